This is an optimization exercise on Yosys and OpenROAD, whose aim is small area, a short achievable clock period and few clock cycles per item, not a production implementation. At most, simulation tests tie the RTL to the original design; equivalence was not proved. Runs are listed by start time; runs that overlapped did not see each other's results, and the first one shown may already differ from the original design. Not every run is shown, and edits may drop behaviour that the tests do not exercise. Function not checked in run 1: the RTL went through the layout flow alone.

===== config.mk =====
export PLATFORM = sky130hd
export DESIGN_NAME = alu
export DESIGN_NICKNAME = alu
export VERILOG_FILES = /design/flow/design.v
export SDC_FILE = /design/flow/constraint.sdc
export NUM_CORES = 4
export LEC_CHECK = 0
export CAP_MARGIN = 20
export CORE_MARGIN = 2
export CORE_UTILIZATION = 40
export SLEW_MARGIN = 20

===== constraint.sdc =====
create_clock -name core_clock -period 8.0 [get_ports {clock}]
set_input_delay 1.6000 -clock core_clock [delete_from_list [all_inputs] [get_ports {clock}]]
set_output_delay 1.6000 -clock core_clock [all_outputs]
set_load 0.01 [all_outputs]

===== design.v =====
`default_nettype none
package alu_pkg;
    localparam int data_width = 32;
    localparam int shift_width = 5;
    localparam int muldiv_steps = 32;
    typedef logic [data_width-1:0] alu_word_t;
    typedef enum logic [3:0] {
        op_add = 4'd0,
        op_sub = 4'd1,
        op_and = 4'd2,
        op_or  = 4'd3,
        op_sll = 4'd4,
        op_sra = 4'd5,
        op_mul = 4'd6,
        op_div = 4'd7,
        op_xor = 4'd8
    } alu_op_e;
    typedef enum logic [1:0] {
        st_idle = 2'd0,
        st_mul  = 2'd1,
        st_div  = 2'd2,
        st_hold = 2'd3
    } alu_state_e;
endpackage
`default_nettype wire
`default_nettype none
module sum_is_zero (
    input  wire logic [31:0] a,
    input  wire logic [31:0] b,
    input  wire logic        cin,
    output logic             zero
);
    assign zero = ((a ^ b) == {a[30:0] | b[30:0], cin});
endmodule
`default_nettype wire
`default_nettype none
module barrel_shifter (
    input  wire logic [31:0] value,
    input  wire logic [4:0]  shift_amount,
    input  wire logic        left,
    output logic [31:0]      shifted
);
    logic [31:0] rev_in, r, rev_out;
    logic        fill;
    always_comb begin
        for (int i = 0; i < 32; i++) rev_in[i] = value[31-i];
    end
    assign fill = !left && value[31];
    logic [32:0] r33;
    assign r33 = $unsigned($signed({fill, left ? rev_in : value}) >>> shift_amount);
    assign r = r33[31:0];
    always_comb begin
        for (int i = 0; i < 32; i++) rev_out[i] = r[31-i];
    end
    assign shifted = left ? rev_out : r;
endmodule
`default_nettype wire
`default_nettype none
module multiplier (
    input  wire logic        clock,
    input  wire logic        arst_n,
    input  wire logic        start,       
    input  wire logic [31:0] mag_a,
    input  wire logic [31:0] mag_b,
    input  wire logic [3:0]  dig_a,       
    input  wire logic [3:0]  dig_b,
    input  wire logic        sign,        
    input  wire logic        take,        
    output logic             busy,        
    output logic             ready,       
    output logic [31:0]      mag,         
    output logic             neg,
    output logic             ovf
);
    typedef enum logic [2:0] {S_IDLE, S_NORM, S_STEP, S_FIN, S_DONE} st_e;
    st_e st;
    logic [31:0] mcand, mplier;
    logic [3:0]  cnt;
    logic [31:0] s_q, c_q;
    logic        sticky;
    logic [3:0]  d;
    logic [37:0] x0, x1, x2, x3, x4, x5;
    logic [37:0] l1s, l1c, l2s, l2c, l3s, l3c, l4s, l4c;
    assign d  = mplier[31:28];
    assign x0 = {2'b0, s_q, 4'b0};
    assign x1 = {2'b0, c_q, 4'b0};
    assign x2 = {6'b0, mcand & {32{d[0]}}};
    assign x3 = {5'b0, mcand & {32{d[1]}}, 1'b0};
    assign x4 = {4'b0, mcand & {32{d[2]}}, 2'b0};
    assign x5 = {3'b0, mcand & {32{d[3]}}, 3'b0};
    assign l1s = x0 ^ x1 ^ x2;
    assign l1c = ((x0 & x1) | (x0 & x2) | (x1 & x2)) << 1;
    assign l2s = x3 ^ x4 ^ x5;
    assign l2c = ((x3 & x4) | (x3 & x5) | (x4 & x5)) << 1;
    assign l3s = l1s ^ l1c ^ l2s;
    assign l3c = ((l1s & l1c) | (l1s & l2s) | (l1c & l2s)) << 1;
    assign l4s = l3s ^ l3c ^ l2c;
    assign l4c = ((l3s & l3c) | (l3s & l2c) | (l3c & l2c)) << 1;
    logic [32:0] fin_sum;
    assign fin_sum = {1'b0, s_q} + {1'b0, c_q};
    logic        swap;
    logic [3:0]  n;
    assign swap = (dig_a < dig_b);
    assign n    = swap ? dig_a : dig_b;
    assign busy  = (st != S_IDLE);
    assign ready = (st == S_DONE);
    assign mag   = s_q;
    always_ff @(posedge clock or negedge arst_n) begin
        if (!arst_n) begin
            st <= S_IDLE;
        end else begin
            case (st)
                S_IDLE: if (start) st <= (n == 4'd0) ? S_FIN : S_NORM;
                S_NORM: st <= S_STEP;
                S_STEP: if (cnt == 4'd1) st <= S_FIN;
                S_FIN:  st <= S_DONE;
                S_DONE: if (take) st <= S_IDLE;
                default: st <= S_IDLE;
            endcase
        end
    end
    always_ff @(posedge clock) begin
        case (st)
            S_IDLE: begin
                mcand  <= swap ? mag_b : mag_a;
                mplier <= swap ? mag_a : mag_b;
                cnt    <= n;
                neg    <= sign;
                s_q    <= '0;
                c_q    <= '0;
                sticky <= 1'b0;
            end
            S_NORM: begin
                mplier <= mplier << {(4'd8 - cnt), 2'b00};
            end
            S_STEP: begin
                mplier <= mplier << 4;
                cnt    <= cnt - 4'd1;
                s_q    <= l4s[31:0];
                c_q    <= l4c[31:0];
                sticky <= sticky | (|l4s[37:32]) | (|l4c[37:32]);
            end
            S_FIN: begin
                s_q <= fin_sum[31:0];
                ovf <= sticky | fin_sum[32] | (fin_sum[31] & (!neg | (|fin_sum[30:0])));
            end
            default: ;
        endcase
    end
endmodule
`default_nettype wire
`default_nettype none
module divider (
    input  wire logic        clock,
    input  wire logic        arst_n,
    input  wire logic        start,
    input  wire logic [31:0] mag_a,
    input  wire logic [31:0] mag_b,
    input  wire logic [5:0]  len_a,       
    input  wire logic [5:0]  len_b,       
    input  wire logic        b_zero,
    input  wire logic        sign,
    input  wire logic        flag,        
    input  wire logic        take,
    output logic             busy,
    output logic             ready,
    output logic [31:0]      mag,
    output logic             neg,
    output logic             ovf
);
    typedef enum logic [1:0] {S_IDLE, S_NORM, S_STEP, S_DONE} st_e;
    st_e st;
    logic [31:0] rem, bm, q;
    logic [32:0] dv;
    logic [4:0]  k;
    logic [5:0]  cnt;
    logic [33:0] trial;
    logic [6:0]  diff;
    logic        none;
    assign diff = {1'b0, len_a} - {1'b0, len_b};
    assign none = diff[6] || b_zero;
    assign trial = {2'b0, rem} - {1'b0, dv};
    assign busy  = (st != S_IDLE);
    assign ready = (st == S_DONE);
    assign mag   = q;
    always_ff @(posedge clock or negedge arst_n) begin
        if (!arst_n) begin
            st <= S_IDLE;
        end else begin
            case (st)
                S_IDLE: if (start) st <= none ? S_DONE : S_NORM;
                S_NORM: st <= S_STEP;
                S_STEP: if (cnt == 6'd1) st <= S_DONE;
                S_DONE: if (take) st <= S_IDLE;
                default: st <= S_IDLE;
            endcase
        end
    end
    always_ff @(posedge clock) begin
        case (st)
            S_IDLE: begin
                rem <= mag_a;
                bm  <= mag_b;
                q   <= '0;
                neg <= sign;
                ovf <= flag;
                k   <= (diff[5:0] > 6'd31) ? 5'd31 : diff[4:0];
                cnt <= (diff[5:0] > 6'd31) ? 6'd32 : diff[5:0] + 6'd1;
            end
            S_NORM: begin
                dv <= {1'b0, bm} << k;
            end
            S_STEP: begin
                cnt <= cnt - 6'd1;
                dv  <= dv >> 1;
                if (!trial[33]) begin
                    rem <= trial[31:0];
                    q   <= {q[30:0], 1'b1};
                end else begin
                    q   <= {q[30:0], 1'b0};
                end
            end
            default: ;
        endcase
    end
endmodule
`default_nettype wire
`default_nettype none
module alu (
    input  wire logic                            clock,
    input  wire logic                            arst_n,
    input  wire logic                            in_valid,
    output logic                                 in_ready,
    input  wire logic [3:0]                      op,
    input  wire alu_pkg::alu_word_t              operand_a,
    input  wire alu_pkg::alu_word_t              operand_b,
    input  wire logic [alu_pkg::shift_width-1:0] shift_amount,
    output logic                                 out_valid,
    input  wire logic                            out_ready,
    output alu_pkg::alu_word_t                   result,
    output logic                                 not_equal,
    output logic                                 less_than,
    output logic                                 overflow
);
    localparam int QD = 4;
    logic        xv;
    logic [3:0]  xop;
    logic [31:0] xa, xb;
    logic [4:0]  xsh;
    logic x_go;
    assign in_ready = !xv || x_go;
    always_ff @(posedge clock or negedge arst_n) begin
        if (!arst_n) xv <= 1'b0;
        else if (in_ready) xv <= in_valid;
    end
    always_ff @(posedge clock) begin
        if (in_ready) begin
            xop <= op;
            xa  <= operand_a;
            xb  <= operand_b;
            xsh <= shift_amount;
        end
    end
    logic is_mul, is_div;
    assign is_mul = (xop == 4'd6);
    assign is_div = (xop == 4'd7);
    logic        sub;
    logic [31:0] bx, sum;
    logic        cout, add_ovf, add_zero;
    assign sub = (xop == 4'd1);
    assign bx  = sub ? ~xb : xb;
    assign {cout, sum} = {1'b0, xa} + {1'b0, bx} + {32'd0, sub};
    assign add_ovf = (xa[31] == bx[31]) && (sum[31] != xa[31]);
    sum_is_zero u_zero (.a(xa), .b(bx), .cin(sub), .zero(add_zero));
    logic [31:0] shifted;
    barrel_shifter u_shift (
        .value(xa), .shift_amount(xsh), .left(xop == 4'd4), .shifted(shifted)
    );
    logic [34:0] simple_res;
    always_comb begin
        case (xop)
            4'd0, 4'd1: simple_res = {sum, !add_zero, sum[31] ^ add_ovf, add_ovf};
            4'd2:       simple_res = {xa & xb, 3'b000};
            4'd3:       simple_res = {xa | xb, 3'b000};
            4'd8:       simple_res = {xa ^ xb, 3'b000};
            4'd4, 4'd5: simple_res = {shifted, 3'b000};
            default:    simple_res = '0;
        endcase
    end
    logic        sa, sb;
    logic [31:0] ya, yb, mag_a, mag_b;
    assign sa = xa[31];
    assign sb = xb[31];
    assign ya = xa ^ {32{sa}};
    assign yb = xb ^ {32{sb}};
    assign mag_a = ya + {31'd0, sa};
    assign mag_b = yb + {31'd0, sb};
    function automatic [5:0] bitlen(input [31:0] v);
        reg [5:0] l;
        integer i;
        begin
            l = 6'd0;
            for (i = 0; i < 32; i = i + 1) if (v[i]) l = i + 1;
            bitlen = l;
        end
    endfunction
    function automatic [3:0] hexdigits(input [31:0] x);
        reg [31:0] y;
        reg [3:0]  nd;
        reg        ones;
        reg        corr;
        integer    i;
        begin
            y  = x ^ {32{x[31]}};
            nd = 4'd0;
            for (i = 0; i < 8; i = i + 1) if (|y[4*i +: 4]) nd = i + 1;
            corr = 1'b0;
            ones = 1'b1;
            for (i = 0; i < 8; i = i + 1) begin
                if (nd == i) corr = ones;
                ones = ones & (&y[4*i +: 4]);
            end
            hexdigits = nd + {3'd0, x[31] & corr};
        end
    endfunction
    logic [3:0] dig_a, dig_b;
    assign dig_a = hexdigits(xa);
    assign dig_b = hexdigits(xb);
    logic [5:0] len_a, len_b;
    assign len_a = bitlen(ya) + {5'd0, sa};
    assign len_b = bitlen(yb);
    logic b_zero, div_flag;
    assign b_zero   = (xb == 32'd0);
    assign div_flag = b_zero || ((xa == 32'h80000000) && (&xb));
    logic [1:0]  q_kind [QD];
    logic [34:0] q_data [QD];
    logic [1:0]  q_head, q_tail;
    logic [2:0]  q_cnt;
    logic mul_busy, mul_ready, mul_neg, mul_ovf;
    logic div_busy, div_ready, div_neg, div_ovf;
    logic [31:0] mul_mag, div_mag;
    assign x_go = xv && (q_cnt != QD)
               && (is_mul ? !mul_busy : is_div ? !div_busy : 1'b1);
    logic [1:0] h_kind;
    logic       h_ready, o_load, take_mul, take_div;
    assign h_kind  = q_kind[q_head];
    assign h_ready = (q_cnt != 3'd0)
                  && ((h_kind == 2'd0) || ((h_kind == 2'd1) && mul_ready)
                                       || ((h_kind == 2'd2) && div_ready));
    assign o_load   = h_ready && (!out_valid || out_ready);
    assign take_mul = o_load && (h_kind == 2'd1);
    assign take_div = o_load && (h_kind == 2'd2);
    always_ff @(posedge clock or negedge arst_n) begin
        if (!arst_n) begin
            q_head <= '0;
            q_tail <= '0;
            q_cnt  <= '0;
        end else begin
            if (x_go)   q_tail <= q_tail + 2'd1;
            if (o_load) q_head <= q_head + 2'd1;
            q_cnt <= q_cnt + {2'd0, x_go} - {2'd0, o_load};
        end
    end
    always_ff @(posedge clock) begin
        if (x_go) begin
            q_kind[q_tail] <= is_mul ? 2'd1 : is_div ? 2'd2 : 2'd0;
            q_data[q_tail] <= simple_res;
        end
    end
    multiplier u_mul (
        .clock(clock), .arst_n(arst_n),
        .start(x_go && is_mul),
        .mag_a(mag_a), .mag_b(mag_b), .dig_a(dig_a), .dig_b(dig_b),
        .sign(sa ^ sb), .take(take_mul),
        .busy(mul_busy), .ready(mul_ready), .mag(mul_mag), .neg(mul_neg), .ovf(mul_ovf)
    );
    divider u_div (
        .clock(clock), .arst_n(arst_n),
        .start(x_go && is_div),
        .mag_a(mag_a), .mag_b(mag_b), .len_a(len_a), .len_b(len_b),
        .b_zero(b_zero), .sign(sa ^ sb), .flag(div_flag), .take(take_div),
        .busy(div_busy), .ready(div_ready), .mag(div_mag), .neg(div_neg), .ovf(div_ovf)
    );
    logic [31:0] u_mag, u_res;
    logic        u_neg, u_ovf;
    assign u_mag = (h_kind == 2'd1) ? mul_mag : div_mag;
    assign u_neg = (h_kind == 2'd1) ? mul_neg : div_neg;
    assign u_ovf = (h_kind == 2'd1) ? mul_ovf : div_ovf;
    assign u_res = (u_mag ^ {32{u_neg}}) + {31'd0, u_neg};
    always_ff @(posedge clock or negedge arst_n) begin
        if (!arst_n) out_valid <= 1'b0;
        else if (!out_valid || out_ready) out_valid <= h_ready;
    end
    always_ff @(posedge clock) begin
        if (o_load) begin
            if (h_kind == 2'd0) {result, not_equal, less_than, overflow} <= q_data[q_head];
            else                {result, not_equal, less_than, overflow} <= {u_res, 2'b00, u_ovf};
        end
    end
endmodule
`default_nettype wire

===== run.sh =====
#!/bin/bash
# synth_recipe.tcl (not shown) runs the flow's synth.tcl, then flattens the netlist and writes it again
# the make line also repeats each setting of config.mk as NAME=value (left out here)
make -C /OpenROAD-flow-scripts/flow DESIGN_CONFIG=/design/flow/config.mk WORK_HOME=/design/flow/orfs CLKGATE_MAP_FILE= SYNTH_SCRIPT=/design/flow/synth_recipe.tcl finish

==> out/qor.yml, run 1 <==
yosys:
  avgSynthCellArea_um2: 9.704
  synthArstFlopShare_pct: 2.574
  synth_cells: 4431
  synth_top_area_share_pct: 37.02
  synth_warnings: 4
  yosysUniqueCellTypes: 93
  synth_area_leaders: "edfxtp_1 (37%), ha_1 (6.8%), fa_1 (5.8%)"
  syn_nets: 4868
  synthFlopType: "edfxtp_1"
  yosysTopAreaCell: "edfxtp_1"
  synth_edf_count: 530
  syn_area_um2: 43000
  ys_seq_area_share_pct: 37.83
  ys_seq_elements: 544
finish:
  final_nets: 4836
  drive_gt1_share_pct: 7.189
  final_cell_mix: "edfxtp_1 (530), nand2_1 (375), a21oi_1 (356), nor2_1 (328), inv_1 (317)"
  final_common_cell: "edfxtp_1"
  n_fill_cell: 10220
  syn2layout_area_growth_pct: 10.82
floorplanning:
  core_area_um2: 106900
  dieHeight_um: 331.9
  die_area_um2: 110100
  start_util_pct: 40.22
  die_x_um: 331.9
  row_count: 120
  io_pins: 114
clocking:
  postCtsSetupRepairBufs: 0
  tritoncts: "done"
  ctsResizeCount: 0
  clockBufferDepth: 3
  htreeDepth: 3
  holdBufCountCts: 0
  cts_buffers: 66
  cts_root_buf: "clkbuf_16"
  insertion_delay_ns: 0.66
  clk_pin_slew_ns: 0.06
  cts.sinks: 544
sta:
  final_max_slew_viol_count: 0
  worst_pin_slew_ns: 1.182
  setup_violations: 0
  fmax_mhz: 167.2
  period_needed_ns: 5.981
  relSlewSlack_pct: 20.80
  period_share_pct: 74.76
  rsz0062_at_grt: "no"
  hold_viol_final: 0
  clock_skew_ns: 0.02343
  tns_ns: 0
routing:
  vias: 34750
  drc: 0
  wl_per_cell_um: 25.23
  ant_nets: 0
  postRouteWirelength_um: 147700
  drtIter0Drc: 4229
  first_pass_iters: 6
  vias_per_cell: 5.934
worst_setup_path:
  worstPathMaxFanout: 92
  required_ns: 8.37
  arrival_ns: 6.35
  r2r_cells: 23
  worstSetupPathType: "reg2reg"
  setup.worst_path.start_class: "flip-flop"
  r2r-start: "xb[31]"
  r2r-end: "u_div.cnt[5]"
  rrSetupSlack_ns: 2.02
  endpoint_kind: "flip-flop"
place:
  dp_hpwl_um: 111300
  gp_congestion: 1.017
  io_buffer_count: 113
grt:
  grtUsageTotal_pct: 26.42
  grt_pass1_vias: 33330
  gr-total-overflow: 0
  grt_pass1_wl_um: 219500
  antenna_found_initial: 6
  grt_max_degree: 93
hold_path:
  hold_depth: 1
  hold_end: "q_cnt[2]"
  min_from: "q_cnt[2]"
  hold_class: "reg2reg"
status:
  status: "finished clean"
flow_run:
  cap_violations: 0
[cells in the mapped netlist, types with 13 or more instances]
cell,n
nor4_1,28
mux2i_1,139
fa_1,125
inv_1,318
ha_1,235
o22ai_1,29
a21oi_1,358
and2_1,146
and3_1,43
buf_2,13
a31oi_1,41
nand4_1,27
a22oi_1,27
clkinv_1,16
a22o_1,21
o21bai_1,18
a211oi_1,63
nand2_1,376
o211ai_1,23
nor2_1,332
o31ai_1,24
dfrtp_1,14
mux4_2,73
nor3_1,78
nand3_1,98
xor2_1,109
o21ai_0,260
nand2b_1,45
clkbuf_1,217
a221oi_1,29
or3_1,18
xnor2_1,206
nor2b_1,43
buf_1,47
edfxtp_1,530
o221ai_1,20
a21o_1,38
mux2_2,29
o21a_1,21
[flip-flops by register name (all words and copies together), names as in the netlist, 5 cells and up]
signal / count
xb: 32
u_div.bm: 32
u_mul.mcand: 32
xa: 32
u_div.dv: 33
xsh: 5
q_kind: 8
result: 32
u_div.k: 5
u_div.cnt: 6
q_data: 140
u_mul.mplier: 32
u_mul.s_q: 32
u_mul.c_q: 29
u_div.q: 32
u_div.rem: 32
[worst max-delay path, stage by stage, from the launching register on]
cell       delay [ns]
edfxtp_1         0.34
buf_4            0.72
ha_1             0.45
a21oi_1          0.17
o22ai_1          0.14
a21oi_1          0.17
o21ai_0          0.09
a2111oi_0        0.75
o31ai_1          0.18
a21oi_1          0.19
o2111ai_1        0.14
nand3_1          0.18
a21oi_1          0.08
o211ai_1         0.20
a31o_2           0.20
ha_1             0.20
nor2b_1          0.06
o21ai_0          0.15
nand2b_1         0.10
a21o_1           0.18
a21oi_1          0.18
xnor2_1          0.42
o311a_1          0.30
a21oi_1          0.04
[metal layers]
metal	track usage [%]	up-vias	part of all wire (%)
li1	-	15840	-
met3	4.723	301	8.5
met4	10.77	4	4.5
met2	39.54	1691	43
met1	37.76	16910	44
met5	0	-	0.018
[through the flow]
step	instance area, um^2	utilization [%]	std cells	hold WS [ns]	setup WS [ns]
floorplan	43000	-	4431	0.4665	0.5733
global placement	45390	42.46	5733	0.4855	2.329
detailed placement	45400	42.47	5733	0.4924	2.222
CTS	47620	44.55	5853	0.5022	2.180
global route	47640	44.57	5854	0.5226	1.623
finish	47650	44.57	5855	0.5041	2.019
[how the worst max path moves through the flow]
stage           startpoint      endpoint  slack [ns]  depth (start not counted)
4_1_cts             xb[31]  u_div.cnt[5]        2.18                         23
3_5_place_dp        xb[31]  u_div.cnt[5]        2.22                         23
3_3_place_gp        xb[31]  u_div.cnt[5]        2.33                         23
6_report            xb[31]  u_div.cnt[5]        2.02                         23
5_1_grt             xb[31]  u_div.cnt[5]        1.62                         23
2_1_floorplan  u_mul.st[2]      in_ready        0.57                          5
[cell families (layout without fill, tap and decap cells)]
family,after synthesis,after routing,synth area share [%]
AND/OR/NAND/NOR,1278,1278,14.17
AO/OA/AOI/OAI,1078,1078,15.61
buffers and inverters,613,633,5.416
flip-flops,544,544,37.83
adder cells (fa/ha/maj),361,361,12.68
XOR/XNOR,315,315,6.417
multiplexers,242,242,7.872
other,0,1,0
[layout make-up]
class	instances	area, um^2	area share, %
multi-input combinational	3274	24510	51.44
antenna	1	2.502	0.005252
inverter	334	1254	2.631
sequential	544	16270	34.14
clock inverter	34	441.7	0.9270
tap	1403	1755	3.684
timing repair buffer	179	1642	3.445
clock buffer	86	1777	3.729
Power of run 1 is not shown: the default activity estimate is doubtful for this run.
==> run 2: changes to the inputs <==
--- a/design.v
+++ b/design.v
@@ -25,11 +25,13 @@
 `default_nettype wire
 `default_nettype none
-module sum_is_zero (
-    input  wire logic [31:0] a,
-    input  wire logic [31:0] b,
-    input  wire logic        cin,
-    output logic             zero
+module sum_is_zero #(
+    parameter int W = 32
+) (
+    input  wire logic [W-1:0] a,
+    input  wire logic [W-1:0] b,
+    input  wire logic         cin,
+    output logic              zero
 );
-    assign zero = ((a ^ b) == {a[30:0] | b[30:0], cin});
+    assign zero = ((a ^ b) == {a[W-2:0] | b[W-2:0], cin});
 endmodule
 `default_nettype wire
@@ -41,13 +43,14 @@
     output logic [31:0]      shifted
 );
-    logic [31:0] rev_in, r, rev_out;
+    logic [31:0] rev_in, in_sel, r, rev_out;
+    logic [63:0] wide;
     logic        fill;
     always_comb begin
         for (int i = 0; i < 32; i++) rev_in[i] = value[31-i];
     end
-    assign fill = !left && value[31];
-    logic [32:0] r33;
-    assign r33 = $unsigned($signed({fill, left ? rev_in : value}) >>> shift_amount);
-    assign r = r33[31:0];
+    assign fill   = !left && value[31];
+    assign in_sel = left ? rev_in : value;
+    assign wide   = {{32{fill}}, in_sel} >> shift_amount;
+    assign r      = wide[31:0];
     always_comb begin
         for (int i = 0; i < 32; i++) rev_out[i] = r[31-i];
@@ -69,9 +72,10 @@
     output logic             busy,        
     output logic             ready,       
-    output logic [31:0]      mag,         
-    output logic             neg,
-    output logic             ovf
+    output logic [31:0]      s_out,
+    output logic [31:0]      c_out,
+    output logic             big,         
+    output logic             neg
 );
-    typedef enum logic [2:0] {S_IDLE, S_NORM, S_STEP, S_FIN, S_DONE} st_e;
+    typedef enum logic [1:0] {S_IDLE, S_STEP, S_DONE} st_e;
     st_e st;
     logic [31:0] mcand, mplier;
@@ -97,13 +101,15 @@
     assign l4s = l3s ^ l3c ^ l2c;
     assign l4c = ((l3s & l3c) | (l3s & l2c) | (l3c & l2c)) << 1;
-    logic [32:0] fin_sum;
-    assign fin_sum = {1'b0, s_q} + {1'b0, c_q};
     logic        swap;
     logic [3:0]  n;
-    assign swap = (dig_a < dig_b);
-    assign n    = swap ? dig_a : dig_b;
+    logic [31:0] mpl_sel;
+    assign swap    = (dig_a < dig_b);
+    assign n       = swap ? dig_a : dig_b;
+    assign mpl_sel = swap ? mag_a : mag_b;
     assign busy  = (st != S_IDLE);
     assign ready = (st == S_DONE);
-    assign mag   = s_q;
+    assign s_out = s_q;
+    assign c_out = c_q;
+    assign big   = sticky;
     always_ff @(posedge clock or negedge arst_n) begin
         if (!arst_n) begin
@@ -111,8 +117,6 @@
         end else begin
             case (st)
-                S_IDLE: if (start) st <= (n == 4'd0) ? S_FIN : S_NORM;
-                S_NORM: st <= S_STEP;
-                S_STEP: if (cnt == 4'd1) st <= S_FIN;
-                S_FIN:  st <= S_DONE;
+                S_IDLE: if (start) st <= (n == 4'd0) ? S_DONE : S_STEP;
+                S_STEP: if (cnt == 4'd1) st <= S_DONE;
                 S_DONE: if (take) st <= S_IDLE;
                 default: st <= S_IDLE;
@@ -124,5 +128,5 @@
             S_IDLE: begin
                 mcand  <= swap ? mag_b : mag_a;
-                mplier <= swap ? mag_a : mag_b;
+                mplier <= mpl_sel << {(4'd8 - n), 2'b00};
                 cnt    <= n;
                 neg    <= sign;
@@ -131,7 +135,4 @@
                 sticky <= 1'b0;
             end
-            S_NORM: begin
-                mplier <= mplier << {(4'd8 - cnt), 2'b00};
-            end
             S_STEP: begin
                 mplier <= mplier << 4;
@@ -141,8 +142,4 @@
                 sticky <= sticky | (|l4s[37:32]) | (|l4c[37:32]);
             end
-            S_FIN: begin
-                s_q <= fin_sum[31:0];
-                ovf <= sticky | fin_sum[32] | (fin_sum[31] & (!neg | (|fin_sum[30:0])));
-            end
             default: ;
         endcase
@@ -169,15 +166,16 @@
     output logic             ovf
 );
-    typedef enum logic [1:0] {S_IDLE, S_NORM, S_STEP, S_DONE} st_e;
+    typedef enum logic [1:0] {S_IDLE, S_STEP, S_DONE} st_e;
     st_e st;
-    logic [31:0] rem, bm, q;
+    logic [31:0] rem, q;
     logic [32:0] dv;
-    logic [4:0]  k;
     logic [5:0]  cnt;
     logic [33:0] trial;
     logic [6:0]  diff;
     logic        none;
+    logic [4:0]  k;
     assign diff = {1'b0, len_a} - {1'b0, len_b};
     assign none = diff[6] || b_zero;
+    assign k    = diff[5] ? 5'd31 : diff[4:0];
     assign trial = {2'b0, rem} - {1'b0, dv};
     assign busy  = (st != S_IDLE);
@@ -189,6 +187,5 @@
         end else begin
             case (st)
-                S_IDLE: if (start) st <= none ? S_DONE : S_NORM;
-                S_NORM: st <= S_STEP;
+                S_IDLE: if (start) st <= none ? S_DONE : S_STEP;
                 S_STEP: if (cnt == 6'd1) st <= S_DONE;
                 S_DONE: if (take) st <= S_IDLE;
@@ -201,13 +198,9 @@
             S_IDLE: begin
                 rem <= mag_a;
-                bm  <= mag_b;
+                dv  <= {1'b0, mag_b} << k;
+                cnt <= {1'b0, k} + 6'd1;
                 q   <= '0;
                 neg <= sign;
                 ovf <= flag;
-                k   <= (diff[5:0] > 6'd31) ? 5'd31 : diff[4:0];
-                cnt <= (diff[5:0] > 6'd31) ? 6'd32 : diff[5:0] + 6'd1;
-            end
-            S_NORM: begin
-                dv <= {1'b0, bm} << k;
             end
             S_STEP: begin
@@ -244,56 +237,4 @@
 );
     localparam int QD = 4;
-    logic        xv;
-    logic [3:0]  xop;
-    logic [31:0] xa, xb;
-    logic [4:0]  xsh;
-    logic x_go;
-    assign in_ready = !xv || x_go;
-    always_ff @(posedge clock or negedge arst_n) begin
-        if (!arst_n) xv <= 1'b0;
-        else if (in_ready) xv <= in_valid;
-    end
-    always_ff @(posedge clock) begin
-        if (in_ready) begin
-            xop <= op;
-            xa  <= operand_a;
-            xb  <= operand_b;
-            xsh <= shift_amount;
-        end
-    end
-    logic is_mul, is_div;
-    assign is_mul = (xop == 4'd6);
-    assign is_div = (xop == 4'd7);
-    logic        sub;
-    logic [31:0] bx, sum;
-    logic        cout, add_ovf, add_zero;
-    assign sub = (xop == 4'd1);
-    assign bx  = sub ? ~xb : xb;
-    assign {cout, sum} = {1'b0, xa} + {1'b0, bx} + {32'd0, sub};
-    assign add_ovf = (xa[31] == bx[31]) && (sum[31] != xa[31]);
-    sum_is_zero u_zero (.a(xa), .b(bx), .cin(sub), .zero(add_zero));
-    logic [31:0] shifted;
-    barrel_shifter u_shift (
-        .value(xa), .shift_amount(xsh), .left(xop == 4'd4), .shifted(shifted)
-    );
-    logic [34:0] simple_res;
-    always_comb begin
-        case (xop)
-            4'd0, 4'd1: simple_res = {sum, !add_zero, sum[31] ^ add_ovf, add_ovf};
-            4'd2:       simple_res = {xa & xb, 3'b000};
-            4'd3:       simple_res = {xa | xb, 3'b000};
-            4'd8:       simple_res = {xa ^ xb, 3'b000};
-            4'd4, 4'd5: simple_res = {shifted, 3'b000};
-            default:    simple_res = '0;
-        endcase
-    end
-    logic        sa, sb;
-    logic [31:0] ya, yb, mag_a, mag_b;
-    assign sa = xa[31];
-    assign sb = xb[31];
-    assign ya = xa ^ {32{sa}};
-    assign yb = xb ^ {32{sb}};
-    assign mag_a = ya + {31'd0, sa};
-    assign mag_b = yb + {31'd0, sb};
     function automatic [5:0] bitlen(input [31:0] v);
         reg [5:0] l;
@@ -324,22 +265,70 @@
         end
     endfunction
-    logic [3:0] dig_a, dig_b;
-    assign dig_a = hexdigits(xa);
-    assign dig_b = hexdigits(xb);
-    logic [5:0] len_a, len_b;
-    assign len_a = bitlen(ya) + {5'd0, sa};
-    assign len_b = bitlen(yb);
-    logic b_zero, div_flag;
-    assign b_zero   = (xb == 32'd0);
-    assign div_flag = b_zero || ((xa == 32'h80000000) && (&xb));
+    logic        xv;
+    logic [31:0] xa, xb;
+    logic [4:0]  xsh;
+    logic        x_add, x_sub, x_and, x_or, x_xor, x_sll, x_sh, is_mul, is_div;
+    logic [3:0]  x_da, x_db;
+    logic [5:0]  x_la, x_lb;
+    logic        x_bz, x_dflag;
+    logic x_go;
+    always_ff @(posedge clock or negedge arst_n) begin
+        if (!arst_n) xv <= 1'b0;
+        else if (in_ready) xv <= in_valid;
+    end
+    always_ff @(posedge clock) begin
+        if (in_ready) begin
+            xa     <= operand_a;
+            xb     <= (op == 4'd1) ? ~operand_b : operand_b;
+            xsh    <= shift_amount;
+            x_add  <= (op == 4'd0) || (op == 4'd1);
+            x_sub  <= (op == 4'd1);
+            x_and  <= (op == 4'd2);
+            x_or   <= (op == 4'd3);
+            x_xor  <= (op == 4'd8);
+            x_sll  <= (op == 4'd4);
+            x_sh   <= (op == 4'd4) || (op == 4'd5);
+            is_mul <= (op == 4'd6);
+            is_div <= (op == 4'd7);
+            x_da   <= hexdigits(operand_a);
+            x_db   <= hexdigits(operand_b);
+            x_la   <= bitlen(operand_a ^ {32{operand_a[31]}}) + {5'd0, operand_a[31]};
+            x_lb   <= bitlen(operand_b ^ {32{operand_b[31]}});
+            x_bz   <= (operand_b == 32'd0);
+            x_dflag <= (operand_b == 32'd0) || ((operand_a == 32'h80000000) && (&operand_b));
+        end
+    end
+    logic [31:0] sum;
+    logic        add_ovf, add_zero;
+    assign sum     = xa + xb + {31'd0, x_sub};
+    assign add_ovf = (xa[31] == xb[31]) && (sum[31] != xa[31]);
+    sum_is_zero #(.W(32)) u_zero (.a(xa), .b(xb), .cin(x_sub), .zero(add_zero));
+    logic [31:0] shifted;
+    barrel_shifter u_shift (
+        .value(xa), .shift_amount(xsh), .left(x_sll), .shifted(shifted)
+    );
+    logic [34:0] simple_res;
+    assign simple_res = ({35{x_add}} & {sum, !add_zero, sum[31] ^ add_ovf, add_ovf})
+                      | ({35{x_and}} & {xa & xb, 3'b000})
+                      | ({35{x_or}}  & {xa | xb, 3'b000})
+                      | ({35{x_xor}} & {xa ^ xb, 3'b000})
+                      | ({35{x_sh}}  & {shifted, 3'b000});
+    logic        sa, sb;
+    logic [31:0] mag_a, mag_b;
+    assign sa = xa[31];
+    assign sb = xb[31];
+    assign mag_a = (xa ^ {32{sa}}) + {31'd0, sa};
+    assign mag_b = (xb ^ {32{sb}}) + {31'd0, sb};
     logic [1:0]  q_kind [QD];
     logic [34:0] q_data [QD];
     logic [1:0]  q_head, q_tail;
     logic [2:0]  q_cnt;
-    logic mul_busy, mul_ready, mul_neg, mul_ovf;
-    logic div_busy, div_ready, div_neg, div_ovf;
-    logic [31:0] mul_mag, div_mag;
-    assign x_go = xv && (q_cnt != QD)
-               && (is_mul ? !mul_busy : is_div ? !div_busy : 1'b1);
+    logic        mul_busy, mul_ready, mul_big, mul_neg;
+    logic [31:0] mul_s, mul_c;
+    logic        div_busy, div_ready, div_neg, div_ovf;
+    logic [31:0] div_mag;
+    logic full;
+    assign full = (q_cnt == QD);
+    assign x_go = xv && !full && (is_mul ? !mul_busy : is_div ? !div_busy : 1'b1);
     logic [1:0] h_kind;
     logic       h_ready, o_load, take_mul, take_div;
@@ -363,29 +352,44 @@
     end
     always_ff @(posedge clock) begin
-        if (x_go) begin
+        if (!full) begin
             q_kind[q_tail] <= is_mul ? 2'd1 : is_div ? 2'd2 : 2'd0;
             q_data[q_tail] <= simple_res;
         end
     end
+    logic       xv_n, mul_n, div_n, ismul_n, isdiv_n, full_n;
+    assign xv_n    = in_ready ? in_valid : xv;
+    assign ismul_n = in_ready ? (op == 4'd6) : is_mul;
+    assign isdiv_n = in_ready ? (op == 4'd7) : is_div;
+    assign mul_n   = (mul_busy && !take_mul) || (x_go && is_mul);
+    assign div_n   = (div_busy && !take_div) || (x_go && is_div);
+    assign full_n  = ((q_cnt == QD) && !o_load) || ((q_cnt == QD - 1) && x_go && !o_load);
+    always_ff @(posedge clock or negedge arst_n) begin
+        if (!arst_n) in_ready <= 1'b0;
+        else in_ready <= !xv_n || (!full_n && (ismul_n ? !mul_n : isdiv_n ? !div_n : 1'b1));
+    end
     multiplier u_mul (
         .clock(clock), .arst_n(arst_n),
         .start(x_go && is_mul),
-        .mag_a(mag_a), .mag_b(mag_b), .dig_a(dig_a), .dig_b(dig_b),
+        .mag_a(mag_a), .mag_b(mag_b), .dig_a(x_da), .dig_b(x_db),
         .sign(sa ^ sb), .take(take_mul),
-        .busy(mul_busy), .ready(mul_ready), .mag(mul_mag), .neg(mul_neg), .ovf(mul_ovf)
+        .busy(mul_busy), .ready(mul_ready), .s_out(mul_s), .c_out(mul_c),
+        .big(mul_big), .neg(mul_neg)
     );
     divider u_div (
         .clock(clock), .arst_n(arst_n),
         .start(x_go && is_div),
-        .mag_a(mag_a), .mag_b(mag_b), .len_a(len_a), .len_b(len_b),
-        .b_zero(b_zero), .sign(sa ^ sb), .flag(div_flag), .take(take_div),
+        .mag_a(mag_a), .mag_b(mag_b), .len_a(x_la), .len_b(x_lb),
+        .b_zero(x_bz), .sign(sa ^ sb), .flag(x_dflag), .take(take_div),
         .busy(div_busy), .ready(div_ready), .mag(div_mag), .neg(div_neg), .ovf(div_ovf)
     );
-    logic [31:0] u_mag, u_res;
-    logic        u_neg, u_ovf;
-    assign u_mag = (h_kind == 2'd1) ? mul_mag : div_mag;
-    assign u_neg = (h_kind == 2'd1) ? mul_neg : div_neg;
-    assign u_ovf = (h_kind == 2'd1) ? mul_ovf : div_ovf;
-    assign u_res = (u_mag ^ {32{u_neg}}) + {31'd0, u_neg};
+    logic [31:0] mul_res;
+    logic [32:0] mul_m;
+    logic        mul_lowz, mul_ovf;
+    assign mul_res = (mul_s ^ {32{mul_neg}}) + (mul_c ^ {32{mul_neg}}) + {30'd0, mul_neg, 1'b0};
+    assign mul_m   = {1'b0, mul_s} + {1'b0, mul_c};
+    sum_is_zero #(.W(31)) u_mz (.a(mul_s[30:0]), .b(mul_c[30:0]), .cin(1'b0), .zero(mul_lowz));
+    assign mul_ovf = mul_big || mul_m[32] || (mul_m[31] && (!mul_neg || !mul_lowz));
+    logic [31:0] div_res;
+    assign div_res = (div_mag ^ {32{div_neg}}) + {31'd0, div_neg};
     always_ff @(posedge clock or negedge arst_n) begin
         if (!arst_n) out_valid <= 1'b0;
@@ -394,6 +398,9 @@
     always_ff @(posedge clock) begin
         if (o_load) begin
-            if (h_kind == 2'd0) {result, not_equal, less_than, overflow} <= q_data[q_head];
-            else                {result, not_equal, less_than, overflow} <= {u_res, 2'b00, u_ovf};
+            case (h_kind)
+                2'd1:    {result, not_equal, less_than, overflow} <= {mul_res, 2'b00, mul_ovf};
+                2'd2:    {result, not_equal, less_than, overflow} <= {div_res, 2'b00, div_ovf};
+                default: {result, not_equal, less_than, overflow} <= q_data[q_head];
+            endcase
         end
     end
--- a/config.mk
+++ b/config.mk
@@ -9,3 +9,4 @@
 export CORE_MARGIN = 2
 export CORE_UTILIZATION = 40
+export SETUP_SLACK_MARGIN = 4.5
 export SLEW_MARGIN = 20
==> run 2 against run 1 <==
  * Non-clock buffer count increased by 314
  * Synthesized area grew 1.7%
  * Synthesized cell count increased by 3.0%
  * Sequential share of layout area decreased by 5.5 points
  * Final area grew 17%
  * Count of clock-buffer cells in the layout is 13 lower
  * Clock skew is 0.028 ns higher
  * Utilization up 6.5 points
  * Worst hold slack improved by 0.016 ns
  * Register-to-register slack better by 2.0 ns
  * Worst setup slack better by 2.0 ns
  * Final cell count is 8.3% higher
  * Largest cell class unchanged
  * Highest routed layer unchanged
==> out/qor.yml, run 2 <==
yosys:
  ys_seq_area_share_pct: 36.32
  synthFlopType: "edfxtp_1"
  synth_top_area_share_pct: 35.43
  synthArstFlopShare_pct: 2.632
  yosysTopAreaCell: "edfxtp_1"
  ys_seq_elements: 532
  synth_cells: 4566
  synth_area_leaders: "edfxtp_1 (35%), ha_1 (7.3%), fa_1 (5.7%)"
  synth_common_cells: "edfxtp_1 (516), nand2_1 (371), nor2_1 (370)"
  synth_warnings: 4
  syn_area_um2: 43730
  yosysUniqueCellTypes: 96
  yosysMostFrequentCell: "edfxtp_1"
  syn_nets: 5023
  synth_edf_count: 516
  avgSynthCellArea_um2: 9.578
finish:
  syn2layout_area_growth_pct: 26.95
  final_nets: 5326
  top_regs: "q_data x140, u_div.dv x33"
  regMostFlops: "q_data"
  final_cell_mix: "edfxtp_1 (516), nand2_1 (358), nor2_1 (338), inv_1 (333), buf_4 (282)"
  final_common_cell: "edfxtp_1"
  finalInstanceArea_um2: 55520
  drive_gt1_share_pct: 23.88
  n_fill_cell: 9747
  largest_reg_flops: 140
  fin_util_pct: 51.07
clocking:
  cts_buffers: 68
  cts.sinks: 532
  clockBufferDepth: 3
  cts_root_buf: "clkbuf_16"
  tritoncts: "done"
  clk_pin_slew_ns: 0.07
  htreeDepth: 3
  insertion_delay_ns: 0.69
worst_setup_path:
  cp-endpoint: "u_div.dv[21]"
  arrival_ns: 4.43
  startpoint: "xb[31]"
  rrSetupSlack_ns: 3.97
  cp_slowest_cell: "or4_4"
  r2r_cells: 17
  crit_chain: "buf_12, buf_6, and3b_2, o22ai_4, or4_4, buf_6, o41ai_4, a21boi_4, xnor2_4, buf_6, mux2i_4, mux2i_2, nand2_1, nand2_2, nand2_2, a211oi_2, a21oi_1"
  worstPathMaxFanout: 7
  setup.worst_path.start_class: "flip-flop"
  r2r-start: "xb[31]"
  crit_top_cell: "buf_6"
  required_ns: 8.40
  worstSetupPathType: "reg2reg"
  r2r-end: "u_div.dv[21]"
  worst_path_largest_cell_delay_ns: 0.58
  endpoint_kind: "flip-flop"
sta:
  relSlewSlack_pct: 20.09
  period_share_pct: 50.35
  setup_violations: 0
  tns_ns: 0
  worst_pin_slew_ns: 1.190
  clock_skew_ns: 0.05159
  setup_ws_ns: 3.972
  final_max_slew_viol_count: 0
  fmax_mhz: 248.2
  rsz0062_at_grt: "yes"
  hold_viol_final: 0
  period_needed_ns: 4.028
grt:
  gr-total-overflow: 0
  grt_pass1_vias: 35550
  grtUsageTotal_pct: 26.59
  grt_max_degree: 94
  grt_pass1_wl_um: 226000
  antenna_found_initial: 8
routing:
  postRouteWirelength_um: 155700
  drtIter0Drc: 4392
  first_pass_iters: 7
  wl_per_cell_um: 24.55
  vias_per_cell: 5.966
  ant_nets: 0
  drc: 0
  vias: 37830
status:
  status: "finished clean"
floorplanning:
  die_area_um2: 112000
  die_x_um: 334.7
  start_util_pct: 40.23
  io_pins: 114
  row_count: 121
  dieHeight_um: 334.7
  core_area_um2: 108700
hold_path:
  hold_class: "reg2reg"
place:
  dp_hpwl_um: 107100
  postPlaceCellArea_um2: 46410
  gp_congestion: 1.001
  io_buffer_count: 113
  place_ws_ns: 3.047
flow_run:
  cap_violations: 0
## run 2: changes by cell type in the layout (fill, tap and decap cells not counted), moves of 39 or more
cell             before  now
and2_1              141  199
a211oi_1             63   19
clkdlybuf4s50_1     112   64
o21ai_0             259  206
xor2_1              109  148
xnor2_2               1   45
buf_4                65  282
xnor2_1             205  140
buf_6                 0   54
mux2i_1             139   92
a21oi_2               4   61
a21oi_1             356  222
o21ai_1               8   48
## run 2: how the worst min path moves through the flow
stage                                 from                to  slack [ns]  depth (start not counted)
after floorplan                    x_dflag         u_div.ovf        0.40                          0
after global placement    u_mul.mplier[22]  u_mul.mplier[26]        0.49                          2
after detailed placement                xv                xv        0.51                          1
after CTS                               xv                xv        0.52                          1
after global routing                    xv                xv        0.53                          1
final                     u_mul.mplier[27]  u_mul.mplier[31]        0.52                          2
## run 2: final cells by class
type                            count  area, um^2  area share [%]
Timing Repair inverter              5       32.53         0.05860
Clock buffer                       73        1740           3.135
Sequential cell                   532       15890           28.62
Inverter                          358        1400           2.522
Antenna cell                        1       2.502        0.004507
Clock inverter                     53       640.6           1.154
Tap cell                         1414        1769           3.187
Timing Repair Buffer              493        4917           8.857
Multi-Input combinational cell   3411       29120           52.46
## run 2: cell families (layout without fill, tap and decap cells)
| logic type | count (synthesis) | in the layout | synth area share (%) |
|---|---|---|---|
| and+or+nand+nor | 1369 | 1370 | 15.26 |
| muxes | 215 | 215 | 7.027 |
| adders and majority gates | 380 | 380 | 13.02 |
| xor gates and xnor gates | 357 | 357 | 7.184 |
| DFF | 532 | 532 | 36.32 |
| other | 0 | 1 | 0 |
| AOI/OAI and AO/OA | 1088 | 1089 | 15.76 |
| buffers and inverters | 625 | 982 | 5.427 |
## run 2: repair_timing
item                                    in CTS  in global routing
resized for setup                          543                471
endpoints found under the setup margin     338                272
setup buffers                              183                112
hold buffers                                 0                  0
pin swaps                                  198                249
cloned                                      22                 10
## run 2: worst max-delay path, delay by kind of cell (launching register included)
kind / cells / cell delay [ns]
xor+xnor: 1 / 0.34
mux: 2 / 0.25
compound gates: 5 / 0.86
buf+inv: 4 / 0.62
flops: 1 / 0.47
simple gates: 5 / 1.20
## run 2: stage by stage
| stage | hold slack (ns) | std cells |
|---|---|---|
| 6_report | 0.5200 | 6340 |
| 3_5_place_dp | 0.5117 | 5886 |
| 4_1_cts | 0.5249 | 6217 |
| 3_3_place_gp | 0.4933 | 5886 |
| 5_1_grt | 0.5329 | 6340 |
| 2_1_floorplan | 0.4003 | 4566 |
## run 2: layer usage
layer  track usage [%]  part of all wire [%]  up-vias
met3             4.707                   8.5      450
li1                  -                     -    17000
met4             12.76                   5.5        4
met5                 0                 0.015        -
met2             41.15                    44     1870
met1             36.11                    42    18510
Testbench counts for the RTL of run 2, summed over its fixed seeds: cycles 46,637, items 24,000.
Power of run 2 is not shown: the default activity estimate is doubtful for this run.
==> run 3: changes to the inputs <==
--- a/design.v
+++ b/design.v
@@ -72,8 +72,6 @@
     output logic             busy,        
     output logic             ready,       
-    output logic [31:0]      s_out,
-    output logic [31:0]      c_out,
-    output logic             big,         
-    output logic             neg
+    output logic [31:0]      res,
+    output logic             ovf
 );
     typedef enum logic [1:0] {S_IDLE, S_STEP, S_DONE} st_e;
@@ -82,5 +80,5 @@
     logic [3:0]  cnt;
     logic [31:0] s_q, c_q;
-    logic        sticky;
+    logic        sticky, neg;
     logic [3:0]  d;
     logic [37:0] x0, x1, x2, x3, x4, x5;
@@ -107,9 +105,14 @@
     assign n       = swap ? dig_a : dig_b;
     assign mpl_sel = swap ? mag_a : mag_b;
+    logic [33:0] xs, xc, hs, hc, t;
+    assign xs = {2'b00, s_q} ^ {34{neg}};
+    assign xc = {2'b00, c_q} ^ {34{neg}};
+    assign hs = xs ^ xc ^ {32'd0, neg, 1'b0};
+    assign hc = ((xs & xc) | ({32'd0, neg, 1'b0} & (xs ^ xc))) << 1;
+    assign t  = hs + hc;
     assign busy  = (st != S_IDLE);
     assign ready = (st == S_DONE);
-    assign s_out = s_q;
-    assign c_out = c_q;
-    assign big   = sticky;
+    assign res   = t[31:0];
+    assign ovf   = sticky || (neg ? !(&t[33:31]) : (t[32] || t[31]));
     always_ff @(posedge clock or negedge arst_n) begin
         if (!arst_n) begin
@@ -117,6 +120,6 @@
         end else begin
             case (st)
-                S_IDLE: if (start) st <= (n == 4'd0) ? S_DONE : S_STEP;
-                S_STEP: if (cnt == 4'd1) st <= S_DONE;
+                S_IDLE: if (start) st <= n[3] ? S_STEP : S_DONE;
+                S_STEP: if (cnt[2:0] == 3'd0) st <= S_DONE;
                 S_DONE: if (take) st <= S_IDLE;
                 default: st <= S_IDLE;
@@ -128,7 +131,7 @@
             S_IDLE: begin
                 mcand  <= swap ? mag_b : mag_a;
-                mplier <= mpl_sel << {(4'd8 - n), 2'b00};
+                mplier <= mpl_sel << {~n[2:0], 2'b00};
                 cnt    <= n;
-                neg    <= sign;
+                neg    <= sign && n[3];
                 s_q    <= '0;
                 c_q    <= '0;
@@ -154,8 +157,9 @@
     input  wire logic [31:0] mag_a,
     input  wire logic [31:0] mag_b,
-    input  wire logic [5:0]  len_a,       
-    input  wire logic [5:0]  len_b,       
+    input  wire logic [4:0]  len_a,       
+    input  wire logic [4:0]  len_b,       
     input  wire logic        b_zero,
     input  wire logic        sign,
+    input  wire logic        neg_a,       
     input  wire logic        flag,        
     input  wire logic        take,
@@ -175,5 +179,5 @@
     logic        none;
     logic [4:0]  k;
-    assign diff = {1'b0, len_a} - {1'b0, len_b};
+    assign diff = {2'b0, len_a} + {6'd0, neg_a} - {2'b0, len_b};
     assign none = diff[6] || b_zero;
     assign k    = diff[5] ? 5'd31 : diff[4:0];
@@ -237,30 +241,62 @@
 );
     localparam int QD = 4;
-    function automatic [5:0] bitlen(input [31:0] v);
-        reg [5:0] l;
+    function automatic [4:0] msbpos(input [31:0] v);
+        reg [15:0] n1; reg [15:0] p1;
+        reg [7:0]  n2; reg [15:0] p2;
+        reg [3:0]  n3; reg [11:0] p3;
+        reg [1:0]  n4; reg [7:0]  p4;
         integer i;
         begin
-            l = 6'd0;
-            for (i = 0; i < 32; i = i + 1) if (v[i]) l = i + 1;
-            bitlen = l;
+            for (i = 0; i < 16; i = i + 1) begin
+                n1[i] = v[2*i+1] | v[2*i];
+                p1[i] = v[2*i+1];
+            end
+            for (i = 0; i < 8; i = i + 1) begin
+                n2[i] = n1[2*i+1] | n1[2*i];
+                p2[2*i +: 2] = n1[2*i+1] ? {1'b1, p1[2*i+1]} : {1'b0, p1[2*i]};
+            end
+            for (i = 0; i < 4; i = i + 1) begin
+                n3[i] = n2[2*i+1] | n2[2*i];
+                p3[3*i +: 3] = n2[2*i+1] ? {1'b1, p2[2*(2*i+1) +: 2]} : {1'b0, p2[2*(2*i) +: 2]};
+            end
+            for (i = 0; i < 2; i = i + 1) begin
+                n4[i] = n3[2*i+1] | n3[2*i];
+                p4[4*i +: 4] = n3[2*i+1] ? {1'b1, p3[3*(2*i+1) +: 3]} : {1'b0, p3[3*(2*i) +: 3]};
+            end
+            msbpos = n4[1] ? {1'b1, p4[7:4]} : {1'b0, p4[3:0]};
+        end
+    endfunction
+    function automatic [4:0] onelen(input [31:0] x);
+        reg [31:0] y;
+        begin
+            y = x ^ {32{x[31]}};
+            onelen = msbpos({y[30:0], 1'b1});
         end
     endfunction
-    function automatic [3:0] hexdigits(input [31:0] x);
+    function automatic [3:0] hexdig(input [31:0] x);
         reg [31:0] y;
-        reg [3:0]  nd;
-        reg        ones;
-        reg        corr;
-        integer    i;
+        reg [7:0]  nz, ff, lowf, highz, m;
+        integer i;
         begin
-            y  = x ^ {32{x[31]}};
-            nd = 4'd0;
-            for (i = 0; i < 8; i = i + 1) if (|y[4*i +: 4]) nd = i + 1;
-            corr = 1'b0;
-            ones = 1'b1;
+            y = x ^ {32{x[31]}};
             for (i = 0; i < 8; i = i + 1) begin
-                if (nd == i) corr = ones;
-                ones = ones & (&y[4*i +: 4]);
+                nz[i] = |y[4*i +: 4];
+                ff[i] = &y[4*i +: 4];
+            end
+            lowf[0] = 1'b1;
+            for (i = 1; i < 8; i = i + 1) lowf[i] = lowf[i-1] & ff[i-1];
+            highz[7] = !nz[7];
+            for (i = 6; i >= 0; i = i - 1) highz[i] = highz[i+1] & !nz[i];
+            m = nz | ({8{x[31]}} & lowf & highz);
+            hexdig[3] = |m;
+            if (|m[7:4]) begin
+                hexdig[2] = 1'b1;
+                if (|m[7:6]) hexdig[1:0] = {1'b1, m[7]};
+                else         hexdig[1:0] = {1'b0, m[5]};
+            end else begin
+                hexdig[2] = 1'b0;
+                if (|m[3:2]) hexdig[1:0] = {1'b1, m[3]};
+                else         hexdig[1:0] = {1'b0, m[1]};
             end
-            hexdigits = nd + {3'd0, x[31] & corr};
         end
     endfunction
@@ -269,6 +305,6 @@
     logic [4:0]  xsh;
     logic        x_add, x_sub, x_and, x_or, x_xor, x_sll, x_sh, is_mul, is_div;
-    logic [3:0]  x_da, x_db;
-    logic [5:0]  x_la, x_lb;
+    logic [3:0]  x_ha, x_hb;
+    logic [4:0]  x_la, x_lb;
     logic        x_bz, x_dflag;
     logic x_go;
@@ -291,8 +327,8 @@
             is_mul <= (op == 4'd6);
             is_div <= (op == 4'd7);
-            x_da   <= hexdigits(operand_a);
-            x_db   <= hexdigits(operand_b);
-            x_la   <= bitlen(operand_a ^ {32{operand_a[31]}}) + {5'd0, operand_a[31]};
-            x_lb   <= bitlen(operand_b ^ {32{operand_b[31]}});
+            x_ha   <= hexdig(operand_a);
+            x_hb   <= hexdig(operand_b);
+            x_la   <= onelen(operand_a);
+            x_lb   <= onelen(operand_b);
             x_bz   <= (operand_b == 32'd0);
             x_dflag <= (operand_b == 32'd0) || ((operand_a == 32'h80000000) && (&operand_b));
@@ -300,8 +336,9 @@
     end
     logic [31:0] sum;
-    logic        add_ovf, add_zero;
-    assign sum     = xa + xb + {31'd0, x_sub};
+    logic [32:0] sum_w;
+    logic        add_ovf;
+    assign sum_w   = {xa, 1'b1} + {xb, x_sub};
+    assign sum     = sum_w[32:1];
     assign add_ovf = (xa[31] == xb[31]) && (sum[31] != xa[31]);
-    sum_is_zero #(.W(32)) u_zero (.a(xa), .b(xb), .cin(x_sub), .zero(add_zero));
     logic [31:0] shifted;
     barrel_shifter u_shift (
@@ -309,5 +346,5 @@
     );
     logic [34:0] simple_res;
-    assign simple_res = ({35{x_add}} & {sum, !add_zero, sum[31] ^ add_ovf, add_ovf})
+    assign simple_res = ({35{x_add}} & {sum, 1'b1, sum[31] ^ add_ovf, add_ovf})
                       | ({35{x_and}} & {xa & xb, 3'b000})
                       | ({35{x_or}}  & {xa | xb, 3'b000})
@@ -324,6 +361,6 @@
     logic [1:0]  q_head, q_tail;
     logic [2:0]  q_cnt;
-    logic        mul_busy, mul_ready, mul_big, mul_neg;
-    logic [31:0] mul_s, mul_c;
+    logic        mul_busy, mul_ready, mul_ovf;
+    logic [31:0] mul_res;
     logic        div_busy, div_ready, div_neg, div_ovf;
     logic [31:0] div_mag;
@@ -371,8 +408,7 @@
         .clock(clock), .arst_n(arst_n),
         .start(x_go && is_mul),
-        .mag_a(mag_a), .mag_b(mag_b), .dig_a(x_da), .dig_b(x_db),
+        .mag_a(mag_a), .mag_b(mag_b), .dig_a(x_ha), .dig_b(x_hb),
         .sign(sa ^ sb), .take(take_mul),
-        .busy(mul_busy), .ready(mul_ready), .s_out(mul_s), .c_out(mul_c),
-        .big(mul_big), .neg(mul_neg)
+        .busy(mul_busy), .ready(mul_ready), .res(mul_res), .ovf(mul_ovf)
     );
     divider u_div (
@@ -380,14 +416,7 @@
         .start(x_go && is_div),
         .mag_a(mag_a), .mag_b(mag_b), .len_a(x_la), .len_b(x_lb),
-        .b_zero(x_bz), .sign(sa ^ sb), .flag(x_dflag), .take(take_div),
+        .b_zero(x_bz), .sign(sa ^ sb), .neg_a(sa), .flag(x_dflag), .take(take_div),
         .busy(div_busy), .ready(div_ready), .mag(div_mag), .neg(div_neg), .ovf(div_ovf)
     );
-    logic [31:0] mul_res;
-    logic [32:0] mul_m;
-    logic        mul_lowz, mul_ovf;
-    assign mul_res = (mul_s ^ {32{mul_neg}}) + (mul_c ^ {32{mul_neg}}) + {30'd0, mul_neg, 1'b0};
-    assign mul_m   = {1'b0, mul_s} + {1'b0, mul_c};
-    sum_is_zero #(.W(31)) u_mz (.a(mul_s[30:0]), .b(mul_c[30:0]), .cin(1'b0), .zero(mul_lowz));
-    assign mul_ovf = mul_big || mul_m[32] || (mul_m[31] && (!mul_neg || !mul_lowz));
     logic [31:0] div_res;
     assign div_res = (div_mag ^ {32{div_neg}}) + {31'd0, div_neg};
@@ -401,5 +430,6 @@
                 2'd1:    {result, not_equal, less_than, overflow} <= {mul_res, 2'b00, mul_ovf};
                 2'd2:    {result, not_equal, less_than, overflow} <= {div_res, 2'b00, div_ovf};
-                default: {result, not_equal, less_than, overflow} <= q_data[q_head];
+                default: {result, not_equal, less_than, overflow} <= {q_data[q_head][34:3],
+                             q_data[q_head][2] && (|q_data[q_head][34:3]), q_data[q_head][1:0]};
             endcase
         end
--- a/config.mk
+++ b/config.mk
@@ -8,5 +8,5 @@
 export CAP_MARGIN = 20
 export CORE_MARGIN = 2
-export CORE_UTILIZATION = 40
-export SETUP_SLACK_MARGIN = 4.5
+export CORE_UTILIZATION = 60
+export SETUP_SLACK_MARGIN = 4.0
 export SLEW_MARGIN = 20
==> run 3 against run 2 <==
  * Worst hold slack worse by 0.060 ns
  * Critical path depth shrank 4
  * Count of clock-buffer cells in the layout down 6
  * Wire length fell by 12%
  * Maximum frequency decreased by 0.38%
  * Clock skew up 0.025 ns
  * Critical endpoint is now u_mul.mplier[30]
  * Largest cell class unchanged
==> out/qor.yml, run 3 <==
clocking:
  clk_pin_slew_ns: 0.06
  cts.sinks: 530
  holdBufCountCts: 0
  cts_buffers: 56
  clockBufferDepth: 3
  insertion_delay_ns: 0.67
  htreeDepth: 2
  tritoncts: "done"
  cts_root_buf: "clkbuf_16"
yosys:
  synth_comb_area_leader: "simple AND/OR/NAND/NOR gates"
  yosysUniqueCellTypes: 107
  synth_top_area_share_pct: 35.59
  synthXorXnorAreaFrac_pct: 5.912
  synthFlopType: "edfxtp_1"
  avgSynthCellArea_um2: 9.588
  syn_area_um2: 43370
  syn_nets: 4932
  synth_area_leaders: "edfxtp_1 (36%), ha_1 (6.0%), fa_1 (5.7%)"
  synth_warnings: 4
  synthArstFlopShare_pct: 2.642
  yosysTopAreaCell: "edfxtp_1"
  yosysMostFrequentCell: "edfxtp_1"
  synth_fa_ha_area_share_pct: 11.71
  synth_edf_count: 514
  synth_common_cells: "edfxtp_1 (514), nor2_1 (405), nand2_1 (345)"
  ys_seq_elements: 530
  synth_compound_area_share_pct: 16.24
  synth_cells: 4523
  ys_seq_area_share_pct: 36.49
  synth.mux.area_fraction_pct: 7.259
  yosys.area_share.simple_pct: 17.03
sta:
  worst_pin_slew_ns: 1.216
  hold_viol_final: 0
  fmax_mhz: 247.3
  period_needed_ns: 4.044
  setup_violations: 0
  tns_ns: 0
  clock_skew_ns: 0.07640
  final_max_slew_viol_count: 0
  relSlewSlack_pct: 18.36
  rsz0062_at_grt: "yes"
  period_share_pct: 50.54
grt:
  grtUsageTotal_pct: 36.23
  gr-total-overflow: 0
  grt_pass1_vias: 33620
  grt_pass1_wl_um: 205900
  antenna_found_initial: 3
  grt_max_degree: 93
routing:
  vias: 36400
  ant_nets: 0
  drtIter0Drc: 4223
  wl_per_cell_um: 24.69
  first_pass_iters: 6
  vias_per_cell: 6.534
  drc: 0
  postRouteWirelength_um: 137500
finish:
  final_nets: 4983
  drive_gt1_share_pct: 11.19
  regMostFlops: "q_data"
  largest_reg_flops: 140
  antennaDiodeCount: 0
  final_cell_mix: "edfxtp_1 (514), nor2_1 (399), nand2_1 (340), inv_1 (328), a21oi_1 (265)"
  fin_util_pct: 68.20
  top_regs: "q_data x140, u_div.dv x33"
  syn2layout_area_growth_pct: 12.43
  n_fill_cell: 5691
  final_common_cell: "edfxtp_1"
worst_setup_path:
  worstPathMaxFanout: 7
  setup.worst_path.start_class: "flip-flop"
  worstSetupPathType: "reg2reg"
  arrival_ns: 4.49
  required_ns: 8.44
  endpoint_kind: "flip-flop"
floorplanning:
  io_pins: 114
  row_count: 98
  die_area_um2: 74440
  die_x_um: 272.8
  core_area_um2: 71490
  start_util_pct: 60.66
  dieHeight_um: 272.8
hold_path:
  hold_class: "reg2reg"
place:
  dp_hpwl_um: 100700
  io_buffer_count: 113
  gp_congestion: 1.004
status:
  status: "finished clean"
flow_run:
  cap_violations: 0
## run 3: cell types whose count changed after synthesis, moves of 22 or more
cell      before  now
xnor2_1      199  147
ha_1         255  209
o21ai_0      295  253
nor2_1       370  405
and2_1       206  232
nand2_1      371  345
o211ai_1      25   48
a31oi_1       29   51
mux2i_1      127  105
## run 3: cell type report
class	count	area, um^2	share of cell area (%)
timing repair buffer	256	2457	5.040
inverter	338	1321	2.710
timing repair inverter	2	17.52	0.03593
clock inverter	37	469.2	0.9624
sequential	530	15830	32.47
clock buffer	67	1473	3.021
tap	950	1189	2.438
multi-input combinational	3390	25990	53.32
## run 3: repair_timing
item	4_1_cts	5_1_grt
cloned	3	6
gates resized for setup	69	111
setup buffers	7	58
endpoints found under the setup margin	155	152
pin swaps	7	23
## run 3: kinds of logic after synthesis
group / count (synthesis)
AND/OR/NAND/NOR: 1461
AO/OA/AOI/OAI: 1090
buffers and inverters: 603
adder cells (fa/ha/maj): 332
XOR/XNOR: 291
multiplexers: 216
flip-flops: 530
## run 3: worst paths after layout
check / depth (start not counted) / from / end / slack, ns
setup / recovery: 13 / xa[0] / u_mul.mplier[30] / 3.96
hold / removal: 1 / u_mul.mplier[11] / u_mul.mplier[15] / 0.46
setup reg to reg: 13 / xa[0] / u_mul.mplier[30] / 3.96
hold reg to reg: 1 / u_mul.mplier[11] / u_mul.mplier[15] / 0.46
max in group asynchronous: 1 / arst_n / in_ready / 5.79
min in group asynchronous: 1 / arst_n / q_head[0] / 1.50
## run 3: layer usage
layer	wire length [um]	global-route usage, %	vias up
li1	-	-	16500
met1	55280	50.20	17540
met2	60860	55.33	1970
met3	13700	6.669	387
met4	7686	17.06	4
met5	27	0	-
## run 3: worst max-delay path, stage by stage (launching register included)
cell and delay, ns:
edfxtp_1 0.51, inv_1 0.27, ha_1 0.29, ha_1 0.32, inv_1 0.14, nor3_1 0.52, a21oi_1 0.16, o22ai_1 0.22
xnor2_1 0.14, buf_4 0.27, o221ai_1 0.18, o21ai_0 0.38, a21oi_1 0.13, o21ai_0 0.33
## run 3: per-stage QoR
step                cell area, um^2  hold WS [ns]  cells  setup WS, ns
floorplan                     43480        0.4003   4523         3.883
global placement              45320        0.5012   5391         2.952
detailed placement            45320        0.5163   5391         2.855
CTS                           47670        0.4549   5505         3.954
global route                  48750        0.4917   5570         3.908
finish                        48750        0.4604   5570         3.956
Testbench counts for the RTL of run 3, summed over its fixed seeds: cycles 46,637, items 24,000.
Power of run 3 is not shown: the default activity estimate is doubtful for this run.
==> run 4: changes to the inputs <==
--- a/design.v
+++ b/design.v
@@ -145,5 +145,8 @@
                 sticky <= sticky | (|l4s[37:32]) | (|l4c[37:32]);
             end
-            default: ;
+            default: begin
+                mplier <= mplier << 4;
+                cnt    <= cnt - 4'd1;
+            end
         endcase
     end
@@ -161,5 +164,6 @@
     input  wire logic        b_zero,
     input  wire logic        sign,
-    input  wire logic        neg_a,       
+    input  wire logic        ext_a,       
+    input  wire logic        ext_b,
     input  wire logic        flag,        
     input  wire logic        take,
@@ -173,14 +177,14 @@
     st_e st;
     logic [31:0] rem, q;
-    logic [32:0] dv;
+    logic [31:0] dv;
     logic [5:0]  cnt;
-    logic [33:0] trial;
+    logic [32:0] trial;
     logic [6:0]  diff;
     logic        none;
     logic [4:0]  k;
-    assign diff = {2'b0, len_a} + {6'd0, neg_a} - {2'b0, len_b};
+    assign diff = ({2'b0, len_a} + {6'd0, ext_a}) - ({2'b0, len_b} + {6'd0, ext_b});
     assign none = diff[6] || b_zero;
-    assign k    = diff[5] ? 5'd31 : diff[4:0];
-    assign trial = {2'b0, rem} - {1'b0, dv};
+    assign k    = diff[4:0];
+    assign trial = {1'b0, rem} - {1'b0, dv};
     assign busy  = (st != S_IDLE);
     assign ready = (st == S_DONE);
@@ -202,5 +206,5 @@
             S_IDLE: begin
                 rem <= mag_a;
-                dv  <= {1'b0, mag_b} << k;
+                dv  <= mag_b << k;
                 cnt <= {1'b0, k} + 6'd1;
                 q   <= '0;
@@ -211,5 +215,5 @@
                 cnt <= cnt - 6'd1;
                 dv  <= dv >> 1;
-                if (!trial[33]) begin
+                if (!trial[32]) begin
                     rem <= trial[31:0];
                     q   <= {q[30:0], 1'b1};
@@ -218,5 +222,8 @@
                 end
             end
-            default: ;
+            default: begin
+                cnt <= cnt - 6'd1;
+                dv  <= dv >> 1;
+            end
         endcase
     end
@@ -274,4 +281,15 @@
         end
     endfunction
+    function automatic pow2neg(input [31:0] x);
+        reg [31:0] y;
+        reg        m;
+        integer i;
+        begin
+            y = ~x;
+            m = x[31];
+            for (i = 0; i < 31; i = i + 1) m = m & (y[i] | !y[i+1]);
+            pow2neg = m;
+        end
+    endfunction
     function automatic [3:0] hexdig(input [31:0] x);
         reg [31:0] y;
@@ -301,4 +319,15 @@
         end
     endfunction
+    function automatic [31:0] cond_neg(input [31:0] x, input s);
+        reg [31:0] p;
+        integer l, i;
+        begin
+            p = x;
+            for (l = 0; l < 5; l = l + 1)
+                for (i = 0; i < 32; i = i + 1)
+                    if ((i >> l) & 1) p[i] = p[i] | p[((i >> l) << l) - 1];
+            cond_neg = x ^ ({p[30:0], 1'b0} & {32{s}});
+        end
+    endfunction
     logic        xv;
     logic [31:0] xa, xb;
@@ -307,4 +336,5 @@
     logic [3:0]  x_ha, x_hb;
     logic [4:0]  x_la, x_lb;
+    logic        x_ca, x_cb;
     logic        x_bz, x_dflag;
     logic x_go;
@@ -331,4 +361,6 @@
             x_la   <= onelen(operand_a);
             x_lb   <= onelen(operand_b);
+            x_ca   <= pow2neg(operand_a);
+            x_cb   <= pow2neg(operand_b);
             x_bz   <= (operand_b == 32'd0);
             x_dflag <= (operand_b == 32'd0) || ((operand_a == 32'h80000000) && (&operand_b));
@@ -355,6 +387,6 @@
     assign sa = xa[31];
     assign sb = xb[31];
-    assign mag_a = (xa ^ {32{sa}}) + {31'd0, sa};
-    assign mag_b = (xb ^ {32{sb}}) + {31'd0, sb};
+    assign mag_a = cond_neg(xa, sa);
+    assign mag_b = cond_neg(xb, sb);
     logic [1:0]  q_kind [QD];
     logic [34:0] q_data [QD];
@@ -416,9 +448,9 @@
         .start(x_go && is_div),
         .mag_a(mag_a), .mag_b(mag_b), .len_a(x_la), .len_b(x_lb),
-        .b_zero(x_bz), .sign(sa ^ sb), .neg_a(sa), .flag(x_dflag), .take(take_div),
+        .b_zero(x_bz), .sign(sa ^ sb), .ext_a(x_ca), .ext_b(x_cb), .flag(x_dflag), .take(take_div),
         .busy(div_busy), .ready(div_ready), .mag(div_mag), .neg(div_neg), .ovf(div_ovf)
     );
     logic [31:0] div_res;
-    assign div_res = (div_mag ^ {32{div_neg}}) + {31'd0, div_neg};
+    assign div_res = cond_neg(div_mag, div_neg);
     always_ff @(posedge clock or negedge arst_n) begin
         if (!arst_n) out_valid <= 1'b0;
==> run 4 against run 3 <==
  * Still clean
  * Sequential cell count up 1
  * Critical path depth down 3
  * Worst setup slack improved by 0.061 ns
  * Synthesized cell count down 7.0%
  * Sequential share of layout area grew 0.94 points
  * Maximum frequency increased by 1.5%
  * Die area shrank 6.3%
  * Clock skew shrank 0.034 ns
  * Final cell count decreased by 7.5%
  * Final area down 7.1%
  * First-iteration DRC count decreased by 8.9%
  * Utilization fell by 0.63 points
  * Critical endpoint is now u_div.dv[30]
==> out/qor.yml, run 4 <==
status:
  status: "finished clean"
yosys:
  syn_nets: 4614
  synth_edf_count: 442
  ys_seq_area_share_pct: 37.25
  yosysUniqueCellTypes: 87
  synth_area_leaders: "edfxtp_1 (33%), ha_1 (6.4%), fa_1 (6.1%)"
  ys_seq_elements: 531
  synth_top_area_share_pct: 32.69
  synthFlopType: "edfxtp_1"
  synth_cells: 4206
  syn_area_um2: 40600
  avgSynthCellArea_um2: 9.653
  synth_warnings: 4
  yosysTopAreaCell: "edfxtp_1"
  synth_common_cells: "edfxtp_1 (442), nand2_1 (336), inv_1 (326)"
  synthArstFlopShare_pct: 2.637
  yosysMostFrequentCell: "edfxtp_1"
sta:
  clock_skew_ns: 0.04267
  relSlewSlack_pct: 17.70
  hold_viol_final: 0
  worst_pin_slew_ns: 1.226
  setup_violations: 0
  rsz0062_at_grt: "yes"
  tns_ns: 0
  period_share_pct: 49.78
  final_max_slew_viol_count: 0
  whs_ns: 0.4307
  fmax_mhz: 251.1
  period_needed_ns: 3.982
worst_setup_path:
  crit_family: "compound AO/OA/AOI/OAI gates"
  worst_path_largest_cell_delay_ns: 0.63
  path_buf_inv: 0
  worstSetupPathType: "reg2reg"
  cp_slowest_cell: "or4_4"
  setup.worst_path.start_class: "flip-flop"
  endpoint_kind: "flip-flop"
  arrival_ns: 4.58
  required_ns: 8.60
  worstPathMaxFanout: 9
  crit_chain: "or4_4, or3_2, o31ai_1, xnor2_1, o221a_2, a21oi_1, mux2i_1, nor2_1, a211oi_2, o211a_1"
floorplanning:
  core_area_um2: 67040
  die_x_um: 264.1
  die_area_um2: 69760
  dieHeight_um: 264.1
  row_count: 95
  start_util_pct: 60.56
  io_pins: 114
routing:
  ant_nets: 0
  postRouteWirelength_um: 127200
  drc: 0
  first_pass_iters: 6
  vias_per_cell: 6.446
  drtIter0Drc: 3849
  vias: 33210
  wl_per_cell_um: 24.68
clocking:
  insertion_delay_ns: 0.66
  tritoncts: "done"
  holdBufCountCts: 0
  clk_pin_slew_ns: 0.07
  clockBufferDepth: 3
  cts_root_buf: "clkbuf_16"
  cts.sinks: 531
  cts_buffers: 58
  htreeDepth: 2
finish:
  final_common_cell: "edfxtp_1"
  largest_reg_flops: 140
  finalInstanceArea_um2: 45300
  regMostFlops: "q_data"
  drive_gt1_share_pct: 9.539
  final_nets: 4635
  syn2layout_area_growth_pct: 11.58
  final_cell_mix: "edfxtp_1 (442), nand2_1 (333), inv_1 (325), nor2_1 (323), a21oi_1 (285)"
place:
  gp_congestion: 0.9767
  postPlaceCellArea_um2: 42390
  io_buffer_count: 113
  dp_hpwl_um: 94790
flow_run:
  cap_violations: 0
grt:
  grt_pass1_vias: 31570
  grt_max_degree: 76
  met3_usage_pct: 5.444
  gr-total-overflow: 0
  grt_use_met1_pct: 49.63
  grtUsageMet2_pct: 56.88
  antenna_found_initial: 4
  grtUsageTotal_pct: 36.21
  top_usage_layer: "met2"
  grt_pass1_wl_um: 193400
hold_path:
  hold_class: "reg2reg"
run 4: changes by cell type after synthesis, sizes merged, moves of 17 or more:
cell,change
buf,-17
a22oi,+17
nor2,-81
mux2i,-29
a21o,-25
a21oi,+18
edfxtp,-72
o31ai,+21
nor3,-38
o211ai,-18
dfxtp,+73
run 4: cells by family after synthesis:
family                     Yosys count  share of synthesized area (%)
and+or+nand+nor                   1264                          15.29
AOI/OAI and AO/OA                 1033                          16.10
buffers and inverters              572                          5.544
DFF                                531                          37.25
adders and majority gates          331                          12.48
xor gates and xnor gates           292                          6.299
muxes                              183                          7.039
run 4: path summary, 6_finish.rpt:
kind                                  from               end  slack, ns  cells after the start
hold reg to reg            u_mul.mplier[8]  u_mul.mplier[12]       0.43                      2
max in group asynchronous           arst_n          in_ready       5.77                      1
setup reg to reg                     xb[3]      u_div.dv[30]       4.02                     10
setup / recovery                     xb[3]      u_div.dv[30]       4.02                     10
min in group asynchronous           arst_n         q_head[1]       1.50                      1
hold / removal             u_mul.mplier[8]  u_mul.mplier[12]       0.43                      2
run 4: worst min-delay path, stage by stage, from the launching register on:
cell and delay [ns]:
dfxtp_1 0.31, nand2_1 0.04, o21ai_0 0.05
run 4: layout make-up:
class	instances	area (um^2)
clock buffers	74	1648
inverters	331	1249
diodes	2	5.005
repair buffers	201	1942
well taps	873	1092
multi-input cells	3104	23720
flip-flops and latches	531	15140
fillers	5373	21740
clock inverters	36	510.5
run 4: repair_timing:
action                     in CTS  in global routing
gates resized for setup        40                 74
setup endpoints to repair     112                120
pin swaps                       4                 16
gates cloned                    2                  2
setup buffers                   8                 13
run 4: layer usage:
metal  up-vias  wire [um]
li1      15170          -
met1     16060      51530
met2      1661      57910
met3       322      10740
met4         2       6964
met5         -         13
run 4: stage by stage:
step	cells	setup slack (ns)	utilization, %
floorplan	4206	4.016	-
global placement	5014	3.086	63.21
detailed placement	5014	3.035	63.23
CTS	5134	3.984	66.80
global route	5150	3.961	67.56
finish	5152	4.018	67.57
Testbench counts for the RTL of run 4, summed over its fixed seeds: cycles 46,130, items 24,000.
Power of run 4 is left out: the tool's default activity adds up to more than one toggle a clock period on the data nets, which glitch-free logic cannot reach.
==> run 5: changes to the inputs <==
--- a/design.v
+++ b/design.v
@@ -162,8 +162,8 @@
     input  wire logic [4:0]  len_a,       
     input  wire logic [4:0]  len_b,       
-    input  wire logic        b_zero,
-    input  wire logic        sign,
     input  wire logic        ext_a,       
     input  wire logic        ext_b,
+    input  wire logic        b_zero,
+    input  wire logic        sign,
     input  wire logic        flag,        
     input  wire logic        take,
@@ -177,7 +177,6 @@
     st_e st;
     logic [31:0] rem, q;
-    logic [31:0] dv;
-    logic [5:0]  cnt;
-    logic [32:0] trial;
+    logic [32:0] dv;
+    logic [4:0]  cnt;
     logic [6:0]  diff;
     logic        none;
@@ -185,6 +184,22 @@
     assign diff = ({2'b0, len_a} + {6'd0, ext_a}) - ({2'b0, len_b} + {6'd0, ext_b});
     assign none = diff[6] || b_zero;
-    assign k    = diff[4:0];
-    assign trial = {1'b0, rem} - {1'b0, dv};
+    assign k    = diff[4:0] | 5'd1;
+    logic [32:0] h;
+    logic [33:0] t1, t2a;
+    logic [34:0] xs, xy, xz, cs, cc, t2b;
+    logic        b1, b2;
+    assign h   = {1'b0, dv[32:1]};
+    assign t1  = {2'b0, rem} - {1'b0, dv};
+    assign t2a = {2'b0, rem} - {1'b0, h};
+    assign xs  = {3'b0, rem};
+    assign xy  = ~{2'b0, dv};
+    assign xz  = ~{2'b0, h};
+    assign cs  = xs ^ xy ^ xz;
+    assign cc  = {((xs[33:0] & xy[33:0]) | (xs[33:0] & xz[33:0]) | (xy[33:0] & xz[33:0])), 1'b1};
+    logic [35:0] t2w;
+    assign t2w = {cs, 1'b1} + {cc, 1'b1};
+    assign t2b = t2w[35:1];
+    assign b1  = !t1[33];
+    assign b2  = b1 ? !t2b[34] : !t2a[33];
     assign busy  = (st != S_IDLE);
     assign ready = (st == S_DONE);
@@ -196,5 +211,5 @@
             case (st)
                 S_IDLE: if (start) st <= none ? S_DONE : S_STEP;
-                S_STEP: if (cnt == 6'd1) st <= S_DONE;
+                S_STEP: if (cnt == 5'd1) st <= S_DONE;
                 S_DONE: if (take) st <= S_IDLE;
                 default: st <= S_IDLE;
@@ -206,6 +221,6 @@
             S_IDLE: begin
                 rem <= mag_a;
-                dv  <= mag_b << k;
-                cnt <= {1'b0, k} + 6'd1;
+                dv  <= {1'b0, mag_b} << k;
+                cnt <= {1'b0, k[4:1]} + 5'd1;
                 q   <= '0;
                 neg <= sign;
@@ -213,16 +228,12 @@
             end
             S_STEP: begin
-                cnt <= cnt - 6'd1;
-                dv  <= dv >> 1;
-                if (!trial[32]) begin
-                    rem <= trial[31:0];
-                    q   <= {q[30:0], 1'b1};
-                end else begin
-                    q   <= {q[30:0], 1'b0};
-                end
+                cnt <= cnt - 5'd1;
+                dv  <= dv >> 2;
+                rem <= b1 ? (b2 ? t2b[31:0] : t1[31:0]) : (b2 ? t2a[31:0] : rem);
+                q   <= {q[29:0], b1, b2};
             end
             default: begin
-                cnt <= cnt - 6'd1;
-                dv  <= dv >> 1;
+                cnt <= cnt - 5'd1;
+                dv  <= dv >> 2;
             end
         endcase
==> run 5 against run 4 <==
  * Synthesized cell count up 11%
  * Non-clock buffer count is 60 higher
  * Utilization grew 1.1 points
  * Count of clock-buffer cells in the layout decreased by 5
  * Sequential share of layout area decreased by 3.1 points
  * Worst hold slack worse by 0.017 ns
  * Still clean
  * Via count up 13%
  * Sequential cell count did not move
  * Final cell count increased by 12%
  * First-iteration DRC count is 8.6% higher
  * Final area rose by 10%
==> out/qor.yml, run 5 <==
status:
  status: "finished clean"
worst_setup_path:
  rrSetupSlack_ns: 3.85
  crit_top_cell: "buf_6"
  crit_chain: "fa_1, ha_4, o211ai_1, a21oi_4, o41ai_2, buf_4, a41oi_4, a21boi_2, o21ai_2, o211ai_2, a2111oi_4, buf_6, o21ai_4, buf_6, mux2i_1, o221ai_1"
  worstPathMaxFanout: 7
  r2r-end: "u_div.rem[2]"
  setup.worst_path.start_class: "flip-flop"
  crit_family: "compound AO/OA/AOI/OAI gates"
  required_ns: 8.36
  worstSetupPathType: "reg2reg"
  endpoint_kind: "flip-flop"
  r2r_cells: 16
  path_buf_inv: 3
  cp_slowest_cell: "fa_1"
  r2r-start: "u_div.rem[3]"
  worst_path_largest_cell_delay_ns: 0.57
  arrival_ns: 4.51
routing:
  vias_per_cell: 6.519
  drc: 0
  postRouteWirelength_um: 143400
  drtIter0Drc: 4181
  first_pass_iters: 8
  wl_per_cell_um: 24.88
  ant_nets: 0
  vias: 37570
sta:
  rsz0062_at_grt: "yes"
  fmax_mhz: 241.2
  worst_pin_slew_ns: 1.281
  relSlewSlack_pct: 13.98
  final_max_slew_viol_count: 0
  period_needed_ns: 4.147
  period_share_pct: 51.83
  clock_skew_ns: 0.04790
  whs_ns: 0.4136
  hold_viol_final: 0
  setup_ws_ns: 3.853
  setup_violations: 0
  tns_ns: 0
grt:
  grt_pass1_wl_um: 212800
  gr-total-overflow: 0
  grt_pass1_vias: 34990
  antenna_found_initial: 4
  grt_max_degree: 84
  grtUsageTotal_pct: 37.19
yosys:
  yosysMostFrequentCell: "edfxtp_1"
  synth_area_leaders: "edfxtp_1 (30%), ha_1 (7.8%), fa_1 (7.1%)"
  ys_seq_elements: 531
  syn_area_um2: 43970
  synth_warnings: 4
  yosysTopAreaCell: "edfxtp_1"
  synth_top_area_share_pct: 30.18
  ys_seq_area_share_pct: 34.40
  synth_common_cells: "edfxtp_1 (442), nand2_1 (379), a21oi_1 (365)"
  syn_nets: 5167
  synthFlopType: "edfxtp_1"
  avgSynthCellArea_um2: 9.436
  synth_cells: 4660
  synthArstFlopShare_pct: 2.637
  yosysUniqueCellTypes: 93
  synth_edf_count: 442
place:
  gp_congestion: 1.027
  io_buffer_count: 113
  postPlaceCellArea_um2: 45960
  place_ws_ns: 2.575
  dp_hpwl_um: 103900
clocking:
  holdBufCountCts: 0
  clk_pin_slew_ns: 0.06
  insertion_delay_ns: 0.68
  cts.sinks: 531
  cts_root_buf: "clkbuf_16"
  clockBufferDepth: 3
  tritoncts: "done"
  cts_buffers: 61
  htreeDepth: 2
finish:
  largest_reg_flops: 140
  n_fill_cell: 5744
  final_nets: 5257
  seqCellArea_um2: 15140
  final_common_cell: "edfxtp_1"
  regMostFlops: "q_data"
  final_cell_mix: "edfxtp_1 (442), nand2_1 (373), a21oi_1 (346), inv_1 (333), nor2_1 (332)"
  finalInstanceArea_um2: 49950
  syn2layout_area_growth_pct: 13.60
  multi_input_area_um2: 27590
  top_regs: "q_data x140, u_div.dv x33"
  drive_gt1_share_pct: 11.79
hold_path:
  hold_class: "reg2reg"
  hold_end: "u_mul.mplier[10]"
  hold_depth: 2
  min_from: "u_mul.mplier[6]"
floorplanning:
  io_pins: 114
  dieHeight_um: 274.7
  core_area_um2: 72710
  die_x_um: 274.7
  start_util_pct: 60.48
  die_area_um2: 75470
  row_count: 99
flow_run:
  cap_violations: 0
==> run 5: repair_timing <==
item / in CTS / in global routing
resized for setup: 80 / 137
setup endpoints to repair: 158 / 173
setup buffers: 45 / 39
endpoints found under the hold margin: 0 / 0
cloned: 3 / 4
pin swaps: 18 / 74
==> run 5: how the worst max path moves through the flow <==
stage	start	endpoint	cells past startpoint
floorplan	u_mul.neg	overflow	16
global placement	u_div.dv[1]	u_div.rem[14]	16
detailed placement	u_div.dv[1]	u_div.rem[14]	16
CTS	u_mul.neg	result[25]	16
global route	u_div.rem[3]	u_div.rem[2]	16
finish	u_div.rem[3]	u_div.rem[2]	16
==> run 5: area by class of cell <==
type	instances	share of cell area (%)
diodes	2	0.01002
clock buffers	69	3.196
clock inverters	46	1.050
inverters	356	2.713
multi-input cells	3539	55.24
flip-flops and latches	531	30.31
well taps	959	2.402
repair buffers	261	5.082
==> run 5: cell families (layout without fill, tap and decap cells) <==
logic type / Yosys count / count (layout) / synth area share (%)
adders and majority gates: 430 / 430 / 14.92
muxes: 186 / 186 / 6.439
other: 0 / 2 / 0
buffers and inverters: 592 / 732 / 5.085
AOI/OAI and AO/OA: 1207 / 1209 / 17.08
and+or+nand+nor: 1389 / 1389 / 15.61
DFF: 531 / 531 / 34.40
xor gates and xnor gates: 325 / 325 / 6.473
==> run 5: worst min-delay path, stage by stage, from the launching register on <==
cell     delay [ns]
dfxtp_1        0.31
nand2_1        0.04
o31ai_1        0.06
==> run 5: through the flow <==
stage          utilization [%]  cells
3_3_place_gp             63.20   5555
2_1_floorplan                -   4660
6_report                 68.70   5763
5_1_grt                  68.69   5761
3_5_place_dp             63.21   5555
4_1_cts                  67.26   5718
==> run 5: metal layers <==
layer | vias up | share of wire [%] | GRT usage (%)
met5 | - | 0.019 | 0
met4 | 4 | 5.1 | 16.40
met3 | 416 | 9.4 | 6.799
met2 | 1998 | 45 | 58.48
met1 | 18150 | 40 | 50.53
li1 | 17000 | - | -
Testbench counts for the RTL of run 5, summed over its fixed seeds: cycles 39,525, items 24,000.
Power of run 5 is left out for the same reason.
==> run 6: changes to the inputs <==
--- a/design.v
+++ b/design.v
@@ -81,22 +81,31 @@
     logic [31:0] s_q, c_q;
     logic        sticky, neg;
-    logic [3:0]  d;
-    logic [37:0] x0, x1, x2, x3, x4, x5;
-    logic [37:0] l1s, l1c, l2s, l2c, l3s, l3c, l4s, l4c;
-    assign d  = mplier[31:28];
-    assign x0 = {2'b0, s_q, 4'b0};
-    assign x1 = {2'b0, c_q, 4'b0};
-    assign x2 = {6'b0, mcand & {32{d[0]}}};
-    assign x3 = {5'b0, mcand & {32{d[1]}}, 1'b0};
-    assign x4 = {4'b0, mcand & {32{d[2]}}, 2'b0};
-    assign x5 = {3'b0, mcand & {32{d[3]}}, 3'b0};
-    assign l1s = x0 ^ x1 ^ x2;
-    assign l1c = ((x0 & x1) | (x0 & x2) | (x1 & x2)) << 1;
-    assign l2s = x3 ^ x4 ^ x5;
-    assign l2c = ((x3 & x4) | (x3 & x5) | (x4 & x5)) << 1;
-    assign l3s = l1s ^ l1c ^ l2s;
-    assign l3c = ((l1s & l1c) | (l1s & l2s) | (l1c & l2s)) << 1;
-    assign l4s = l3s ^ l3c ^ l2c;
-    assign l4c = ((l3s & l3c) | (l3s & l2c) | (l3c & l2c)) << 1;
+    localparam int W = 42;
+    logic [7:0]   d;
+    logic [W-1:0] x [10];
+    logic [W-33:0] up_q;     
+    assign d = mplier[31:24];
+    assign x[0] = {2'b0, s_q, 8'b0};
+    assign x[1] = {2'b0, c_q, 8'b0};
+    for (genvar i = 0; i < 8; i++) begin : g_pp
+        assign x[2+i] = {{(W-32){1'b0}}, mcand & {32{d[i]}}} << i;
+    end
+    logic [W-1:0] a0, a1, a2, a3, a4, a5, b0, b1, b2, b3, c0, c1, e0, e1, f0, f1;
+    assign a0 = x[2] ^ x[3] ^ x[4];
+    assign a1 = ((x[2] & x[3]) | (x[2] & x[4]) | (x[3] & x[4])) << 1;
+    assign a2 = x[5] ^ x[6] ^ x[7];
+    assign a3 = ((x[5] & x[6]) | (x[5] & x[7]) | (x[6] & x[7])) << 1;
+    assign a4 = x[8] ^ x[9] ^ x[0];
+    assign a5 = ((x[8] & x[9]) | (x[8] & x[0]) | (x[9] & x[0])) << 1;
+    assign b0 = a0 ^ a1 ^ a2;
+    assign b1 = ((a0 & a1) | (a0 & a2) | (a1 & a2)) << 1;
+    assign b2 = a3 ^ a4 ^ a5;
+    assign b3 = ((a3 & a4) | (a3 & a5) | (a4 & a5)) << 1;
+    assign c0 = b0 ^ b1 ^ b2;
+    assign c1 = ((b0 & b1) | (b0 & b2) | (b1 & b2)) << 1;
+    assign e0 = c0 ^ c1 ^ b3;
+    assign e1 = ((c0 & c1) | (c0 & b3) | (c1 & b3)) << 1;
+    assign f0 = e0 ^ e1 ^ x[1];
+    assign f1 = ((e0 & e1) | (e0 & x[1]) | (e1 & x[1])) << 1;
     logic        swap;
     logic [3:0]  n;
@@ -114,5 +123,5 @@
     assign ready = (st == S_DONE);
     assign res   = t[31:0];
-    assign ovf   = sticky || (neg ? !(&t[33:31]) : (t[32] || t[31]));
+    assign ovf   = sticky || (|up_q) || (neg ? !(&t[33:31]) : (t[32] || t[31]));
     always_ff @(posedge clock or negedge arst_n) begin
         if (!arst_n) begin
@@ -121,5 +130,5 @@
             case (st)
                 S_IDLE: if (start) st <= n[3] ? S_STEP : S_DONE;
-                S_STEP: if (cnt[2:0] == 3'd0) st <= S_DONE;
+                S_STEP: if (cnt[1:0] == 2'd0) st <= S_DONE;
                 S_DONE: if (take) st <= S_IDLE;
                 default: st <= S_IDLE;
@@ -131,20 +140,22 @@
             S_IDLE: begin
                 mcand  <= swap ? mag_b : mag_a;
-                mplier <= mpl_sel << {~n[2:0], 2'b00};
-                cnt    <= n;
+                mplier <= mpl_sel << {~n[2:1], 3'b000};
+                cnt    <= {n[3], 1'b0, n[2:1]};
                 neg    <= sign && n[3];
                 s_q    <= '0;
                 c_q    <= '0;
                 sticky <= 1'b0;
+                up_q   <= '0;
             end
             S_STEP: begin
-                mplier <= mplier << 4;
+                mplier <= mplier << 8;
                 cnt    <= cnt - 4'd1;
-                s_q    <= l4s[31:0];
-                c_q    <= l4c[31:0];
-                sticky <= sticky | (|l4s[37:32]) | (|l4c[37:32]);
+                s_q    <= f0[31:0];
+                c_q    <= f1[31:0];
+                up_q   <= f0[W-1:32] | f1[W-1:32];
+                sticky <= sticky | (|up_q);
             end
             default: begin
-                mplier <= mplier << 4;
+                mplier <= mplier << 8;
                 cnt    <= cnt - 4'd1;
             end
==> run 6 against run 5 <==
  * Final area up 6.7%
  * Highest routed layer unchanged
  * Die area up 8.6%
  * Non-clock buffer count down 18
  * Worst hold slack worse by 0.012 ns
==> out/qor.yml, run 6 <==
status:
  status: "finished clean"
yosys:
  yosysTopAreaCell: "edfxtp_1"
  synth_top_area_share_pct: 28.19
  synth_cells: 5113
  yosysUniqueCellTypes: 86
  syn_area_um2: 47830
  avgSynthCellArea_um2: 9.354
  ys_seq_elements: 537
  synth_edf_count: 449
  synth_area_leaders: "edfxtp_1 (28%), fa_1 (12%), ha_1 (7.5%)"
  ys_seq_area_share_pct: 32.02
  synth_common_cells: "inv_1 (560), nand2_1 (487), edfxtp_1 (449)"
  synth_warnings: 5
  yosysMostFrequentCell: "inv_1"
  synthFlopType: "edfxtp_1"
  syn_nets: 5753
  synthArstFlopShare_pct: 2.607
finish:
  largest_reg_flops: 140
  syn2layout_area_growth_pct: 11.43
  final_cell_mix: "inv_1 (547), nand2_1 (485), edfxtp_1 (449), nor2_1 (371), a21oi_1 (333)"
  regMostFlops: "q_data"
  top_regs: "q_data x140, u_div.dv x33"
  fin_util_pct: 67.46
  final_nets: 5822
  n_fill_cell: 6467
  layoutNonFillerInstCount: 6284
  drive_gt1_share_pct: 8.924
  final_common_cell: "inv_1"
grt:
  grtUsageTotal_pct: 35.85
  grt_pass1_vias: 37500
  grt_pass1_wl_um: 225500
  grt_max_degree: 78
  gr-total-overflow: 0
  antenna_found_initial: 5
routing:
  drtIter0Drc: 4356
  postRouteWirelength_um: 148100
  vias_per_cell: 6.269
  vias: 39400
  wl_per_cell_um: 23.57
  ant_nets: 0
  drc: 0
  first_pass_iters: 7
floorplanning:
  row_count: 103
  dieHeight_um: 286.3
  die_area_um2: 81980
  die_x_um: 286.3
  io_pins: 114
  core_area_um2: 79000
  start_util_pct: 60.54
sta:
  tns_ns: 0
  clock_skew_ns: 0.1079
  final_max_slew_viol_count: 0
  fmax_mhz: 251.9
  hold_viol_final: 0
  rsz0062_at_grt: "yes"
  period_needed_ns: 3.970
  relSlewSlack_pct: 17.83
  setup_violations: 0
  period_share_pct: 49.63
  setup_ws_ns: 4.030
  worst_pin_slew_ns: 1.224
clocking:
  clk_pin_slew_ns: 0.06
  clockBufferDepth: 3
  cts_root_buf: "clkbuf_16"
  cts.sinks: 537
  insertion_delay_ns: 0.70
  htreeDepth: 2
  holdBufCountCts: 0
  cts_buffers: 60
  tritoncts: "done"
hold_path:
  hold_depth: 1
  hold_class: "reg2reg"
worst_setup_path:
  endpoint_kind: "flip-flop"
  crit_family: "compound AO/OA/AOI/OAI gates"
  setup.worst_path.start_class: "flip-flop"
  r2r_cells: 12
  arrival_ns: 4.51
  required_ns: 8.54
  worstSetupPathType: "reg2reg"
  crit_chain: "buf_4, or4_1, nor4_4, buf_4, nand2_1, o31ai_1, xnor2_1, o21ai_0, mux2_2, a21oi_1, a21oi_1, a311oi_1"
  path_buf_inv: 2
  worstPathMaxFanout: 8
  worst_path_largest_cell_delay_ns: 0.65
  cp_slowest_cell: "or4_1"
  cp_num_cells: 12
place:
  gp_congestion: 1.017
  dp_hpwl_um: 110900
  place_ws_ns: 2.758
  dp_cells: 6101
  io_buffer_count: 113
flow_run:
  cap_violations: 0
[run 6: changes by cell type after synthesis, sizes merged, moves of 21 or more]
cell / delta
inv: +209
fa: +120
nand2: +108
and3: -58
and2: +52
nor2: +36
mux2i: -27
nand3: -22
a21oi: -21
[run 6: routing by layer]
layer,global-route usage [%],share of wire (%),vias to the layer above
met5,0,0.032,-
li1,-,-,18110
met4,16.18,5.2,4
met2,55.82,45,1889
met3,5.032,8.4,370
met1,50.15,41,19030
[run 6: cells by family (layout without fill, tap and decap cells)]
group	count (synthesis)	after routing	synth area share (%)
compound gates	1224	1224	16.22
xor+xnor	328	328	6.007
fa+ha+maj	563	563	19.08
buf+inv	802	922	6.310
flops	537	537	32.02
mux	151	151	5.190
other cells	0	1	0
simple gates	1508	1508	15.17
[run 6: path summary, 6_finish.rpt]
check	startpoint	endpoint	slack [ns]
setup reg to reg	xa[2]	u_mul.mplier[28]	4.03
hold reg to reg	u_mul.mplier[14]	u_mul.mplier[22]	0.40
min in group asynchronous	arst_n	q_head[1]	1.42
hold / removal	u_mul.mplier[14]	u_mul.mplier[22]	0.40
setup / recovery	xa[2]	u_mul.mplier[28]	4.03
max in group asynchronous	arst_n	in_ready	5.91
[run 6: stage by stage]
step	hold WS (ns)	instance area, um^2
after floorplan	0.4003	47880
after global placement	0.4160	49930
after detailed placement	0.4281	49930
after CTS	0.4000	52530
after global routing	0.4225	53290
final	0.4014	53290
[run 6: layout make-up]
cell class                      instances  area [um^2]  share of cell area (%)
Antenna cell                            1        2.502                0.004696
Clock buffer                           80         1617                   3.033
Clock inverter                         33        395.4                  0.7419
Inverter                              565         2133                   4.003
Multi-Input combinational cell       3774        30110                   56.49
Sequential cell                       537        15330                   28.76
Tap cell                             1050         1314                   2.465
Timing Repair Buffer                  243         2392                   4.489
Timing Repair inverter                  1        5.005                0.009391
[run 6: timing repair]
item                       in CTS  in global routing
setup buffers                  19                 44
gates resized for setup        76                111
setup endpoints to repair     156                166
pin swaps                      13                 20
cloned                          5                  1
Testbench counts for the RTL of run 6, summed over its fixed seeds: cycles 34,713, items 24,000.
Power of run 6 is left out for the same reason.
==> run 7: changes to the inputs <==
--- a/config.mk
+++ b/config.mk
@@ -8,5 +8,5 @@
 export CAP_MARGIN = 20
 export CORE_MARGIN = 2
-export CORE_UTILIZATION = 60
-export SETUP_SLACK_MARGIN = 4.0
+export CORE_UTILIZATION = 70
+export SETUP_SLACK_MARGIN = 4.2
 export SLEW_MARGIN = 20
==> run 7 against run 6 <==
  * Final cell count fell by 1.4%
  * Register-to-register slack got worse by 0.13 ns
  * Worst setup slack got worse by 0.13 ns
  * Maximum frequency fell by 3.2%
  * Final area rose by 2.9%
  * Clock skew fell by 0.031 ns
  * Via count rose by 6.8%
  * Wire length rose by 6.3%
==> out/qor.yml, run 7 <==
status:
  status: "finished clean"
floorplanning:
  io_pins: 114
  row_count: 95
  core_area_um2: 67400
  dieHeight_um: 265.4
  start_util_pct: 70.96
  die_x_um: 265.4
  die_area_um2: 70430
finish:
  final_common_cell: "inv_1"
  drive_gt1_share_pct: 13.01
  top_regs: "q_data x140, u_div.dv x33"
  largest_reg_flops: 140
  final_nets: 5914
  final_cell_mix: "inv_1 (540), nand2_1 (469), edfxtp_1 (449), nor2_1 (362), a21oi_1 (326)"
  syn2layout_area_growth_pct: 14.61
  regMostFlops: "q_data"
  n_fill_cell: 4106
yosys:
  yosysTopAreaCell: "edfxtp_1"
  synthArstFlopShare_pct: 2.607
  avgSynthCellArea_um2: 9.354
  synth_edf_count: 449
  yosysMostFrequentCell: "inv_1"
  ys_seq_area_share_pct: 32.02
  synth_area_leaders: "edfxtp_1 (28%), fa_1 (12%), ha_1 (7.5%)"
  synth_warnings: 5
  syn_nets: 5753
  yosysUniqueCellTypes: 86
  synthFlopType: "edfxtp_1"
  synth_common_cells: "inv_1 (560), nand2_1 (487), edfxtp_1 (449)"
  synth_top_area_share_pct: 28.19
  ys_seq_elements: 537
  synth_cells: 5113
  syn_area_um2: 47830
routing:
  wl_per_cell_um: 25.41
  vias: 42080
  vias_per_cell: 6.788
  postRouteWirelength_um: 157500
  ant_nets: 0
  first_pass_iters: 7
  drtIter0Drc: 6263
  drc: 0
  dr_wl_met2_um: 69070
  routed.top_layer: "met4"
  route.met3.wl_um: 19420
  drt-met1-wl_um: 57210
grt:
  grt_max_degree: 78
  grtUsageTotal_pct: 42.43
  antenna_found_initial: 1
  gr-total-overflow: 0
  grt_pass1_vias: 38870
  grt_pass1_wl_um: 229100
clocking:
  cts_root_buf: "clkbuf_16"
  cts.sinks: 537
  clockBufferDepth: 3
  htreeDepth: 2
  insertion_delay_ns: 0.71
  cts_buffers: 59
  clk_pin_slew_ns: 0.06
  tritoncts: "done"
sta:
  clock_skew_ns: 0.07698
  tns_ns: 0
  fmax_mhz: 243.9
  worst_pin_slew_ns: 1.288
  rsz0062_at_grt: "yes"
  relSlewSlack_pct: 13.52
  final_max_slew_viol_count: 0
  period_share_pct: 51.24
  setup_violations: 0
  hold_viol_final: 0
  period_needed_ns: 4.099
worst_setup_path:
  worst_path_largest_cell_delay_ns: 0.52
  path_buf_inv: 5
  endpoint_kind: "flip-flop"
  crit_chain: "fa_1, ha_4, o21a_1, o31a_1, nor4_4, o31ai_2, buf_4, a41oi_4, o21ai_4, a41oi_4, buf_4, buf_6, buf_12, buf_16, or4_1, a31oi_1"
  cp_slowest_cell: "fa_1"
  worstSetupPathType: "reg2reg"
  setup.worst_path.start_class: "flip-flop"
  arrival_ns: 4.61
  required_ns: 8.51
  worstPathMaxFanout: 7
  crit_family: "compound AO/OA/AOI/OAI gates"
flow_run:
  cap_violations: 0
place:
  io_buffer_count: 113
  gp_congestion: 1.074
  dp_hpwl_um: 105900
hold_path:
  hold_class: "reg2reg"
-- run 7: cell types whose count changed in the layout (fill, tap and decap cells not counted), moves of 9 or more --
cell / delta
and2_1: -29
and2_4: +29
buf_12: +11
buf_4: +50
buf_6: +14
nand2_1: -16
nand2_2: +12
nor2_1: -9
o21ai_0: -9
xnor2_1: -15
xnor2_2: +15
-- run 7: worst paths after layout --
path,start,to,slack [ns],cells after the start
max in group asynchronous,arst_n,in_ready,5.87,1
setup reg to reg,u_div.rem[3],u_div.rem[17],3.90,16
setup / recovery,u_div.rem[3],u_div.rem[17],3.90,16
min in group asynchronous,arst_n,q_tail[1],1.43,1
hold / removal,u_mul.mplier[15],u_mul.mplier[23],0.43,1
hold reg to reg,u_mul.mplier[15],u_mul.mplier[23],0.43,1
-- run 7: repair_timing --
action,4_1_cts,5_1_grt
endpoints found under the hold margin,0,0
gates cloned,5,9
setup buffers,67,88
setup endpoints to repair,278,247
resized for setup,161,225
pin swaps,48,100
hold buffers,0,0
-- run 7: through the flow --
stage	setup WS (ns)	cell area (um^2)	std cells	utilization (%)	hold slack, ns
final	3.901	54810	6199	81.33	0.4271
after global routing	3.804	54810	6198	81.33	0.4524
after detailed placement	2.556	49660	5917	73.68	0.4231
after floorplan	4.082	47920	5113	-	0.4003
after CTS	4.028	53010	6101	78.65	0.4366
after global placement	2.674	49660	5917	73.68	0.4043
-- run 7: area by class of cell --
type | count | area (um^2) | area share (%)
multi-input cells | 3774 | 30720 | 56.05
repair buffers | 336 | 3512 | 6.408
clock inverters | 37 | 442.9 | 0.8081
diodes | 1 | 2.502 | 0.004565
repair inverters | 1 | 7.507 | 0.01370
inverters | 565 | 2137 | 3.899
flip-flops and latches | 537 | 15350 | 28.00
clock buffers | 75 | 1546 | 2.821
well taps | 873 | 1092 | 1.993
-- run 7: routing by layer --
metal  GRT usage [%]  vias up
li1                -    18300
met1           57.28    19980
met2           64.64     3082
met3           9.091      726
met4           22.75        0
met5               0        -
-- run 7: worst reg2reg max path: stages, from the launching register on --
cell,delay [ns]
edfxtp_1,0.43
fa_1,0.52
ha_4,0.34
o21a_1,0.14
o31a_1,0.23
nor4_4,0.08
o31ai_2,0.25
buf_4,0.20
a41oi_4,0.16
o21ai_4,0.23
a41oi_4,0.16
buf_4,0.18
buf_6,0.11
buf_12,0.13
buf_16,0.15
or4_1,0.41
a31oi_1,0.22
-- run 7: cell families after synthesis --
family | count (synthesis) | share of synthesized area [%]
and+or+nand+nor | 1508 | 15.17
adders and majority gates | 563 | 19.08
buffers and inverters | 802 | 6.310
muxes | 151 | 5.190
xor gates and xnor gates | 328 | 6.007
DFF | 537 | 32.02
AOI/OAI and AO/OA | 1224 | 16.22
Power of run 7 is left out for the same reason.
==> run 8: changes to the inputs <==
--- a/design.v
+++ b/design.v
@@ -81,31 +81,42 @@
     logic [31:0] s_q, c_q;
     logic        sticky, neg;
-    localparam int W = 42;
-    logic [7:0]   d;
-    logic [W-1:0] x [10];
-    logic [W-33:0] up_q;     
+    logic [7:0]  d;
+    logic [31:0] x [10];
+    logic [7:0]  hi [10];     
+    logic        up_q;        
     assign d = mplier[31:24];
-    assign x[0] = {2'b0, s_q, 8'b0};
-    assign x[1] = {2'b0, c_q, 8'b0};
+    assign x[0]  = {s_q[23:0], 8'b0};
+    assign hi[0] = s_q[31:24];
+    assign x[1]  = {c_q[23:0], 8'b0};
+    assign hi[1] = c_q[31:24];
     for (genvar i = 0; i < 8; i++) begin : g_pp
-        assign x[2+i] = {{(W-32){1'b0}}, mcand & {32{d[i]}}} << i;
+        logic [39:0] pp;
+        assign pp      = {8'b0, mcand & {32{d[i]}}} << i;
+        assign x[2+i]  = pp[31:0];
+        assign hi[2+i] = pp[39:32];
     end
-    logic [W-1:0] a0, a1, a2, a3, a4, a5, b0, b1, b2, b3, c0, c1, e0, e1, f0, f1;
+    logic [31:0] a0, a1, a2, a3, a4, a5, b0, b1, b2, b3, c0, c1, e0, e1, f0, f1;
+    logic [7:0]  drop;
     assign a0 = x[2] ^ x[3] ^ x[4];
-    assign a1 = ((x[2] & x[3]) | (x[2] & x[4]) | (x[3] & x[4])) << 1;
+    assign {drop[0], a1} = {((x[2] & x[3]) | (x[2] & x[4]) | (x[3] & x[4])), 1'b0};
     assign a2 = x[5] ^ x[6] ^ x[7];
-    assign a3 = ((x[5] & x[6]) | (x[5] & x[7]) | (x[6] & x[7])) << 1;
+    assign {drop[1], a3} = {((x[5] & x[6]) | (x[5] & x[7]) | (x[6] & x[7])), 1'b0};
     assign a4 = x[8] ^ x[9] ^ x[0];
-    assign a5 = ((x[8] & x[9]) | (x[8] & x[0]) | (x[9] & x[0])) << 1;
+    assign {drop[2], a5} = {((x[8] & x[9]) | (x[8] & x[0]) | (x[9] & x[0])), 1'b0};
     assign b0 = a0 ^ a1 ^ a2;
-    assign b1 = ((a0 & a1) | (a0 & a2) | (a1 & a2)) << 1;
+    assign {drop[3], b1} = {((a0 & a1) | (a0 & a2) | (a1 & a2)), 1'b0};
     assign b2 = a3 ^ a4 ^ a5;
-    assign b3 = ((a3 & a4) | (a3 & a5) | (a4 & a5)) << 1;
+    assign {drop[4], b3} = {((a3 & a4) | (a3 & a5) | (a4 & a5)), 1'b0};
     assign c0 = b0 ^ b1 ^ b2;
-    assign c1 = ((b0 & b1) | (b0 & b2) | (b1 & b2)) << 1;
+    assign {drop[5], c1} = {((b0 & b1) | (b0 & b2) | (b1 & b2)), 1'b0};
     assign e0 = c0 ^ c1 ^ b3;
-    assign e1 = ((c0 & c1) | (c0 & b3) | (c1 & b3)) << 1;
+    assign {drop[6], e1} = {((c0 & c1) | (c0 & b3) | (c1 & b3)), 1'b0};
     assign f0 = e0 ^ e1 ^ x[1];
-    assign f1 = ((e0 & e1) | (e0 & x[1]) | (e1 & x[1])) << 1;
+    assign {drop[7], f1} = {((e0 & e1) | (e0 & x[1]) | (e1 & x[1])), 1'b0};
+    logic up;
+    always_comb begin
+        up = |drop;
+        for (int i = 0; i < 10; i++) up = up | (|hi[i]);
+    end
     logic        swap;
     logic [3:0]  n;
@@ -123,5 +134,5 @@
     assign ready = (st == S_DONE);
     assign res   = t[31:0];
-    assign ovf   = sticky || (|up_q) || (neg ? !(&t[33:31]) : (t[32] || t[31]));
+    assign ovf   = sticky || up_q || (neg ? !(&t[33:31]) : (t[32] || t[31]));
     always_ff @(posedge clock or negedge arst_n) begin
         if (!arst_n) begin
@@ -146,5 +157,5 @@
                 c_q    <= '0;
                 sticky <= 1'b0;
-                up_q   <= '0;
+                up_q   <= 1'b0;
             end
             S_STEP: begin
@@ -153,6 +164,6 @@
                 s_q    <= f0[31:0];
                 c_q    <= f1[31:0];
-                up_q   <= f0[W-1:32] | f1[W-1:32];
-                sticky <= sticky | (|up_q);
+                up_q   <= up;
+                sticky <= sticky | up_q;
             end
             default: begin
--- a/config.mk
+++ b/config.mk
@@ -8,5 +8,5 @@
 export CAP_MARGIN = 20
 export CORE_MARGIN = 2
-export CORE_UTILIZATION = 70
-export SETUP_SLACK_MARGIN = 4.2
+export CORE_UTILIZATION = 60
+export SETUP_SLACK_MARGIN = 4.0
 export SLEW_MARGIN = 20
==> run 8 against run 7 <==
  * Still clean on timing, DRC and antenna
  * Via count is 6.9% lower
  * Worst setup slack got worse by 0.053 ns
  * Die area rose by 13%
  * Worst hold slack gained 0.00070 ns
  * Utilization down 13 points
  * Wire length shrank 5.4%
  * Sequential share of layout area up 0.56 points
  * Sequential cell count down 9
  * Synthesized area shrank 2.7%
  * Critical endpoint is now overflow
  * Highest routed layer is now met5
==> out/qor.yml, run 8 <==
status:
  status: "finished clean"
finish:
  regMostFlops: "q_data"
  multi_input_area_um2: 29680
  seqCellArea_um2: 15070
  layoutNonFillerInstCount: 6171
  top_regs: "q_data x140, u_div.dv x33"
  syn2layout_area_growth_pct: 13.34
  final_cell_mix: "inv_1 (466), nand2_1 (447), edfxtp_1 (440), nor2_1 (372), a21oi_1 (336)"
  drive_gt1_share_pct: 10.84
  largest_reg_flops: 140
  fin_util_pct: 68.46
  final_common_cell: "inv_1"
  n_fill_cell: 6214
  final_nets: 5674
worst_setup_path:
  r2r-start: "u_mul.neg"
  cp_num_cells: 16
  crit_family: "compound AO/OA/AOI/OAI gates"
  crit_chain: "buf_6, buf_12, buf_4, xor2_1, ha_1, ha_4, o21a_1, nor2_1, o21ai_2, a311oi_2, o41ai_4, a41oi_2, o311a_1, xnor2_2, or4b_1, and3_1"
  r2r_cells: 16
  arrival_ns: 4.57
  r2r-end: "overflow"
  rrSetupSlack_ns: 3.85
  setup.worst_path.start_class: "flip-flop"
  path_buf_inv: 3
  required_ns: 8.42
  worstPathMaxFanout: 5
  endpoint_kind: "flip-flop"
  cp_slowest_cell: "or4b_1"
  worst_path_largest_cell_delay_ns: 0.48
  worstSetupPathType: "reg2reg"
yosys:
  synth_edf_count: 440
  avgSynthCellArea_um2: 9.338
  synth_top_area_share_pct: 28.38
  ys_seq_elements: 528
  synth_common_cells: "inv_1 (489), nand2_1 (454), edfxtp_1 (440)"
  yosysTopAreaCell: "edfxtp_1"
  syn_nets: 5581
  synthArstFlopShare_pct: 2.652
  synth_area_leaders: "edfxtp_1 (28%), fa_1 (10%), ha_1 (7.4%)"
  yosysMostFrequentCell: "inv_1"
  synth_cells: 4986
  syn_area_um2: 46560
  synth_warnings: 6
  ys_seq_area_share_pct: 32.31
  synthFlopType: "edfxtp_1"
  yosysUniqueCellTypes: 95
routing:
  postRouteWirelength_um: 149000
  route.met3.wl_um: 12840
  dr_wl_met2_um: 68750
  first_pass_iters: 7
  ant_nets: 0
  drt-met1-wl_um: 60460
  drc: 0
  wl_per_cell_um: 24.14
  drtIter0Drc: 3983
  routed.top_layer: "met5"
  vias_per_cell: 6.348
  vias: 39180
sta:
  rsz0062_at_grt: "yes"
  tns_ns: 0
  worst_pin_slew_ns: 1.301
  period_needed_ns: 4.153
  fmax_mhz: 240.8
  setup_violations: 0
  hold_viol_final: 0
  clock_skew_ns: 0.06060
  period_share_pct: 51.91
  relSlewSlack_pct: 12.67
  final_max_slew_viol_count: 0
grt:
  gr-total-overflow: 0
  grt_pass1_wl_um: 219900
  grtUsageTotal_pct: 36.30
  antenna_found_initial: 3
  grt_pass1_vias: 36250
  grt_max_degree: 72
hold_path:
  hold_class: "reg2reg"
  hold_end: "u_mul.mplier[17]"
  hold_depth: 2
  min_from: "u_mul.mplier[9]"
floorplanning:
  dieHeight_um: 282.6
  core_area_um2: 77080
  die_x_um: 282.6
  die_area_um2: 79840
  start_util_pct: 60.40
  io_pins: 114
  row_count: 102
flow_run:
  cap_violations: 0
clocking:
  cts.sinks: 528
  cts_buffers: 60
  clk_pin_slew_ns: 0.07
  insertion_delay_ns: 0.67
  clockBufferDepth: 3
  htreeDepth: 2
  tritoncts: "done"
  cts_root_buf: "clkbuf_16"
place:
  gp_congestion: 1.021
  dp_cells: 5941
  io_buffer_count: 113
  dp_hpwl_um: 108900
==> run 8: changes by cell type after synthesis, sizes merged, moves of 19 or more <==
cell	change
a31oi	+19
and2	-42
and3	+39
fa	-34
inv	-69
mux2i	+37
nand2	-33
o21ai	-40
==> run 8: what timing repair did <==
action                                  in CTS  in global routing
setup buffers                               35                 72
pin swaps                                   28                 67
gates resized for setup                     83                153
endpoints found under the setup margin     157                173
hold buffers                                 0                  0
gates cloned                                 3                  6
==> run 8: kinds of logic (layout without fill, tap and decap cells) <==
| logic type | count (synthesis) | count (layout) | share of synthesized area, % |
|---|---|---|---|
| compound gates | 1189 | 1189 | 16.19 |
| mux | 187 | 187 | 5.966 |
| flops | 528 | 528 | 32.31 |
| xor+xnor | 324 | 324 | 6.095 |
| simple gates | 1496 | 1496 | 15.58 |
| fa+ha+maj | 518 | 518 | 17.84 |
| buf+inv | 744 | 887 | 6.020 |
| other cells | 0 | 2 | 0 |
==> run 8: worst register-to-register path: stages (launching register included) <==
cell and delay, ns:
edfxtp_1 0.42, buf_6 0.16, buf_12 0.12, buf_4 0.13, xor2_1 0.16, ha_1 0.36
ha_4 0.30, o21a_1 0.12, nor2_1 0.05, o21ai_2 0.18, a311oi_2 0.16, o41ai_4 0.44
a41oi_2 0.16, o311a_1 0.36, xnor2_2 0.15, or4b_1 0.48, and3_1 0.17
==> run 8: area by class of cell <==
type                            instances  share of cell area (%)
Clock buffer                           76                   3.139
Timing Repair Buffer                  281                   5.290
Inverter                              494                   3.540
Tap cell                             1040                   2.466
Sequential cell                       528                   28.56
Antenna cell                            2                0.009484
Clock inverter                         36                  0.7540
Multi-Input combinational cell       3714                   56.24
==> run 8: how the worst max path moves through the flow <==
stage	startpoint	end	slack, ns
after global routing	u_mul.neg	overflow	3.73
final	u_mul.neg	overflow	3.85
after floorplan	u_mul.neg	overflow	3.93
after detailed placement	u_div.dv[1]	u_div.rem[29]	2.57
after CTS	xb[0]	u_div.dv[18]	3.91
after global placement	u_div.dv[1]	u_div.rem[29]	2.69
==> run 8: per-stage QoR <==
stage | instance area, um^2 | hold slack [ns] | setup slack, ns
6_report | 52770 | 0.4278 | 3.847
3_3_place_gp | 48590 | 0.4022 | 2.691
5_1_grt | 52770 | 0.4499 | 3.729
2_1_floorplan | 46680 | 0.3990 | 3.927
4_1_cts | 51400 | 0.4248 | 3.905
3_5_place_dp | 48600 | 0.4129 | 2.570
==> run 8: routing by layer <==
metal,track usage (%),vias up
li1,-,17860
met3,5.740,372
met4,14.49,4
met5,0,-
met2,57.94,1870
met1,49.70,19080
Testbench counts for the RTL of run 8, summed over its fixed seeds: cycles 34,713, items 24,000.
Power of run 8 is left out for the same reason.
==> run 9: changes to the inputs <==
--- a/design.v
+++ b/design.v
@@ -66,6 +66,8 @@
     input  wire logic [31:0] mag_a,
     input  wire logic [31:0] mag_b,
-    input  wire logic [3:0]  dig_a,       
-    input  wire logic [3:0]  dig_b,
+    input  wire logic [4:0]  len_a,       
+    input  wire logic [4:0]  len_b,       
+    input  wire logic        ext_a,       
+    input  wire logic        ext_b,
     input  wire logic        sign,        
     input  wire logic        take,        
@@ -119,9 +121,17 @@
         for (int i = 0; i < 10; i++) up = up | (|hi[i]);
     end
-    logic        swap;
-    logic [3:0]  n;
+    logic        swap, nz_a, nz_b;
+    logic [4:0]  len_m;
+    logic        ext_m;
+    logic [5:0]  lm1;
+    logic [2:0]  n;
     logic [31:0] mpl_sel;
-    assign swap    = (dig_a < dig_b);
-    assign n       = swap ? dig_a : dig_b;
+    assign swap    = (len_a < len_b);
+    assign nz_a    = (len_a != 5'd0) || ext_a;
+    assign nz_b    = (len_b != 5'd0) || ext_b;
+    assign len_m   = swap ? len_a : len_b;
+    assign ext_m   = swap ? ext_a : ext_b;
+    assign lm1     = {1'b0, len_m} + {5'd0, ext_m} - 6'd1;
+    assign n       = {swap ? nz_a : nz_b, lm1[4:3]};
     assign mpl_sel = swap ? mag_a : mag_b;
     logic [33:0] xs, xc, hs, hc, t;
@@ -140,5 +150,5 @@
         end else begin
             case (st)
-                S_IDLE: if (start) st <= n[3] ? S_STEP : S_DONE;
+                S_IDLE: if (start) st <= n[2] ? S_STEP : S_DONE;
                 S_STEP: if (cnt[1:0] == 2'd0) st <= S_DONE;
                 S_DONE: if (take) st <= S_IDLE;
@@ -151,7 +161,7 @@
             S_IDLE: begin
                 mcand  <= swap ? mag_b : mag_a;
-                mplier <= mpl_sel << {~n[2:1], 3'b000};
-                cnt    <= {n[3], 1'b0, n[2:1]};
-                neg    <= sign && n[3];
+                mplier <= mpl_sel << {~n[1:0], 3'b000};
+                cnt    <= {2'b00, n[1:0]};
+                neg    <= sign && nz_a && nz_b;
                 s_q    <= '0;
                 c_q    <= '0;
@@ -325,31 +335,4 @@
         end
     endfunction
-    function automatic [3:0] hexdig(input [31:0] x);
-        reg [31:0] y;
-        reg [7:0]  nz, ff, lowf, highz, m;
-        integer i;
-        begin
-            y = x ^ {32{x[31]}};
-            for (i = 0; i < 8; i = i + 1) begin
-                nz[i] = |y[4*i +: 4];
-                ff[i] = &y[4*i +: 4];
-            end
-            lowf[0] = 1'b1;
-            for (i = 1; i < 8; i = i + 1) lowf[i] = lowf[i-1] & ff[i-1];
-            highz[7] = !nz[7];
-            for (i = 6; i >= 0; i = i - 1) highz[i] = highz[i+1] & !nz[i];
-            m = nz | ({8{x[31]}} & lowf & highz);
-            hexdig[3] = |m;
-            if (|m[7:4]) begin
-                hexdig[2] = 1'b1;
-                if (|m[7:6]) hexdig[1:0] = {1'b1, m[7]};
-                else         hexdig[1:0] = {1'b0, m[5]};
-            end else begin
-                hexdig[2] = 1'b0;
-                if (|m[3:2]) hexdig[1:0] = {1'b1, m[3]};
-                else         hexdig[1:0] = {1'b0, m[1]};
-            end
-        end
-    endfunction
     function automatic [31:0] cond_neg(input [31:0] x, input s);
         reg [31:0] p;
@@ -367,5 +350,4 @@
     logic [4:0]  xsh;
     logic        x_add, x_sub, x_and, x_or, x_xor, x_sll, x_sh, is_mul, is_div;
-    logic [3:0]  x_ha, x_hb;
     logic [4:0]  x_la, x_lb;
     logic        x_ca, x_cb;
@@ -390,6 +372,4 @@
             is_mul <= (op == 4'd6);
             is_div <= (op == 4'd7);
-            x_ha   <= hexdig(operand_a);
-            x_hb   <= hexdig(operand_b);
             x_la   <= onelen(operand_a);
             x_lb   <= onelen(operand_b);
@@ -473,5 +453,5 @@
         .clock(clock), .arst_n(arst_n),
         .start(x_go && is_mul),
-        .mag_a(mag_a), .mag_b(mag_b), .dig_a(x_ha), .dig_b(x_hb),
+        .mag_a(mag_a), .mag_b(mag_b), .len_a(x_la), .len_b(x_lb), .ext_a(x_ca), .ext_b(x_cb),
         .sign(sa ^ sb), .take(take_mul),
         .busy(mul_busy), .ready(mul_ready), .res(mul_res), .ovf(mul_ovf)
==> run 9 against run 8 <==
  * Still clean on timing, DRC and antenna
  * Utilization down 0.42 points
  * Final cell count down 3.8%
  * Maximum frequency up 3.9%
  * Final area down 2.4%
  * Clock skew up 0.017 ns
  * Register-to-register slack better by 0.15 ns
  * Critical endpoint is now u_div.dv[29]
==> out/qor.yml, run 9 <==
hold_path:
  hold_depth: 1
  hold_end: "u_mul.mplier[8]"
  hold_class: "reg2reg"
  min_from: "u_mul.mplier[0]"
floorplanning:
  start_util_pct: 60.49
  row_count: 101
  die_x_um: 280.2
  die_area_um2: 78540
  io_pins: 114
  core_area_um2: 75700
  dieHeight_um: 280.2
worst_setup_path:
  r2r-end: "u_div.dv[29]"
  worstSetupPathType: "reg2reg"
  startpoint: "xb[0]"
  endpoint_kind: "flip-flop"
  r2r-start: "xb[0]"
  worstPathMaxFanout: 10
  arrival_ns: 4.51
  rrSetupSlack_ns: 4.00
  required_ns: 8.51
  r2r_cells: 11
  setup.worst_path.start_class: "flip-flop"
place:
  io_buffer_count: 113
  gp_congestion: 1.026
  dp_hpwl_um: 106800
yosys:
  synth_compound_area_share_pct: 15.86
  synth_warnings: 6
  synth_fa_ha_area_share_pct: 18.14
  yosysUniqueCellTypes: 84
  synth_cells: 4834
  avgSynthCellArea_um2: 9.472
  synth_area_leaders: "edfxtp_1 (28%), fa_1 (11%), ha_1 (7.5%)"
  yosys.area_share.simple_pct: 14.87
  synth_comb_area_leader: "adder cells"
  synth_edf_count: 432
  synthXorXnorAreaFrac_pct: 6.504
  synth.mux.area_fraction_pct: 6.315
  yosysMostFrequentCell: "inv_1"
  ys_seq_area_share_pct: 32.33
  syn_area_um2: 45790
  yosysTopAreaCell: "edfxtp_1"
  syn_nets: 5429
  synthFlopType: "edfxtp_1"
  synthArstFlopShare_pct: 2.692
  synth_common_cells: "inv_1 (497), nand2_1 (475), edfxtp_1 (432)"
  synth_top_area_share_pct: 28.33
  ys_seq_elements: 520
routing:
  first_pass_iters: 8
  vias: 37980
  wl_per_cell_um: 24.42
  route.met3.wl_um: 12630
  vias_per_cell: 6.395
  dr_wl_met2_um: 66300
  ant_nets: 0
  postRouteWirelength_um: 145000
  drc: 0
  routed.top_layer: "met5"
  drtIter0Drc: 4186
  drt-met1-wl_um: 58750
finish:
  drive_gt1_share_pct: 10.85
  n_fill_cell: 6081
  regMostFlops: "q_data"
  syn2layout_area_growth_pct: 12.48
  final_cell_mix: "nand2_1 (474), inv_1 (472), edfxtp_1 (432), nor2_1 (341), o21ai_0 (257)"
  top_regs: "q_data x140, u_div.dv x33"
  final_nets: 5505
  largest_reg_flops: 140
  final_common_cell: "nand2_1"
sta:
  rsz0062_at_grt: "yes"
  setup_violations: 0
  period_share_pct: 49.97
  relSlewSlack_pct: 16.65
  period_needed_ns: 3.998
  final_max_slew_viol_count: 0
  tns_ns: 0
  worst_pin_slew_ns: 1.241
  clock_skew_ns: 0.07716
  hold_viol_final: 0
  fmax_mhz: 250.1
grt:
  grt_pass1_wl_um: 216500
  grtUsageTotal_pct: 36.25
  grt_max_degree: 66
  gr-total-overflow: 0
  antenna_found_initial: 2
  grt_pass1_vias: 35760
clocking:
  clk_pin_slew_ns: 0.07
  clockBufferDepth: 3
  tritoncts: "done"
  cts_root_buf: "clkbuf_16"
  cts.sinks: 520
  insertion_delay_ns: 0.68
  cts_buffers: 58
  htreeDepth: 2
status:
  status: "finished clean"
flow_run:
  cap_violations: 0
==> run 9: cell types whose count changed after synthesis, moves of 19 or more <==
cell	delta
o211ai_1	+19
xnor2_1	+26
and3_1	-21
a22oi_1	-21
nor2_1	-31
a221oi_1	+28
o21ai_0	+51
o21ai_1	-57
a21oi_1	-88
nand2_1	+21
==> run 9: layout make-up <==
cell class              instances  area [um^2]  area share [%]
repair inverters                1        5.005        0.009718
flip-flops and latches        520        14840           28.82
well taps                     978         1224           2.376
repair buffers                245         2362           4.587
inverters                     500         1891           3.671
clock inverters                44        543.0           1.054
clock buffers                  65         1563           3.034
diodes                          2        5.005        0.009718
multi-input cells            3584        29070           56.44
==> run 9: critical path, stage by stage, from the launching register on <==
cell      delay, ns
edfxtp_1       0.51
buf_4          0.21
nor4_4         0.40
nand3_2        0.32
or4b_2         0.76
nand2_1        0.11
xnor2_1        0.27
o21ai_0        0.38
mux2_2         0.23
nor3_1         0.04
a311oi_1       0.46
o22ai_1        0.13
==> run 9: cells by family after synthesis <==
logic type,after synthesis
adder cells (fa/ha/maj),518
flip-flops,520
multiplexers,191
AO/OA/AOI/OAI,1114
AND/OR/NAND/NOR,1421
XOR/XNOR,340
buffers and inverters,730
==> run 9: how the worst max path moves through the flow <==
stage,to,slack [ns],cells after the start
floorplan,q_cnt[2],3.93,16
global placement,u_div.rem[27],2.95,15
detailed placement,u_div.rem[29],2.84,14
CTS,u_div.rem[29],3.86,17
global route,u_div.dv[29],3.91,11
finish,u_div.dv[29],4.00,11
==> run 9: repair_timing <==
action | CTS | global route
setup buffers | 45 | 26
pin swaps | 19 | 35
gates cloned | 3 | 4
endpoints found under the setup margin | 225 | 158
resized for setup | 98 | 112
hold buffers | 0 | 0
==> run 9: stage by stage <==
step | worst slack (ns) | cell area, um^2 | util (%) | std cells | hold WS (ns)
6_report | 4.002 | 51500 | 68.04 | 5939 | 0.4250
5_1_grt | 3.914 | 51500 | 68.03 | 5937 | 0.4251
4_1_cts | 3.856 | 50730 | 67.01 | 5907 | 0.4124
3_5_place_dp | 2.839 | 47800 | 63.14 | 5750 | 0.4172
3_3_place_gp | 2.951 | 47790 | 63.13 | 5749 | 0.4073
2_1_floorplan | 3.933 | 45860 | - | 4834 | 0.4003
==> run 9: layer usage <==
metal / GRT usage, % / vias up
met5: 0 / -
met4: 15.62 / 2
met3: 6.045 / 385
met2: 57.45 / 1777
met1: 49.38 / 18510
li1: - / 17300
Testbench counts for the RTL of run 9, summed over its fixed seeds: cycles 34,713, items 24,000.
Power of run 9 is left out for the same reason.
==> run 10: changes to the inputs <==
--- a/design.v
+++ b/design.v
@@ -136,6 +136,6 @@
     assign mpl_sel = swap ? mag_a : mag_b;
     logic [33:0] xs, xc, hs, hc, t;
-    assign xs = {2'b00, s_q} ^ {34{neg}};
-    assign xc = {2'b00, c_q} ^ {34{neg}};
+    assign xs = {{2{neg}}, s_q};
+    assign xc = {{2{neg}}, c_q};
     assign hs = xs ^ xc ^ {32'd0, neg, 1'b0};
     assign hc = ((xs & xc) | ({32'd0, neg, 1'b0} & (xs ^ xc))) << 1;
@@ -172,6 +172,6 @@
                 mplier <= mplier << 8;
                 cnt    <= cnt - 4'd1;
-                s_q    <= f0[31:0];
-                c_q    <= f1[31:0];
+                s_q    <= f0[31:0] ^ {32{neg && (cnt[1:0] == 2'd0)}};
+                c_q    <= f1[31:0] ^ {32{neg && (cnt[1:0] == 2'd0)}};
                 up_q   <= up;
                 sticky <= sticky | up_q;
--- a/config.mk
+++ b/config.mk
@@ -9,4 +9,4 @@
 export CORE_MARGIN = 2
 export CORE_UTILIZATION = 60
-export SETUP_SLACK_MARGIN = 4.0
+export SETUP_SLACK_MARGIN = 4.2
 export SLEW_MARGIN = 20
==> run 10 against run 9 <==
  * Non-clock buffer count increased by 103
  * Critical path type unchanged
  * Highest routed layer unchanged
  * Worst setup slack got worse by 0.033 ns
  * Clock skew is 0.012 ns lower
  * Still clean
  * Wire length rose by 3.5%
  * Count of clock-buffer cells in the layout up 9
  * Critical path depth rose by 1
==> out/qor.yml, run 10 <==
status:
  status: "finished clean"
place:
  dp_hpwl_um: 107700
  postPlaceCellArea_um2: 48130
  gp_congestion: 0.9715
  io_buffer_count: 113
yosys:
  yosysTopAreaCell: "edfxtp_1"
  yosysMostFrequentCell: "inv_1"
  synth_top_area_share_pct: 28.25
  synthArstFlopShare_pct: 2.687
  synthFlopType: "edfxtp_1"
  syn_area_um2: 46020
  yosysUniqueCellTypes: 90
  synth_area_leaders: "edfxtp_1 (28%), fa_1 (11%), ha_1 (7.3%)"
  synth_edf_count: 433
  ys_seq_elements: 521
  ys_seq_area_share_pct: 32.23
  synth_cells: 4971
  synth_warnings: 6
  syn_nets: 5567
  avgSynthCellArea_um2: 9.258
  synth_common_cells: "inv_1 (510), nand2_1 (496), nor2_1 (462)"
worst_setup_path:
  endpoint_kind: "flip-flop"
  setup.worst_path.start_class: "flip-flop"
  worstPathMaxFanout: 6
  rrSetupSlack_ns: 3.97
  arrival_ns: 4.38
  worstSetupPathType: "reg2reg"
  required_ns: 8.35
routing:
  wl_per_cell_um: 24.13
  route.met3.wl_um: 13870
  ant_nets: 0
  postRouteWirelength_um: 150100
  routed.top_layer: "met5"
  vias_per_cell: 6.344
  first_pass_iters: 8
  drc: 0
  dr_wl_met2_um: 67540
  vias: 39480
  drt-met1-wl_um: 60940
  drtIter0Drc: 4704
clocking:
  tritoncts: "done"
  htreeDepth: 2
  clockBufferDepth: 3
  cts_root_buf: "clkbuf_16"
  holdBufCountCts: 0
  cts_buffers: 56
  cts.sinks: 521
  clk_pin_slew_ns: 0.06
  insertion_delay_ns: 0.68
sta:
  tns_ns: 0
  rsz0062_at_grt: "yes"
  setup_violations: 0
  worst_pin_slew_ns: 1.266
  final_max_slew_viol_count: 0
  period_share_pct: 50.39
  whs_ns: 0.4298
  fmax_mhz: 248.1
  clock_skew_ns: 0.06534
  relSlewSlack_pct: 15.00
  period_needed_ns: 4.031
  hold_viol_final: 0
finish:
  final_nets: 5739
  largest_reg_flops: 140
  regMostFlops: "q_data"
  syn2layout_area_growth_pct: 15.76
  drive_gt1_share_pct: 14.49
  finalInstanceArea_um2: 53280
  final_common_cell: "nand2_1"
  final_cell_mix: "nand2_1 (484), nor2_1 (453), inv_1 (450), edfxtp_1 (433), o21ai_0 (319)"
  fin_util_pct: 70.15
  top_regs: "q_data x140, u_div.dv x33"
floorplanning:
  start_util_pct: 60.60
  core_area_um2: 75950
  die_x_um: 281.0
  die_area_um2: 78940
  dieHeight_um: 281.0
  io_pins: 114
  row_count: 101
grt:
  grt_max_degree: 70
  grt_pass1_vias: 36900
  antenna_found_initial: 4
  gr-total-overflow: 0
  grt_pass1_wl_um: 223000
  grtUsageTotal_pct: 37.12
hold_path:
  hold_class: "reg2reg"
flow_run:
  cap_violations: 0
[run 10: cell types whose count changed after synthesis, moves of 12 or more]
cell,change
a21o_1,+20
a31oi_1,-12
o31ai_1,+15
xnor2_1,-16
nor2_1,+116
inv_1,+13
a22oi_1,-22
a21oi_1,+22
nand2_1,+21
and2_1,-57
mux2_2,-21
o21ai_0,+74
o2111ai_1,-16
[run 10: worst paths after layout]
kind | start | to | depth (start not counted)
setup / recovery | u_mul.mcand[20] | u_mul.s_q[22] | 12
hold / removal | u_mul.mplier[10] | u_mul.mplier[18] | 2
setup reg to reg | u_mul.mcand[20] | u_mul.s_q[22] | 12
hold reg to reg | u_mul.mplier[10] | u_mul.mplier[18] | 2
max in group asynchronous | arst_n | q_head[0] | 1
min in group asynchronous | arst_n | q_tail[0] | 1
[run 10: kinds of logic (layout without fill, tap and decap cells)]
group,after synthesis,after routing,synth area share [%]
simple gates,1494,1495,15.03
other cells,0,2,0
buf+inv,750,969,6.141
flops,521,521,32.23
xor+xnor,323,323,6.188
fa+ha+maj,519,519,18.19
mux,172,172,5.758
compound gates,1192,1192,16.47
[run 10: layer usage]
metal | GRT usage, % | vias to the layer above
met3 | 6.210 | 417
li1 | - | 17870
met5 | 0 | -
met1 | 51.53 | 19110
met2 | 57.88 | 2078
met4 | 15.47 | 6
[run 10: cell type report]
class / count / area (um^2)
Fill cell: 5863 / 22670
Timing Repair inverter: 1 / 5.005
Antenna cell: 2 / 5.005
Timing Repair Buffer: 348 / 3543
Clock buffer: 74 / 1560
Multi-Input combinational cell: 3701 / 29720
Inverter: 514 / 1958
Sequential cell: 521 / 14880
Clock inverter: 32 / 314.1
Tap cell: 1030 / 1289
[run 10: critical path, cell delays in order (launching register included)]
cell and delay [ns]:
edfxtp_1 0.55, and2_4 0.25, fa_1 0.55, inv_2 0.05, fa_1 0.52, inv_1 0.06, fa_1 0.47, inv_1 0.05
fa_1 0.49, inv_2 0.04, fa_2 0.52, xor2_1 0.15, nor2_1 0.07
[run 10: repair_timing]
action                                  CTS  global route
endpoints found under the setup margin  224           210
setup buffers                            87            81
cloned                                    4             7
gates resized for setup                 185           250
pin swaps                                60           143
[run 10: stage by stage]
stage / worst slack [ns] / cells
floorplan: 4.156 / 4971
global placement: 3.047 / 5935
detailed placement: 2.962 / 5935
CTS: 4.033 / 6132
global route: 3.899 / 6221
finish: 3.969 / 6223
Testbench counts for the RTL of run 10, summed over its fixed seeds: cycles 34,713, items 24,000.
Power of run 10 is left out for the same reason.
==> run 11: changes to the inputs <==
--- a/design.v
+++ b/design.v
@@ -25,16 +25,4 @@
 `default_nettype wire
 `default_nettype none
-module sum_is_zero #(
-    parameter int W = 32
-) (
-    input  wire logic [W-1:0] a,
-    input  wire logic [W-1:0] b,
-    input  wire logic         cin,
-    output logic              zero
-);
-    assign zero = ((a ^ b) == {a[W-2:0] | b[W-2:0], cin});
-endmodule
-`default_nettype wire
-`default_nettype none
 module barrel_shifter (
     input  wire logic [31:0] value,
@@ -191,5 +179,5 @@
     input  wire logic        start,
     input  wire logic [31:0] mag_a,
-    input  wire logic [31:0] mag_b,
+    input  wire logic [31:0] b,
     input  wire logic [4:0]  len_a,       
     input  wire logic [4:0]  len_b,       
@@ -209,5 +197,6 @@
     st_e st;
     logic [31:0] rem, q;
-    logic [32:0] dv;
+    logic [34:0] dn;      
+    logic        pb;      
     logic [4:0]  cnt;
     logic [6:0]  diff;
@@ -217,21 +206,21 @@
     assign none = diff[6] || b_zero;
     assign k    = diff[4:0] | 5'd1;
-    logic [32:0] h;
-    logic [33:0] t1, t2a;
-    logic [34:0] xs, xy, xz, cs, cc, t2b;
+    logic [34:0] bk;
+    assign bk = {{3{b[31]}}, b} << k;
+    logic [34:0] r, h, t1, t2a, cs, cc, t2b;
+    logic [35:0] t1w, t2aw, t2bw;
     logic        b1, b2;
-    assign h   = {1'b0, dv[32:1]};
-    assign t1  = {2'b0, rem} - {1'b0, dv};
-    assign t2a = {2'b0, rem} - {1'b0, h};
-    assign xs  = {3'b0, rem};
-    assign xy  = ~{2'b0, dv};
-    assign xz  = ~{2'b0, h};
-    assign cs  = xs ^ xy ^ xz;
-    assign cc  = {((xs[33:0] & xy[33:0]) | (xs[33:0] & xz[33:0]) | (xy[33:0] & xz[33:0])), 1'b1};
-    logic [35:0] t2w;
-    assign t2w = {cs, 1'b1} + {cc, 1'b1};
-    assign t2b = t2w[35:1];
-    assign b1  = !t1[33];
-    assign b2  = b1 ? !t2b[34] : !t2a[33];
+    assign r    = {3'b0, rem};
+    assign h    = {dn[34], dn[34:1]};
+    assign t1w  = {r, 1'b1} + {dn, pb};
+    assign t1   = t1w[35:1];
+    assign t2aw = {r, 1'b1} + {h, pb};
+    assign t2a  = t2aw[35:1];
+    assign cs   = r ^ dn ^ h;
+    assign cc   = {((r[33:0] & dn[33:0]) | (r[33:0] & h[33:0]) | (dn[33:0] & h[33:0])), pb};
+    assign t2bw = {cs, 1'b1} + {cc, pb};
+    assign t2b  = t2bw[35:1];
+    assign b1   = !t1[34];
+    assign b2   = b1 ? !t2b[34] : !t2a[34];
     assign busy  = (st != S_IDLE);
     assign ready = (st == S_DONE);
@@ -253,5 +242,6 @@
             S_IDLE: begin
                 rem <= mag_a;
-                dv  <= {1'b0, mag_b} << k;
+                pb  <= !b[31];
+                dn  <= bk ^ {35{!b[31]}};
                 cnt <= {1'b0, k[4:1]} + 5'd1;
                 q   <= '0;
@@ -261,5 +251,5 @@
             S_STEP: begin
                 cnt <= cnt - 5'd1;
-                dv  <= dv >> 2;
+                dn  <= {{2{dn[34]}}, dn[34:2]};
                 rem <= b1 ? (b2 ? t2b[31:0] : t1[31:0]) : (b2 ? t2a[31:0] : rem);
                 q   <= {q[29:0], b1, b2};
@@ -267,5 +257,5 @@
             default: begin
                 cnt <= cnt - 5'd1;
-                dv  <= dv >> 2;
+                dn  <= {{2{dn[34]}}, dn[34:2]};
             end
         endcase
@@ -460,5 +450,5 @@
         .clock(clock), .arst_n(arst_n),
         .start(x_go && is_div),
-        .mag_a(mag_a), .mag_b(mag_b), .len_a(x_la), .len_b(x_lb),
+        .mag_a(mag_a), .b(xb), .len_a(x_la), .len_b(x_lb),
         .b_zero(x_bz), .sign(sa ^ sb), .ext_a(x_ca), .ext_b(x_cb), .flag(x_dflag), .take(take_div),
         .busy(div_busy), .ready(div_ready), .mag(div_mag), .neg(div_neg), .ovf(div_ovf)
--- a/config.mk
+++ b/config.mk
@@ -9,4 +9,4 @@
 export CORE_MARGIN = 2
 export CORE_UTILIZATION = 60
-export SETUP_SLACK_MARGIN = 4.2
+export SETUP_SLACK_MARGIN = 4.0
 export SLEW_MARGIN = 20
==> run 11 against run 10 <==
  * Synthesized area up 0.56%
  * First-iteration DRC count up 5.4%
  * Via count up 0.36%
  * Register-to-register slack worse by 0.20 ns
  * Final cell count down 0.14%
  * Final area down 0.98%
  * Count of clock-buffer cells in the layout down 3
  * Critical path depth up 3
  * Synthesized cell count up 0.82%
  * Wire length up 1.4%
  * Still clean
==> out/qor.yml, run 11 <==
hold_path:
  hold_class: "reg2reg"
yosys:
  yosysTopAreaCell: "edfxtp_1"
  ys_seq_elements: 524
  synth_area_leaders: "edfxtp_1 (28%), fa_1 (11%), ha_1 (7.4%)"
  synth_cells: 5012
  syn_area_um2: 46280
  syn_nets: 5610
  avgSynthCellArea_um2: 9.234
  synth_common_cells: "nand2_1 (483), inv_1 (473), nor2_1 (467)"
  synth_top_area_share_pct: 28.22
  synthFlopType: "edfxtp_1"
  yosysUniqueCellTypes: 87
  ys_seq_area_share_pct: 32.23
  yosysMostFrequentCell: "nand2_1"
  synth_edf_count: 435
  synth_warnings: 6
  synthArstFlopShare_pct: 2.672
routing:
  vias: 39620
  first_pass_iters: 6
  routed.top_layer: "met5"
  postRouteWirelength_um: 152300
  drt-met1-wl_um: 61660
  route.met3.wl_um: 15130
  dr_wl_met2_um: 67240
  ant_nets: 0
  vias_per_cell: 6.376
  drtIter0Drc: 4960
  drc: 0
  wl_per_cell_um: 24.51
floorplanning:
  core_area_um2: 76200
  dieHeight_um: 281.7
  row_count: 101
  io_pins: 114
  start_util_pct: 60.73
  die_x_um: 281.7
  die_area_um2: 79370
flow_run:
  cap_violations: 0
sta:
  relSlewSlack_pct: 14.37
  clock_skew_ns: 0.06190
  setup_violations: 0
  worst_pin_slew_ns: 1.275
  fmax_mhz: 236.4
  rsz0062_at_grt: "yes"
  tns_ns: 0
  final_max_slew_viol_count: 0
  hold_viol_final: 0
  period_share_pct: 52.89
  period_needed_ns: 4.231
worst_setup_path:
  crit_family: "compound AO/OA/AOI/OAI gates"
  endpoint_kind: "flip-flop"
  required_ns: 8.48
  worst_path_largest_cell_delay_ns: 0.61
  worstPathMaxFanout: 4
  cp_slowest_cell: "fa_1"
  crit_top_cell: "a21oi_4"
  arrival_ns: 4.71
  setup.worst_path.start_class: "flip-flop"
  worstSetupPathType: "reg2reg"
  crit_chain: "fa_1, ha_4, a2111oi_4, o21ai_2, a311oi_4, o211ai_1, buf_4, a21oi_4, a21oi_4, xor2_4, o21a_4, nor2_4, buf_6, or4_4, a32oi_2"
  path_buf_inv: 2
grt:
  grt_max_degree: 79
  antenna_found_initial: 7
  grtUsageTotal_pct: 37.22
  grt_pass1_vias: 36730
  grt_pass1_wl_um: 224300
  gr-total-overflow: 0
clocking:
  cts_buffers: 57
  cts_root_buf: "clkbuf_16"
  clockBufferDepth: 3
  clk_pin_slew_ns: 0.06
  htreeDepth: 2
  tritoncts: "done"
  insertion_delay_ns: 0.67
  cts.sinks: 524
finish:
  final_nets: 5728
  fin_util_pct: 69.23
  final_cell_mix: "nand2_1 (471), inv_1 (463), nor2_1 (459), edfxtp_1 (435), a21oi_1 (375)"
  largest_reg_flops: 140
  top_regs: "q_data x140, u_div.dn x35"
  final_common_cell: "nand2_1"
  n_fill_cell: 5980
  regMostFlops: "q_data"
  syn2layout_area_growth_pct: 13.99
  drive_gt1_share_pct: 11.49
place:
  io_buffer_count: 113
  dp_hpwl_um: 110300
  gp_congestion: 1.079
status:
  status: "finished clean"
[run 11: cell types whose count changed after synthesis, sizes merged, moves of 17 or more]
cell    before  now
inv        511  476
a21oi      286  389
o21ai      346  321
xnor2      198  226
a221oi      47   20
nand3       74   91
[run 11: layout make-up]
type / count / area, um^2 / share of cell area (%)
clock inverters: 37 / 440.4 / 0.8348
flip-flops and latches: 524 / 14950 / 28.35
clock buffers: 71 / 1560 / 2.958
inverters: 481 / 1813 / 3.437
repair buffers: 295 / 2987 / 5.661
multi-input cells: 3771 / 29700 / 56.30
diodes: 5 / 12.51 / 0.02372
well taps: 1030 / 1289 / 2.443
[run 11: per-stage QoR]
stage / hold WS, ns / setup WS (ns) / instance area, um^2 / cells
global placement: 0.4050 / 2.961 / 48360 / 5963
finish: 0.3996 / 3.769 / 52760 / 6214
detailed placement: 0.4162 / 2.683 / 48370 / 5963
global route: 0.3993 / 3.735 / 52740 / 6209
floorplan: 0.4003 / 3.861 / 46420 / 5012
CTS: 0.3958 / 3.909 / 51250 / 6129
[run 11: worst paths after layout]
check | endpoint | cells after the start | slack (ns) | start
max | u_div.rem[15] | 15 | 3.77 | u_div.rem[5]
min | u_mul.mplier[22] | 2 | 0.40 | u_mul.mplier[14]
max reg2reg | u_div.rem[15] | 15 | 3.77 | u_div.rem[5]
min reg2reg | u_mul.mplier[22] | 2 | 0.40 | u_mul.mplier[14]
max in group asynchronous | in_ready | 1 | 5.84 | arst_n
min in group asynchronous | u_div.st[1] | 1 | 1.47 | arst_n
[run 11: cell families after synthesis]
group           count (synthesis)  synth area share, %
mux                           172                5.742
compound gates               1240                16.58
xor+xnor                      353                6.680
simple gates                 1483                14.79
buf+inv                       719                5.858
fa+ha+maj                     521                18.12
flops                         524                32.23
[run 11: tightest hold or removal path: stages (launching register included)]
cell and delay, ns:
dfxtp_1 0.31, nand2_1 0.04, o21ai_0 0.06
[run 11: what timing repair did]
| action | in CTS | in global routing |
|---|---|---|
| setup buffers | 56 | 72 |
| pin swaps | 28 | 100 |
| hold buffers | 0 | 0 |
| setup endpoints to repair | 211 | 173 |
| cloned | 2 | 6 |
| gates resized for setup | 104 | 172 |
[run 11: routing by layer]
layer  vias to the layer above  GRT usage (%)
met4                         2          17.01
met2                      2196          56.38
met5                         -              0
li1                      17900              -
met1                     19100          52.26
met3                       426          6.745
Testbench counts for the RTL of run 11, summed over its fixed seeds: cycles 34,713, items 24,000.
Power of run 11 is left out for the same reason.
==> run 12: changes to the inputs <==
--- a/design.v
+++ b/design.v
@@ -124,6 +124,6 @@
     assign mpl_sel = swap ? mag_a : mag_b;
     logic [33:0] xs, xc, hs, hc, t;
-    assign xs = {{2{neg}}, s_q};
-    assign xc = {{2{neg}}, c_q};
+    assign xs = {2'b00, s_q} ^ {34{neg}};
+    assign xc = {2'b00, c_q} ^ {34{neg}};
     assign hs = xs ^ xc ^ {32'd0, neg, 1'b0};
     assign hc = ((xs & xc) | ({32'd0, neg, 1'b0} & (xs ^ xc))) << 1;
@@ -160,6 +160,6 @@
                 mplier <= mplier << 8;
                 cnt    <= cnt - 4'd1;
-                s_q    <= f0[31:0] ^ {32{neg && (cnt[1:0] == 2'd0)}};
-                c_q    <= f1[31:0] ^ {32{neg && (cnt[1:0] == 2'd0)}};
+                s_q    <= f0[31:0];
+                c_q    <= f1[31:0];
                 up_q   <= up;
                 sticky <= sticky | up_q;
==> run 12 against run 11 <==
  * Via count decreased by 2.3%
  * Global-route usage decreased by 0.52 points
  * Sequential share of layout area increased by 0.53 points
  * Non-clock buffer count decreased by 79
  * Worst setup slack improved by 0.14 ns
  * Maximum frequency increased by 3.4%
  * Final cell count decreased by 1.6%
  * Worst hold slack got worse by 0.018 ns
  * Critical path depth decreased by 1
  * Clock skew increased by 0.018 ns
  * Final area decreased by 2.3%
  * Synthesized area increased by 0.76%
  * Critical endpoint is now u_mul.up_q
  * Largest cell class unchanged
==> out/qor.yml, run 12 <==
clocking:
  cts.sinks: 523
  tritoncts: "done"
  holdBufCountCts: 0
  clk_pin_slew_ns: 0.06
  insertion_delay_ns: 0.67
  htreeDepth: 2
  cts_root_buf: "clkbuf_16"
  clockBufferDepth: 3
  cts_buffers: 56
finish:
  final_common_cell: "nand2_1"
  final_cell_mix: "nand2_1 (476), inv_1 (467), edfxtp_1 (434), nor2_1 (360), a21oi_1 (323)"
  largest_reg_flops: 140
  final_nets: 5618
  syn2layout_area_growth_pct: 10.58
  top_regs: "q_data x140, u_div.dn x35"
  regMostFlops: "q_data"
  drive_gt1_share_pct: 8.049
  layoutNonFillerInstCount: 6115
  finalInstanceArea_um2: 51570
place:
  dp_hpwl_um: 112200
  io_buffer_count: 113
  gp_congestion: 1.027
  dp_cells: 5952
  postPlaceCellArea_um2: 48740
sta:
  relSlewSlack_pct: 29.09
  period_needed_ns: 4.093
  clock_skew_ns: 0.08000
  final_max_slew_viol_count: 0
  hold_viol_final: 0
  worst_pin_slew_ns: 1.056
  period_share_pct: 51.16
  tns_ns: 0
  rsz0062_at_grt: "yes"
  fmax_mhz: 244.3
  setup_violations: 0
floorplanning:
  die_x_um: 282.8
  start_util_pct: 60.40
  core_area_um2: 77210
  dieHeight_um: 282.8
  die_area_um2: 79970
  io_pins: 114
  row_count: 102
routing:
  postRouteWirelength_um: 147400
  first_pass_iters: 6
  ant_nets: 0
  vias_per_cell: 6.332
  drc: 0
  wl_per_cell_um: 24.11
  drtIter0Drc: 3985
  vias: 38720
worst_setup_path:
  worstSetupPathType: "reg2reg"
  crit_family: "adder cells"
  required_ns: 8.33
  path_buf_inv: 3
  endpoint_kind: "flip-flop"
  crit_chain: "and2_4, fa_1, inv_1, fa_1, fa_1, inv_1, fa_1, inv_2, fa_2, nand2_1, nor3_2, nand4_1, a2111oi_2, a31oi_1"
  worstPathMaxFanout: 4
  worst_path_largest_cell_delay_ns: 0.55
  arrival_ns: 4.42
  setup.worst_path.start_class: "flip-flop"
  cp_slowest_cell: "fa_1"
  crit_top_cell: "fa_1"
yosys:
  synth_top_area_share_pct: 27.95
  synth_edf_count: 434
  syn_nets: 5574
  synth_area_leaders: "edfxtp_1 (28%), fa_1 (10%), ha_1 (7.5%)"
  ys_seq_elements: 523
  synth_common_cells: "nand2_1 (479), inv_1 (472), edfxtp_1 (434)"
  syn_area_um2: 46630
  synthArstFlopShare_pct: 2.677
  ys_seq_area_share_pct: 31.92
  yosysMostFrequentCell: "nand2_1"
  yosysUniqueCellTypes: 88
  synth_warnings: 6
  avgSynthCellArea_um2: 9.370
  yosysTopAreaCell: "edfxtp_1"
  synthFlopType: "edfxtp_1"
  synth_cells: 4977
grt:
  antenna_found_initial: 5
  grtUsageTotal_pct: 36.71
  gr-total-overflow: 0
  grt_pass1_wl_um: 222100
  grt_pass1_vias: 36720
  grt_max_degree: 80
status:
  status: "finished clean"
hold_path:
  hold_class: "reg2reg"
flow_run:
  cap_violations: 0
==> run 12: cell types whose count changed after synthesis, moves of 12 or more <==
cell / before / now
mux2i_1: 90 / 131
o21bai_1: 33 / 19
nor2_1: 467 / 362
and2_1: 127 / 186
o21a_1: 27 / 45
a21oi_1: 389 / 333
a21o_1: 92 / 67
a31oi_1: 51 / 39
nand3_1: 91 / 76
a21boi_0: 11 / 26
o21ai_0: 319 / 302
==> run 12: path summary, 6_finish.rpt <==
check	from	endpoint	slack [ns]	depth (start not counted)
setup / recovery	u_mul.mcand[24]	u_mul.up_q	3.91	14
hold / removal	u_mul.mplier[5]	u_mul.mplier[13]	0.38	2
setup reg to reg	u_mul.mcand[24]	u_mul.up_q	3.91	14
hold reg to reg	u_mul.mplier[5]	u_mul.mplier[13]	0.38	2
max in group asynchronous	arst_n	in_ready	5.86	1
min in group asynchronous	arst_n	q_head[1]	1.46	1
==> run 12: what timing repair did <==
action	4_1_cts	5_1_grt
pin swaps	8	12
cloned	1	1
resized for setup	50	77
setup buffers	25	24
setup endpoints to repair	133	140
==> run 12: cell families after synthesis <==
logic type               count (synthesis)  share of synthesized area (%)
XOR/XNOR                               361                          6.780
multiplexers                           214                          6.579
AO/OA/AOI/OAI                         1188                          16.15
adder cells (fa/ha/maj)                520                          17.85
AND/OR/NAND/NOR                       1463                          15.01
buffers and inverters                  708                          5.715
flip-flops                             523                          31.92
==> run 12: through the flow <==
step	hold WS, ns	worst slack, ns	utilization, %
final	0.3821	3.907	66.79
after global routing	0.4184	3.793	66.77
after CTS	0.3907	3.968	66.07
after detailed placement	0.4216	3.077	63.12
after global placement	0.4089	3.132	63.09
after floorplan	0.4003	3.926	-
==> run 12: cell type report <==
class                           count  area (um^2)
Clock buffer                       82         1600
Timing Repair Buffer              216         2046
Clock inverter                     24        272.8
Fill cell                        6360        25650
Multi-Input combinational cell   3746        29630
Antenna cell                        6        15.01
Tap cell                         1040         1301
Sequential cell                   523        14890
Inverter                          478         1809
==> run 12: metal layers <==
metal / vias up / global-route usage (%) / wire length [um]
li1: 17710 / - / -
met1: 18820 / 50.21 / 60140
met2: 1809 / 57.64 / 66830
met3: 374 / 5.047 / 12070
met4: 4 / 18.13 / 8362
met5: - / 0 / 27
==> run 12: worst min-delay path, cell delays in order, from the launching register on <==
cell,delay [ns]
dfxtp_1,0.30
nand2_1,0.04
o21ai_0,0.08
Testbench counts for the RTL of run 12, summed over its fixed seeds: cycles 34,713, items 24,000.
Power of run 12 is left out for the same reason.

[static timing again, ports no longer ideal]
Ports are ideal in the flow. The routed layouts listed here were re-timed in OpenROAD.
Step 1, drivers: a clkbuf_16 drives clock and a buf_2 each remaining input, both assumed.
Step 2 adds t to the input delays and takes it off the output delays; t is the mean of the earliest and latest rising clock arrival at the registers after step 1. Input paths then give back, and output paths get back, about the clock's delay inside the block.
Slacks: ideal / step 1 / step 2; pairs: ideal / step 1.
run	shift t [ns]	setup slack, ns	worst hold slack (ns)
run 1	0.714	2.019 / 2.019 / 2.019	0.504 / 0.504 / 0.504
run 2	0.736	3.972 / 3.972 / 3.705	0.520 / 0.520 / 0.520
run 3	0.706	3.956 / 3.956 / 3.530	0.460 / 0.460 / 0.460
run 4	0.715	4.018 / 4.018 / 3.477	0.431 / 0.431 / 0.431
run 5	0.726	3.853 / 3.853 / 3.441	0.414 / 0.414 / 0.414
run 6	0.713	4.030 / 4.030 / 3.573	0.401 / 0.401 / 0.401
run 7	0.746	3.901 / 3.901 / 3.594	0.427 / 0.427 / 0.427
run 8	0.718	3.847 / 3.847 / 3.442	0.428 / 0.428 / 0.428
run 9	0.722	4.002 / 4.002 / 3.539	0.425 / 0.425 / 0.425
run 10	0.711	3.969 / 3.969 / 3.749	0.430 / 0.430 / 0.430
run 11	0.716	3.769 / 3.769 / 3.607	0.400 / 0.400 / 0.400
run 12	0.696	3.907 / 3.907 / 3.588	0.382 / 0.382 / 0.382
After both steps every run listed still meets setup and hold. The setup slack of run 4, which loses most, moves by 0.000 ns with the drivers and by -0.541 ns with both steps.
